What follows belongs to an exercise in optimizing a design on an open flow for small area; a production flow would make more cautious choices.
Function was checked by simulation only, so behaviour that the tests miss may differ from the original.
Runs are listed by start time; runs that overlapped did not see each other's results, and the first one shown may already differ from the original design.
The series may have gaps, and a smaller design here may also do less where the tests do not look.
Power figures rest on the tool's default switching activity, not on a simulated workload.

===== flow/design.v =====
`default_nettype none
module arm_multicycle_core #(
  parameter int          ADDR_W    = 32,
  parameter logic [31:0] RESET_PC  = 32'h0,
  parameter int          SHIFT_EN  = 1,
  parameter int          UNDEF_NOP = 0
) (
  input  logic              clk,
  input  logic              rst_n,
  output logic              o_instr_req,
  output logic [ADDR_W-1:0] o_instr_addr,
  input  logic              i_instr_valid,
  input  logic [31:0]       i_instr,
  output logic              o_mem_req,
  output logic              o_mem_we,
  output logic [ADDR_W-1:0] o_mem_addr,
  output logic [31:0]       o_mem_wdata,
  input  logic              i_mem_ack,
  input  logic [31:0]       i_mem_rdata,
  output logic [ADDR_W-1:0] o_pc,
  output logic [3:0]        o_flags,
  output logic              o_halted
);
  typedef enum logic [2:0] {
    S_FETCH  = 3'd0,
    S_DECODE = 3'd1,
    S_EXEC   = 3'd2,
    S_MEM    = 3'd3,
    S_WB     = 3'd4,
    S_HALT   = 3'd5
  } state_t;
  localparam logic [3:0] c_AND = 4'b0000;
  localparam logic [3:0] c_EOR = 4'b0001;
  localparam logic [3:0] c_SUB = 4'b0010;
  localparam logic [3:0] c_RSB = 4'b0011;
  localparam logic [3:0] c_ADD = 4'b0100;
  localparam logic [3:0] c_CMP = 4'b1010;
  localparam logic [3:0] c_ORR = 4'b1100;
  localparam logic [3:0] c_MOV = 4'b1101;
  state_t            r_state, w_next;
  logic [ADDR_W-1:0] r_pc;
  logic [31:0]       r_ir;
  logic [31:0]       r_regs [0:15];    
  logic [3:0]        r_flags;
  logic [31:0]       r_opa, r_opb, r_rdv, r_result;
  logic              r_shc;
  logic [ADDR_W-1:0] r_maddr;
  logic [3:0] w_cond, w_cmd, w_rn, w_rd, w_rm, w_rot;
  logic [1:0] w_op, w_sh;
  logic [4:0] w_imm5;
  logic       w_i, w_s;
  assign w_cond = r_ir[31:28];
  assign w_op   = r_ir[27:26];
  assign w_i    = r_ir[25];
  assign w_cmd  = r_ir[24:21];
  assign w_s    = r_ir[20];         
  assign w_rn   = r_ir[19:16];
  assign w_rd   = r_ir[15:12];
  assign w_rot  = r_ir[11:8];
  assign w_imm5 = r_ir[11:7];
  assign w_sh   = r_ir[6:5];
  assign w_rm   = r_ir[3:0];
  logic [31:0]       w_pc32, w_pc8, w_rn_val, w_rd_val, w_rm_val;
  logic [ADDR_W-1:0] w_pc_inc;
  always_comb begin
    w_pc32             = '0;
    w_pc32[ADDR_W-1:0] = r_pc;
  end
  assign w_pc8    = w_pc32 + 32'd8;
  assign w_pc_inc = r_pc + ADDR_W'(4);
  assign w_rn_val = (w_rn == 4'd15) ? w_pc8 : r_regs[w_rn];
  assign w_rd_val = (w_rd == 4'd15) ? w_pc8 : r_regs[w_rd];
  assign w_rm_val = (w_rm == 4'd15) ? w_pc8 : r_regs[w_rm];
  logic w_n, w_z, w_c, w_v, w_cond_pass;
  assign {w_n, w_z, w_c, w_v} = r_flags;
  always_comb begin
    w_cond_pass = 1'b0;
    case (w_cond)
      4'b0000: w_cond_pass = w_z;
      4'b0001: w_cond_pass = ~w_z;
      4'b0010: w_cond_pass = w_c;
      4'b0011: w_cond_pass = ~w_c;
      4'b0100: w_cond_pass = w_n;
      4'b0101: w_cond_pass = ~w_n;
      4'b0110: w_cond_pass = w_v;
      4'b0111: w_cond_pass = ~w_v;
      4'b1000: w_cond_pass = w_c & ~w_z;
      4'b1001: w_cond_pass = ~w_c | w_z;
      4'b1010: w_cond_pass = (w_n == w_v);
      4'b1011: w_cond_pass = (w_n != w_v);
      4'b1100: w_cond_pass = ~w_z & (w_n == w_v);
      4'b1101: w_cond_pass = w_z | (w_n != w_v);
      4'b1110: w_cond_pass = 1'b1;
      default: w_cond_pass = 1'b0;
    endcase
  end
  logic w_cmd_ok, w_is_dp, w_is_ls, w_is_b, w_undef, w_is_cmp;
  always_comb begin
    case (w_cmd)
      c_AND, c_EOR, c_SUB, c_RSB, c_ADD, c_ORR, c_MOV, c_CMP: w_cmd_ok = 1'b1;
      default:                                                w_cmd_ok = 1'b0;
    endcase
  end
  assign w_is_dp  = (w_op == 2'b00) & w_cmd_ok & ~(~w_i & r_ir[4]);
  assign w_is_ls  = (w_op == 2'b01) & ~w_i & ~r_ir[22] & r_ir[24] & ~r_ir[21];
  assign w_is_b   = (w_op == 2'b10) & r_ir[25] & ~r_ir[24];
  assign w_undef  = ~(w_is_dp | w_is_ls | w_is_b);
  assign w_is_cmp = (w_cmd == c_CMP);
  logic [31:0] w_op2;
  logic        w_shc;
  logic [32:0] w_t33;
  logic [63:0] w_t64;
  always_comb begin
    w_op2 = w_rm_val;
    w_shc = w_c;
    w_t33 = '0;
    w_t64 = '0;
    if (w_i) begin
      w_t64 = {24'd0, r_ir[7:0], 24'd0, r_ir[7:0]} >> {w_rot, 1'b0};
      w_op2 = w_t64[31:0];
      w_shc = (w_rot == 4'd0) ? w_c : w_op2[31];
    end else if ((SHIFT_EN != 0) && (w_imm5 != 5'd0)) begin
      case (w_sh)
        2'b00: begin
          w_t33 = {1'b0, w_rm_val} << w_imm5;
          w_op2 = w_t33[31:0];
          w_shc = w_t33[32];
        end
        2'b01: begin
          w_t33 = {w_rm_val, 1'b0} >> w_imm5;
          w_op2 = w_t33[32:1];
          w_shc = w_t33[0];
        end
        2'b10: begin
          w_t33 = 33'($signed({w_rm_val, 1'b0}) >>> w_imm5);
          w_op2 = w_t33[32:1];
          w_shc = w_t33[0];
        end
        default: begin
          w_t64 = {w_rm_val, w_rm_val} >> w_imm5;
          w_op2 = w_t64[31:0];
          w_shc = w_op2[31];
        end
      endcase
    end
  end
  logic [31:0] w_alu_res;
  logic [3:0]  w_alu_flags;
  logic [32:0] w_sum;
  always_comb begin
    w_alu_res   = '0;
    w_sum       = '0;
    w_alu_flags = r_flags;
    case (w_cmd)
      c_AND: w_alu_res = r_opa & r_opb;
      c_EOR: w_alu_res = r_opa ^ r_opb;
      c_ORR: w_alu_res = r_opa | r_opb;
      c_MOV: w_alu_res = r_opb;
      c_SUB, c_CMP: begin
        w_sum          = {1'b0, r_opa} + {1'b0, ~r_opb} + 33'd1;
        w_alu_res      = w_sum[31:0];
        w_alu_flags[1] = w_sum[32];
        w_alu_flags[0] = (r_opa[31] ^ r_opb[31]) & (w_alu_res[31] ^ r_opa[31]);
      end
      c_RSB: begin
        w_sum          = {1'b0, r_opb} + {1'b0, ~r_opa} + 33'd1;
        w_alu_res      = w_sum[31:0];
        w_alu_flags[1] = w_sum[32];
        w_alu_flags[0] = (r_opb[31] ^ r_opa[31]) & (w_alu_res[31] ^ r_opb[31]);
      end
      c_ADD: begin
        w_sum          = {1'b0, r_opa} + {1'b0, r_opb};
        w_alu_res      = w_sum[31:0];
        w_alu_flags[1] = w_sum[32];
        w_alu_flags[0] = ~(r_opa[31] ^ r_opb[31]) & (w_alu_res[31] ^ r_opa[31]);
      end
      default: w_alu_res = '0;
    endcase
    if ((w_cmd == c_AND) || (w_cmd == c_EOR) || (w_cmd == c_ORR) || (w_cmd == c_MOV))
      w_alu_flags[1] = r_shc;
    w_alu_flags[3] = w_alu_res[31];
    w_alu_flags[2] = (w_alu_res == 32'd0);
  end
  logic [31:0] w_ea, w_btgt, w_res_al;
  assign w_ea     = r_ir[23] ? (r_opa + {20'd0, r_ir[11:0]}) : (r_opa - {20'd0, r_ir[11:0]});
  assign w_btgt   = w_pc8 + {{6{r_ir[23]}}, r_ir[23:0], 2'b00};
  assign w_res_al = {r_result[31:2], 2'b00};
  always_comb begin
    w_next      = r_state;
    o_instr_req = 1'b0;
    o_mem_req   = 1'b0;
    o_mem_we    = 1'b0;
    o_halted    = 1'b0;
    case (r_state)
      S_FETCH: begin
        o_instr_req = rst_n;      
        if (i_instr_valid) w_next = S_DECODE;
      end
      S_DECODE: begin
        if (!w_cond_pass)  w_next = S_FETCH;
        else if (w_undef)  w_next = (UNDEF_NOP != 0) ? S_FETCH : S_HALT;
        else               w_next = S_EXEC;
      end
      S_EXEC: begin
        if (w_is_dp)      w_next = w_is_cmp ? S_FETCH : S_WB;
        else if (w_is_ls) w_next = S_MEM;
        else              w_next = S_FETCH;
      end
      S_MEM: begin
        o_mem_req = 1'b1;
        o_mem_we  = ~w_s;
        if (i_mem_ack) w_next = w_s ? S_WB : S_FETCH;
      end
      S_WB:    w_next = S_FETCH;
      S_HALT: begin
        o_halted = 1'b1;
        w_next   = S_HALT;
      end
      default: w_next = S_FETCH;
    endcase
  end
  always_ff @(posedge clk or negedge rst_n) begin
    if (!rst_n) r_state <= S_FETCH;
    else        r_state <= w_next;
  end
  always_ff @(posedge clk or negedge rst_n) begin
    if (!rst_n) begin
      r_pc     <= RESET_PC[ADDR_W-1:0];
      r_ir     <= '0;
      r_flags  <= '0;
      r_opa    <= '0;
      r_opb    <= '0;
      r_rdv    <= '0;
      r_result <= '0;
      r_shc    <= 1'b0;
      r_maddr  <= '0;
      for (int i = 0; i < 16; i++) r_regs[i] <= '0;
    end else begin
      case (r_state)
        S_FETCH: if (i_instr_valid) r_ir <= i_instr;
        S_DECODE: begin
          r_opa <= w_rn_val;
          r_opb <= w_op2;
          r_shc <= w_shc;
          r_rdv <= w_rd_val;
          if (!w_cond_pass || (w_undef && (UNDEF_NOP != 0))) r_pc <= w_pc_inc;
        end
        S_EXEC: begin
          if (w_is_dp) begin
            r_result <= w_alu_res;
            if (w_s || w_is_cmp) r_flags <= w_alu_flags;
            if (w_is_cmp)        r_pc    <= w_pc_inc;
          end else if (w_is_ls) begin
            r_maddr <= {w_ea[ADDR_W-1:2], 2'b00};
          end else if (w_is_b) begin
            r_pc <= w_btgt[ADDR_W-1:0];
          end
        end
        S_MEM: begin
          if (i_mem_ack) begin
            if (w_s) r_result <= i_mem_rdata;
            else     r_pc     <= w_pc_inc;
          end
        end
        S_WB: begin
          if (w_rd == 4'd15) begin
            r_pc <= w_res_al[ADDR_W-1:0];
          end else begin
            r_regs[w_rd] <= r_result;
            r_pc         <= w_pc_inc;
          end
        end
        default: ;
      endcase
    end
  end
  assign o_instr_addr = r_pc;
  assign o_pc         = r_pc;
  assign o_flags      = r_flags;
  assign o_mem_addr   = r_maddr;
  assign o_mem_wdata  = r_rdv;
endmodule
`default_nettype wire

===== flow/run.sh =====
#!/bin/bash
# synth_recipe.tcl (not shown) runs the flow's synth.tcl, then flattens the netlist and writes it again
# the make line also repeats each setting of config.mk as NAME=value (left out here)
make -C /OpenROAD-flow-scripts/flow DESIGN_CONFIG=/design/flow/config.mk WORK_HOME=/design/flow/orfs CLKGATE_MAP_FILE= SYNTH_SCRIPT=/design/flow/synth_recipe.tcl finish

===== flow/config.mk =====
export PLATFORM = sky130hd
export DESIGN_NAME = arm_multicycle_core
export DESIGN_NICKNAME = arm_multicycle_core
export VERILOG_FILES = /design/flow/design.v
export SDC_FILE = /design/flow/constraint.sdc
export NUM_CORES = 8
export LEC_CHECK = 0
export CAP_MARGIN = 20
export CORE_MARGIN = 2
export CORE_UTILIZATION = 40
export PLACE_DENSITY = 0.6
export SLEW_MARGIN = 20

===== flow/constraint.sdc =====
create_clock -name core_clock -period 10.0 [get_ports {clk}]
set_input_delay 2.0000 -clock core_clock [delete_from_list [all_inputs] [get_ports {clk}]]
set_output_delay 2.0000 -clock core_clock [all_outputs]
set_load 0.01 [all_outputs]

==> metrics.md, run 1 <==
| Metric | Value |
|---|---|
| Status | `no timing/DRC/antenna violations` |
| NetSw | `14.77 mW` |
| DIE HEIGHT | `371.8 µm` |
| CTS H-tree lvls | `3` |
| Worst-path maximum fanout | `52` |
| Flop pwr share | `23.9%` |
| Worst Hold Class | `register to register` |
| Critical-path cell list | `inv_1, ha_4, inv_1, a22o_1, buf_4, nor4_1, a2bb2oi_2, o21ai_0, a311oi_1, nor2_1, o21ai_0, a21oi_1, a21oi_1, o21ai_0` |
| R2r setup slk | `3.48 ns` |
| Min-delay src | `r_maddr[13]` |
| WHS Endpoint | `r_maddr[13]` |
| VDD IR max | `192.6 µV` |
| Final #Nets | `6246` |
| Switching Share | `57.23%` |
| Drt first pass iters | `13` |
| Placer congestion estimate | `1.095` |
| Count of final max-slew check failures | `0` |
| Worst EP arrival | `7.09 ns` |
| Detail Route Antenna Nets | `0` |
| Final wirelength | `300.3 mm` |
| Vias | `57403` |
| Slew headroom | `14.22%` |
| R2R Path End | `r_opb[1]` |
| Synthesis Warnings | `2` |
| HPWL after DPL | `202.7 mm` |
| Avg WL per Cell | `38.42 µm` |
| #FFs+latches synth | `708` |
| CTS max path bufs | `3` |
| Tot GR Track Use | `42.03%` |
| Clk root buf | `clkbuf_16` |
| Setup TNS | `0 ns` |
| Clock latency on the worst-skew pair | `0.74 ns` |
| RSZ-0062 raised after global routing | `no` |
| Residual DRC | `0` |
| Fin. Hold Viols | `0` |
| Critical path launch point type | `register` |
| Crit-path slowest cell | `a2bb2oi_2` |
| Worst Clk Skew | `0.04026 ns` |
| Pin count of the biggest net entering global routing | `140` |
| Final Util | `45.38%` |
| Share of cells above drive strength 1 | `17.18%` |
| Worst path top cell family by delay | `compound AO/OA/AOI/OAI gates` |
| Fmax | `0.1534 GHz` |
| Initial antenna violation count | `19` |
| PortBufs | `197` |
| Synth Area per Inst | `8.923 µm²` |
| Worst reg-to-reg path cell count | `14` |
| Vias in the first global route | `53775` |
| Max_cap viols | `0` |
| Post-synthesis sequential area ratio | `32.74%` |
| WP data required | `10.56 ns` |
| Final worst-path cycle share | `65.21%` |
| Hold Path Depth | `2` |
| CTS buffer count | `86` |
| Synth-to-layout area growth | `12.20%` |
| Hold_ws | `0.4745 ns` |
| PwrDens | `425.2 nW/µm²` |
| Area of the core | `133800 µm²` |
| First DRT Iteration DRCs | `11404` |
| Worst-Margin Slew | `1.275 ns` |
| Pleak | `25.85 nW` |
| Post-CTS Resized | `0` |
| Die ar. | `138200 µm²` |
| Internal | `11.04 mW` |
| Final Critical Period | `6.521 ns` |
| I/O pin cnt | `204` |
| Vias per cell | `7.344` |
| Grt ovf | `0` |
| Clock Power Share | `13.0%` |
| Sum of buffers and inverters on the critical path | `3` |
| FP Rows | `134` |
| Gate power share | `63.1%` |
| Dominant synthesized flop cell | `dfrtp_1` |
| Die X-Extent | `371.8 µm` |
| Post-synth cell types | `110` |
| Worst r2r src | `r_ir[1]` |
| CP peak stage delay | `0.90 ns` |
| Post-CTS Hold Fix Bufs | `0` |
| Starting Density | `40.45%` |
| First-pass GRT wire length | `416.0 mm` |
| CP dominant cell by count | `o21ai_0` |
| Final setup violation count | `0` |
| # Post-CTS Setup Buffers | `0` |
| TritonCTS clock tree | `built` |
| Clock-pin slew on the worst setup and hold paths | `0.06 ns` |
| Async SR Flop Fraction | `100.0%` |
| CTS Sinks | `708` |
| Post-Synthesis Cell Area | `54120 µm²` |
| Kind of critical path | `register to register` |
| Cells after Synth | `6065` |
| Nature of the critical path endpoint | `register` |
| Post-synth EDFFs | `0` |
-- cells in the final DEF (no fill, tap or decap), types with 29 or more instances in the layout --
master	synthesis	layout
dfrtp_1	708	699
xor2_1	38	38
nor3_1	94	81
a221oi_1	72	72
clkbuf_16	0	87
a21oi_1	406	405
nand2b_1	52	51
a22oi_1	432	432
nor2b_1	39	37
and2_1	30	29
nor2_1	404	385
o22ai_1	77	77
nand2_1	443	426
mux2i_1	137	137
a222oi_1	88	88
o31ai_1	60	60
a31oi_1	65	64
o21ai_0	341	341
buf_4	47	180
nand4_1	97	97
mux2_2	535	535
a22o_1	29	29
clkdlybuf4s50_1	0	196
o221ai_1	74	74
nand3_1	151	151
xnor2_1	78	77
a211oi_1	59	59
nor4_1	34	33
o211ai_1	53	53
ha_1	202	198
and3_1	34	32
a21o_1	61	61
inv_1	150	149
-- routing by layer --
layer / global-route usage (%) / part of all wire (%) / vias up
li1: - / - / 22910
met1: 52.09 / 36 / 27897
met5: 0.9790 / 0.11 / -
met4: 30.49 / 9.3 / 24
met3: 17.71 / 15 / 1456
met2: 57.94 / 39 / 5116
-- cell families (layout without fill, tap and decap cells) --
logic type                 after synthesis  after routing  share of synthesized area [%]
AOI/OAI and AO/OA                     2106           2106                          27.02
other                                    1             18                       0.006930
xor gates and xnor gates               121            121                          2.049
muxes                                  695            695                          14.61
buffers and inverters                  727            693                          5.517
DFF                                    708            708                          32.74
and+or+nand+nor                       1502           1502                          13.28
adders and majority gates              205            205                          4.781
-- per-stage QoR --
step	area [µm²]	worst slack, ns	instances	power (mW)
2_1_floorplan	54130	5.148	6070	14.41
3_3_place_gp	57710	3.910	7650	21.32
3_5_place_dp	57730	4.058	7651	21.29
4_1_cts	60650	4.039	7802	24.68
5_1_grt	60690	3.545	7804	26.31
6_report	60720	3.479	7816	25.82
-- final cells by class --
type                       instances  area [µm²]
antenna                           12       30.03
clock buffer                     118        2434
clock inverter                    33       489.2
fill                           12869       73080
inverter                         160       600.6
multi-input combinational       4635       33830
sequential                       708       17730
tap                             1768        2212
timing repair buffer             382        3390
-- power by group through the flow --
stage / registers, mW / clock network, mW / logic [mW]
3_3_place_gp: 6.01 / 0 / 15.3
4_1_cts: 5.97 / 3.37 / 15.3
2_1_floorplan: 4.77 / 0 / 9.64
3_5_place_dp: 6.02 / 0 / 15.3
6_report: 6.17 / 3.36 / 16.3
5_1_grt: 6.17 / 3.47 / 16.7
-- worst max-delay path by stage --
stage	cells after the start	endpoint	slack (ns)	start
global route	14	r_opb[1]	3.54	r_ir[1]
CTS	14	r_opb[1]	4.04	r_ir[1]
detailed placement	14	r_opb[1]	4.06	r_ir[1]
global placement	23	r_maddr[31]	3.91	r_ir[6]
floorplan	22	r_maddr[31]	5.15	r_ir[1]
finish	14	r_opb[1]	3.48	r_ir[1]
-- state kept, by name, indices dropped and copies added (netlist names) --
register	flops
r_flags	4
r_ir	32
r_maddr	30
r_opa	32
r_opb	32
r_pc	30
r_rdv	32
r_regs	480
r_result	32
r_shc	1
r_state	3
-- cell usage after synthesis (all sizes together), types with 34 or more instances --
library cell	number	share of area [%]
a222oi	88	1.6
o221ai	74	1.2
a21oi	408	3.8
xor2	40	0.68
o21ai	350	3.2
a211oi	60	0.84
nor2	406	2.8
xnor2	81	1.4
nand4	100	1.2
mux2	536	11
nand2b	52	0.60
a21o	61	0.85
o31ai	60	0.83
nor4	36	0.47
a22oi	435	6.1
a31oi	65	0.75
o211ai	53	0.74
nand3	152	1.4
mux2i	137	2.5
a221oi	73	1.2
and3	34	0.39
nor3	95	0.90
clkbuf	389	2.7
dfrtp	708	33
ha	202	4.7
nor2b	39	0.45
nand2	444	3.1
buf	178	1.7
inv	155	1.1
o22ai	78	0.91
-- worst min-delay path, cell delays in order, from the launching register on --
cell     delay [ns]
dfrtp_1        0.33
nand2_1        0.05
o21ai_0        0.06
==> run 2, diff against run 1 <==
==> flow/design.v (replaced) <==
`default_nettype none
module arm_multicycle_core #(
  parameter int          ADDR_W    = 32,
  parameter logic [31:0] RESET_PC  = 32'h0,
  parameter int          SHIFT_EN  = 1,
  parameter int          UNDEF_NOP = 0
) (
  input  logic              clk,
  input  logic              rst_n,
  output logic              o_instr_req,
  output logic [ADDR_W-1:0] o_instr_addr,
  input  logic              i_instr_valid,
  input  logic [31:0]       i_instr,
  output logic              o_mem_req,
  output logic              o_mem_we,
  output logic [ADDR_W-1:0] o_mem_addr,
  output logic [31:0]       o_mem_wdata,
  input  logic              i_mem_ack,
  input  logic [31:0]       i_mem_rdata,
  output logic [ADDR_W-1:0] o_pc,
  output logic [3:0]        o_flags,
  output logic              o_halted
);
  localparam logic [2:0] S_FETCH  = 3'd0;
  localparam logic [2:0] S_DECODE = 3'd1;
  localparam logic [2:0] S_EXEC   = 3'd2;
  localparam logic [2:0] S_MEM    = 3'd3;
  localparam logic [2:0] S_WB     = 3'd4;
  localparam logic [2:0] S_HALT   = 3'd5;
  logic [2:0]  r_state, w_next;
  logic [31:2] r_pc;
  logic [31:0] r_ir;
  logic [3:0]  r_flags;
  logic [31:0] r_t;
  logic        r_shc;
  logic [31:0] r_ring [0:14];
  logic [14:0] r_rv;
  logic [3:0]  r_rot;       
  logic        r_pend;      
  logic [3:0]  r_pidx;
  wire st_fetch  = (r_state == S_FETCH);
  wire st_decode = (r_state == S_DECODE);
  wire st_exec   = (r_state == S_EXEC);
  wire st_mem    = (r_state == S_MEM);
  wire st_wb     = (r_state == S_WB);
  wire st_halt   = (r_state == S_HALT);
  wire [3:0] w_cond = r_ir[31:28];
  wire [1:0] w_op   = r_ir[27:26];
  wire       w_i    = r_ir[25];
  wire [3:0] w_cmd  = r_ir[24:21];
  wire       w_s    = r_ir[20];
  wire [3:0] w_rn   = r_ir[19:16];
  wire [3:0] w_rd   = r_ir[15:12];
  wire [3:0] w_rot  = r_ir[11:8];
  wire [4:0] w_imm5 = r_ir[11:7];
  wire [1:0] w_sh   = r_ir[6:5];
  wire [3:0] w_rm   = r_ir[3:0];
  wire [31:3] w_inc = r_pc[31:3] + 29'd1;
  wire [31:0] w_pc8 = {w_inc, r_pc[2], 2'b00};
  wire [31:2] w_pc4 = r_pc[2] ? {w_inc, 1'b0} : {r_pc[31:3], 1'b1};
  logic [3:0]  w_ridx;
  logic [31:0] w_rp;
  always_comb begin
    if (st_decode)    w_ridx = w_rm;
    else if (st_exec) w_ridx = (w_op == 2'b10) ? 4'd15 : w_rn;
    else              w_ridx = w_rd;
  end
  function automatic logic [3:0] f_mod15(input logic [3:0] a, input logic [3:0] b, input logic ci);
    logic [4:0] s;
    s = {1'b0, a} + {1'b0, b} + {4'd0, ci};
    if (s >= 5'd15) s = s - 5'd15;
    f_mod15 = s[3:0];
  endfunction
  wire [3:0]  w_rpos = f_mod15(w_ridx, r_rot, 1'b0);
  wire        w_byp  = st_decode & r_pend & (r_pidx == w_rm);
  logic [14:0] w_sel;
  always_comb begin
    for (int p = 0; p < 15; p++)
      w_sel[p] = (w_rpos == 4'(p)) & r_rv[p] & ~w_byp & (w_ridx != 4'd15);
    w_rp = (w_ridx == 4'd15) ? w_pc8 : (w_byp ? r_t : 32'd0);
    for (int p = 0; p < 15; p++)
      w_rp = w_rp | (r_ring[p] & {32{w_sel[p]}});
  end
  wire        w_wnew = st_wb & (w_rd != 4'd15);
  wire [3:0]  w_widx = r_pend ? r_pidx : w_rd;
  wire [3:0]  w_wpos = f_mod15(w_widx, r_rot, 1'b1);
  wire        w_wact = r_pend | w_wnew;
  logic [4:0] w_we;
  always_comb
    for (int j = 0; j < 5; j++) w_we[j] = w_wact & (w_wpos == 4'(3*j));
  wire        w_wdone = |w_we;
  wire w_n = r_flags[3], w_z = r_flags[2], w_c = r_flags[1], w_v = r_flags[0];
  logic w_cond_pass;
  always_comb begin
    case (w_cond)
      4'b0000: w_cond_pass = w_z;
      4'b0001: w_cond_pass = ~w_z;
      4'b0010: w_cond_pass = w_c;
      4'b0011: w_cond_pass = ~w_c;
      4'b0100: w_cond_pass = w_n;
      4'b0101: w_cond_pass = ~w_n;
      4'b0110: w_cond_pass = w_v;
      4'b0111: w_cond_pass = ~w_v;
      4'b1000: w_cond_pass = w_c & ~w_z;
      4'b1001: w_cond_pass = ~w_c | w_z;
      4'b1010: w_cond_pass = (w_n == w_v);
      4'b1011: w_cond_pass = (w_n != w_v);
      4'b1100: w_cond_pass = ~w_z & (w_n == w_v);
      4'b1101: w_cond_pass = w_z | (w_n != w_v);
      4'b1110: w_cond_pass = 1'b1;
      default: w_cond_pass = 1'b0;
    endcase
  end
  logic w_cmd_ok;
  always_comb begin
    case (w_cmd)
      4'b0000, 4'b0001, 4'b0010, 4'b0011,
      4'b0100, 4'b1010, 4'b1100, 4'b1101: w_cmd_ok = 1'b1;
      default:                            w_cmd_ok = 1'b0;
    endcase
  end
  wire w_is_dp = (w_op == 2'b00) & w_cmd_ok & ~(~w_i & r_ir[4]);
  wire w_is_ls = (w_op == 2'b01) & ~w_i & ~r_ir[22] & r_ir[24] & ~r_ir[21];
  wire w_is_b  = (w_op == 2'b10) & r_ir[25] & ~r_ir[24];
  wire w_undef = ~(w_is_dp | w_is_ls | w_is_b);
  logic [31:0] w_x, w_r, w_op2;
  logic [4:0]  w_amt;
  logic        w_lsl, w_rsh, w_fill, w_shc;
  logic [31:0] w_therm;
  always_comb begin
    w_x   = w_rp;
    w_amt = 5'd0;
    w_lsl = 1'b0;
    w_rsh = 1'b0;
    if (w_op[1]) begin
      w_x   = {r_ir[23:0], 8'd0};
      w_amt = 5'd6;
      w_rsh = 1'b1;
    end else if (w_op[0]) begin
      w_x   = {20'd0, r_ir[11:0]};
    end else if (w_i) begin
      w_x   = {24'd0, r_ir[7:0]};
      w_amt = {w_rot, 1'b0};
    end else if (SHIFT_EN != 0) begin
      case (w_sh)
        2'b00:   begin w_amt = 5'd0 - w_imm5; w_lsl = 1'b1; end
        2'b01,
        2'b10:   begin w_amt = w_imm5; w_rsh = 1'b1; end
        default: w_amt = w_imm5;
      endcase
    end
    w_r = w_x;
    if (w_amt[0]) w_r = {w_r[0],    w_r[31:1]};
    if (w_amt[1]) w_r = {w_r[1:0],  w_r[31:2]};
    if (w_amt[2]) w_r = {w_r[3:0],  w_r[31:4]};
    if (w_amt[3]) w_r = {w_r[7:0],  w_r[31:8]};
    if (w_amt[4]) w_r = {w_r[15:0], w_r[31:16]};
    w_fill = w_x[31] & (w_op[1] | w_sh[1]);
    for (int k = 0; k < 32; k++) w_therm[k] = (5'(k) < w_imm5);
    for (int k = 0; k < 32; k++) begin
      w_op2[k] = w_r[k];
      if (w_lsl & w_therm[k]) w_op2[k] = 1'b0;
      if (w_rsh & (w_op[1] ? (k >= 26) : w_therm[31-k])) w_op2[k] = w_fill;
    end
    w_shc = w_c;
    if (w_i) begin
      if (w_rot != 4'd0) w_shc = w_r[31];
    end else if ((SHIFT_EN != 0) && (w_imm5 != 5'd0)) begin
      w_shc = w_lsl ? w_r[0] : w_r[31];
    end
  end
  wire w_c_and = (w_cmd == 4'b0000);
  wire w_c_eor = (w_cmd == 4'b0001);
  wire w_c_sub = (w_cmd == 4'b0010);
  wire w_c_rsb = (w_cmd == 4'b0011);
  wire w_c_add = (w_cmd == 4'b0100);
  wire w_c_cmp = (w_cmd == 4'b1010);
  wire w_c_orr = (w_cmd == 4'b1100);
  wire w_dp    = (w_op == 2'b00);
  wire w_inv_a = w_dp & w_c_rsb;
  wire w_inv_b = w_dp ? (w_c_sub | w_c_cmp) : ((w_op == 2'b01) & ~r_ir[23]);
  wire w_cin   = w_dp ? (w_c_sub | w_c_cmp | w_c_rsb) : ((w_op == 2'b01) & ~r_ir[23]);
  wire w_arith = ~w_dp | w_c_sub | w_c_cmp | w_c_rsb | w_c_add;
  wire [31:0] w_xa = w_inv_a ? ~w_rp : w_rp;
  wire [31:0] w_yb = w_inv_b ? ~r_t  : r_t;
  wire [32:0] w_sum = {1'b0, w_xa} + {1'b0, w_yb} + {32'd0, w_cin};
  logic [31:0] w_res;
  always_comb begin
    if (w_arith)      w_res = w_sum[31:0];
    else if (w_c_and) w_res = w_rp & r_t;
    else if (w_c_eor) w_res = w_rp ^ r_t;
    else if (w_c_orr) w_res = w_rp | r_t;
    else              w_res = r_t;
  end
  wire       w_zero = (w_res == 32'd0);
  wire [3:0] w_nf = w_arith ?
                    {w_res[31], w_zero, w_sum[32], ~(w_xa[31] ^ w_yb[31]) & (w_sum[31] ^ w_xa[31])} :
                    {w_res[31], w_zero, r_shc, w_v};
  always_comb begin
    w_next = r_state;
    case (r_state)
      S_FETCH:  if (i_instr_valid) w_next = S_DECODE;
      S_DECODE: begin
        if (!w_cond_pass)  w_next = S_FETCH;
        else if (w_undef)  w_next = (UNDEF_NOP != 0) ? S_FETCH : S_HALT;
        else               w_next = S_EXEC;
      end
      S_EXEC: begin
        if (w_op == 2'b00)      w_next = w_c_cmp ? S_FETCH : S_WB;
        else if (w_op == 2'b01) w_next = S_MEM;
        else                    w_next = S_FETCH;
      end
      S_MEM:    if (i_mem_ack) w_next = w_s ? S_WB : S_FETCH;
      S_WB:     w_next = S_FETCH;
      S_HALT:   w_next = S_HALT;
      default:  w_next = S_FETCH;
    endcase
  end
  assign o_instr_req  = st_fetch & rst_n;
  assign o_mem_req    = st_mem;
  assign o_mem_we     = ~w_s;
  assign o_halted     = st_halt;
  assign o_instr_addr = {r_pc, 2'b00};
  assign o_pc         = {r_pc, 2'b00};
  assign o_flags      = r_flags;
  assign o_mem_addr   = {r_t[31:2], 2'b00};
  assign o_mem_wdata  = w_rp;
  always_ff @(posedge clk or negedge rst_n) begin
    if (!rst_n) r_state <= S_FETCH;
    else        r_state <= w_next;
  end
  always_ff @(posedge clk or negedge rst_n) begin
    if (!rst_n) begin
      r_pc    <= RESET_PC[31:2];
      r_flags <= '0;
      r_rv    <= '0;
      r_rot   <= '0;
      r_pend  <= 1'b0;
    end else begin
      if ((st_decode & (~w_cond_pass | (w_undef & (UNDEF_NOP != 0)))) |
          (st_exec & w_dp & w_c_cmp) |
          (st_mem & i_mem_ack & ~w_s) |
          (st_wb & (w_rd != 4'd15)))
        r_pc <= w_pc4;
      else if (st_exec & w_op[1])
        r_pc <= w_sum[31:2];
      else if (st_wb)
        r_pc <= r_t[31:2];
      if (st_exec & w_dp & (w_s | w_c_cmp)) r_flags <= w_nf;
      r_rot  <= (r_rot == 4'd14) ? 4'd0 : r_rot + 4'd1;
      r_pend <= w_wact & ~w_wdone;
      for (int p = 0; p < 15; p++)
        r_rv[p] <= ((p % 3) == 0 && w_we[p/3]) ? 1'b1 : r_rv[(p + 14) % 15];
    end
  end
  always_ff @(posedge clk) begin
    r_ir[31:28] <= i_instr[31:28];
    r_ir[25]    <= i_instr[25];
    r_ir[11:0]  <= i_instr[11:0];
    if (st_fetch) begin
      r_ir[27:26] <= i_instr[27:26];
      r_ir[24:12] <= i_instr[24:12];
    end
    if (w_wnew) r_pidx <= w_rd;
    if (st_decode) begin
      r_t   <= w_op2;
      r_shc <= w_shc;
    end else if (st_exec) begin
      r_t   <= w_res;
    end else if (st_mem & i_mem_ack & w_s) begin
      r_t   <= i_mem_rdata;
    end
    for (int p = 0; p < 15; p++)
      r_ring[p] <= ((p % 3) == 0 && w_we[p/3]) ? r_t : r_ring[(p + 14) % 15];
  end
endmodule
`default_nettype wire
==> run 2 against run 1 <==
Worst setup slack worse by 3.0 ns; via count decreased by 48%; sequential power shrank 37%; critical path type unchanged.
==> metrics.md, run 2 <==
| Metric | Value |
|---|---|
| Status | `no timing/DRC/antenna violations` |
| Gate power share | `56.0%` |
| Internal | `7.511 mW` |
| Initial antenna violation count | `5` |
| Post-Synthesis Cell Area | `31600 µm²` |
| Worst Clk Skew | `0.02390 ns` |
| Pleak | `14.17 nW` |
| Worst EP arrival | `9.87 ns` |
| Avg WL per Cell | `30.17 µm` |
| Clock Power Share | `17.4%` |
| FP Rows | `103` |
| CTS buffer count | `68` |
| Synthesis Warnings | `2` |
| Area contributors post-synth | `dfxtp_1 (32%), edfxtp_1 (4.9%), dfrtp_1 (4.5%)` |
| Largest Register | `r_ring` |
| Placer congestion estimate | `1.049` |
| NetSw | `7.201 mW` |
| Fmax | `0.1051 GHz` |
| CTS Sinks | `607` |
| Switching Share | `48.95%` |
| Hold Path Depth | `0` |
| Worst setup margin | `0.4887 ns` |
| Flop pwr share | `26.6%` |
| Clk root buf | `clkbuf_16` |
| Clock-pin slew on the worst setup and hold paths | `0.06 ns` |
| Pin count of the biggest net entering global routing | `71` |
| Vias | `30018` |
| Fin cells | `4696` |
| HPWL after DPL | `101.7 mm` |
| Final #Nets | `3777` |
| R2r setup slk | `0.49 ns` |
| Die ar. | `81260 µm²` |
| PwrDens | `401.0 nW/µm²` |
| #FFs+latches synth | `607` |
| Worst-Margin Slew | `1.240 ns` |
| CP peak stage delay | `0.76 ns` |
| Min-delay src | `r_ring[6][6]` |
| Top-count cell post-synth | `dfxtp_1` |
| VDD IR max | `225.5 µV` |
| Regs by FF count | `r_ring: 480 flops, r_ir: 32 flops, r_t: 32 flops` |
| RSZ-0062 raised after global routing | `no` |
| CTS H-tree lvls | `3` |
| Post-DP Area | `34400 µm²` |
| CTS max path bufs | `3` |
| Place WS | `0.7442 ns` |
| Dominant synthesized flop cell | `dfxtp_1` |
| Critical path launch point type | `register` |
| Placed Cells incl. Taps | `4576` |
| Worst Hold Class | `register to register` |
| Setup TNS | `0 ns` |
| R2R Path End | `r_t[31]` |
| Final worst-path cycle share | `95.11%` |
| Most frequent cells after synthesis | `dfxtp_1 (498), nand2_1 (352), o21ai_0 (234)` |
| Worst reg-to-reg path cell count | `34` |
| PortBufs | `197` |
| Crit-path slowest cell | `a2111oi_1` |
| Clock latency on the worst-skew pair | `0.62 ns` |
| Filler cell count | `7675` |
| First DRT Iteration DRCs | `4147` |
| Worst-path maximum fanout | `30` |
| Residual DRC | `0` |
| Async SR Flop Fraction | `9.390%` |
| Post-synth cell types | `112` |
| Final wirelength | `141.7 mm` |
| Vias in the first global route | `28108` |
| Post-synthesis sequential area ratio | `41.01%` |
| Post-route cell area | `36680 µm²` |
| WP data required | `10.36 ns` |
| Kind of critical path | `register to register` |
| Drt first pass iters | `6` |
| Share of cells above drive strength 1 | `11.22%` |
| Tot GR Track Use | `33.57%` |
| # Post-CTS Setup Buffers | `0` |
| Synth area leader | `dfxtp_1` |
| Area of the core | `78610 µm²` |
| Synth-to-layout area growth | `16.09%` |
| Most frequent cells in the layout | `dfxtp_1 (498), nand2_1 (350), o21ai_0 (234)` |
| Final setup violation count | `0` |
| Synth Area per Inst | `9.013 µm²` |
| DIE HEIGHT | `285.1 µm` |
| WHS Endpoint | `r_ring[7][6]` |
| Max_cap viols | `0` |
| Yosys top cell area share | `31.55%` |
| Final Critical Period | `9.511 ns` |
| Starting Density | `40.20%` |
| TritonCTS clock tree | `built` |
| Nature of the critical path endpoint | `register` |
| Count of final max-slew check failures | `0` |
| Post-CTS Hold Fix Bufs | `0` |
| First-pass GRT wire length | `200.9 mm` |
| I/O pin cnt | `204` |
| Worst r2r src | `r_state[0]` |
| Slew headroom | `16.46%` |
| Post-synth EDFFs | `52` |
| Cells after Synth | `3506` |
| Vias per cell | `6.392` |
| Max reg flops | `480` |
| Most common cell after layout, fill and taps aside | `dfxtp_1` |
| Grt ovf | `0` |
| Detail Route Antenna Nets | `0` |
| Fin. Hold Viols | `0` |
| Die X-Extent | `285.1 µm` |
## run 2: changes by cell type in the layout (fill, tap and decap cells not counted), moves of 52 or more
cell      previous run  this run
dfrtp_1            699        57
dfxtp_1              0       498
mux2_2             535        71
a22oi_1            432       126
a21oi_1            405       202
nor2_1             385       208
o21ai_0            341       234
ha_1               198       109
mux2i_1            137        58
a222oi_1            88        10
nand2_1            426       350
nand3_1            151        82
o221ai_1            74         9
edfxtp_1             0        52
## run 2: cell type report
cell class	instances	area (µm²)	area share [%]
multi-input cells	2478	16740	45.63
flip-flops and latches	607	12960	35.32
repair buffers	330	2980	8.124
clock buffers	101	2105	5.737
well taps	1050	1314	3.581
inverters	111	416.7	1.136
clock inverters	17	167.7	0.4570
diodes	2	5.005	0.01364
## run 2: cell families after synthesis
family	Yosys count	synth area share (%)
adder cells (fa/ha/maj)	113	4.569
AND/OR/NAND/NOR	995	15.42
buffers and inverters	426	6.533
flip-flops	607	41.01
other	1	0.01187
multiplexers	136	4.755
XOR/XNOR	135	3.785
AO/OA/AOI/OAI	1093	23.92
## run 2: worst max-delay path, delay by kind of cell (launching register included)
kind	cells	cell delay (ns)
AO/OA/AOI/OAI	16	4.63
XOR/XNOR	2	0.27
adder cells (fa/ha/maj)	3	1.01
buffers and inverters	5	0.94
flip-flops	1	0.59
multiplexers	1	0.31
AND/OR/NAND/NOR	7	1.47
## run 2: what timing repair did
action	CTS	global route
setup endpoints to repair	0	2
endpoints found under the hold margin	0	0
gates resized for setup	0	1
## run 2: worst max path at each step
stage | slack [ns] | to | startpoint
floorplan | 1.69 | r_flags[2] | r_state[1]
global placement | 0.83 | r_t[31] | r_state[0]
detailed placement | 0.74 | r_t[25] | r_state[0]
CTS | 0.64 | r_t[25] | r_state[0]
global route | 0.11 | r_t[31] | r_state[0]
finish | 0.49 | r_t[31] | r_state[0]
## run 2: through the flow
step           hold slack [ns]  power, mW  util, %
3_3_place_gp            0.3316      11.83    43.76
3_5_place_dp            0.3364      11.84    43.76
4_1_cts                 0.3418      14.41    46.65
6_report                0.3426      14.71    46.66
5_1_grt                 0.3467      15.25    46.66
2_1_floorplan           0.3236      8.537        -
## run 2: metal layers
| layer | GRT usage (%) | vias up | share of wire [%] |
|---|---|---|---|
| met5 | 0 | - | 0.0056 |
| met4 | 18.29 | 2 | 6.0 |
| met3 | 6.840 | 363 | 11 |
| met2 | 51.08 | 2001 | 43 |
| met1 | 44.63 | 14569 | 40 |
| li1 | - | 13083 | - |
## run 2: power by group through the flow
stage,sequential [mW],combinational (mW),clock (mW)
5_1_grt,3.96,8.63,2.67
4_1_cts,3.87,7.97,2.57
6_report,3.91,8.24,2.56
2_1_floorplan,3.68,4.85,0
3_3_place_gp,3.91,7.92,0
3_5_place_dp,3.91,7.93,0
==> run 3, diff against run 2 <==
==> flow/design.v (replaced) <==
`default_nettype none
module arm_mc_ringrf (
  input  logic        clk,
  input  logic        rst_n,
  input  logic [3:0]  i_nidx,      
  input  logic        i_rdat,      
  input  logic        i_rimm,      
  input  logic [3:0]  i_bidx,      
  input  logic        i_bchk,      
  input  logic [31:0] i_pc8,
  input  logic [31:0] i_rdata,
  input  logic [31:0] i_imm,
  input  logic        i_wnew,      
  input  logic [3:0]  i_widx,
  input  logic [31:0] i_wdata,     
  output logic [31:0] o_rp
);
  logic [31:0] r_ring [0:14];
  logic [14:0] r_rv;
  logic [3:0]  r_rot;
  logic        r_pend;
  logic [3:0]  r_pidx;
  logic [3:0]  r_rpos;      
  logic        r_r15;       
  function automatic logic [3:0] f_mod15(input logic [3:0] a, input logic [3:0] b, input logic ci);
    logic [4:0] s;
    s = {1'b0, a} + {1'b0, b} + {4'd0, ci};
    if (s >= 5'd15) s = s - 5'd15;
    f_mod15 = s[3:0];
  endfunction
  wire         w_byp  = i_bchk & r_pend & (r_pidx == i_bidx) & ~i_rimm;
  wire         w_oth  = w_byp | i_rdat | i_rimm;
  wire         w_r15  = r_r15 & ~w_oth;
  logic [14:0] w_sel;
  always_comb begin
    for (int p = 0; p < 15; p++)
      w_sel[p] = (r_rpos == 4'(p)) & r_rv[p] & ~w_oth & ~r_r15;
    o_rp = ({32{w_r15}} & i_pc8) | ({32{w_byp}} & i_wdata) | ({32{i_rdat}} & i_rdata) |
           ({32{i_rimm}} & i_imm);
    for (int p = 0; p < 15; p++)
      o_rp = o_rp | ({32{w_sel[p]}} & r_ring[p]);
  end
  wire [3:0]  w_widx = r_pend ? r_pidx : i_widx;
  wire [3:0]  w_wpos = f_mod15(w_widx, r_rot, 1'b1);
  wire        w_wact = r_pend | i_wnew;
  logic [4:0] w_we;
  always_comb
    for (int j = 0; j < 5; j++) w_we[j] = w_wact & (w_wpos == 4'(3*j));
  always_ff @(posedge clk or negedge rst_n) begin
    if (!rst_n) begin
      r_rv   <= '0;
      r_rot  <= '0;
      r_pend <= 1'b0;
    end else begin
      r_rot  <= (r_rot == 4'd14) ? 4'd0 : r_rot + 4'd1;
      r_pend <= w_wact & ~(|w_we);
      for (int p = 0; p < 15; p++)
        r_rv[p] <= ((p % 3) == 0 && w_we[p/3]) ? 1'b1 : r_rv[(p + 14) % 15];
    end
  end
  always_ff @(posedge clk) begin
    r_rpos <= f_mod15(i_nidx, r_rot, 1'b1);
    r_r15  <= (i_nidx == 4'd15);
    if (i_wnew) r_pidx <= i_widx;
    for (int p = 0; p < 15; p++)
      r_ring[p] <= ((p % 3) == 0 && w_we[p/3]) ? i_wdata : r_ring[(p + 14) % 15];
  end
endmodule
module arm_mc_shift (
  input  logic [31:0] i_x,
  input  logic [11:0] i_ir,
  input  logic        i_imm,
  input  logic        i_reg,
  input  logic        i_c,
  output logic [31:0] o_b,
  output logic        o_c
);
  wire [3:0] w_rot  = i_ir[11:8];
  wire [4:0] w_imm5 = i_ir[11:7];
  wire [1:0] w_sh   = i_ir[6:5];
  logic [1:0]  w_t1;
  logic [3:0]  w_t2;
  logic [7:0]  w_t3;
  logic [15:0] w_t4;
  logic [31:0] w_therm;
  always_comb begin
    w_t1    = {1'b0, w_imm5[0]};
    w_t2    = w_imm5[1] ? {w_t1, 2'b11}    : {2'b00, w_t1};
    w_t3    = w_imm5[2] ? {w_t2, 4'hF}     : {4'h0, w_t2};
    w_t4    = w_imm5[3] ? {w_t3, 8'hFF}    : {8'h00, w_t3};
    w_therm = w_imm5[4] ? {w_t4, 16'hFFFF} : {16'h0000, w_t4};
  end
  wire [4:0] w_neg5 = {w_imm5[4] ^ (|w_imm5[3:0]), w_imm5[3] ^ (|w_imm5[2:0]),
                       w_imm5[2] ^ (|w_imm5[1:0]), w_imm5[1] ^ w_imm5[0], w_imm5[0]};
  logic [31:0] w_r;
  logic [4:0]  w_amt;
  logic        w_lsl, w_rsh, w_fill;
  always_comb begin
    w_amt = 5'd0;
    w_lsl = 1'b0;
    w_rsh = 1'b0;
    if (i_imm) begin
      w_amt = {w_rot, 1'b0};
    end else if (i_reg) begin
      case (w_sh)
        2'b00:   begin w_amt = w_neg5; w_lsl = 1'b1; end
        2'b01,
        2'b10:   begin w_amt = w_imm5; w_rsh = 1'b1; end
        default: w_amt = w_imm5;
      endcase
    end
    w_r = i_x;
    if (w_amt[0]) w_r = {w_r[0],    w_r[31:1]};
    if (w_amt[1]) w_r = {w_r[1:0],  w_r[31:2]};
    if (w_amt[2]) w_r = {w_r[3:0],  w_r[31:4]};
    if (w_amt[3]) w_r = {w_r[7:0],  w_r[31:8]};
    if (w_amt[4]) w_r = {w_r[15:0], w_r[31:16]};
    w_fill = i_x[31] & w_sh[1];
    for (int k = 0; k < 32; k++) begin
      o_b[k] = w_r[k];
      if (w_lsl & w_therm[k]) o_b[k] = 1'b0;
      if (w_rsh & w_therm[31-k]) o_b[k] = w_fill;
    end
    o_c = i_c;
    if (i_imm) begin
      if (w_rot != 4'd0) o_c = w_r[31];
    end else if (w_imm5 != 5'd0) begin
      o_c = w_lsl ? w_r[0] : w_r[31];
    end
  end
endmodule
module arm_mc_alu (
  input  logic [31:0] i_a,
  input  logic [31:0] i_b,
  input  logic [3:0]  i_tp,
  input  logic        i_ga,
  input  logic        i_gna,
  input  logic        i_cin,
  output logic [31:0] o_res,
  output logic        o_cout,
  output logic        o_ovf
);
  logic [31:0] w_p, w_g, w_G, w_P;
  logic [32:0] w_cy;
  always_comb begin
    for (int k = 0; k < 32; k++) begin
      w_p[k] = i_tp[{i_a[k], i_b[k]}];
      w_g[k] = ~w_p[k] & (i_a[k] ? i_ga : i_gna);
    end
    w_G = w_g;
    w_P = w_p;
    w_G[0] = w_g[0] | (w_p[0] & i_cin);
    for (int d = 0; d < 5; d++)
      for (int i = 0; i < 32; i++)
        if ((i % (2 << d)) == ((2 << d) - 1)) begin
          w_G[i] = w_G[i] | (w_P[i] & w_G[i - (1 << d)]);
          w_P[i] = w_P[i] & w_P[i - (1 << d)];
        end
    for (int d = 3; d >= 0; d--)
      for (int i = 0; i < 32; i++)
        if (((i % (2 << d)) == ((1 << d) - 1)) && (i >= (2 << d))) begin
          w_G[i] = w_G[i] | (w_P[i] & w_G[i - (1 << d)]);
          w_P[i] = w_P[i] & w_P[i - (1 << d)];
        end
    w_cy   = {w_G, i_cin};
    o_res  = w_p ^ w_cy[31:0];
    o_cout = w_cy[32];
    o_ovf  = w_cy[32] ^ w_cy[31];
  end
endmodule
module arm_multicycle_core #(
  parameter int          ADDR_W    = 32,
  parameter logic [31:0] RESET_PC  = 32'h0,
  parameter int          SHIFT_EN  = 1,
  parameter int          UNDEF_NOP = 0
) (
  input  logic              clk,
  input  logic              rst_n,
  output logic              o_instr_req,
  output logic [ADDR_W-1:0] o_instr_addr,
  input  logic              i_instr_valid,
  input  logic [31:0]       i_instr,
  output logic              o_mem_req,
  output logic              o_mem_we,
  output logic [ADDR_W-1:0] o_mem_addr,
  output logic [31:0]       o_mem_wdata,
  input  logic              i_mem_ack,
  input  logic [31:0]       i_mem_rdata,
  output logic [ADDR_W-1:0] o_pc,
  output logic [3:0]        o_flags,
  output logic              o_halted
);
  localparam logic [2:0] S_FETCH  = 3'd0;
  localparam logic [2:0] S_DECODE = 3'd1;
  localparam logic [2:0] S_EXEC   = 3'd2;
  localparam logic [2:0] S_MEM    = 3'd3;
  localparam logic [2:0] S_WB     = 3'd4;
  localparam logic [2:0] S_HALT   = 3'd5;
  logic [2:0]  r_state, w_next;
  logic [31:2] r_pc;
  logic [31:0] r_ir;
  logic [3:0]  r_flags;
  logic [31:0] r_t;
  wire st_fetch  = (r_state == S_FETCH);
  wire st_decode = (r_state == S_DECODE);
  wire st_exec   = (r_state == S_EXEC);
  wire st_mem    = (r_state == S_MEM);
  wire st_wb     = (r_state == S_WB);
  wire st_halt   = (r_state == S_HALT);
  wire [3:0] w_cond = r_ir[31:28];
  wire [1:0] w_op   = r_ir[27:26];
  wire       w_i    = r_ir[25];
  wire [3:0] w_cmd  = r_ir[24:21];
  wire       w_s    = r_ir[20];         
  wire [3:0] w_rn   = r_ir[19:16];
  wire [3:0] w_rd   = r_ir[15:12];
  wire [3:0] w_rm   = r_ir[3:0];
  wire w_dp = (w_op == 2'b00);
  wire w_ls = (w_op == 2'b01);
  wire w_br = w_op[1];
  wire [31:3] w_inc = r_pc[31:3] + 29'd1;
  wire [31:0] w_pc8 = {w_inc, r_pc[2], 2'b00};
  wire [31:2] w_pc4 = r_pc[2] ? {w_inc, 1'b0} : {r_pc[31:3], 1'b1};
  logic [31:0] w_rp;
  wire        w_rimm = st_decode & ((w_dp & w_i) | w_ls | w_br);
  wire [31:0] w_imm  = w_br ? {{6{r_ir[23]}}, r_ir[23:0], 2'b00}
                            : {20'd0, r_ir[11:8] & {4{w_ls}}, r_ir[7:0]};
  logic [3:0] w_nidx;
  always_comb begin
    if (st_fetch)       w_nidx = i_instr[3:0];
    else if (st_decode) w_nidx = w_br ? 4'd15 : w_rn;
    else                w_nidx = w_rd;
  end
  arm_mc_ringrf u_rf (
    .clk(clk), .rst_n(rst_n),
    .i_nidx(w_nidx), .i_rdat(st_mem & w_s), .i_rimm(w_rimm), .i_bidx(w_rm), .i_bchk(st_decode),
    .i_pc8(w_pc8), .i_rdata(i_mem_rdata), .i_imm(w_imm),
    .i_wnew(st_wb & (w_rd != 4'd15)), .i_widx(w_rd), .i_wdata(r_t),
    .o_rp(w_rp)
  );
  wire w_n = r_flags[3], w_z = r_flags[2], w_c = r_flags[1], w_v = r_flags[0];
  logic w_cond_pass;
  always_comb begin
    case (w_cond)
      4'b0000: w_cond_pass = w_z;
      4'b0001: w_cond_pass = ~w_z;
      4'b0010: w_cond_pass = w_c;
      4'b0011: w_cond_pass = ~w_c;
      4'b0100: w_cond_pass = w_n;
      4'b0101: w_cond_pass = ~w_n;
      4'b0110: w_cond_pass = w_v;
      4'b0111: w_cond_pass = ~w_v;
      4'b1000: w_cond_pass = w_c & ~w_z;
      4'b1001: w_cond_pass = ~w_c | w_z;
      4'b1010: w_cond_pass = (w_n == w_v);
      4'b1011: w_cond_pass = (w_n != w_v);
      4'b1100: w_cond_pass = ~w_z & (w_n == w_v);
      4'b1101: w_cond_pass = w_z | (w_n != w_v);
      4'b1110: w_cond_pass = 1'b1;
      default: w_cond_pass = 1'b0;
    endcase
  end
  logic w_cmd_ok;
  always_comb begin
    case (w_cmd)
      4'b0000, 4'b0001, 4'b0010, 4'b0011,
      4'b0100, 4'b1010, 4'b1100, 4'b1101: w_cmd_ok = 1'b1;
      default:                            w_cmd_ok = 1'b0;
    endcase
  end
  wire w_is_dp = w_dp & w_cmd_ok & ~(~w_i & r_ir[4]);
  wire w_is_ls = w_ls & ~w_i & ~r_ir[22] & r_ir[24] & ~r_ir[21];
  wire w_is_b  = (w_op == 2'b10) & r_ir[25] & ~r_ir[24];
  wire w_undef = ~(w_is_dp | w_is_ls | w_is_b);
  logic [31:0] w_b;
  logic        w_shc;
  arm_mc_shift u_sh (
    .i_x(r_t), .i_ir(r_ir[11:0]),
    .i_imm(st_exec & w_dp & w_i), .i_reg(st_exec & w_dp & ~w_i & (SHIFT_EN != 0)),
    .i_c(w_c),
    .o_b(w_b), .o_c(w_shc)
  );
  localparam logic [3:0] T_XOR  = 4'b0110, T_XNOR = 4'b1001, T_AND  = 4'b1000,
                         T_OR   = 4'b1110, T_B    = 4'b1010, T_A    = 4'b1100;
  wire w_c_and = (w_cmd == 4'b0000);
  wire w_c_eor = (w_cmd == 4'b0001);
  wire w_c_sub = (w_cmd == 4'b0010);
  wire w_c_rsb = (w_cmd == 4'b0011);
  wire w_c_add = (w_cmd == 4'b0100);
  wire w_c_cmp = (w_cmd == 4'b1010);
  wire w_c_orr = (w_cmd == 4'b1100);
  wire w_arith = w_c_sub | w_c_cmp | w_c_rsb | w_c_add;
  logic [3:0] w_tp;
  logic       w_ga, w_gna, w_cin;
  always_comb begin
    w_tp  = T_A;                  
    w_ga  = 1'b0;
    w_gna = 1'b0;
    w_cin = 1'b0;
    if (st_wb) begin
      w_tp = T_B;                 
    end else if (st_exec) begin
      if (w_dp) begin
        if (w_c_add)                 begin w_tp = T_XOR;  w_ga = 1'b1; end
        else if (w_c_sub | w_c_cmp)  begin w_tp = T_XNOR; w_ga = 1'b1; w_cin = 1'b1; end
        else if (w_c_rsb)            begin w_tp = T_XNOR; w_gna = 1'b1; w_cin = 1'b1; end
        else if (w_c_and)            w_tp = T_AND;
        else if (w_c_eor)            w_tp = T_XOR;
        else if (w_c_orr)            w_tp = T_OR;
        else                         w_tp = T_B;
      end else if (w_ls & ~r_ir[23]) begin
        w_tp = T_XNOR; w_ga = 1'b1; w_cin = 1'b1;
      end else begin
        w_tp = T_XOR;  w_ga = 1'b1;
      end
    end
  end
  logic [31:0] w_res;
  logic        w_cout, w_ovf;
  arm_mc_alu u_alu (
    .i_a(w_rp), .i_b(w_b), .i_tp(w_tp), .i_ga(w_ga), .i_gna(w_gna), .i_cin(w_cin),
    .o_res(w_res), .o_cout(w_cout), .o_ovf(w_ovf)
  );
  wire       w_zero = ~|w_res;
  wire [3:0] w_nf   = w_arith ? {w_res[31], w_zero, w_cout, w_ovf}
                              : {w_res[31], w_zero, w_shc, w_v};
  always_comb begin
    w_next = r_state;
    case (r_state)
      S_FETCH:  if (i_instr_valid) w_next = S_DECODE;
      S_DECODE: begin
        if (!w_cond_pass)  w_next = S_FETCH;
        else if (w_undef)  w_next = (UNDEF_NOP != 0) ? S_FETCH : S_HALT;
        else               w_next = S_EXEC;
      end
      S_EXEC: begin
        if (w_dp)      w_next = w_c_cmp ? S_FETCH : S_WB;
        else if (w_ls) w_next = S_MEM;
        else           w_next = S_FETCH;
      end
      S_MEM:    if (i_mem_ack) w_next = w_s ? S_WB : S_FETCH;
      S_WB:     w_next = S_FETCH;
      S_HALT:   w_next = S_HALT;
      default:  w_next = S_FETCH;
    endcase
  end
  assign o_instr_req  = st_fetch & rst_n;
  assign o_mem_req    = st_mem;
  assign o_mem_we     = ~w_s;
  assign o_halted     = st_halt;
  assign o_instr_addr = {r_pc, 2'b00};
  assign o_pc         = {r_pc, 2'b00};
  assign o_flags      = r_flags;
  assign o_mem_addr   = {r_t[31:2], 2'b00};
  assign o_mem_wdata  = w_rp;
  always_ff @(posedge clk or negedge rst_n) begin
    if (!rst_n) r_state <= S_FETCH;
    else        r_state <= w_next;
  end
  always_ff @(posedge clk or negedge rst_n) begin
    if (!rst_n) begin
      r_pc    <= RESET_PC[31:2];
      r_flags <= '0;
    end else begin
      if ((st_decode & (~w_cond_pass | (w_undef & (UNDEF_NOP != 0)))) |
          (st_exec & w_dp & w_c_cmp) |
          (st_mem & i_mem_ack & ~w_s) |
          (st_wb & (w_rd != 4'd15)))
        r_pc <= w_pc4;
      else if ((st_exec & w_br) | st_wb)
        r_pc <= w_res[31:2];
      if (st_exec & w_dp & (w_s | w_c_cmp)) r_flags <= w_nf;
    end
  end
  always_ff @(posedge clk) begin
    r_ir[31:28] <= i_instr[31:28];
    r_ir[19:16] <= i_instr[19:16];
    r_ir[4:0]   <= i_instr[4:0];
    if (st_fetch) begin
      r_ir[27:20] <= i_instr[27:20];
      r_ir[15:5]  <= i_instr[15:5];
    end
    if (st_decode | st_exec | (st_mem & i_mem_ack & w_s)) r_t <= w_res;
  end
endmodule
`default_nettype wire
==> flow/flow/run.sh (new file) <==
#!/bin/bash
set -euo pipefail
W=$PWD
F=$W/flow
O=$W/ownflow
mkdir -p "$O"

# ORFS synth.tcl with the ABC script swapped
sed 's#^  log_cmd abc {\*}\$abc_args$#  set abc_args [lreplace $abc_args 1 1 '"$F"'/area.abc]\n  log_cmd abc {*}$abc_args#' \
  "$FLOW_HOME/scripts/synth.tcl" > "$O/orfs_synth.tcl"
grep -q "$F/area.abc" "$O/orfs_synth.tcl"
# The standard flow's synthesis script, sourcing that copy
sed 's#\$::env(SCRIPTS_DIR)/synth.tcl#'"$O"'/orfs_synth.tcl#' "$W/synth_recipe.tcl" > "$O/synth_recipe_area.tcl"
grep -q "$O/orfs_synth.tcl" "$O/synth_recipe_area.tcl"

bash "$W/standard.sh" "SYNTH_SCRIPT=$O/synth_recipe_area.tcl" synth > "$W/synth.log" 2>&1
bash "$W/standard.sh" "SYNTH_SCRIPT=$O/synth_recipe_area.tcl" \
  "BUFFER_PORTS_ARGS=-buffer_cell sky130_fd_sc_hd__buf_1" \
  "CTS_ARGS=-sink_clustering_enable -repair_clock_nets -sink_clustering_size 25 -sink_clustering_max_diameter 100 -dont_use_dummy_load" \
  finish > "$W/layout.log" 2>&1
test -s "$W/out/final.def"
==> flow/flow/area.abc (new file) <==
strash
&get -n
&st
&synch2
&dch -f
&nf -R 1000
&put
topo
dnsize
==> flow/standard.sh (new file) <==
#!/bin/bash
# synth_recipe.tcl (not shown) runs the flow's synth.tcl, then flattens the netlist and writes it again
# the make line also repeats each setting of config.mk as NAME=value (left out here)
make -C /OpenROAD-flow-scripts/flow DESIGN_CONFIG=/design/flow/config.mk WORK_HOME=/design/flow/orfs CLKGATE_MAP_FILE= SYNTH_SCRIPT=/design/flow/synth_recipe.tcl "${@:-finish}"
removed: flow/run.sh
==> run 3 against run 2 <==
Still clean; first-iteration DRC count shrank 28%; register-to-register slack gained 0.20 ns; clock power shrank about 50%; flip-flop and latch count grew 4; non-clock buffer count shrank 46; core utilization shrank 1.8 points; via count shrank 25%; final cell count shrank 24%; critical path depth shrank 1; fmax grew 2.1%; combinational power shrank 45%; die area shrank 19%; critical endpoint is now r_pc[31]; largest cell class is now flip-flops and latches.
==> metrics.md, run 3 <==
| Metric | Value |
|---|---|
| Status | `no timing/DRC/antenna violations` |
| Synth-to-layout area growth | `11.00%` |
| Synthesis Warnings | `5` |
| Grt ovf | `0` |
| Post-Synthesis Cell Area | `25510 µm²` |
| Worst Setup SP | `r_ir[10]` |
| Critical path launch point type | `register` |
| Initial antenna violation count | `3` |
| Dominant synthesized flop cell | `dfxtp_1` |
| CTS max path bufs | `3` |
| CTS H-tree lvls | `1` |
| WP data required | `10.53 ns` |
| Post-CTS Resized | `0` |
| Clk root buf | `clkbuf_16` |
| Clock Power Share | `12.5%` |
| Max reg flops | `480` |
| Residual DRC | `0` |
| Final wirelength | `105.0 mm` |
| Area contributors post-synth | `dfxtp_1 (39%), mux2_1 (7.6%), edfxtp_1 (6.5%)` |
| Multi-input combinational cell area | `11800 µm²` |
| Most frequent cells after synthesis | `dfxtp_1 (499), nand2_1 (283), mux2_1 (172), nor2_1 (172), o21ai_0 (166)` |
| Die ar. | `65820 µm²` |
| Post-synthesis sequential area ratio | `51.22%` |
| Placed Cells incl. Taps | `3561` |
| Worst EP arrival | `9.85 ns` |
| Synth Area per Inst | `10.22 µm²` |
| Crit-path slowest cell | `a21boi_0` |
| Most frequent cells in the layout | `dfxtp_1 (499), nand2_1 (280), buf_1 (196)` |
| Placer congestion estimate | `0.9872` |
| Post-synth EDFFs | `55` |
| Worst-Margin Slew | `1.091 ns` |
| First DRT Iteration DRCs | `2987` |
| Kind of critical path | `register to register` |
| Flop pwr share | `43.7%` |
| Worst r2r src | `r_ir[10]` |
| Count of final max-slew check failures | `0` |
| Place WS | `0.6940 ns` |
| Vias in the first global route | `21828` |
| PwrDens | `362.4 nW/µm²` |
| Hold Path Depth | `0` |
| Worst setup margin | `0.6859 ns` |
| Regs by FF count | `u_rf.r_ring: 480 flops, r_ir: 32 flops, r_t: 32 flops` |
| Final worst-path cycle share | `93.14%` |
| Post-CTS Hold Fix Bufs | `0` |
| Top-count cell post-synth | `dfxtp_1` |
| CP dominant cell by count | `o21ai_0` |
| Worst Hold Class | `register to register` |
| Post-DP Area | `27590 µm²` |
| Min-delay src | `u_rf.r_ring[1][17]` |
| Yosys top cell area share | `39.15%` |
| CTS buffer count | `29` |
| Setup TNS | `0 ns` |
| Post-route cell area | `28320 µm²` |
| Clock latency on the worst-skew pair | `0.62 ns` |
| Synth area leader | `dfxtp_1` |
| Final setup violation count | `0` |
| Tot GR Track Use | `30.77%` |
| Post-synth cell types | `59` |
| HPWL after DPL | `76.00 mm` |
| # Post-CTS Setup Buffers | `0` |
| Clock-pin slew on the worst setup and hold paths | `0.10 ns` |
| Final Critical Period | `9.314 ns` |
| Die X-Extent | `256.6 µm` |
| Largest Register | `u_rf.r_ring` |
| Most common cell after layout, fill and taps aside | `dfxtp_1` |
| #FFs+latches synth | `611` |
| Avg WL per Cell | `29.24 µm` |
| Async SR Flop Fraction | `9.329%` |
| Worst reg-to-reg path cell count | `33` |
| Final #Nets | `2835` |
| Slew headroom | `27.29%` |
| Filler cell count | `6042` |
| Total power | `10.26 mW` |
| Cells after Synth | `2496` |
| Worst-path maximum fanout | `18` |
| PortBufs | `197` |
| Max_cap viols | `0` |
| NetSw | `4.729 mW` |
| Internal | `5.533 mW` |
| Switching Share | `46.08%` |
| VDD IR max | `157.4 µV` |
| Starting Density | `40.45%` |
| Fmax | `0.1074 GHz` |
| Worst Clk Skew | `0.05178 ns` |
| Share of cells above drive strength 1 | `5.248%` |
| Pin count of the biggest net entering global routing | `59` |
| CTS Sinks | `611` |
| Vias per cell | `6.262` |
| Drt first pass iters | `7` |
| I/O pin cnt | `204` |
| Vias | `22487` |
| CP peak stage delay | `0.84 ns` |
| Area of the core | `63080 µm²` |
| RSZ-0062 raised after global routing | `no` |
| Seq. cell area | `13070 µm²` |
| Fin cells | `3591` |
| Pleak | `10.85 nW` |
| First-pass GRT wire length | `150.5 mm` |
| Nature of the critical path endpoint | `register` |
| FP Rows | `92` |
| R2r setup slk | `0.69 ns` |
| TritonCTS clock tree | `built` |
| Detail Route Antenna Nets | `0` |
| DIE HEIGHT | `256.6 µm` |
| Gate power share | `43.8%` |
| Fin. Hold Viols | `0` |
[run 3: worst paths after layout]
check,to
max in group asynchronous,r_pc[10]
worst max register to register,r_pc[31]
worst max-delay path,r_pc[31]
min in group asynchronous,u_rf.r_rot[1]
worst min-delay path,u_rf.r_ring[2][17]
worst min register to register,u_rf.r_ring[2][17]
[run 3: critical path: cells and delay by family (launching register included)]
family	cells	cell delay (ns)
AND/OR/NAND/NOR	10	1.56
flip-flops	1	0.78
AO/OA/AOI/OAI	18	5.15
adder cells (fa/ha/maj)	1	0.27
XOR/XNOR	1	0.47
buffers and inverters	3	0.96
[run 3: power groups by stage]
stage / clock, mW / combinational, mW / sequential (mW)
after floorplan: 0 / 2.88 / 4.12
after global placement: 0 / 4.35 / 4.46
after detailed placement: 0 / 4.40 / 4.48
after CTS: 1.30 / 4.42 / 4.44
after global routing: 1.38 / 4.83 / 4.57
final: 1.29 / 4.50 / 4.48
[run 3: area by class of cell]
type,count,area share (%)
Timing Repair Buffer,284,4.930
Multi-Input combinational cell,1748,41.67
Sequential cell,611,46.14
Inverter,72,0.9543
Clock buffer,29,2.562
Tap cell,846,3.738
Antenna cell,1,0.008836
[run 3: layer usage]
layer | routed length [µm] | global-route usage (%) | share of wire (%) | up-vias
met5 | 9 | 0 | 0.0086 | -
met4 | 5081 | 13.66 | 4.8 | 2
met3 | 9501 | 5.397 | 9.0 | 215
met2 | 47080 | 48.33 | 45 | 1216
met1 | 43330 | 41.48 | 41 | 11158
li1 | - | - | - | 9896
[run 3: stage by stage]
stage	hold slack (ns)	util, %
after floorplan	0.3236	-
after global placement	0.3282	43.73
after detailed placement	0.3349	43.73
after CTS	0.3100	44.88
after global routing	0.3076	44.89
final	0.3094	44.90
[run 3: kinds of logic after synthesis]
group           synth area share [%]
flops                          51.22
mux                            9.847
buf+inv                        3.119
other cells                  0.01470
xor+xnor                       2.437
compound gates                 20.21
fa+ha+maj                      1.089
simple gates                   12.06
==> run 4, diff against run 3 <==
--- a/flow/design.v
+++ b/flow/design.v
@@ -21,7 +21,6 @@
   logic        r_pend;
   logic [3:0]  r_pidx;
   logic [3:0]  r_rpos;      
-  logic        r_r15;       
   function automatic logic [3:0] f_mod15(input logic [3:0] a, input logic [3:0] b, input logic ci);
     logic [4:0] s;
     s = {1'b0, a} + {1'b0, b} + {4'd0, ci};
@@ -30,11 +29,11 @@
   endfunction
   wire         w_byp  = i_bchk & r_pend & (r_pidx == i_bidx) & ~i_rimm;
   wire         w_oth  = w_byp | i_rdat | i_rimm;
-  wire         w_r15  = r_r15 & ~w_oth;
+  wire         w_r15  = (r_rpos == 4'd15) & ~w_oth;
   logic [14:0] w_sel;
   always_comb begin
     for (int p = 0; p < 15; p++)
-      w_sel[p] = (r_rpos == 4'(p)) & r_rv[p] & ~w_oth & ~r_r15;
+      w_sel[p] = (r_rpos == 4'(p)) & r_rv[p] & ~w_oth;
     o_rp = ({32{w_r15}} & i_pc8) | ({32{w_byp}} & i_wdata) | ({32{i_rdat}} & i_rdata) |
            ({32{i_rimm}} & i_imm);
     for (int p = 0; p < 15; p++)
@@ -59,8 +58,7 @@
     end
   end
   always_ff @(posedge clk) begin
-    r_rpos <= f_mod15(i_nidx, r_rot, 1'b1);
-    r_r15  <= (i_nidx == 4'd15);
+    r_rpos <= (i_nidx == 4'd15) ? 4'd15 : f_mod15(i_nidx, r_rot, 1'b1);
     if (i_wnew) r_pidx <= i_widx;
     for (int p = 0; p < 15; p++)
       r_ring[p] <= ((p % 3) == 0 && w_we[p/3]) ? i_wdata : r_ring[(p + 14) % 15];
==> flow/run.sh (new file) <==
#!/bin/bash
# synth_recipe.tcl (not shown) runs the flow's synth.tcl, then flattens the netlist and writes it again
# the make line also repeats each setting of config.mk as NAME=value (left out here)
make -C /OpenROAD-flow-scripts/flow DESIGN_CONFIG=/design/flow/config.mk WORK_HOME=/design/flow/orfs CLKGATE_MAP_FILE= SYNTH_SCRIPT=/design/flow/synth_recipe.tcl finish
--- a/flow/config.mk
+++ b/flow/config.mk
@@ -8,5 +8,7 @@
 export CAP_MARGIN = 20
 export CORE_MARGIN = 2
 export CORE_UTILIZATION = 40
+export CTS_CLUSTER_DIAMETER = 100
+export CTS_CLUSTER_SIZE = 25
 export PLACE_DENSITY = 0.6
 export SLEW_MARGIN = 20
removed: flow/flow/run.sh
removed: flow/flow/area.abc
removed: flow/standard.sh
==> run 4 against run 3 <==
Still clean; combinational power up 42%; core utilization about the same; via count up 27%; clock-buffer cell count up 14; non-clock buffer count down 2; clock power up 12%; final cell count up 21%; flip-flop and latch count down 1; synthesized area up 20%; register-to-register slack better by 1.3 ns; sequential power up 2%; die area up 20%; highest routed layer is now met4.
==> metrics.md, run 4 <==
| Metric | Value |
|---|---|
| Status | `no timing/DRC/antenna violations` |
| Post-route cell area | `34110 µm²` |
| Initial antenna violation count | `2` |
| Area contributors post-synth | `dfxtp_1 (32%), edfxtp_1 (5.4%), mux2_2 (5.2%)` |
| PortBufs | `197` |
| Internal | `6.432 mW` |
| Final wirelength | `134.6 mm` |
| Worst setup margin | `1.970 ns` |
| Clock latency on the worst-skew pair | `0.65 ns` |
| Synthesis Warnings | `5` |
| Global-route track usage on met3 | `8.114%` |
| WP data required | `10.56 ns` |
| Clk root buf | `clkbuf_16` |
| Post-Synthesis Cell Area | `30680 µm²` |
| Nature of the critical path endpoint | `register` |
| Starting Density | `40.39%` |
| Fmax | `0.1245 GHz` |
| Residual DRC | `0` |
| Met2 Use GR | `48.15%` |
| Place WS | `2.305 ns` |
| Pleak | `12.92 nW` |
| RSZ-0062 raised after global routing | `no` |
| Worst-path maximum fanout | `17` |
| DIE HEIGHT | `280.9 µm` |
| #FFs+latches synth | `610` |
| Count of final max-slew check failures | `0` |
| Flop pwr share | `36.9%` |
| Final worst-path cycle share | `80.30%` |
| TritonCTS clock tree | `built` |
| Synth Area per Inst | `9.254 µm²` |
| Post-synthesis sequential area ratio | `42.53%` |
| Final Critical Period | `8.030 ns` |
| Total power | `12.40 mW` |
| Filler cell count | `7345` |
| Max reg flops | `480` |
| Clock-pin slew on the worst setup and hold paths | `0.11 ns` |
| Vias | `28514` |
| CTS Sinks | `610` |
| Most Crowded Layer GR | `met2` |
| Vias in the first global route | `26426` |
| Tot GR Track Use | `33.09%` |
| VDD IR max | `136.3 µV` |
| CP dominant cell by count | `nor2_1` |
| CTS buffer count | `30` |
| Gate power share | `51.5%` |
| Kind of critical path | `register to register` |
| Worst Clk Skew | `0.02264 ns` |
| Drt first pass iters | `7` |
| Async SR Flop Fraction | `9.344%` |
| Clock Power Share | `11.7%` |
| Synth-to-layout area growth | `11.18%` |
| Post-synth cell types | `121` |
| Post-synth EDFFs | `55` |
| First-pass GRT wire length | `190.7 mm` |
| M1 GR Usage | `45.08%` |
| Largest Register | `u_rf.r_ring` |
| Slew headroom | `20.44%` |
| Regs by FF count | `u_rf.r_ring: 480 flops, r_ir: 32 flops, r_t: 32 flops` |
| # Post-CTS Setup Buffers | `0` |
| Top-count cell post-synth | `dfxtp_1` |
| Worst-Margin Slew | `1.193 ns` |
| Post-DP Area | `33150 µm²` |
| Most common cell after layout, fill and taps aside | `dfxtp_1` |
| Avg WL per Cell | `30.85 µm` |
| I/O pin cnt | `204` |
| CTS max path bufs | `3` |
| Detail Route Antenna Nets | `0` |
| FP Rows | `101` |
| Fin. Hold Viols | `0` |
| PwrDens | `363.6 nW/µm²` |
| HPWL after DPL | `97.18 mm` |
| Synth area leader | `dfxtp_1` |
| Critical path launch point type | `register` |
| Hold_ws | `0.3369 ns` |
| Switching Share | `48.13%` |
| CP peak stage delay | `0.92 ns` |
| CTS H-tree lvls | `1` |
| Area of the core | `75950 µm²` |
| Worst Hold Class | `register to register` |
| Die ar. | `78930 µm²` |
| Grt ovf | `0` |
| First DRT Iteration DRCs | `4478` |
| Yosys top cell area share | `32.50%` |
| Crit-path slowest cell | `and4_1` |
| Post-CTS Hold Fix Bufs | `0` |
| Final #Nets | `3400` |
| Cells after Synth | `3315` |
| Die X-Extent | `280.9 µm` |
| Most frequent cells in the layout | `dfxtp_1 (497), nand2_1 (319), clkdlybuf4s50_1 (196)` |
| Worst EP arrival | `8.59 ns` |
| Most frequent cells after synthesis | `dfxtp_1 (498), nand2_1 (319), clkbuf_1 (176)` |
| Vias per cell | `6.537` |
| Max_cap viols | `0` |
| Setup TNS | `0 ns` |
| Share of cells above drive strength 1 | `11.44%` |
| Final setup violation count | `0` |
| NetSw | `5.969 mW` |
| Critical-path cell list | `nor3b_2, and4_1, a21oi_2, buf_4, and2_1, a221o_1, nor2_1, mux2i_1, or2_2, a211oi_1, nor2_1, a31oi_1, mux2_1, or4_1, nor4_1, nand4bb_1, o32ai_2` |
| Pin count of the biggest net entering global routing | `66` |
| Dominant synthesized flop cell | `dfxtp_1` |
| Placer congestion estimate | `1.046` |
| Post-CTS Resized | `0` |
run 4: per-stage QoR:
step | cells | util (%)
2_1_floorplan | 3320 | -
3_3_place_gp | 4308 | 43.64
3_5_place_dp | 4308 | 43.64
4_1_cts | 4358 | 44.86
5_1_grt | 4359 | 44.90
6_report | 4362 | 44.91
run 4: worst max-delay path: cells and delay by family (launching register included):
family	cells	cell delay, ns
AO/OA/AOI/OAI	5	2.10
multiplexers	2	0.73
flip-flops	1	0.65
AND/OR/NAND/NOR	9	4.11
buffers and inverters	1	0.31
run 4: path summary, 6_finish.rpt:
check | start | end | slack (ns) | depth (start not counted)
min | u_rf.r_ring[12][14] | u_rf.r_ring[13][14] | 0.34 | 0
max in group asynchronous | rst_n | u_rf.r_rot[1] | 7.72 | 2
min reg2reg | u_rf.r_ring[12][14] | u_rf.r_ring[13][14] | 0.34 | 0
min in group asynchronous | rst_n | r_flags[2] | 1.31 | 1
max reg2reg | r_state[0] | r_flags[2] | 1.97 | 17
max | r_state[0] | r_flags[2] | 1.97 | 17
run 4: power groups by stage:
| stage | sequential, mW | clock [mW] | combinational [mW] |
|---|---|---|---|
| 3_5_place_dp | 4.56 | 0 | 6.15 |
| 3_3_place_gp | 4.57 | 0 | 6.14 |
| 5_1_grt | 4.63 | 1.54 | 6.75 |
| 2_1_floorplan | 3.94 | 0 | 4.12 |
| 6_report | 4.57 | 1.45 | 6.39 |
| 4_1_cts | 4.52 | 1.46 | 6.19 |
run 4: area by class of cell:
| cell class | count | area (µm²) | area share [%] |
|---|---|---|---|
| Antenna cell | 3 | 7.507 | 0.02201 |
| Clock buffer | 43 | 842.1 | 2.469 |
| Clock inverter | 7 | 78.83 | 0.2311 |
| Inverter | 60 | 225.2 | 0.6603 |
| Multi-Input combinational cell | 2327 | 15990 | 46.88 |
| Sequential cell | 610 | 13050 | 38.26 |
| Tap cell | 1030 | 1289 | 3.778 |
| Timing Repair Buffer | 282 | 2628 | 7.703 |
run 4: metal layers:
metal  vias up  share of wire (%)  wire [µm]
met4         0                6.1       8164
met3       330                 11      15430
met5         -                  0          0
met2      1973                 42      56170
met1     13853                 41      54800
li1      12358                  -          -
run 4: cells by family after synthesis:
logic type | after synthesis | share of synthesized area [%]
AND/OR/NAND/NOR | 1106 | 18.88
AO/OA/AOI/OAI | 872 | 19.99
flip-flops | 610 | 42.53
buffers and inverters | 383 | 5.950
multiplexers | 261 | 9.992
XOR/XNOR | 61 | 1.741
adder cells (fa/ha/maj) | 21 | 0.9054
other | 1 | 0.01222
==> run 5, diff against run 4 <==
==> flow/flow/run.sh (new file) <==
#!/bin/bash
set -euo pipefail
W=$PWD
F=$W/flow
O=$W/ownflow
mkdir -p "$O"

# ORFS synth.tcl with the ABC script swapped
sed 's#^  log_cmd abc {\*}\$abc_args$#  set abc_args [lreplace $abc_args 1 1 '"$F"'/area.abc]\n  log_cmd abc {*}$abc_args#' \
  "$FLOW_HOME/scripts/synth.tcl" > "$O/orfs_synth.tcl"
grep -q "$F/area.abc" "$O/orfs_synth.tcl"
# The standard flow's synthesis script, sourcing that copy
sed 's#\$::env(SCRIPTS_DIR)/synth.tcl#'"$O"'/orfs_synth.tcl#' "$W/synth_recipe.tcl" > "$O/synth_recipe_area.tcl"
grep -q "$O/orfs_synth.tcl" "$O/synth_recipe_area.tcl"

bash "$W/standard.sh" "SYNTH_SCRIPT=$O/synth_recipe_area.tcl" synth > "$W/synth.log" 2>&1
bash "$W/standard.sh" "SYNTH_SCRIPT=$O/synth_recipe_area.tcl" \
  "BUFFER_PORTS_ARGS=-buffer_cell sky130_fd_sc_hd__buf_1" \
  "CTS_ARGS=-sink_clustering_enable -repair_clock_nets -sink_clustering_size 25 -sink_clustering_max_diameter 100 -dont_use_dummy_load" \
  finish > "$W/layout.log" 2>&1
test -s "$W/out/final.def"
==> flow/flow/area.abc (new file) <==
strash
&get -n
&st
&syn2
&synch2
&put
dch -f
amap
topo
dnsize
==> flow/standard.sh (new file) <==
#!/bin/bash
# synth_recipe.tcl (not shown) runs the flow's synth.tcl, then flattens the netlist and writes it again
# the make line also repeats each setting of config.mk as NAME=value (left out here)
make -C /OpenROAD-flow-scripts/flow DESIGN_CONFIG=/design/flow/config.mk WORK_HOME=/design/flow/orfs CLKGATE_MAP_FILE= SYNTH_SCRIPT=/design/flow/synth_recipe.tcl "${@:-finish}"
==> flow/config.mk (replaced) <==
export PLATFORM = sky130hd
export DESIGN_NAME = arm_multicycle_core
export DESIGN_NICKNAME = arm_multicycle_core
export VERILOG_FILES = /design/flow/design.v
export SDC_FILE = /design/flow/constraint.sdc
export NUM_CORES = 8
export LEC_CHECK = 0
export CAP_MARGIN = 0
export CORE_MARGIN = 2
export CORE_UTILIZATION = 40
export PLACE_DENSITY = 0.6
export SLEW_MARGIN = 0
removed: flow/run.sh
==> run 5 against run 4 <==
Flip-flop and latch count did not move; synthesized cell count fell by 21%; clock power fell by 12%; final cell count fell by 15%; critical path type unchanged; register-to-register slack got worse by 1.3 ns; worst setup slack got worse by 1.3 ns; global-route usage rose by 1.6 points; still clean on timing, DRC and antenna; clock skew rose by 0.058 ns; fmax fell by 14%.
==> metrics.md, run 5 <==
| Metric | Value |
|---|---|
| Fmax | `0.1076 GHz` |
| # diodes | `0` |
| Most frequent cells in the layout | `dfxtp_1 (498), nor2_1 (273), clkinv_1 (269)` |
| Final worst-path cycle share | `92.94%` |
| Area contributors post-synth | `dfxtp_1 (40%), edfxtp_1 (6.6%), dfrtp_1 (5.7%)` |
| Gate power share | `48.5%` |
| Regs by FF count | `u_rf.r_ring: 480 flops, r_ir: 32 flops, r_t: 32 flops` |
| Final Critical Period | `9.294 ns` |
| Die X-Extent | `254.1 µm` |
| Tot GR Track Use | `34.67%` |
| Synth-to-layout area growth | `11.71%` |
| Final #Nets | `2958` |
| Final setup violation count | `0` |
| Cells after Synth | `2612` |
| Most common cell after layout, fill and taps aside | `dfxtp_1` |
| Die ar. | `64590 µm²` |
| Slew headroom | `11.93%` |
| Synth Area per Inst | `9.582 µm²` |
| Final wirelength | `115.0 mm` |
| Met2 Use GR | `53.02%` |
| Grt ovf | `0` |
| Worst setup margin | `0.7061 ns` |
| Avg WL per Cell | `31.04 µm` |
| RSZ-0062 raised after global routing | `no` |
| R2r setup slk | `0.71 ns` |
| Fin. Hold Viols | `0` |
| Critical path launch point type | `register` |
| Async SR Flop Fraction | `9.344%` |
| I/O pin cnt | `204` |
| Post-Synthesis Cell Area | `25030 µm²` |
| Detail Route Antenna Nets | `0` |
| VDD IR max | `224.1 µV` |
| Max reg flops | `480` |
| Area of the core | `61830 µm²` |
| Switching Share | `48.72%` |
| PortBufs | `197` |
| Synth area leader | `dfxtp_1` |
| Vias in the first global route | `23077` |
| Dominant synthesized flop cell | `dfxtp_1` |
| CTS Sinks | `610` |
| Placer congestion estimate | `1.026` |
| FP Rows | `91` |
| Initial antenna violation count | `2` |
| Worst Clk Skew | `0.08032 ns` |
| WP data required | `10.43 ns` |
| Most frequent cells after synthesis | `dfxtp_1 (498), nor2_1 (290), clkinv_1 (274)` |
| NetSw | `5.600 mW` |
| First DRT Iteration DRCs | `4039` |
| Worst EP arrival | `9.72 ns` |
| Post-DP Area | `27200 µm²` |
| Post-synth cell types | `59` |
| Clock Power Share | `11.2%` |
| Worst reg-to-reg path cell count | `40` |
| Clock latency on the worst-skew pair | `0.64 ns` |
| Count of final max-slew check failures | `0` |
| CP peak stage delay | `0.52 ns` |
| Crit-path slowest cell | `a222oi_1` |
| Synthesis Warnings | `5` |
| Vias | `24231` |
| CP dominant cell by count | `clkinv_1` |
| Place WS | `0.3874 ns` |
| Share of cells above drive strength 1 | `5.720%` |
| HPWL after DPL | `82.49 mm` |
| Post-route cell area | `27960 µm²` |
| Worst Hold Class | `register to register` |
| CTS buffer count | `29` |
| M1 GR Usage | `46.85%` |
| Most Crowded Layer GR | `met2` |
| Residual DRC | `0` |
| Final Util | `45.22%` |
| # Post-CTS Setup Buffers | `0` |
| Status | `no timing/DRC/antenna violations` |
| DIE HEIGHT | `254.1 µm` |
| Total power | `11.49 mW` |
| Vias per cell | `6.542` |
| Clk root buf | `clkbuf_16` |
| Setup TNS | `0 ns` |
| Yosys top cell area share | `39.83%` |
| #FFs+latches synth | `610` |
| Internal | `5.894 mW` |
| TritonCTS clock tree | `built` |
| Top-count cell post-synth | `dfxtp_1` |
| CTS H-tree lvls | `1` |
| Kind of critical path | `register to register` |
| Worst-Margin Slew | `1.288 ns` |
| PwrDens | `411.1 nW/µm²` |
| Largest Register | `u_rf.r_ring` |
| Clock-pin slew on the worst setup and hold paths | `0.10 ns` |
| Post-CTS Resized | `0` |
| Global-route track usage on met3 | `7.716%` |
| First-pass GRT wire length | `162.3 mm` |
| Pleak | `9.965 nW` |
| Nature of the critical path endpoint | `register` |
| Post-CTS Hold Fix Bufs | `0` |
| Max_cap viols | `0` |
| Pin count of the biggest net entering global routing | `59` |
| Starting Density | `40.48%` |
| Hold Path Depth | `0` |
| Post-synthesis sequential area ratio | `52.13%` |
| Post-synth EDFFs | `55` |
| Worst-path maximum fanout | `14` |
| Drt first pass iters | `9` |
| CTS max path bufs | `3` |
| Flop pwr share | `40.3%` |
## run 5: cell count changes in the layout (fill, tap and decap cells not counted), sizes merged, moves of 145 or more
cell	change
clkinv	+264
buf	+204
clkdlybuf4s50	-196
o22ai	+154
o22a	+153
mux2	-146
nand2	-145
## run 5: kinds of logic after synthesis
kind of cell | after synthesis | synth area share [%]
compound gates | 993 | 29.30
flops | 610 | 52.13
xor+xnor | 2 | 0.07000
simple gates | 641 | 11.17
buf+inv | 344 | 6.209
fa+ha+maj | 21 | 1.110
other cells | 1 | 0.01498
## run 5: critical path: cells and delay by family, from the launching register on
| kind | cells | cell delay [ns] |
|---|---|---|
| buffers and inverters | 8 | 1.53 |
| AO/OA/AOI/OAI | 16 | 4.23 |
| AND/OR/NAND/NOR | 16 | 2.88 |
| flip-flops | 1 | 0.46 |
## run 5: layer usage
metal  wire length, µm  share of wire [%]  vias to the layer above
met5                11             0.0096                        -
met4              5563                4.8                        2
met2             49980                 43                     1590
li1                  -                  -                    10465
met1             45910                 40                    11938
met3             13500                 12                      236
## run 5: final timing paths
kind,start,endpoint
worst min register to register,u_rf.r_ring[3][6],u_rf.r_ring[4][6]
max in group asynchronous,rst_n,r_pc[26]
worst max register to register,r_state[1],r_flags[0]
min in group asynchronous,rst_n,r_state[2]
worst max-delay path,r_state[1],r_flags[0]
worst min-delay path,u_rf.r_ring[3][6],u_rf.r_ring[4][6]
## run 5: area by class of cell
class / instances / area [µm²]
inverter: 274 / 1036
tap: 837 / 1047
clock buffer: 29 / 725.7
multi-input combinational: 1663 / 10640
fill: 6004 / 33870
timing repair buffer: 291 / 1461
sequential: 610 / 13050
## run 5: stage by stage
step / hold slack, ns / std cells
CTS: 0.3056 / 3704
finish: 0.3070 / 3704
detailed placement: 0.3370 / 3675
floorplan: 0.3243 / 2617
global route: 0.3054 / 3704
global placement: 0.3295 / 3675
## run 5: power groups by stage
stage / registers, mW / clock network [mW] / logic, mW
floorplan: 4.16 / 0 / 3.49
global placement: 4.60 / 0 / 5.35
detailed placement: 4.62 / 0 / 5.40
CTS: 4.58 / 1.29 / 5.42
global route: 4.69 / 1.37 / 5.96
finish: 4.63 / 1.28 / 5.57
==> run 6, diff against run 5 <==
--- a/flow/design.v
+++ b/flow/design.v
@@ -48,18 +48,17 @@
   always_ff @(posedge clk or negedge rst_n) begin
     if (!rst_n) begin
       r_rv   <= '0;
-      r_rot  <= '0;
       r_pend <= 1'b0;
     end else begin
-      r_rot  <= (r_rot == 4'd14) ? 4'd0 : r_rot + 4'd1;
       r_pend <= w_wact & ~(|w_we);
       for (int p = 0; p < 15; p++)
         r_rv[p] <= ((p % 3) == 0 && w_we[p/3]) ? 1'b1 : r_rv[(p + 14) % 15];
     end
   end
   always_ff @(posedge clk) begin
+    r_rot  <= (r_rot >= 4'd14) ? 4'd0 : r_rot + 4'd1;
     r_rpos <= (i_nidx == 4'd15) ? 4'd15 : f_mod15(i_nidx, r_rot, 1'b1);
-    if (i_wnew) r_pidx <= i_widx;
+    r_pidx <= i_widx;
     for (int p = 0; p < 15; p++)
       r_ring[p] <= ((p % 3) == 0 && w_we[p/3]) ? i_wdata : r_ring[(p + 14) % 15];
   end
@@ -196,7 +195,7 @@
   localparam logic [2:0] S_HALT   = 3'd5;
   logic [2:0]  r_state, w_next;
   logic [31:2] r_pc;
-  logic [31:0] r_ir;
+  logic [27:0] r_ir;        
   logic [3:0]  r_flags;
   logic [31:0] r_t;
   wire st_fetch  = (r_state == S_FETCH);
@@ -205,7 +204,7 @@
   wire st_mem    = (r_state == S_MEM);
   wire st_wb     = (r_state == S_WB);
   wire st_halt   = (r_state == S_HALT);
-  wire [3:0] w_cond = r_ir[31:28];
+  wire [3:0] w_cond = i_instr[31:28];    
   wire [1:0] w_op   = r_ir[27:26];
   wire       w_i    = r_ir[25];
   wire [3:0] w_cmd  = r_ir[24:21];
@@ -237,7 +236,7 @@
     .o_rp(w_rp)
   );
   wire w_n = r_flags[3], w_z = r_flags[2], w_c = r_flags[1], w_v = r_flags[0];
-  logic w_cond_pass;
+  logic w_cond_pass, r_cpass;
   always_comb begin
     case (w_cond)
       4'b0000: w_cond_pass = w_z;
@@ -327,7 +326,7 @@
     case (r_state)
       S_FETCH:  if (i_instr_valid) w_next = S_DECODE;
       S_DECODE: begin
-        if (!w_cond_pass)  w_next = S_FETCH;
+        if (!r_cpass)      w_next = S_FETCH;
         else if (w_undef)  w_next = (UNDEF_NOP != 0) ? S_FETCH : S_HALT;
         else               w_next = S_EXEC;
       end
@@ -360,7 +359,7 @@
       r_pc    <= RESET_PC[31:2];
       r_flags <= '0;
     end else begin
-      if ((st_decode & (~w_cond_pass | (w_undef & (UNDEF_NOP != 0)))) |
+      if ((st_decode & (~r_cpass | (w_undef & (UNDEF_NOP != 0)))) |
           (st_exec & w_dp & w_c_cmp) |
           (st_mem & i_mem_ack & ~w_s) |
           (st_wb & (w_rd != 4'd15)))
@@ -371,7 +370,7 @@
     end
   end
   always_ff @(posedge clk) begin
-    r_ir[31:28] <= i_instr[31:28];
+    r_cpass     <= w_cond_pass;
     r_ir[19:16] <= i_instr[19:16];
     r_ir[4:0]   <= i_instr[4:0];
     if (st_fetch) begin
--- a/flow/flow/run.sh
+++ b/flow/flow/run.sh
@@ -16,6 +16,6 @@
 bash "$W/standard.sh" "SYNTH_SCRIPT=$O/synth_recipe_area.tcl" synth > "$W/synth.log" 2>&1
 bash "$W/standard.sh" "SYNTH_SCRIPT=$O/synth_recipe_area.tcl" \
   "BUFFER_PORTS_ARGS=-buffer_cell sky130_fd_sc_hd__buf_1" \
-  "CTS_ARGS=-sink_clustering_enable -repair_clock_nets -sink_clustering_size 25 -sink_clustering_max_diameter 100 -dont_use_dummy_load" \
+  "CTS_ARGS=-sink_clustering_enable -repair_clock_nets -sink_clustering_size 16 -sink_clustering_max_diameter 80 -buf_list sky130_fd_sc_hd__clkbuf_8 -dont_use_dummy_load" \
   finish > "$W/layout.log" 2>&1
 test -s "$W/out/final.def"
==> run 6 against run 5 <==
Still clean on timing, DRC and antenna; first-iteration DRC count fell by 7.0%; synthesized cell count rose by 1.0%; clock-buffer cell count is 16 higher; hold slack about the same; final cell count grew 0.76%; sequential share of layout area is essentially flat; global-route usage decreased by 0.30 points; critical path type unchanged; critical endpoint is now r_pc[31].
==> metrics.md, run 6 <==
| Metric | Value |
|---|---|
| Area of the core | `61830 µm²` |
| Flop pwr share | `43.6%` |
| Vias per cell | `6.598` |
| Avg WL per Cell | `30.42 µm` |
| Adder-cell share of the synthesized area | `1.209%` |
| HPWL after DPL | `79.88 mm` |
| Detail Route Antenna Nets | `0` |
| Synth area leader | `dfxtp_1` |
| #FFs+latches synth | `607` |
| Die X-Extent | `254.2 µm` |
| Synth-to-layout area growth | `10.62%` |
| Final worst-path cycle share | `93.22%` |
| Grt ovf | `0` |
| Filler cell count | `6031` |
| Min-delay src | `u_rf.r_ring[7][13]` |
| Post-Synthesis Cell Area | `25040 µm²` |
| Most frequent cells after synthesis | `dfxtp_1 (503), clkinv_1 (296), nor2_1 (270)` |
| Final setup violation count | `0` |
| RSZ-0062 raised after global routing | `no` |
| Nature of the critical path endpoint | `register` |
| NetSw | `5.051 mW` |
| Residual DRC | `0` |
| Synthesis Warnings | `5` |
| CP peak stage delay | `0.47 ns` |
| Post-synth EDFFs | `51` |
| Crit-path slowest cell | `dfrtp_1` |
| Slew headroom | `20.38%` |
| Post-synthesis compound-gate area fraction | `29.88%` |
| Worst Hold Class | `register to register` |
| R2R Path End | `r_pc[31]` |
| Post-synthesis xor/xnor area fraction | `0%` |
| WP data required | `10.58 ns` |
| Most common cell after layout, fill and taps aside | `dfxtp_1` |
| WHS Endpoint | `u_rf.r_ring[8][13]` |
| Worst Clk Skew | `0.09278 ns` |
| Fmax | `0.1073 GHz` |
| CP dominant cell by count | `clkinv_1` |
| Multi-input combinational cell area | `10680 µm²` |
| Initial antenna violation count | `10` |
| Worst-Margin Slew | `1.164 ns` |
| Setup TNS | `0 ns` |
| Clk root buf | `clkbuf_8` |
| Clock latency on the worst-skew pair | `0.71 ns` |
| R2r setup slk | `0.68 ns` |
| Area contributors post-synth | `dfxtp_1 (40%), edfxtp_1 (6.1%), o22a_1 (5.7%)` |
| Largest family of logic cells by synthesized area | `compound AO/OA/AOI/OAI gates` |
| First-pass GRT wire length | `161.6 mm` |
| Internal | `5.615 mW` |
| Post-CTS Hold Fix Bufs | `0` |
| Critical path launch point type | `register` |
| PwrDens | `385.0 nW/µm²` |
| Tot GR Track Use | `34.37%` |
| Most frequent cells in the layout | `dfxtp_1 (503), clkinv_1 (293), nor2_1 (247)` |
| Status | `no timing/DRC/antenna violations` |
| Post-synthesis sequential area ratio | `51.62%` |
| Worst reg-to-reg path cell count | `45` |
| Synth Area per Inst | `9.489 µm²` |
| Worst path top cell family by delay | `compound AO/OA/AOI/OAI gates` |
| Worst-path maximum fanout | `16` |
| Dominant synthesized flop cell | `dfxtp_1` |
| Final #Nets | `2984` |
| TritonCTS clock tree | `built` |
| Vias in the first global route | `23468` |
| CTS H-tree lvls | `2` |
| Post-synth cell types | `59` |
| Regs by FF count | `u_rf.r_ring: 480 flops, r_t: 32 flops, r_pc: 30 flops` |
| Gate power share | `45.2%` |
| Starting Density | `40.50%` |
| Final wirelength | `113.5 mm` |
| Simple-gate share of the synthesized area | `10.74%` |
| DIE HEIGHT | `254.2 µm` |
| VDD IR max | `147.7 µV` |
| Worst r2r src | `r_state[2]` |
| Sum of buffers and inverters on the critical path | `12` |
| Final Critical Period | `9.322 ns` |
| Die ar. | `64620 µm²` |
| Count of final max-slew check failures | `0` |
| I/O pin cnt | `204` |
| Mux share of post-synthesis cell area | `0%` |
| CTS buffer count | `45` |
| CTS max path bufs | `3` |
| FP Rows | `91` |
| Fin. Hold Viols | `0` |
| Pin count of the biggest net entering global routing | `55` |
| Worst EP arrival | `9.90 ns` |
| Hold_ws | `0.3074 ns` |
| Placed Cells incl. Taps | `3683` |
| Hold Path Depth | `0` |
| Max reg flops | `480` |
| First DRT Iteration DRCs | `3756` |
| Share of cells above drive strength 1 | `5.465%` |
| Seq. cell area | `12930 µm²` |
| Placer congestion estimate | `1.114` |
| Async SR Flop Fraction | `8.731%` |
| Pleak | `9.732 nW` |
| Kind of critical path | `register to register` |
| Clock-pin slew on the worst setup and hold paths | `0.11 ns` |
| Fin cells | `3732` |
| CTS Sinks | `607` |
| Largest Register | `u_rf.r_ring` |
| Top-count cell post-synth | `dfxtp_1` |
| Cells after Synth | `2639` |
| Clock Power Share | `11.2%` |
| Yosys top cell area share | `40.21%` |
| Switching Share | `47.36%` |
| Drt first pass iters | `8` |
| Vias | `24625` |
| Max_cap viols | `0` |
| PortBufs | `197` |
## run 6: cell count changes in the layout (fill, tap and decap cells not counted), moves of 14 or more
cell,change
clkinv_1,+24
o21ai_0,+30
clkbuf_8,+45
buf_4,-18
clkbuf_16,-29
nand2_1,-16
nor2_1,-26
nand3_1,+14
## run 6: worst max-delay path by stage
stage               startpoint  cells after the start  slack [ns]        to
finish              r_state[2]                     45        0.68  r_pc[31]
global route        r_state[2]                     45        0.02  r_pc[31]
CTS                 r_state[1]                     39        0.44  r_pc[31]
detailed placement  r_state[1]                     39        0.56  r_pc[31]
global placement    r_state[1]                     39        0.69  r_pc[31]
floorplan           r_state[2]                     42        1.31  r_pc[31]
## run 6: kinds of logic (layout without fill, tap and decap cells)
family	after synthesis	in the layout
buffers and inverters	366	613
AND/OR/NAND/NOR	616	616
adder cells (fa/ha/maj)	23	23
AO/OA/AOI/OAI	1026	1026
other	1	10
flip-flops	607	607
## run 6: area by class of cell
class | count | share of cell area [%]
Antenna cell | 4 | 0.03613
Clock buffer | 45 | 2.236
Inverter | 296 | 4.024
Multi-Input combinational cell | 1671 | 38.55
Sequential cell | 607 | 46.67
Tap cell | 837 | 3.780
Timing Repair Buffer | 272 | 4.706
## run 6: metrics by stage
step / setup slack [ns] / total power [mW] / area, µm² / util, %
2_1_floorplan: 1.313 / 7.340 / 25060 / -
3_3_place_gp: 0.6859 / 9.230 / 27050 / 43.75
3_5_place_dp: 0.5633 / 9.299 / 27050 / 43.75
4_1_cts: 0.4391 / 10.48 / 27670 / 44.75
5_1_grt: 0.01678 / 11.18 / 27690 / 44.79
6_report: 0.6782 / 10.67 / 27700 / 44.81
## run 6: timing repair
item | in CTS | in global routing
hold endpoints to repair | 0 | 0
setup endpoints to repair | 0 | 3
setup buffers | 0 | 0
gates resized for setup | 0 | 8
## run 6: power groups by stage
stage / Combinational [mW] / Sequential (mW) / Clock [mW]
after global placement: 4.60 / 4.63 / 0
after global routing: 5.17 / 4.73 / 1.28
after floorplan: 3.10 / 4.24 / 0
final: 4.82 / 4.65 / 1.19
after CTS: 4.68 / 4.60 / 1.20
after detailed placement: 4.66 / 4.64 / 0
## run 6: per-layer routing
metal  up-vias  wire (µm)  GRT usage [%]
li1      10587          -              -
met1     11948      46060          47.18
met2      1744      47070          49.72
met3       338      13800          8.828
met4         8       6542          17.87
met5         -         55         0.3008
==> run 7, diff against run 6 <==
--- a/flow/design.v
+++ b/flow/design.v
@@ -13,7 +13,8 @@
   input  logic        i_wnew,      
   input  logic [3:0]  i_widx,
   input  logic [31:0] i_wdata,     
-  output logic [31:0] o_rp
+  output logic [31:0] o_rp,
+  output logic        o_byp        
 );
   logic [31:0] r_ring [0:14];
   logic [14:0] r_rv;
@@ -27,15 +28,14 @@
     if (s >= 5'd15) s = s - 5'd15;
     f_mod15 = s[3:0];
   endfunction
-  wire         w_byp  = i_bchk & r_pend & (r_pidx == i_bidx) & ~i_rimm;
-  wire         w_oth  = w_byp | i_rdat | i_rimm;
+  assign       o_byp  = i_bchk & r_pend & (r_pidx == i_bidx) & ~i_rimm;
+  wire         w_oth  = i_rdat | i_rimm;
   wire         w_r15  = (r_rpos == 4'd15) & ~w_oth;
   logic [14:0] w_sel;
   always_comb begin
     for (int p = 0; p < 15; p++)
       w_sel[p] = (r_rpos == 4'(p)) & r_rv[p] & ~w_oth;
-    o_rp = ({32{w_r15}} & i_pc8) | ({32{w_byp}} & i_wdata) | ({32{i_rdat}} & i_rdata) |
-           ({32{i_rimm}} & i_imm);
+    o_rp = ({32{w_r15}} & i_pc8) | ({32{i_rdat}} & i_rdata) | ({32{i_rimm}} & i_imm);
     for (int p = 0; p < 15; p++)
       o_rp = o_rp | ({32{w_sel[p]}} & r_ring[p]);
   end
@@ -219,6 +219,7 @@
   wire [31:0] w_pc8 = {w_inc, r_pc[2], 2'b00};
   wire [31:2] w_pc4 = r_pc[2] ? {w_inc, 1'b0} : {r_pc[31:3], 1'b1};
   logic [31:0] w_rp;
+  logic        w_byp;
   wire        w_rimm = st_decode & ((w_dp & w_i) | w_ls | w_br);
   wire [31:0] w_imm  = w_br ? {{6{r_ir[23]}}, r_ir[23:0], 2'b00}
                             : {20'd0, r_ir[11:8] & {4{w_ls}}, r_ir[7:0]};
@@ -233,7 +234,7 @@
     .i_nidx(w_nidx), .i_rdat(st_mem & w_s), .i_rimm(w_rimm), .i_bidx(w_rm), .i_bchk(st_decode),
     .i_pc8(w_pc8), .i_rdata(i_mem_rdata), .i_imm(w_imm),
     .i_wnew(st_wb & (w_rd != 4'd15)), .i_widx(w_rd), .i_wdata(r_t),
-    .o_rp(w_rp)
+    .o_rp(w_rp), .o_byp(w_byp)
   );
   wire w_n = r_flags[3], w_z = r_flags[2], w_c = r_flags[1], w_v = r_flags[0];
   logic w_cond_pass, r_cpass;
@@ -377,7 +378,7 @@
       r_ir[27:20] <= i_instr[27:20];
       r_ir[15:5]  <= i_instr[15:5];
     end
-    if (st_decode | st_exec | (st_mem & i_mem_ack & w_s)) r_t <= w_res;
+    if ((st_decode & ~w_byp) | st_exec | (st_mem & i_mem_ack & w_s)) r_t <= w_res;
   end
 endmodule
 `default_nettype wire
==> flow/flow/area.abc (replaced) <==
strash
&get -n
&st
&syn2
&synch2
&put
dch -f
amap -F 3 -A 3
topo
dnsize
==> run 7 against run 6 <==
Synthesized cell count decreased by 6.1%; clock power fell by 3%; die area is 2.0% lower; critical endpoint unchanged; via count down 4.0%; power increased by 1.4%; highest routed layer unchanged; combinational power rose by 5.8%; synthesized area decreased by 2.1%; sequential share of layout area is 0.63 points higher; hold slack better by 0.039 ns; still clean on timing, DRC and antenna.
==> metrics.md, run 7 <==
| Metric | Value |
|---|---|
| Place WS | `0.5147 ns` |
| Nature of the critical path endpoint | `register` |
| CP dominant cell by count | `clkinv_1` |
| Starting Density | `40.56%` |
| RSZ-0062 raised after global routing | `no` |
| VDD IR max | `186.4 µV` |
| Vias per cell | `6.677` |
| Setup TNS | `0 ns` |
| FP Rows | `90` |
| Fin. Hold Viols | `0` |
| Dominant synthesized flop cell | `dfxtp_1` |
| First DRT Iteration DRCs | `3750` |
| Synth Area per Inst | `9.902 µm²` |
| CP peak stage delay | `0.49 ns` |
| Most frequent cells after synthesis | `dfxtp_1 (503), clkinv_1 (267), nor2_1 (204)` |
| WP data required | `10.58 ns` |
| DIE HEIGHT | `251.6 µm` |
| Slew headroom | `17.99%` |
| R2R Path End | `r_pc[31]` |
| Post-CTS Hold Fix Bufs | `0` |
| Final wirelength | `106.3 mm` |
| Clock latency on the worst-skew pair | `0.66 ns` |
| NetSw | `5.114 mW` |
| CTS Sinks | `607` |
| PwrDens | `395.6 nW/µm²` |
| #FFs+latches synth | `607` |
| Pleak | `9.711 nW` |
| Status | `no timing/DRC/antenna violations` |
| Cells after Synth | `2477` |
| I/O pin cnt | `204` |
| Initial antenna violation count | `4` |
| Worst Hold Class | `register to register` |
| Final Util | `45.20%` |
| Post-Synthesis Cell Area | `24530 µm²` |
| Internal | `5.700 mW` |
| Critical path launch point type | `register` |
| Regs by FF count | `u_rf.r_ring: 480 flops, r_t: 32 flops, r_pc: 30 flops` |
| Largest Register | `u_rf.r_ring` |
| Max reg flops | `480` |
| Crit-path slowest cell | `a222oi_1` |
| Vias | `23638` |
| Worst-Margin Slew | `1.227 ns` |
| Area of the core | `60470 µm²` |
| Residual DRC | `0` |
| CP Capture Point | `r_pc[31]` |
| TritonCTS clock tree | `built` |
| Most common cell after layout, fill and taps aside | `dfxtp_1` |
| Hold_ws | `0.3462 ns` |
| Die ar. | `63320 µm²` |
| Fmax | `0.1111 GHz` |
| Count of final max-slew check failures | `0` |
| Worst r2r src | `r_state[1]` |
| Drt first pass iters | `10` |
| Async SR Flop Fraction | `8.731%` |
| HPWL after DPL | `75.74 mm` |
| R2r setup slk | `1.00 ns` |
| # diodes | `0` |
| Post-synth EDFFs | `51` |
| CTS H-tree lvls | `2` |
| Synthesis Warnings | `5` |
| Pin count of the biggest net entering global routing | `41` |
| Vias in the first global route | `22850` |
| Post-DP Area | `26680 µm²` |
| CTS buffer count | `44` |
| Detail Route Antenna Nets | `0` |
| Synth area leader | `dfxtp_1` |
| Post-route cell area | `27330 µm²` |
| Post-synth cell types | `56` |
| Gate power share | `47.1%` |
| Final worst-path cycle share | `89.98%` |
| Most frequent cells in the layout | `dfxtp_1 (503), clkinv_1 (261), nor2_1 (197)` |
| Worst setup margin | `1.002 ns` |
| Grt ovf | `0` |
| Worst reg-to-reg path cell count | `40` |
| Avg WL per Cell | `30.02 µm` |
| Kind of critical path | `register to register` |
| Area contributors post-synth | `dfxtp_1 (41%), o22a_1 (6.4%), edfxtp_1 (6.2%)` |
| Clk root buf | `clkbuf_8` |
| Synth-to-layout area growth | `11.44%` |
| Worst-path maximum fanout | `21` |
| Switching Share | `47.29%` |
| Final Critical Period | `8.998 ns` |
| Flop pwr share | `42.2%` |
| Worst Setup SP | `r_state[1]` |
| Max_cap viols | `0` |
| Share of cells above drive strength 1 | `6.853%` |
| CTS max path bufs | `3` |
| PortBufs | `197` |
| Placer congestion estimate | `1.063` |
| First-pass GRT wire length | `152.4 mm` |
| Die X-Extent | `251.6 µm` |
| Clock Power Share | `10.7%` |
| Clock-pin slew on the worst setup and hold paths | `0.10 ns` |
| Yosys top cell area share | `41.05%` |
| Final #Nets | `2851` |
| Worst Clk Skew | `0.03765 ns` |
| Post-synthesis sequential area ratio | `52.71%` |
| Final setup violation count | `0` |
| Top-count cell post-synth | `dfxtp_1` |
| Worst EP arrival | `9.58 ns` |
| Tot GR Track Use | `32.51%` |
[run 7: power by group through the flow]
stage               clock [mW]  combinational, mW  sequential [mW]
floorplan                    0               3.20             4.16
finish                    1.15               5.10             4.56
global placement             0               4.88             4.54
CTS                       1.16               4.95             4.51
detailed placement           0               4.92             4.56
global route              1.25               5.44             4.63
[run 7: worst min-delay path by stage]
stage                              startpoint                   to  slack (ns)  depth (start not counted)
after floorplan            u_rf.r_ring[9][13]  u_rf.r_ring[10][13]        0.33                          0
after global placement    u_rf.r_ring[10][12]  u_rf.r_ring[11][12]        0.33                          0
after detailed placement   u_rf.r_ring[9][16]  u_rf.r_ring[10][16]        0.34                          0
after CTS                  u_rf.r_ring[0][25]   u_rf.r_ring[1][25]        0.34                          0
after global routing      u_rf.r_ring[12][22]  u_rf.r_ring[13][22]        0.34                          0
final                     u_rf.r_ring[10][28]  u_rf.r_ring[11][28]        0.35                          0
[run 7: per-stage QoR]
stage,power [mW],cells
2_1_floorplan,7.361,2482
3_3_place_gp,9.421,3494
3_5_place_dp,9.473,3494
4_1_cts,10.62,3538
5_1_grt,11.31,3540
6_report,10.81,3540
[run 7: kinds of logic (layout without fill, tap and decap cells)]
group | count (synthesis) | after routing | synth area share [%]
adder cells (fa/ha/maj) | 23 | 23 | 1.235
AO/OA/AOI/OAI | 995 | 995 | 30.22
buffers and inverters | 337 | 613 | 6.229
flip-flops | 607 | 607 | 52.71
XOR/XNOR | 4 | 4 | 0.1429
other | 1 | 6 | 0.01529
AND/OR/NAND/NOR | 510 | 510 | 9.453
[run 7: cell type report]
class | instances | area [µm²]
well taps | 782 | 978.4
fillers | 5835 | 33140
flip-flops and latches | 607 | 12930
clock buffers | 44 | 605.6
repair buffers | 302 | 1529
multi-input cells | 1538 | 10290
inverters | 267 | 1006
[run 7: what timing repair did]
action | in CTS | in global routing
gates resized for setup | 0 | 7
setup buffers | 0 | 2
setup endpoints to repair | 0 | 9
[run 7: worst max-delay path: cells and delay by family, from the launching register on]
kind / cells / cell delay (ns)
compound gates: 15 / 3.86
buf+inv: 11 / 1.96
flops: 1 / 0.43
simple gates: 14 / 2.66
[run 7: layer usage]
layer  up-vias  global-route usage, %  share of wire, %
li1      10163                      -                 -
met2      1707                  49.19                43
met4         6                  15.71               5.3
met5         -                      0             0.077
met3       291                  6.675                11
met1     11471                  44.31                41
==> run 8, diff against run 7 <==
--- a/flow/design.v
+++ b/flow/design.v
@@ -17,7 +17,7 @@
   output logic        o_byp        
 );
   logic [31:0] r_ring [0:14];
-  logic [14:0] r_rv;
+  logic [1:0]  r_clr;       
   logic [3:0]  r_rot;
   logic        r_pend;
   logic [3:0]  r_pidx;
@@ -31,10 +31,12 @@
   assign       o_byp  = i_bchk & r_pend & (r_pidx == i_bidx) & ~i_rimm;
   wire         w_oth  = i_rdat | i_rimm;
   wire         w_r15  = (r_rpos == 4'd15) & ~w_oth;
+  wire         w_clr  = (r_clr != 2'd3);
+  wire [2:0]   w_cln  = {~w_clr, ~w_clr | r_clr[1], ~w_clr | (r_clr != 2'd0)};
   logic [14:0] w_sel;
   always_comb begin
     for (int p = 0; p < 15; p++)
-      w_sel[p] = (r_rpos == 4'(p)) & r_rv[p] & ~w_oth;
+      w_sel[p] = (r_rpos == 4'(p)) & w_cln[p % 3] & ~w_oth;
     o_rp = ({32{w_r15}} & i_pc8) | ({32{i_rdat}} & i_rdata) | ({32{i_rimm}} & i_imm);
     for (int p = 0; p < 15; p++)
       o_rp = o_rp | ({32{w_sel[p]}} & r_ring[p]);
@@ -42,17 +44,18 @@
   wire [3:0]  w_widx = r_pend ? r_pidx : i_widx;
   wire [3:0]  w_wpos = f_mod15(w_widx, r_rot, 1'b1);
   wire        w_wact = r_pend | i_wnew;
-  logic [4:0] w_we;
+  logic [4:0] w_we, w_wr;
   always_comb
     for (int j = 0; j < 5; j++) w_we[j] = w_wact & (w_wpos == 4'(3*j));
+  assign w_wr = w_we | {5{w_clr}};
+  wire [31:0] w_wdata = i_wdata & {32{~w_clr}};
   always_ff @(posedge clk or negedge rst_n) begin
     if (!rst_n) begin
-      r_rv   <= '0;
+      r_clr  <= '0;
       r_pend <= 1'b0;
     end else begin
       r_pend <= w_wact & ~(|w_we);
-      for (int p = 0; p < 15; p++)
-        r_rv[p] <= ((p % 3) == 0 && w_we[p/3]) ? 1'b1 : r_rv[(p + 14) % 15];
+      if (w_clr) r_clr <= r_clr + 2'd1;
     end
   end
   always_ff @(posedge clk) begin
@@ -60,7 +63,7 @@
     r_rpos <= (i_nidx == 4'd15) ? 4'd15 : f_mod15(i_nidx, r_rot, 1'b1);
     r_pidx <= i_widx;
     for (int p = 0; p < 15; p++)
-      r_ring[p] <= ((p % 3) == 0 && w_we[p/3]) ? i_wdata : r_ring[(p + 14) % 15];
+      r_ring[p] <= ((p % 3) == 0 && w_wr[p/3]) ? w_wdata : r_ring[(p + 14) % 15];
   end
 endmodule
 module arm_mc_shift (
==> flow/flow/area.abc (replaced) <==
strash
&get -n
&st
&syn2
&synch2
&put
dch -f
amap -F 3 -A 3
topo
upsize -c
dnsize -c
--- a/flow/config.mk
+++ b/flow/config.mk
@@ -7,6 +7,6 @@
 export LEC_CHECK = 0
 export CAP_MARGIN = 0
 export CORE_MARGIN = 2
-export CORE_UTILIZATION = 40
-export PLACE_DENSITY = 0.6
+export CORE_UTILIZATION = 55
+export PLACE_DENSITY = 0.75
 export SLEW_MARGIN = 0
==> run 8 against run 7 <==
Clock power about the same; still clean on timing, DRC and antenna; global-route usage increased by 11 points; clock skew increased by 0.029 ns; final area decreased by 1.8%; sequential power decreased by 7.2%; worst setup slack improved by 0.22 ns; flip-flop and latch count decreased by 13; via count increased by 4.2%; non-clock buffer count decreased by 49; first-iteration DRC count increased by 14%; sequential share of layout area decreased by 0.32 points; synthesized area increased by 1.0%.
==> metrics.md, run 8 <==
| Metric | Value |
|---|---|
| Count of final max-slew check failures | `0` |
| Most frequent cells in the layout | `dfxtp_1 (503), clkinv_1 (292), nand2_1 (267)` |
| RSZ-0062 raised after global routing | `no` |
| Initial antenna violation count | `6` |
| DIE HEIGHT | `216.3 µm` |
| Met2 routed WL | `42.30 mm` |
| Residual DRC | `0` |
| VDD IR max | `248.5 µV` |
| First DRT Iteration DRCs | `4281` |
| Avg WL per Cell | `29.72 µm` |
| First-pass GRT wire length | `149.4 mm` |
| Die ar. | `46770 µm²` |
| Drt first pass iters | `10` |
| I/O pin cnt | `204` |
| Final wirelength | `103.6 mm` |
| Detail Route Antenna Nets | `0` |
| Fmax | `0.1140 GHz` |
| Top-count cell post-synth | `dfxtp_1` |
| Post-DP Area | `26220 µm²` |
| Max reg flops | `480` |
| Worst reg-to-reg path cell count | `33` |
| Placed Cells incl. Taps | `3441` |
| Metal-1 WL | `37.48 mm` |
| Clock latency on the worst-skew pair | `0.66 ns` |
| CP peak stage delay | `0.77 ns` |
| CTS H-tree lvls | `2` |
| Final Critical Period | `8.774 ns` |
| Final worst-path cycle share | `87.74%` |
| Synthesis Warnings | `5` |
| Cells after Synth | `2661` |
| Pin count of the biggest net entering global routing | `57` |
| Place WS | `1.686 ns` |
| Kind of critical path | `register to register` |
| Worst r2r src | `r_ir[27]` |
| WHS Endpoint | `u_rf.r_ring[4][7]` |
| Async SR Flop Fraction | `6.734%` |
| R2R Path End | `r_flags[2]` |
| Worst path top cell family by delay | `compound AO/OA/AOI/OAI gates` |
| Dominant synthesized flop cell | `dfxtp_1` |
| Vias | `24641` |
| Vias in the first global route | `22894` |
| Starting Density | `55.92%` |
| Levels on crit path | `33` |
| Post-synth cell types | `78` |
| Synth Area per Inst | `9.313 µm²` |
| Area contributors post-synth | `dfxtp_1 (41%), edfxtp_1 (6.2%), o22ai_1 (5.7%)` |
| Yosys top cell area share | `40.63%` |
| TritonCTS clock tree | `built` |
| Worst EP arrival | `9.29 ns` |
| Crit-path slowest cell | `o21ai_0` |
| HPWL after DPL | `74.47 mm` |
| # diodes | `0` |
| Clk root buf | `clkbuf_8` |
| Post-CTS Hold Fix Bufs | `0` |
| # Post-CTS Setup Buffers | `0` |
| Post-route cell area | `26830 µm²` |
| Share of cells above drive strength 1 | `6.740%` |
| Slew headroom | `15.54%` |
| Fin cells | `3485` |
| Tot GR Track Use | `43.02%` |
| WP data required | `10.52 ns` |
| FP Rows | `77` |
| DR WL met3 | `15.58 mm` |
| Clock-pin slew on the worst setup and hold paths | `0.10 ns` |
| Post-CTS Resized | `0` |
| Grt ovf | `0` |
| CTS buffer count | `44` |
| Post-synth EDFFs | `51` |
| Max_cap viols | `0` |
| Highest Signal Layer | `met5` |
| Post-synthesis sequential area ratio | `50.85%` |
| Final #Nets | `2988` |
| Fin. Hold Viols | `0` |
| Pleak | `9.574 nW` |
| Final setup violation count | `0` |
| Setup TNS | `0 ns` |
| Final Util | `60.54%` |
| Synth-to-layout area growth | `8.260%` |
| CP dominant cell by count | `inv_2` |
| R2r setup slk | `1.23 ns` |
| Vias per cell | `7.071` |
| Worst Clk Skew | `0.06650 ns` |
| Largest Register | `u_rf.r_ring` |
| Post-Synthesis Cell Area | `24780 µm²` |
| Worst Hold Class | `register to register` |
| #FFs+latches synth | `594` |
| PortBufs | `197` |
| Area of the core | `44320 µm²` |
| Die X-Extent | `216.3 µm` |
| Most frequent cells after synthesis | `dfxtp_1 (503), clkinv_1 (292), nand2_1 (267)` |
| Nature of the critical path endpoint | `register` |
| CTS Sinks | `594` |
| Worst-path maximum fanout | `21` |
| Placer congestion estimate | `1.065` |
| Worst-Margin Slew | `1.254 ns` |
| Critical path launch point type | `register` |
| Min-delay src | `u_rf.r_ring[3][7]` |
| Sum of buffers and inverters on the critical path | `5` |
| Synth area leader | `dfxtp_1` |
| Worst setup margin | `1.226 ns` |
| Most common cell after layout, fill and taps aside | `dfxtp_1` |
| CTS max path bufs | `3` |
| PwrDens | `386.3 nW/µm²` |
| Status | `no timing/DRC/antenna violations` |
| Regs by FF count | `u_rf.r_ring: 480 flops, r_t: 32 flops, r_pc: 30 flops` |
| Hold Path Depth | `0` |
## run 8: changes by cell type in the layout (fill, tap and decap cells not counted), moves of 14 or more
cell and change:
o22a_1 -171, a22oi_1 -53, inv_2 +27, o21ai_0 +117
o22ai_1 +65, inv_1 +14, nand2_1 +140, nor3b_2 -14
nor2_1 -17, buf_4 -49, clkinv_1 +31, a21oi_1 -14
a221oi_1 +43
## run 8: area by class of cell
cell class	count	area (µm²)
Clock buffer	44	605.6
Fill cell	3882	17490
Inverter	340	1305
Multi-Input combinational cell	1662	10420
Sequential cell	594	12600
Tap cell	592	740.7
Timing Repair Buffer	253	1161
## run 8: cell families after synthesis
logic type      share of synthesized area [%]
compound gates                          28.90
simple gates                            11.46
flops                                   50.85
buf+inv                                 7.386
fa+ha+maj                               1.323
xor+xnor                              0.07069
other cells                           0.01513
## run 8: power breakdown
part	switching [mW]	leakage (nW)	internal [mW]	total, mW
combinational	3.57	4.14	1.41	4.99
clock	0.751	0.316	0.396	1.15
sequential	0.841	5.12	3.39	4.23
total	5.17	9.57	5.20	10.4
## run 8: metal layers
metal,global-route usage (%),vias to the layer above
met1,55.70,11617
met2,61.89,2057
li1,-,10500
met5,0,-
met4,28.70,8
met3,13.21,459
## run 8: worst max-delay path by stage
stage	from	endpoint	slack, ns
4_1_cts	r_ir[27]	r_pc[31]	1.64
6_report	r_ir[27]	r_flags[2]	1.23
5_1_grt	r_state[1]	r_pc[31]	0.91
2_1_floorplan	r_ir[10]	r_pc[31]	3.38
3_3_place_gp	r_state[1]	r_pc[31]	1.80
3_5_place_dp	r_ir[27]	r_pc[31]	1.69
## run 8: stage by stage
| stage | hold WS [ns] | power (mW) |
|---|---|---|
| finish | 0.3286 | 10.37 |
| global route | 0.3298 | 10.76 |
| CTS | 0.3291 | 10.07 |
| detailed placement | 0.3342 | 8.953 |
| global placement | 0.3301 | 8.849 |
| floorplan | 0.3262 | 7.024 |
==> run 9, diff against run 8 <==
==> flow/flow/area.abc (replaced) <==
strash
&get -n
&st
&syn2
&synch2
&put
dch -f
amap -F 3 -A 3
topo
dnsize
==> run 9 against run 8 <==
Critical path depth grew 7; synthesized cell count unchanged; clock power hardly changed; clock-buffer cell count down 1; register-to-register slack worse by 0.24 ns; wire length rose by 0.77%; critical endpoint is now r_pc[31]; largest cell class unchanged; highest routed layer unchanged.
==> metrics.md, run 9 <==
| Metric | Value |
|---|---|
| Dominant synthesized flop cell | `dfxtp_1` |
| Synthesis Warnings | `5` |
| Placed Cells incl. Taps | `3470` |
| Grt ovf | `0` |
| Worst Setup SP | `r_ir[8]` |
| FP Rows | `77` |
| R2r setup slk | `0.99 ns` |
| Seq. cell area | `12600 µm²` |
| Final setup violation count | `0` |
| Vias in the first global route | `22268` |
| Place WS | `0.8662 ns` |
| Final #Nets | `3016` |
| Post-CTS Hold Fix Bufs | `0` |
| Post-Synthesis Cell Area | `24380 µm²` |
| VDD IR max | `234.0 µV` |
| Worst Hold Class | `register to register` |
| Die X-Extent | `214.5 µm` |
| First DRT Iteration DRCs | `4825` |
| DIE HEIGHT | `214.5 µm` |
| Die ar. | `46030 µm²` |
| Clock latency on the worst-skew pair | `0.65 ns` |
| Avg WL per Cell | `29.70 µm` |
| Largest Register | `u_rf.r_ring` |
| CP dominant cell by count | `clkinv_1` |
| Final worst-path cycle share | `90.13%` |
| Most frequent cells in the layout | `dfxtp_1 (503), clkinv_1 (338), nand2_1 (268)` |
| Pin count of the biggest net entering global routing | `45` |
| CTS max path bufs | `3` |
| Initial antenna violation count | `2` |
| Post-synthesis compound-gate area fraction | `28.93%` |
| Pleak | `9.447 nW` |
| Final Critical Period | `9.013 ns` |
| Count of final max-slew check failures | `0` |
| Vias | `24616` |
| Drt first pass iters | `12` |
| CTS Sinks | `594` |
| HPWL after DPL | `76.31 mm` |
| Starting Density | `55.37%` |
| Fin. Hold Viols | `0` |
| Area contributors post-synth | `dfxtp_1 (41%), edfxtp_1 (6.3%), o22ai_1 (5.8%)` |
| Kind of critical path | `register to register` |
| Status | `no timing/DRC/antenna violations` |
| Slew headroom | `23.36%` |
| WP data required | `10.46 ns` |
| Setup TNS | `0 ns` |
| Regs by FF count | `u_rf.r_ring: 480 flops, r_t: 32 flops, r_pc: 30 flops` |
| Total power | `10.37 mW` |
| CTS buffer count | `43` |
| Top-count cell post-synth | `dfxtp_1` |
| Post-synth cell types | `55` |
| Worst reg-to-reg path cell count | `40` |
| Synth-to-layout area growth | `9.633%` |
| PwrDens | `387.8 nW/µm²` |
| Adder-cell share of the synthesized area | `1.345%` |
| Max reg flops | `480` |
| Most frequent cells after synthesis | `dfxtp_1 (503), clkinv_1 (340), nand2_1 (268)` |
| Worst-path maximum fanout | `17` |
| Hold_ws | `0.3191 ns` |
| Fin cells | `3514` |
| TritonCTS clock tree | `built` |
| Multi-input combinational cell area | `10140 µm²` |
| Filler cell count | `3839` |
| Post-synthesis sequential area ratio | `51.69%` |
| Crit-path slowest cell | `edfxtp_1` |
| #FFs+latches synth | `594` |
| Placer congestion estimate | `1.062` |
| Fmax | `0.1110 GHz` |
| Largest family of logic cells by synthesized area | `compound AO/OA/AOI/OAI gates` |
| CP peak stage delay | `0.61 ns` |
| Worst setup margin | `0.9875 ns` |
| Yosys top cell area share | `41.30%` |
| Share of cells above drive strength 1 | `5.478%` |
| Most common cell after layout, fill and taps aside | `dfxtp_1` |
| Worst EP arrival | `9.47 ns` |
| Async SR Flop Fraction | `6.734%` |
| Nature of the critical path endpoint | `register` |
| # Post-CTS Setup Buffers | `0` |
| Final wirelength | `104.4 mm` |
| First-pass GRT wire length | `149.5 mm` |
| Vias per cell | `7.005` |
| Area of the core | `44030 µm²` |
| Post-synthesis xor/xnor area fraction | `0.07185%` |
| Final Util | `60.71%` |
| Simple-gate share of the synthesized area | `10.56%` |
| Synth area leader | `dfxtp_1` |
| RSZ-0062 raised after global routing | `no` |
| Post-route cell area | `26730 µm²` |
| Worst r2r src | `r_ir[8]` |
| Clock-pin slew on the worst setup and hold paths | `0.11 ns` |
| R2R Path End | `r_pc[31]` |
| Max_cap viols | `0` |
| Detail Route Antenna Nets | `0` |
| Worst Clk Skew | `0.06134 ns` |
| Post-synth EDFFs | `51` |
| Synth Area per Inst | `9.162 µm²` |
| Critical path launch point type | `register` |
| PortBufs | `197` |
| CP Capture Point | `r_pc[31]` |
| Cells after Synth | `2661` |
| Tot GR Track Use | `43.73%` |
| CTS H-tree lvls | `2` |
| Worst-Margin Slew | `1.150 ns` |
| Clk root buf | `clkbuf_8` |
| Residual DRC | `0` |
| I/O pin cnt | `204` |
| Post-DP Area | `26120 µm²` |
| Mux share of post-synthesis cell area | `0%` |
[run 9: changes by cell type after synthesis, moves of 5 or more]
cell | previous run | this run
o21ai_0 | 223 | 235
nor2_1 | 185 | 204
clkinv_1 | 292 | 340
nor2_2 | 10 | 0
o21ai_1 | 11 | 0
inv_2 | 32 | 0
nor4_4 | 5 | 0
inv_1 | 14 | 0
nor2_4 | 7 | 0
nor4_1 | 9 | 17
nor3_1 | 41 | 47
[run 9: how the worst min path moves through the flow]
stage                        start                   to  slack, ns  depth (start not counted)
2_1_floorplan   u_rf.r_ring[9][26]  u_rf.r_ring[10][26]       0.33                          0
3_3_place_gp   u_rf.r_ring[12][22]  u_rf.r_ring[13][22]       0.33                          0
3_5_place_dp   u_rf.r_ring[12][22]  u_rf.r_ring[13][22]       0.33                          0
4_1_cts          u_rf.r_ring[1][8]    u_rf.r_ring[2][8]       0.31                          0
5_1_grt          u_rf.r_ring[1][8]    u_rf.r_ring[2][8]       0.32                          0
6_report         u_rf.r_ring[1][8]    u_rf.r_ring[2][8]       0.32                          0
[run 9: cell type report]
class / count / area share (%)
multi-input combinational: 1662 / 37.92
sequential: 594 / 47.15
inverter: 340 / 4.775
antenna: 1 / 0.009362
clock buffer: 43 / 2.214
tap: 592 / 2.771
timing repair buffer: 282 / 5.159
[run 9: worst max-delay path: cells and delay by family, from the launching register on]
| kind | cells | cell delay, ns |
|---|---|---|
| compound gates | 17 | 4.42 |
| buf+inv | 11 | 1.76 |
| simple gates | 9 | 1.22 |
| flops | 1 | 0.61 |
| fa+ha+maj | 2 | 0.52 |
| xor+xnor | 1 | 0.28 |
[run 9: cell families (layout without fill, tap and decap cells)]
| family | after synthesis | count (layout) |
|---|---|---|
| fa+ha+maj | 25 | 25 |
| xor+xnor | 2 | 2 |
| other cells | 1 | 7 |
| simple gates | 613 | 613 |
| compound gates | 1016 | 1016 |
| buf+inv | 410 | 665 |
| flops | 594 | 594 |
[run 9: where the power goes]
| group | switching, mW | internal (mW) | total, mW |
|---|---|---|---|
| clock network | 0.736 | 0.387 | 1.12 |
| registers | 0.821 | 3.39 | 4.21 |
| logic | 3.61 | 1.42 | 5.03 |
| total | 5.17 | 5.20 | 10.4 |
[run 9: what timing repair did]
action                                  in CTS  in global routing
resized for setup                            0                  5
endpoints found under the setup margin       0                  8
endpoints found under the hold margin        0                  0
[run 9: routing by layer]
layer	share of wire (%)	global-route usage [%]
met1	37	60.21
met3	15	11.33
met5	0.026	0
met2	41	62.80
met4	6.8	23.82
==> run 10, diff against run 9 <==
--- a/flow/design.v
+++ b/flow/design.v
@@ -1,4 +1,25 @@
 `default_nettype none
+module arm_mc_rdmux (
+  input  logic [17:0]  i_sel,
+  input  logic [575:0] i_d,
+  output logic [31:0]  o_y
+);
+  localparam int N = 18;
+  always_comb begin
+    o_y = '0;
+    for (int k = 0; k < N; k++)
+      o_y = o_y | ({32{i_sel[k]}} & i_d[32*k +: 32]);
+  end
+endmodule
+module arm_mc_wport (
+  input  logic        i_we,
+  input  logic        i_keep,
+  input  logic [31:0] i_d,
+  input  logic [31:0] i_p,
+  output logic [31:0] o_y
+);
+  assign o_y = ({32{i_we}} & i_d) | ({32{i_keep}} & i_p);
+endmodule
 module arm_mc_ringrf (
   input  logic        clk,
   input  logic        rst_n,
@@ -33,22 +54,34 @@
   wire         w_r15  = (r_rpos == 4'd15) & ~w_oth;
   wire         w_clr  = (r_clr != 2'd3);
   wire [2:0]   w_cln  = {~w_clr, ~w_clr | r_clr[1], ~w_clr | (r_clr != 2'd0)};
-  logic [14:0] w_sel;
+  logic [14:0]  w_sel;
+  logic [575:0] w_src;
   always_comb begin
-    for (int p = 0; p < 15; p++)
+    for (int p = 0; p < 15; p++) begin
       w_sel[p] = (r_rpos == 4'(p)) & w_cln[p % 3] & ~w_oth;
-    o_rp = ({32{w_r15}} & i_pc8) | ({32{i_rdat}} & i_rdata) | ({32{i_rimm}} & i_imm);
-    for (int p = 0; p < 15; p++)
-      o_rp = o_rp | ({32{w_sel[p]}} & r_ring[p]);
+      w_src[32*p +: 32] = r_ring[p];
+    end
+    w_src[32*15 +: 32] = i_pc8;
+    w_src[32*16 +: 32] = i_rdata;
+    w_src[32*17 +: 32] = i_imm;
   end
+  arm_mc_rdmux u_rd (
+    .i_sel({i_rimm, i_rdat, w_r15, w_sel}), .i_d(w_src), .o_y(o_rp)
+  );
   wire [3:0]  w_widx = r_pend ? r_pidx : i_widx;
   wire [3:0]  w_wpos = f_mod15(w_widx, r_rot, 1'b1);
   wire        w_wact = r_pend | i_wnew;
-  logic [4:0] w_we, w_wr;
+  logic [4:0]  w_we;
   always_comb
     for (int j = 0; j < 5; j++) w_we[j] = w_wact & (w_wpos == 4'(3*j));
-  assign w_wr = w_we | {5{w_clr}};
-  wire [31:0] w_wdata = i_wdata & {32{~w_clr}};
+  wire  [4:0]  w_keep = ~(w_we | {5{w_clr}});
+  logic [159:0] w_wp;
+  for (genvar j = 0; j < 5; j++) begin : g_wp
+    arm_mc_wport u_wp (
+      .i_we(w_we[j]), .i_keep(w_keep[j]), .i_d(i_wdata),
+      .i_p(r_ring[(3*j + 14) % 15]), .o_y(w_wp[32*j +: 32])
+    );
+  end
   always_ff @(posedge clk or negedge rst_n) begin
     if (!rst_n) begin
       r_clr  <= '0;
@@ -63,7 +96,7 @@
     r_rpos <= (i_nidx == 4'd15) ? 4'd15 : f_mod15(i_nidx, r_rot, 1'b1);
     r_pidx <= i_widx;
     for (int p = 0; p < 15; p++)
-      r_ring[p] <= ((p % 3) == 0 && w_wr[p/3]) ? w_wdata : r_ring[(p + 14) % 15];
+      r_ring[p] <= ((p % 3) == 0) ? w_wp[32*(p/3) +: 32] : r_ring[(p + 14) % 15];
   end
 endmodule
 module arm_mc_shift (
--- a/flow/flow/run.sh
+++ b/flow/flow/run.sh
@@ -1,4 +1,18 @@
 #!/bin/bash
+# Own layout flow: the standard flow (standard.sh) with these changes
+# that reduce cell area at the design's clock period and constraints:
+#   1. synthesis is the standard synthesis script, except that
+#      - ABC maps the combinational logic with an area-oriented script
+#        (flow/area.abc) instead of ORFS's speed script,
+#      - each module is synthesized separately (SYNTH_HIERARCHICAL 1; the
+#        script flattens the result, as the standard synthesis does), and
+#      - the register file's read multiplexer (module arm_mc_rdmux) and write
+#        positions (arm_mc_wport) are mapped by hand to sky130 cells
+#        (flow/rdmux_cells.v, flow/wport_cells.v, from gen/gen_cells.py).
+#      Flip-flops are mapped exactly as in the standard synthesis (dfflibmap
+#      runs before ABC), with the same names.
+#   2. every input and output port still gets a buffer, but a
+#      sky130_fd_sc_hd__buf_1 instead of ORFS's default choice.
 set -euo pipefail
 W=$PWD
 F=$W/flow
@@ -13,8 +27,12 @@
 sed 's#\$::env(SCRIPTS_DIR)/synth.tcl#'"$O"'/orfs_synth.tcl#' "$W/synth_recipe.tcl" > "$O/synth_recipe_area.tcl"
 grep -q "$O/orfs_synth.tcl" "$O/synth_recipe_area.tcl"
 
-bash "$W/standard.sh" "SYNTH_SCRIPT=$O/synth_recipe_area.tcl" synth > "$W/synth.log" 2>&1
-bash "$W/standard.sh" "SYNTH_SCRIPT=$O/synth_recipe_area.tcl" \
+# replace the two hand-mapped modules right after the design is read
+printf 'read_verilog -overwrite %s\nread_verilog -overwrite %s\nhierarchy -check -top %s\n' \
+  "$F/rdmux_cells.v" "$F/wport_cells.v" "$FLOW_TOP" > "$O/canon.tcl"
+
+bash "$W/standard.sh" "SYNTH_SCRIPT=$O/synth_recipe_area.tcl" "SYNTH_CANONICALIZE_TCL=$O/canon.tcl" SYNTH_HIERARCHICAL=1 SYNTH_MINIMUM_KEEP_SIZE=0 synth > "$W/synth.log" 2>&1
+bash "$W/standard.sh" "SYNTH_SCRIPT=$O/synth_recipe_area.tcl" "SYNTH_CANONICALIZE_TCL=$O/canon.tcl" SYNTH_HIERARCHICAL=1 SYNTH_MINIMUM_KEEP_SIZE=0 \
   "BUFFER_PORTS_ARGS=-buffer_cell sky130_fd_sc_hd__buf_1" \
   "CTS_ARGS=-sink_clustering_enable -repair_clock_nets -sink_clustering_size 16 -sink_clustering_max_diameter 80 -buf_list sky130_fd_sc_hd__clkbuf_8 -dont_use_dummy_load" \
   finish > "$W/layout.log" 2>&1
==> flow/flow/rdmux_cells.v (new file) <==
// Structural arm_mc_rdmux for N = 18: per bit, six a222oi (three select/data
// pairs each) and a NAND3-NAND3-OR2 tree. Generated by gen/gen_cells.py.
module arm_mc_rdmux (i_sel, i_d, o_y);
  input  [17:0]  i_sel;
  input  [575:0] i_d;
  output [31:0]  o_y;
  wire [5:0] n0;
  wire [1:0] m0;
  sky130_fd_sc_hd__a222oi_1 ua0_0 (.A1(i_sel[0]), .A2(i_d[0]), .B1(i_sel[1]), .B2(i_d[32]), .C1(i_sel[2]), .C2(i_d[64]), .Y(n0[0]));
  sky130_fd_sc_hd__a222oi_1 ua0_1 (.A1(i_sel[3]), .A2(i_d[96]), .B1(i_sel[4]), .B2(i_d[128]), .C1(i_sel[5]), .C2(i_d[160]), .Y(n0[1]));
  sky130_fd_sc_hd__a222oi_1 ua0_2 (.A1(i_sel[6]), .A2(i_d[192]), .B1(i_sel[7]), .B2(i_d[224]), .C1(i_sel[8]), .C2(i_d[256]), .Y(n0[2]));
  sky130_fd_sc_hd__a222oi_1 ua0_3 (.A1(i_sel[9]), .A2(i_d[288]), .B1(i_sel[10]), .B2(i_d[320]), .C1(i_sel[11]), .C2(i_d[352]), .Y(n0[3]));
  sky130_fd_sc_hd__a222oi_1 ua0_4 (.A1(i_sel[12]), .A2(i_d[384]), .B1(i_sel[13]), .B2(i_d[416]), .C1(i_sel[14]), .C2(i_d[448]), .Y(n0[4]));
  sky130_fd_sc_hd__a222oi_1 ua0_5 (.A1(i_sel[15]), .A2(i_d[480]), .B1(i_sel[16]), .B2(i_d[512]), .C1(i_sel[17]), .C2(i_d[544]), .Y(n0[5]));
  sky130_fd_sc_hd__nand3_1 un0_0 (.A(n0[0]), .B(n0[1]), .C(n0[2]), .Y(m0[0]));
  sky130_fd_sc_hd__nand3_1 un0_1 (.A(n0[3]), .B(n0[4]), .C(n0[5]), .Y(m0[1]));
  sky130_fd_sc_hd__or2_0 uo0 (.A(m0[0]), .B(m0[1]), .X(o_y[0]));
  wire [5:0] n1;
  wire [1:0] m1;
  sky130_fd_sc_hd__a222oi_1 ua1_0 (.A1(i_sel[0]), .A2(i_d[1]), .B1(i_sel[1]), .B2(i_d[33]), .C1(i_sel[2]), .C2(i_d[65]), .Y(n1[0]));
  sky130_fd_sc_hd__a222oi_1 ua1_1 (.A1(i_sel[3]), .A2(i_d[97]), .B1(i_sel[4]), .B2(i_d[129]), .C1(i_sel[5]), .C2(i_d[161]), .Y(n1[1]));
  sky130_fd_sc_hd__a222oi_1 ua1_2 (.A1(i_sel[6]), .A2(i_d[193]), .B1(i_sel[7]), .B2(i_d[225]), .C1(i_sel[8]), .C2(i_d[257]), .Y(n1[2]));
  sky130_fd_sc_hd__a222oi_1 ua1_3 (.A1(i_sel[9]), .A2(i_d[289]), .B1(i_sel[10]), .B2(i_d[321]), .C1(i_sel[11]), .C2(i_d[353]), .Y(n1[3]));
  sky130_fd_sc_hd__a222oi_1 ua1_4 (.A1(i_sel[12]), .A2(i_d[385]), .B1(i_sel[13]), .B2(i_d[417]), .C1(i_sel[14]), .C2(i_d[449]), .Y(n1[4]));
  sky130_fd_sc_hd__a222oi_1 ua1_5 (.A1(i_sel[15]), .A2(i_d[481]), .B1(i_sel[16]), .B2(i_d[513]), .C1(i_sel[17]), .C2(i_d[545]), .Y(n1[5]));
  sky130_fd_sc_hd__nand3_1 un1_0 (.A(n1[0]), .B(n1[1]), .C(n1[2]), .Y(m1[0]));
  sky130_fd_sc_hd__nand3_1 un1_1 (.A(n1[3]), .B(n1[4]), .C(n1[5]), .Y(m1[1]));
  sky130_fd_sc_hd__or2_0 uo1 (.A(m1[0]), .B(m1[1]), .X(o_y[1]));
  wire [5:0] n2;
  wire [1:0] m2;
  sky130_fd_sc_hd__a222oi_1 ua2_0 (.A1(i_sel[0]), .A2(i_d[2]), .B1(i_sel[1]), .B2(i_d[34]), .C1(i_sel[2]), .C2(i_d[66]), .Y(n2[0]));
  sky130_fd_sc_hd__a222oi_1 ua2_1 (.A1(i_sel[3]), .A2(i_d[98]), .B1(i_sel[4]), .B2(i_d[130]), .C1(i_sel[5]), .C2(i_d[162]), .Y(n2[1]));
  sky130_fd_sc_hd__a222oi_1 ua2_2 (.A1(i_sel[6]), .A2(i_d[194]), .B1(i_sel[7]), .B2(i_d[226]), .C1(i_sel[8]), .C2(i_d[258]), .Y(n2[2]));
  sky130_fd_sc_hd__a222oi_1 ua2_3 (.A1(i_sel[9]), .A2(i_d[290]), .B1(i_sel[10]), .B2(i_d[322]), .C1(i_sel[11]), .C2(i_d[354]), .Y(n2[3]));
  sky130_fd_sc_hd__a222oi_1 ua2_4 (.A1(i_sel[12]), .A2(i_d[386]), .B1(i_sel[13]), .B2(i_d[418]), .C1(i_sel[14]), .C2(i_d[450]), .Y(n2[4]));
  sky130_fd_sc_hd__a222oi_1 ua2_5 (.A1(i_sel[15]), .A2(i_d[482]), .B1(i_sel[16]), .B2(i_d[514]), .C1(i_sel[17]), .C2(i_d[546]), .Y(n2[5]));
  sky130_fd_sc_hd__nand3_1 un2_0 (.A(n2[0]), .B(n2[1]), .C(n2[2]), .Y(m2[0]));
  sky130_fd_sc_hd__nand3_1 un2_1 (.A(n2[3]), .B(n2[4]), .C(n2[5]), .Y(m2[1]));
  sky130_fd_sc_hd__or2_0 uo2 (.A(m2[0]), .B(m2[1]), .X(o_y[2]));
  wire [5:0] n3;
  wire [1:0] m3;
  sky130_fd_sc_hd__a222oi_1 ua3_0 (.A1(i_sel[0]), .A2(i_d[3]), .B1(i_sel[1]), .B2(i_d[35]), .C1(i_sel[2]), .C2(i_d[67]), .Y(n3[0]));
  sky130_fd_sc_hd__a222oi_1 ua3_1 (.A1(i_sel[3]), .A2(i_d[99]), .B1(i_sel[4]), .B2(i_d[131]), .C1(i_sel[5]), .C2(i_d[163]), .Y(n3[1]));
  sky130_fd_sc_hd__a222oi_1 ua3_2 (.A1(i_sel[6]), .A2(i_d[195]), .B1(i_sel[7]), .B2(i_d[227]), .C1(i_sel[8]), .C2(i_d[259]), .Y(n3[2]));
  sky130_fd_sc_hd__a222oi_1 ua3_3 (.A1(i_sel[9]), .A2(i_d[291]), .B1(i_sel[10]), .B2(i_d[323]), .C1(i_sel[11]), .C2(i_d[355]), .Y(n3[3]));
  sky130_fd_sc_hd__a222oi_1 ua3_4 (.A1(i_sel[12]), .A2(i_d[387]), .B1(i_sel[13]), .B2(i_d[419]), .C1(i_sel[14]), .C2(i_d[451]), .Y(n3[4]));
  sky130_fd_sc_hd__a222oi_1 ua3_5 (.A1(i_sel[15]), .A2(i_d[483]), .B1(i_sel[16]), .B2(i_d[515]), .C1(i_sel[17]), .C2(i_d[547]), .Y(n3[5]));
  sky130_fd_sc_hd__nand3_1 un3_0 (.A(n3[0]), .B(n3[1]), .C(n3[2]), .Y(m3[0]));
  sky130_fd_sc_hd__nand3_1 un3_1 (.A(n3[3]), .B(n3[4]), .C(n3[5]), .Y(m3[1]));
  sky130_fd_sc_hd__or2_0 uo3 (.A(m3[0]), .B(m3[1]), .X(o_y[3]));
  wire [5:0] n4;
  wire [1:0] m4;
  sky130_fd_sc_hd__a222oi_1 ua4_0 (.A1(i_sel[0]), .A2(i_d[4]), .B1(i_sel[1]), .B2(i_d[36]), .C1(i_sel[2]), .C2(i_d[68]), .Y(n4[0]));
  sky130_fd_sc_hd__a222oi_1 ua4_1 (.A1(i_sel[3]), .A2(i_d[100]), .B1(i_sel[4]), .B2(i_d[132]), .C1(i_sel[5]), .C2(i_d[164]), .Y(n4[1]));
  sky130_fd_sc_hd__a222oi_1 ua4_2 (.A1(i_sel[6]), .A2(i_d[196]), .B1(i_sel[7]), .B2(i_d[228]), .C1(i_sel[8]), .C2(i_d[260]), .Y(n4[2]));
  sky130_fd_sc_hd__a222oi_1 ua4_3 (.A1(i_sel[9]), .A2(i_d[292]), .B1(i_sel[10]), .B2(i_d[324]), .C1(i_sel[11]), .C2(i_d[356]), .Y(n4[3]));
  sky130_fd_sc_hd__a222oi_1 ua4_4 (.A1(i_sel[12]), .A2(i_d[388]), .B1(i_sel[13]), .B2(i_d[420]), .C1(i_sel[14]), .C2(i_d[452]), .Y(n4[4]));
  sky130_fd_sc_hd__a222oi_1 ua4_5 (.A1(i_sel[15]), .A2(i_d[484]), .B1(i_sel[16]), .B2(i_d[516]), .C1(i_sel[17]), .C2(i_d[548]), .Y(n4[5]));
  sky130_fd_sc_hd__nand3_1 un4_0 (.A(n4[0]), .B(n4[1]), .C(n4[2]), .Y(m4[0]));
  sky130_fd_sc_hd__nand3_1 un4_1 (.A(n4[3]), .B(n4[4]), .C(n4[5]), .Y(m4[1]));
  sky130_fd_sc_hd__or2_0 uo4 (.A(m4[0]), .B(m4[1]), .X(o_y[4]));
  wire [5:0] n5;
  wire [1:0] m5;
  sky130_fd_sc_hd__a222oi_1 ua5_0 (.A1(i_sel[0]), .A2(i_d[5]), .B1(i_sel[1]), .B2(i_d[37]), .C1(i_sel[2]), .C2(i_d[69]), .Y(n5[0]));
  sky130_fd_sc_hd__a222oi_1 ua5_1 (.A1(i_sel[3]), .A2(i_d[101]), .B1(i_sel[4]), .B2(i_d[133]), .C1(i_sel[5]), .C2(i_d[165]), .Y(n5[1]));
  sky130_fd_sc_hd__a222oi_1 ua5_2 (.A1(i_sel[6]), .A2(i_d[197]), .B1(i_sel[7]), .B2(i_d[229]), .C1(i_sel[8]), .C2(i_d[261]), .Y(n5[2]));
  sky130_fd_sc_hd__a222oi_1 ua5_3 (.A1(i_sel[9]), .A2(i_d[293]), .B1(i_sel[10]), .B2(i_d[325]), .C1(i_sel[11]), .C2(i_d[357]), .Y(n5[3]));
  sky130_fd_sc_hd__a222oi_1 ua5_4 (.A1(i_sel[12]), .A2(i_d[389]), .B1(i_sel[13]), .B2(i_d[421]), .C1(i_sel[14]), .C2(i_d[453]), .Y(n5[4]));
  sky130_fd_sc_hd__a222oi_1 ua5_5 (.A1(i_sel[15]), .A2(i_d[485]), .B1(i_sel[16]), .B2(i_d[517]), .C1(i_sel[17]), .C2(i_d[549]), .Y(n5[5]));
  sky130_fd_sc_hd__nand3_1 un5_0 (.A(n5[0]), .B(n5[1]), .C(n5[2]), .Y(m5[0]));
  sky130_fd_sc_hd__nand3_1 un5_1 (.A(n5[3]), .B(n5[4]), .C(n5[5]), .Y(m5[1]));
  sky130_fd_sc_hd__or2_0 uo5 (.A(m5[0]), .B(m5[1]), .X(o_y[5]));
  wire [5:0] n6;
  wire [1:0] m6;
  sky130_fd_sc_hd__a222oi_1 ua6_0 (.A1(i_sel[0]), .A2(i_d[6]), .B1(i_sel[1]), .B2(i_d[38]), .C1(i_sel[2]), .C2(i_d[70]), .Y(n6[0]));
  sky130_fd_sc_hd__a222oi_1 ua6_1 (.A1(i_sel[3]), .A2(i_d[102]), .B1(i_sel[4]), .B2(i_d[134]), .C1(i_sel[5]), .C2(i_d[166]), .Y(n6[1]));
  sky130_fd_sc_hd__a222oi_1 ua6_2 (.A1(i_sel[6]), .A2(i_d[198]), .B1(i_sel[7]), .B2(i_d[230]), .C1(i_sel[8]), .C2(i_d[262]), .Y(n6[2]));
  sky130_fd_sc_hd__a222oi_1 ua6_3 (.A1(i_sel[9]), .A2(i_d[294]), .B1(i_sel[10]), .B2(i_d[326]), .C1(i_sel[11]), .C2(i_d[358]), .Y(n6[3]));
  sky130_fd_sc_hd__a222oi_1 ua6_4 (.A1(i_sel[12]), .A2(i_d[390]), .B1(i_sel[13]), .B2(i_d[422]), .C1(i_sel[14]), .C2(i_d[454]), .Y(n6[4]));
  sky130_fd_sc_hd__a222oi_1 ua6_5 (.A1(i_sel[15]), .A2(i_d[486]), .B1(i_sel[16]), .B2(i_d[518]), .C1(i_sel[17]), .C2(i_d[550]), .Y(n6[5]));
  sky130_fd_sc_hd__nand3_1 un6_0 (.A(n6[0]), .B(n6[1]), .C(n6[2]), .Y(m6[0]));
  sky130_fd_sc_hd__nand3_1 un6_1 (.A(n6[3]), .B(n6[4]), .C(n6[5]), .Y(m6[1]));
  sky130_fd_sc_hd__or2_0 uo6 (.A(m6[0]), .B(m6[1]), .X(o_y[6]));
  wire [5:0] n7;
  wire [1:0] m7;
  sky130_fd_sc_hd__a222oi_1 ua7_0 (.A1(i_sel[0]), .A2(i_d[7]), .B1(i_sel[1]), .B2(i_d[39]), .C1(i_sel[2]), .C2(i_d[71]), .Y(n7[0]));
  sky130_fd_sc_hd__a222oi_1 ua7_1 (.A1(i_sel[3]), .A2(i_d[103]), .B1(i_sel[4]), .B2(i_d[135]), .C1(i_sel[5]), .C2(i_d[167]), .Y(n7[1]));
  sky130_fd_sc_hd__a222oi_1 ua7_2 (.A1(i_sel[6]), .A2(i_d[199]), .B1(i_sel[7]), .B2(i_d[231]), .C1(i_sel[8]), .C2(i_d[263]), .Y(n7[2]));
  sky130_fd_sc_hd__a222oi_1 ua7_3 (.A1(i_sel[9]), .A2(i_d[295]), .B1(i_sel[10]), .B2(i_d[327]), .C1(i_sel[11]), .C2(i_d[359]), .Y(n7[3]));
  sky130_fd_sc_hd__a222oi_1 ua7_4 (.A1(i_sel[12]), .A2(i_d[391]), .B1(i_sel[13]), .B2(i_d[423]), .C1(i_sel[14]), .C2(i_d[455]), .Y(n7[4]));
  sky130_fd_sc_hd__a222oi_1 ua7_5 (.A1(i_sel[15]), .A2(i_d[487]), .B1(i_sel[16]), .B2(i_d[519]), .C1(i_sel[17]), .C2(i_d[551]), .Y(n7[5]));
  sky130_fd_sc_hd__nand3_1 un7_0 (.A(n7[0]), .B(n7[1]), .C(n7[2]), .Y(m7[0]));
  sky130_fd_sc_hd__nand3_1 un7_1 (.A(n7[3]), .B(n7[4]), .C(n7[5]), .Y(m7[1]));
  sky130_fd_sc_hd__or2_0 uo7 (.A(m7[0]), .B(m7[1]), .X(o_y[7]));
  wire [5:0] n8;
  wire [1:0] m8;
  sky130_fd_sc_hd__a222oi_1 ua8_0 (.A1(i_sel[0]), .A2(i_d[8]), .B1(i_sel[1]), .B2(i_d[40]), .C1(i_sel[2]), .C2(i_d[72]), .Y(n8[0]));
  sky130_fd_sc_hd__a222oi_1 ua8_1 (.A1(i_sel[3]), .A2(i_d[104]), .B1(i_sel[4]), .B2(i_d[136]), .C1(i_sel[5]), .C2(i_d[168]), .Y(n8[1]));
  sky130_fd_sc_hd__a222oi_1 ua8_2 (.A1(i_sel[6]), .A2(i_d[200]), .B1(i_sel[7]), .B2(i_d[232]), .C1(i_sel[8]), .C2(i_d[264]), .Y(n8[2]));
  sky130_fd_sc_hd__a222oi_1 ua8_3 (.A1(i_sel[9]), .A2(i_d[296]), .B1(i_sel[10]), .B2(i_d[328]), .C1(i_sel[11]), .C2(i_d[360]), .Y(n8[3]));
  sky130_fd_sc_hd__a222oi_1 ua8_4 (.A1(i_sel[12]), .A2(i_d[392]), .B1(i_sel[13]), .B2(i_d[424]), .C1(i_sel[14]), .C2(i_d[456]), .Y(n8[4]));
  sky130_fd_sc_hd__a222oi_1 ua8_5 (.A1(i_sel[15]), .A2(i_d[488]), .B1(i_sel[16]), .B2(i_d[520]), .C1(i_sel[17]), .C2(i_d[552]), .Y(n8[5]));
  sky130_fd_sc_hd__nand3_1 un8_0 (.A(n8[0]), .B(n8[1]), .C(n8[2]), .Y(m8[0]));
  sky130_fd_sc_hd__nand3_1 un8_1 (.A(n8[3]), .B(n8[4]), .C(n8[5]), .Y(m8[1]));
  sky130_fd_sc_hd__or2_0 uo8 (.A(m8[0]), .B(m8[1]), .X(o_y[8]));
  wire [5:0] n9;
  wire [1:0] m9;
  sky130_fd_sc_hd__a222oi_1 ua9_0 (.A1(i_sel[0]), .A2(i_d[9]), .B1(i_sel[1]), .B2(i_d[41]), .C1(i_sel[2]), .C2(i_d[73]), .Y(n9[0]));
  sky130_fd_sc_hd__a222oi_1 ua9_1 (.A1(i_sel[3]), .A2(i_d[105]), .B1(i_sel[4]), .B2(i_d[137]), .C1(i_sel[5]), .C2(i_d[169]), .Y(n9[1]));
  sky130_fd_sc_hd__a222oi_1 ua9_2 (.A1(i_sel[6]), .A2(i_d[201]), .B1(i_sel[7]), .B2(i_d[233]), .C1(i_sel[8]), .C2(i_d[265]), .Y(n9[2]));
  sky130_fd_sc_hd__a222oi_1 ua9_3 (.A1(i_sel[9]), .A2(i_d[297]), .B1(i_sel[10]), .B2(i_d[329]), .C1(i_sel[11]), .C2(i_d[361]), .Y(n9[3]));
  sky130_fd_sc_hd__a222oi_1 ua9_4 (.A1(i_sel[12]), .A2(i_d[393]), .B1(i_sel[13]), .B2(i_d[425]), .C1(i_sel[14]), .C2(i_d[457]), .Y(n9[4]));
  sky130_fd_sc_hd__a222oi_1 ua9_5 (.A1(i_sel[15]), .A2(i_d[489]), .B1(i_sel[16]), .B2(i_d[521]), .C1(i_sel[17]), .C2(i_d[553]), .Y(n9[5]));
  sky130_fd_sc_hd__nand3_1 un9_0 (.A(n9[0]), .B(n9[1]), .C(n9[2]), .Y(m9[0]));
  sky130_fd_sc_hd__nand3_1 un9_1 (.A(n9[3]), .B(n9[4]), .C(n9[5]), .Y(m9[1]));
  sky130_fd_sc_hd__or2_0 uo9 (.A(m9[0]), .B(m9[1]), .X(o_y[9]));
  wire [5:0] n10;
  wire [1:0] m10;
  sky130_fd_sc_hd__a222oi_1 ua10_0 (.A1(i_sel[0]), .A2(i_d[10]), .B1(i_sel[1]), .B2(i_d[42]), .C1(i_sel[2]), .C2(i_d[74]), .Y(n10[0]));
  sky130_fd_sc_hd__a222oi_1 ua10_1 (.A1(i_sel[3]), .A2(i_d[106]), .B1(i_sel[4]), .B2(i_d[138]), .C1(i_sel[5]), .C2(i_d[170]), .Y(n10[1]));
  sky130_fd_sc_hd__a222oi_1 ua10_2 (.A1(i_sel[6]), .A2(i_d[202]), .B1(i_sel[7]), .B2(i_d[234]), .C1(i_sel[8]), .C2(i_d[266]), .Y(n10[2]));
  sky130_fd_sc_hd__a222oi_1 ua10_3 (.A1(i_sel[9]), .A2(i_d[298]), .B1(i_sel[10]), .B2(i_d[330]), .C1(i_sel[11]), .C2(i_d[362]), .Y(n10[3]));
  sky130_fd_sc_hd__a222oi_1 ua10_4 (.A1(i_sel[12]), .A2(i_d[394]), .B1(i_sel[13]), .B2(i_d[426]), .C1(i_sel[14]), .C2(i_d[458]), .Y(n10[4]));
  sky130_fd_sc_hd__a222oi_1 ua10_5 (.A1(i_sel[15]), .A2(i_d[490]), .B1(i_sel[16]), .B2(i_d[522]), .C1(i_sel[17]), .C2(i_d[554]), .Y(n10[5]));
  sky130_fd_sc_hd__nand3_1 un10_0 (.A(n10[0]), .B(n10[1]), .C(n10[2]), .Y(m10[0]));
  sky130_fd_sc_hd__nand3_1 un10_1 (.A(n10[3]), .B(n10[4]), .C(n10[5]), .Y(m10[1]));
  sky130_fd_sc_hd__or2_0 uo10 (.A(m10[0]), .B(m10[1]), .X(o_y[10]));
  wire [5:0] n11;
  wire [1:0] m11;
  sky130_fd_sc_hd__a222oi_1 ua11_0 (.A1(i_sel[0]), .A2(i_d[11]), .B1(i_sel[1]), .B2(i_d[43]), .C1(i_sel[2]), .C2(i_d[75]), .Y(n11[0]));
  sky130_fd_sc_hd__a222oi_1 ua11_1 (.A1(i_sel[3]), .A2(i_d[107]), .B1(i_sel[4]), .B2(i_d[139]), .C1(i_sel[5]), .C2(i_d[171]), .Y(n11[1]));
  sky130_fd_sc_hd__a222oi_1 ua11_2 (.A1(i_sel[6]), .A2(i_d[203]), .B1(i_sel[7]), .B2(i_d[235]), .C1(i_sel[8]), .C2(i_d[267]), .Y(n11[2]));
  sky130_fd_sc_hd__a222oi_1 ua11_3 (.A1(i_sel[9]), .A2(i_d[299]), .B1(i_sel[10]), .B2(i_d[331]), .C1(i_sel[11]), .C2(i_d[363]), .Y(n11[3]));
  sky130_fd_sc_hd__a222oi_1 ua11_4 (.A1(i_sel[12]), .A2(i_d[395]), .B1(i_sel[13]), .B2(i_d[427]), .C1(i_sel[14]), .C2(i_d[459]), .Y(n11[4]));
  sky130_fd_sc_hd__a222oi_1 ua11_5 (.A1(i_sel[15]), .A2(i_d[491]), .B1(i_sel[16]), .B2(i_d[523]), .C1(i_sel[17]), .C2(i_d[555]), .Y(n11[5]));
  sky130_fd_sc_hd__nand3_1 un11_0 (.A(n11[0]), .B(n11[1]), .C(n11[2]), .Y(m11[0]));
  sky130_fd_sc_hd__nand3_1 un11_1 (.A(n11[3]), .B(n11[4]), .C(n11[5]), .Y(m11[1]));
  sky130_fd_sc_hd__or2_0 uo11 (.A(m11[0]), .B(m11[1]), .X(o_y[11]));
  wire [5:0] n12;
  wire [1:0] m12;
  sky130_fd_sc_hd__a222oi_1 ua12_0 (.A1(i_sel[0]), .A2(i_d[12]), .B1(i_sel[1]), .B2(i_d[44]), .C1(i_sel[2]), .C2(i_d[76]), .Y(n12[0]));
  sky130_fd_sc_hd__a222oi_1 ua12_1 (.A1(i_sel[3]), .A2(i_d[108]), .B1(i_sel[4]), .B2(i_d[140]), .C1(i_sel[5]), .C2(i_d[172]), .Y(n12[1]));
  sky130_fd_sc_hd__a222oi_1 ua12_2 (.A1(i_sel[6]), .A2(i_d[204]), .B1(i_sel[7]), .B2(i_d[236]), .C1(i_sel[8]), .C2(i_d[268]), .Y(n12[2]));
  sky130_fd_sc_hd__a222oi_1 ua12_3 (.A1(i_sel[9]), .A2(i_d[300]), .B1(i_sel[10]), .B2(i_d[332]), .C1(i_sel[11]), .C2(i_d[364]), .Y(n12[3]));
  sky130_fd_sc_hd__a222oi_1 ua12_4 (.A1(i_sel[12]), .A2(i_d[396]), .B1(i_sel[13]), .B2(i_d[428]), .C1(i_sel[14]), .C2(i_d[460]), .Y(n12[4]));
  sky130_fd_sc_hd__a222oi_1 ua12_5 (.A1(i_sel[15]), .A2(i_d[492]), .B1(i_sel[16]), .B2(i_d[524]), .C1(i_sel[17]), .C2(i_d[556]), .Y(n12[5]));
  sky130_fd_sc_hd__nand3_1 un12_0 (.A(n12[0]), .B(n12[1]), .C(n12[2]), .Y(m12[0]));
  sky130_fd_sc_hd__nand3_1 un12_1 (.A(n12[3]), .B(n12[4]), .C(n12[5]), .Y(m12[1]));
  sky130_fd_sc_hd__or2_0 uo12 (.A(m12[0]), .B(m12[1]), .X(o_y[12]));
  wire [5:0] n13;
  wire [1:0] m13;
  sky130_fd_sc_hd__a222oi_1 ua13_0 (.A1(i_sel[0]), .A2(i_d[13]), .B1(i_sel[1]), .B2(i_d[45]), .C1(i_sel[2]), .C2(i_d[77]), .Y(n13[0]));
  sky130_fd_sc_hd__a222oi_1 ua13_1 (.A1(i_sel[3]), .A2(i_d[109]), .B1(i_sel[4]), .B2(i_d[141]), .C1(i_sel[5]), .C2(i_d[173]), .Y(n13[1]));
  sky130_fd_sc_hd__a222oi_1 ua13_2 (.A1(i_sel[6]), .A2(i_d[205]), .B1(i_sel[7]), .B2(i_d[237]), .C1(i_sel[8]), .C2(i_d[269]), .Y(n13[2]));
  sky130_fd_sc_hd__a222oi_1 ua13_3 (.A1(i_sel[9]), .A2(i_d[301]), .B1(i_sel[10]), .B2(i_d[333]), .C1(i_sel[11]), .C2(i_d[365]), .Y(n13[3]));
  sky130_fd_sc_hd__a222oi_1 ua13_4 (.A1(i_sel[12]), .A2(i_d[397]), .B1(i_sel[13]), .B2(i_d[429]), .C1(i_sel[14]), .C2(i_d[461]), .Y(n13[4]));
  sky130_fd_sc_hd__a222oi_1 ua13_5 (.A1(i_sel[15]), .A2(i_d[493]), .B1(i_sel[16]), .B2(i_d[525]), .C1(i_sel[17]), .C2(i_d[557]), .Y(n13[5]));
  sky130_fd_sc_hd__nand3_1 un13_0 (.A(n13[0]), .B(n13[1]), .C(n13[2]), .Y(m13[0]));
  sky130_fd_sc_hd__nand3_1 un13_1 (.A(n13[3]), .B(n13[4]), .C(n13[5]), .Y(m13[1]));
  sky130_fd_sc_hd__or2_0 uo13 (.A(m13[0]), .B(m13[1]), .X(o_y[13]));
  wire [5:0] n14;
  wire [1:0] m14;
  sky130_fd_sc_hd__a222oi_1 ua14_0 (.A1(i_sel[0]), .A2(i_d[14]), .B1(i_sel[1]), .B2(i_d[46]), .C1(i_sel[2]), .C2(i_d[78]), .Y(n14[0]));
  sky130_fd_sc_hd__a222oi_1 ua14_1 (.A1(i_sel[3]), .A2(i_d[110]), .B1(i_sel[4]), .B2(i_d[142]), .C1(i_sel[5]), .C2(i_d[174]), .Y(n14[1]));
  sky130_fd_sc_hd__a222oi_1 ua14_2 (.A1(i_sel[6]), .A2(i_d[206]), .B1(i_sel[7]), .B2(i_d[238]), .C1(i_sel[8]), .C2(i_d[270]), .Y(n14[2]));
  sky130_fd_sc_hd__a222oi_1 ua14_3 (.A1(i_sel[9]), .A2(i_d[302]), .B1(i_sel[10]), .B2(i_d[334]), .C1(i_sel[11]), .C2(i_d[366]), .Y(n14[3]));
  sky130_fd_sc_hd__a222oi_1 ua14_4 (.A1(i_sel[12]), .A2(i_d[398]), .B1(i_sel[13]), .B2(i_d[430]), .C1(i_sel[14]), .C2(i_d[462]), .Y(n14[4]));
  sky130_fd_sc_hd__a222oi_1 ua14_5 (.A1(i_sel[15]), .A2(i_d[494]), .B1(i_sel[16]), .B2(i_d[526]), .C1(i_sel[17]), .C2(i_d[558]), .Y(n14[5]));
  sky130_fd_sc_hd__nand3_1 un14_0 (.A(n14[0]), .B(n14[1]), .C(n14[2]), .Y(m14[0]));
  sky130_fd_sc_hd__nand3_1 un14_1 (.A(n14[3]), .B(n14[4]), .C(n14[5]), .Y(m14[1]));
  sky130_fd_sc_hd__or2_0 uo14 (.A(m14[0]), .B(m14[1]), .X(o_y[14]));
  wire [5:0] n15;
  wire [1:0] m15;
  sky130_fd_sc_hd__a222oi_1 ua15_0 (.A1(i_sel[0]), .A2(i_d[15]), .B1(i_sel[1]), .B2(i_d[47]), .C1(i_sel[2]), .C2(i_d[79]), .Y(n15[0]));
  sky130_fd_sc_hd__a222oi_1 ua15_1 (.A1(i_sel[3]), .A2(i_d[111]), .B1(i_sel[4]), .B2(i_d[143]), .C1(i_sel[5]), .C2(i_d[175]), .Y(n15[1]));
  sky130_fd_sc_hd__a222oi_1 ua15_2 (.A1(i_sel[6]), .A2(i_d[207]), .B1(i_sel[7]), .B2(i_d[239]), .C1(i_sel[8]), .C2(i_d[271]), .Y(n15[2]));
  sky130_fd_sc_hd__a222oi_1 ua15_3 (.A1(i_sel[9]), .A2(i_d[303]), .B1(i_sel[10]), .B2(i_d[335]), .C1(i_sel[11]), .C2(i_d[367]), .Y(n15[3]));
  sky130_fd_sc_hd__a222oi_1 ua15_4 (.A1(i_sel[12]), .A2(i_d[399]), .B1(i_sel[13]), .B2(i_d[431]), .C1(i_sel[14]), .C2(i_d[463]), .Y(n15[4]));
  sky130_fd_sc_hd__a222oi_1 ua15_5 (.A1(i_sel[15]), .A2(i_d[495]), .B1(i_sel[16]), .B2(i_d[527]), .C1(i_sel[17]), .C2(i_d[559]), .Y(n15[5]));
  sky130_fd_sc_hd__nand3_1 un15_0 (.A(n15[0]), .B(n15[1]), .C(n15[2]), .Y(m15[0]));
  sky130_fd_sc_hd__nand3_1 un15_1 (.A(n15[3]), .B(n15[4]), .C(n15[5]), .Y(m15[1]));
  sky130_fd_sc_hd__or2_0 uo15 (.A(m15[0]), .B(m15[1]), .X(o_y[15]));
  wire [5:0] n16;
  wire [1:0] m16;
  sky130_fd_sc_hd__a222oi_1 ua16_0 (.A1(i_sel[0]), .A2(i_d[16]), .B1(i_sel[1]), .B2(i_d[48]), .C1(i_sel[2]), .C2(i_d[80]), .Y(n16[0]));
  sky130_fd_sc_hd__a222oi_1 ua16_1 (.A1(i_sel[3]), .A2(i_d[112]), .B1(i_sel[4]), .B2(i_d[144]), .C1(i_sel[5]), .C2(i_d[176]), .Y(n16[1]));
  sky130_fd_sc_hd__a222oi_1 ua16_2 (.A1(i_sel[6]), .A2(i_d[208]), .B1(i_sel[7]), .B2(i_d[240]), .C1(i_sel[8]), .C2(i_d[272]), .Y(n16[2]));
  sky130_fd_sc_hd__a222oi_1 ua16_3 (.A1(i_sel[9]), .A2(i_d[304]), .B1(i_sel[10]), .B2(i_d[336]), .C1(i_sel[11]), .C2(i_d[368]), .Y(n16[3]));
  sky130_fd_sc_hd__a222oi_1 ua16_4 (.A1(i_sel[12]), .A2(i_d[400]), .B1(i_sel[13]), .B2(i_d[432]), .C1(i_sel[14]), .C2(i_d[464]), .Y(n16[4]));
  sky130_fd_sc_hd__a222oi_1 ua16_5 (.A1(i_sel[15]), .A2(i_d[496]), .B1(i_sel[16]), .B2(i_d[528]), .C1(i_sel[17]), .C2(i_d[560]), .Y(n16[5]));
  sky130_fd_sc_hd__nand3_1 un16_0 (.A(n16[0]), .B(n16[1]), .C(n16[2]), .Y(m16[0]));
  sky130_fd_sc_hd__nand3_1 un16_1 (.A(n16[3]), .B(n16[4]), .C(n16[5]), .Y(m16[1]));
  sky130_fd_sc_hd__or2_0 uo16 (.A(m16[0]), .B(m16[1]), .X(o_y[16]));
  wire [5:0] n17;
  wire [1:0] m17;
  sky130_fd_sc_hd__a222oi_1 ua17_0 (.A1(i_sel[0]), .A2(i_d[17]), .B1(i_sel[1]), .B2(i_d[49]), .C1(i_sel[2]), .C2(i_d[81]), .Y(n17[0]));
  sky130_fd_sc_hd__a222oi_1 ua17_1 (.A1(i_sel[3]), .A2(i_d[113]), .B1(i_sel[4]), .B2(i_d[145]), .C1(i_sel[5]), .C2(i_d[177]), .Y(n17[1]));
  sky130_fd_sc_hd__a222oi_1 ua17_2 (.A1(i_sel[6]), .A2(i_d[209]), .B1(i_sel[7]), .B2(i_d[241]), .C1(i_sel[8]), .C2(i_d[273]), .Y(n17[2]));
  sky130_fd_sc_hd__a222oi_1 ua17_3 (.A1(i_sel[9]), .A2(i_d[305]), .B1(i_sel[10]), .B2(i_d[337]), .C1(i_sel[11]), .C2(i_d[369]), .Y(n17[3]));
  sky130_fd_sc_hd__a222oi_1 ua17_4 (.A1(i_sel[12]), .A2(i_d[401]), .B1(i_sel[13]), .B2(i_d[433]), .C1(i_sel[14]), .C2(i_d[465]), .Y(n17[4]));
  sky130_fd_sc_hd__a222oi_1 ua17_5 (.A1(i_sel[15]), .A2(i_d[497]), .B1(i_sel[16]), .B2(i_d[529]), .C1(i_sel[17]), .C2(i_d[561]), .Y(n17[5]));
  sky130_fd_sc_hd__nand3_1 un17_0 (.A(n17[0]), .B(n17[1]), .C(n17[2]), .Y(m17[0]));
  sky130_fd_sc_hd__nand3_1 un17_1 (.A(n17[3]), .B(n17[4]), .C(n17[5]), .Y(m17[1]));
  sky130_fd_sc_hd__or2_0 uo17 (.A(m17[0]), .B(m17[1]), .X(o_y[17]));
  wire [5:0] n18;
  wire [1:0] m18;
  sky130_fd_sc_hd__a222oi_1 ua18_0 (.A1(i_sel[0]), .A2(i_d[18]), .B1(i_sel[1]), .B2(i_d[50]), .C1(i_sel[2]), .C2(i_d[82]), .Y(n18[0]));
  sky130_fd_sc_hd__a222oi_1 ua18_1 (.A1(i_sel[3]), .A2(i_d[114]), .B1(i_sel[4]), .B2(i_d[146]), .C1(i_sel[5]), .C2(i_d[178]), .Y(n18[1]));
  sky130_fd_sc_hd__a222oi_1 ua18_2 (.A1(i_sel[6]), .A2(i_d[210]), .B1(i_sel[7]), .B2(i_d[242]), .C1(i_sel[8]), .C2(i_d[274]), .Y(n18[2]));
  sky130_fd_sc_hd__a222oi_1 ua18_3 (.A1(i_sel[9]), .A2(i_d[306]), .B1(i_sel[10]), .B2(i_d[338]), .C1(i_sel[11]), .C2(i_d[370]), .Y(n18[3]));
  sky130_fd_sc_hd__a222oi_1 ua18_4 (.A1(i_sel[12]), .A2(i_d[402]), .B1(i_sel[13]), .B2(i_d[434]), .C1(i_sel[14]), .C2(i_d[466]), .Y(n18[4]));
  sky130_fd_sc_hd__a222oi_1 ua18_5 (.A1(i_sel[15]), .A2(i_d[498]), .B1(i_sel[16]), .B2(i_d[530]), .C1(i_sel[17]), .C2(i_d[562]), .Y(n18[5]));
  sky130_fd_sc_hd__nand3_1 un18_0 (.A(n18[0]), .B(n18[1]), .C(n18[2]), .Y(m18[0]));
  sky130_fd_sc_hd__nand3_1 un18_1 (.A(n18[3]), .B(n18[4]), .C(n18[5]), .Y(m18[1]));
  sky130_fd_sc_hd__or2_0 uo18 (.A(m18[0]), .B(m18[1]), .X(o_y[18]));
  wire [5:0] n19;
  wire [1:0] m19;
  sky130_fd_sc_hd__a222oi_1 ua19_0 (.A1(i_sel[0]), .A2(i_d[19]), .B1(i_sel[1]), .B2(i_d[51]), .C1(i_sel[2]), .C2(i_d[83]), .Y(n19[0]));
  sky130_fd_sc_hd__a222oi_1 ua19_1 (.A1(i_sel[3]), .A2(i_d[115]), .B1(i_sel[4]), .B2(i_d[147]), .C1(i_sel[5]), .C2(i_d[179]), .Y(n19[1]));
  sky130_fd_sc_hd__a222oi_1 ua19_2 (.A1(i_sel[6]), .A2(i_d[211]), .B1(i_sel[7]), .B2(i_d[243]), .C1(i_sel[8]), .C2(i_d[275]), .Y(n19[2]));
  sky130_fd_sc_hd__a222oi_1 ua19_3 (.A1(i_sel[9]), .A2(i_d[307]), .B1(i_sel[10]), .B2(i_d[339]), .C1(i_sel[11]), .C2(i_d[371]), .Y(n19[3]));
  sky130_fd_sc_hd__a222oi_1 ua19_4 (.A1(i_sel[12]), .A2(i_d[403]), .B1(i_sel[13]), .B2(i_d[435]), .C1(i_sel[14]), .C2(i_d[467]), .Y(n19[4]));
  sky130_fd_sc_hd__a222oi_1 ua19_5 (.A1(i_sel[15]), .A2(i_d[499]), .B1(i_sel[16]), .B2(i_d[531]), .C1(i_sel[17]), .C2(i_d[563]), .Y(n19[5]));
  sky130_fd_sc_hd__nand3_1 un19_0 (.A(n19[0]), .B(n19[1]), .C(n19[2]), .Y(m19[0]));
  sky130_fd_sc_hd__nand3_1 un19_1 (.A(n19[3]), .B(n19[4]), .C(n19[5]), .Y(m19[1]));
  sky130_fd_sc_hd__or2_0 uo19 (.A(m19[0]), .B(m19[1]), .X(o_y[19]));
  wire [5:0] n20;
  wire [1:0] m20;
  sky130_fd_sc_hd__a222oi_1 ua20_0 (.A1(i_sel[0]), .A2(i_d[20]), .B1(i_sel[1]), .B2(i_d[52]), .C1(i_sel[2]), .C2(i_d[84]), .Y(n20[0]));
  sky130_fd_sc_hd__a222oi_1 ua20_1 (.A1(i_sel[3]), .A2(i_d[116]), .B1(i_sel[4]), .B2(i_d[148]), .C1(i_sel[5]), .C2(i_d[180]), .Y(n20[1]));
  sky130_fd_sc_hd__a222oi_1 ua20_2 (.A1(i_sel[6]), .A2(i_d[212]), .B1(i_sel[7]), .B2(i_d[244]), .C1(i_sel[8]), .C2(i_d[276]), .Y(n20[2]));
  sky130_fd_sc_hd__a222oi_1 ua20_3 (.A1(i_sel[9]), .A2(i_d[308]), .B1(i_sel[10]), .B2(i_d[340]), .C1(i_sel[11]), .C2(i_d[372]), .Y(n20[3]));
  sky130_fd_sc_hd__a222oi_1 ua20_4 (.A1(i_sel[12]), .A2(i_d[404]), .B1(i_sel[13]), .B2(i_d[436]), .C1(i_sel[14]), .C2(i_d[468]), .Y(n20[4]));
  sky130_fd_sc_hd__a222oi_1 ua20_5 (.A1(i_sel[15]), .A2(i_d[500]), .B1(i_sel[16]), .B2(i_d[532]), .C1(i_sel[17]), .C2(i_d[564]), .Y(n20[5]));
  sky130_fd_sc_hd__nand3_1 un20_0 (.A(n20[0]), .B(n20[1]), .C(n20[2]), .Y(m20[0]));
  sky130_fd_sc_hd__nand3_1 un20_1 (.A(n20[3]), .B(n20[4]), .C(n20[5]), .Y(m20[1]));
  sky130_fd_sc_hd__or2_0 uo20 (.A(m20[0]), .B(m20[1]), .X(o_y[20]));
  wire [5:0] n21;
  wire [1:0] m21;
  sky130_fd_sc_hd__a222oi_1 ua21_0 (.A1(i_sel[0]), .A2(i_d[21]), .B1(i_sel[1]), .B2(i_d[53]), .C1(i_sel[2]), .C2(i_d[85]), .Y(n21[0]));
  sky130_fd_sc_hd__a222oi_1 ua21_1 (.A1(i_sel[3]), .A2(i_d[117]), .B1(i_sel[4]), .B2(i_d[149]), .C1(i_sel[5]), .C2(i_d[181]), .Y(n21[1]));
  sky130_fd_sc_hd__a222oi_1 ua21_2 (.A1(i_sel[6]), .A2(i_d[213]), .B1(i_sel[7]), .B2(i_d[245]), .C1(i_sel[8]), .C2(i_d[277]), .Y(n21[2]));
  sky130_fd_sc_hd__a222oi_1 ua21_3 (.A1(i_sel[9]), .A2(i_d[309]), .B1(i_sel[10]), .B2(i_d[341]), .C1(i_sel[11]), .C2(i_d[373]), .Y(n21[3]));
  sky130_fd_sc_hd__a222oi_1 ua21_4 (.A1(i_sel[12]), .A2(i_d[405]), .B1(i_sel[13]), .B2(i_d[437]), .C1(i_sel[14]), .C2(i_d[469]), .Y(n21[4]));
  sky130_fd_sc_hd__a222oi_1 ua21_5 (.A1(i_sel[15]), .A2(i_d[501]), .B1(i_sel[16]), .B2(i_d[533]), .C1(i_sel[17]), .C2(i_d[565]), .Y(n21[5]));
  sky130_fd_sc_hd__nand3_1 un21_0 (.A(n21[0]), .B(n21[1]), .C(n21[2]), .Y(m21[0]));
  sky130_fd_sc_hd__nand3_1 un21_1 (.A(n21[3]), .B(n21[4]), .C(n21[5]), .Y(m21[1]));
  sky130_fd_sc_hd__or2_0 uo21 (.A(m21[0]), .B(m21[1]), .X(o_y[21]));
  wire [5:0] n22;
  wire [1:0] m22;
  sky130_fd_sc_hd__a222oi_1 ua22_0 (.A1(i_sel[0]), .A2(i_d[22]), .B1(i_sel[1]), .B2(i_d[54]), .C1(i_sel[2]), .C2(i_d[86]), .Y(n22[0]));
  sky130_fd_sc_hd__a222oi_1 ua22_1 (.A1(i_sel[3]), .A2(i_d[118]), .B1(i_sel[4]), .B2(i_d[150]), .C1(i_sel[5]), .C2(i_d[182]), .Y(n22[1]));
  sky130_fd_sc_hd__a222oi_1 ua22_2 (.A1(i_sel[6]), .A2(i_d[214]), .B1(i_sel[7]), .B2(i_d[246]), .C1(i_sel[8]), .C2(i_d[278]), .Y(n22[2]));
  sky130_fd_sc_hd__a222oi_1 ua22_3 (.A1(i_sel[9]), .A2(i_d[310]), .B1(i_sel[10]), .B2(i_d[342]), .C1(i_sel[11]), .C2(i_d[374]), .Y(n22[3]));
  sky130_fd_sc_hd__a222oi_1 ua22_4 (.A1(i_sel[12]), .A2(i_d[406]), .B1(i_sel[13]), .B2(i_d[438]), .C1(i_sel[14]), .C2(i_d[470]), .Y(n22[4]));
  sky130_fd_sc_hd__a222oi_1 ua22_5 (.A1(i_sel[15]), .A2(i_d[502]), .B1(i_sel[16]), .B2(i_d[534]), .C1(i_sel[17]), .C2(i_d[566]), .Y(n22[5]));
  sky130_fd_sc_hd__nand3_1 un22_0 (.A(n22[0]), .B(n22[1]), .C(n22[2]), .Y(m22[0]));
  sky130_fd_sc_hd__nand3_1 un22_1 (.A(n22[3]), .B(n22[4]), .C(n22[5]), .Y(m22[1]));
  sky130_fd_sc_hd__or2_0 uo22 (.A(m22[0]), .B(m22[1]), .X(o_y[22]));
  wire [5:0] n23;
  wire [1:0] m23;
  sky130_fd_sc_hd__a222oi_1 ua23_0 (.A1(i_sel[0]), .A2(i_d[23]), .B1(i_sel[1]), .B2(i_d[55]), .C1(i_sel[2]), .C2(i_d[87]), .Y(n23[0]));
  sky130_fd_sc_hd__a222oi_1 ua23_1 (.A1(i_sel[3]), .A2(i_d[119]), .B1(i_sel[4]), .B2(i_d[151]), .C1(i_sel[5]), .C2(i_d[183]), .Y(n23[1]));
  sky130_fd_sc_hd__a222oi_1 ua23_2 (.A1(i_sel[6]), .A2(i_d[215]), .B1(i_sel[7]), .B2(i_d[247]), .C1(i_sel[8]), .C2(i_d[279]), .Y(n23[2]));
  sky130_fd_sc_hd__a222oi_1 ua23_3 (.A1(i_sel[9]), .A2(i_d[311]), .B1(i_sel[10]), .B2(i_d[343]), .C1(i_sel[11]), .C2(i_d[375]), .Y(n23[3]));
  sky130_fd_sc_hd__a222oi_1 ua23_4 (.A1(i_sel[12]), .A2(i_d[407]), .B1(i_sel[13]), .B2(i_d[439]), .C1(i_sel[14]), .C2(i_d[471]), .Y(n23[4]));
  sky130_fd_sc_hd__a222oi_1 ua23_5 (.A1(i_sel[15]), .A2(i_d[503]), .B1(i_sel[16]), .B2(i_d[535]), .C1(i_sel[17]), .C2(i_d[567]), .Y(n23[5]));
  sky130_fd_sc_hd__nand3_1 un23_0 (.A(n23[0]), .B(n23[1]), .C(n23[2]), .Y(m23[0]));
  sky130_fd_sc_hd__nand3_1 un23_1 (.A(n23[3]), .B(n23[4]), .C(n23[5]), .Y(m23[1]));
  sky130_fd_sc_hd__or2_0 uo23 (.A(m23[0]), .B(m23[1]), .X(o_y[23]));
  wire [5:0] n24;
  wire [1:0] m24;
  sky130_fd_sc_hd__a222oi_1 ua24_0 (.A1(i_sel[0]), .A2(i_d[24]), .B1(i_sel[1]), .B2(i_d[56]), .C1(i_sel[2]), .C2(i_d[88]), .Y(n24[0]));
  sky130_fd_sc_hd__a222oi_1 ua24_1 (.A1(i_sel[3]), .A2(i_d[120]), .B1(i_sel[4]), .B2(i_d[152]), .C1(i_sel[5]), .C2(i_d[184]), .Y(n24[1]));
  sky130_fd_sc_hd__a222oi_1 ua24_2 (.A1(i_sel[6]), .A2(i_d[216]), .B1(i_sel[7]), .B2(i_d[248]), .C1(i_sel[8]), .C2(i_d[280]), .Y(n24[2]));
  sky130_fd_sc_hd__a222oi_1 ua24_3 (.A1(i_sel[9]), .A2(i_d[312]), .B1(i_sel[10]), .B2(i_d[344]), .C1(i_sel[11]), .C2(i_d[376]), .Y(n24[3]));
  sky130_fd_sc_hd__a222oi_1 ua24_4 (.A1(i_sel[12]), .A2(i_d[408]), .B1(i_sel[13]), .B2(i_d[440]), .C1(i_sel[14]), .C2(i_d[472]), .Y(n24[4]));
  sky130_fd_sc_hd__a222oi_1 ua24_5 (.A1(i_sel[15]), .A2(i_d[504]), .B1(i_sel[16]), .B2(i_d[536]), .C1(i_sel[17]), .C2(i_d[568]), .Y(n24[5]));
  sky130_fd_sc_hd__nand3_1 un24_0 (.A(n24[0]), .B(n24[1]), .C(n24[2]), .Y(m24[0]));
  sky130_fd_sc_hd__nand3_1 un24_1 (.A(n24[3]), .B(n24[4]), .C(n24[5]), .Y(m24[1]));
  sky130_fd_sc_hd__or2_0 uo24 (.A(m24[0]), .B(m24[1]), .X(o_y[24]));
  wire [5:0] n25;
  wire [1:0] m25;
  sky130_fd_sc_hd__a222oi_1 ua25_0 (.A1(i_sel[0]), .A2(i_d[25]), .B1(i_sel[1]), .B2(i_d[57]), .C1(i_sel[2]), .C2(i_d[89]), .Y(n25[0]));
  sky130_fd_sc_hd__a222oi_1 ua25_1 (.A1(i_sel[3]), .A2(i_d[121]), .B1(i_sel[4]), .B2(i_d[153]), .C1(i_sel[5]), .C2(i_d[185]), .Y(n25[1]));
  sky130_fd_sc_hd__a222oi_1 ua25_2 (.A1(i_sel[6]), .A2(i_d[217]), .B1(i_sel[7]), .B2(i_d[249]), .C1(i_sel[8]), .C2(i_d[281]), .Y(n25[2]));
  sky130_fd_sc_hd__a222oi_1 ua25_3 (.A1(i_sel[9]), .A2(i_d[313]), .B1(i_sel[10]), .B2(i_d[345]), .C1(i_sel[11]), .C2(i_d[377]), .Y(n25[3]));
  sky130_fd_sc_hd__a222oi_1 ua25_4 (.A1(i_sel[12]), .A2(i_d[409]), .B1(i_sel[13]), .B2(i_d[441]), .C1(i_sel[14]), .C2(i_d[473]), .Y(n25[4]));
  sky130_fd_sc_hd__a222oi_1 ua25_5 (.A1(i_sel[15]), .A2(i_d[505]), .B1(i_sel[16]), .B2(i_d[537]), .C1(i_sel[17]), .C2(i_d[569]), .Y(n25[5]));
  sky130_fd_sc_hd__nand3_1 un25_0 (.A(n25[0]), .B(n25[1]), .C(n25[2]), .Y(m25[0]));
  sky130_fd_sc_hd__nand3_1 un25_1 (.A(n25[3]), .B(n25[4]), .C(n25[5]), .Y(m25[1]));
  sky130_fd_sc_hd__or2_0 uo25 (.A(m25[0]), .B(m25[1]), .X(o_y[25]));
  wire [5:0] n26;
  wire [1:0] m26;
  sky130_fd_sc_hd__a222oi_1 ua26_0 (.A1(i_sel[0]), .A2(i_d[26]), .B1(i_sel[1]), .B2(i_d[58]), .C1(i_sel[2]), .C2(i_d[90]), .Y(n26[0]));
  sky130_fd_sc_hd__a222oi_1 ua26_1 (.A1(i_sel[3]), .A2(i_d[122]), .B1(i_sel[4]), .B2(i_d[154]), .C1(i_sel[5]), .C2(i_d[186]), .Y(n26[1]));
  sky130_fd_sc_hd__a222oi_1 ua26_2 (.A1(i_sel[6]), .A2(i_d[218]), .B1(i_sel[7]), .B2(i_d[250]), .C1(i_sel[8]), .C2(i_d[282]), .Y(n26[2]));
  sky130_fd_sc_hd__a222oi_1 ua26_3 (.A1(i_sel[9]), .A2(i_d[314]), .B1(i_sel[10]), .B2(i_d[346]), .C1(i_sel[11]), .C2(i_d[378]), .Y(n26[3]));
  sky130_fd_sc_hd__a222oi_1 ua26_4 (.A1(i_sel[12]), .A2(i_d[410]), .B1(i_sel[13]), .B2(i_d[442]), .C1(i_sel[14]), .C2(i_d[474]), .Y(n26[4]));
  sky130_fd_sc_hd__a222oi_1 ua26_5 (.A1(i_sel[15]), .A2(i_d[506]), .B1(i_sel[16]), .B2(i_d[538]), .C1(i_sel[17]), .C2(i_d[570]), .Y(n26[5]));
  sky130_fd_sc_hd__nand3_1 un26_0 (.A(n26[0]), .B(n26[1]), .C(n26[2]), .Y(m26[0]));
  sky130_fd_sc_hd__nand3_1 un26_1 (.A(n26[3]), .B(n26[4]), .C(n26[5]), .Y(m26[1]));
  sky130_fd_sc_hd__or2_0 uo26 (.A(m26[0]), .B(m26[1]), .X(o_y[26]));
  wire [5:0] n27;
  wire [1:0] m27;
  sky130_fd_sc_hd__a222oi_1 ua27_0 (.A1(i_sel[0]), .A2(i_d[27]), .B1(i_sel[1]), .B2(i_d[59]), .C1(i_sel[2]), .C2(i_d[91]), .Y(n27[0]));
  sky130_fd_sc_hd__a222oi_1 ua27_1 (.A1(i_sel[3]), .A2(i_d[123]), .B1(i_sel[4]), .B2(i_d[155]), .C1(i_sel[5]), .C2(i_d[187]), .Y(n27[1]));
  sky130_fd_sc_hd__a222oi_1 ua27_2 (.A1(i_sel[6]), .A2(i_d[219]), .B1(i_sel[7]), .B2(i_d[251]), .C1(i_sel[8]), .C2(i_d[283]), .Y(n27[2]));
  sky130_fd_sc_hd__a222oi_1 ua27_3 (.A1(i_sel[9]), .A2(i_d[315]), .B1(i_sel[10]), .B2(i_d[347]), .C1(i_sel[11]), .C2(i_d[379]), .Y(n27[3]));
  sky130_fd_sc_hd__a222oi_1 ua27_4 (.A1(i_sel[12]), .A2(i_d[411]), .B1(i_sel[13]), .B2(i_d[443]), .C1(i_sel[14]), .C2(i_d[475]), .Y(n27[4]));
  sky130_fd_sc_hd__a222oi_1 ua27_5 (.A1(i_sel[15]), .A2(i_d[507]), .B1(i_sel[16]), .B2(i_d[539]), .C1(i_sel[17]), .C2(i_d[571]), .Y(n27[5]));
  sky130_fd_sc_hd__nand3_1 un27_0 (.A(n27[0]), .B(n27[1]), .C(n27[2]), .Y(m27[0]));
  sky130_fd_sc_hd__nand3_1 un27_1 (.A(n27[3]), .B(n27[4]), .C(n27[5]), .Y(m27[1]));
  sky130_fd_sc_hd__or2_0 uo27 (.A(m27[0]), .B(m27[1]), .X(o_y[27]));
  wire [5:0] n28;
  wire [1:0] m28;
  sky130_fd_sc_hd__a222oi_1 ua28_0 (.A1(i_sel[0]), .A2(i_d[28]), .B1(i_sel[1]), .B2(i_d[60]), .C1(i_sel[2]), .C2(i_d[92]), .Y(n28[0]));
  sky130_fd_sc_hd__a222oi_1 ua28_1 (.A1(i_sel[3]), .A2(i_d[124]), .B1(i_sel[4]), .B2(i_d[156]), .C1(i_sel[5]), .C2(i_d[188]), .Y(n28[1]));
  sky130_fd_sc_hd__a222oi_1 ua28_2 (.A1(i_sel[6]), .A2(i_d[220]), .B1(i_sel[7]), .B2(i_d[252]), .C1(i_sel[8]), .C2(i_d[284]), .Y(n28[2]));
  sky130_fd_sc_hd__a222oi_1 ua28_3 (.A1(i_sel[9]), .A2(i_d[316]), .B1(i_sel[10]), .B2(i_d[348]), .C1(i_sel[11]), .C2(i_d[380]), .Y(n28[3]));
  sky130_fd_sc_hd__a222oi_1 ua28_4 (.A1(i_sel[12]), .A2(i_d[412]), .B1(i_sel[13]), .B2(i_d[444]), .C1(i_sel[14]), .C2(i_d[476]), .Y(n28[4]));
  sky130_fd_sc_hd__a222oi_1 ua28_5 (.A1(i_sel[15]), .A2(i_d[508]), .B1(i_sel[16]), .B2(i_d[540]), .C1(i_sel[17]), .C2(i_d[572]), .Y(n28[5]));
  sky130_fd_sc_hd__nand3_1 un28_0 (.A(n28[0]), .B(n28[1]), .C(n28[2]), .Y(m28[0]));
  sky130_fd_sc_hd__nand3_1 un28_1 (.A(n28[3]), .B(n28[4]), .C(n28[5]), .Y(m28[1]));
  sky130_fd_sc_hd__or2_0 uo28 (.A(m28[0]), .B(m28[1]), .X(o_y[28]));
  wire [5:0] n29;
  wire [1:0] m29;
  sky130_fd_sc_hd__a222oi_1 ua29_0 (.A1(i_sel[0]), .A2(i_d[29]), .B1(i_sel[1]), .B2(i_d[61]), .C1(i_sel[2]), .C2(i_d[93]), .Y(n29[0]));
  sky130_fd_sc_hd__a222oi_1 ua29_1 (.A1(i_sel[3]), .A2(i_d[125]), .B1(i_sel[4]), .B2(i_d[157]), .C1(i_sel[5]), .C2(i_d[189]), .Y(n29[1]));
  sky130_fd_sc_hd__a222oi_1 ua29_2 (.A1(i_sel[6]), .A2(i_d[221]), .B1(i_sel[7]), .B2(i_d[253]), .C1(i_sel[8]), .C2(i_d[285]), .Y(n29[2]));
  sky130_fd_sc_hd__a222oi_1 ua29_3 (.A1(i_sel[9]), .A2(i_d[317]), .B1(i_sel[10]), .B2(i_d[349]), .C1(i_sel[11]), .C2(i_d[381]), .Y(n29[3]));
  sky130_fd_sc_hd__a222oi_1 ua29_4 (.A1(i_sel[12]), .A2(i_d[413]), .B1(i_sel[13]), .B2(i_d[445]), .C1(i_sel[14]), .C2(i_d[477]), .Y(n29[4]));
  sky130_fd_sc_hd__a222oi_1 ua29_5 (.A1(i_sel[15]), .A2(i_d[509]), .B1(i_sel[16]), .B2(i_d[541]), .C1(i_sel[17]), .C2(i_d[573]), .Y(n29[5]));
  sky130_fd_sc_hd__nand3_1 un29_0 (.A(n29[0]), .B(n29[1]), .C(n29[2]), .Y(m29[0]));
  sky130_fd_sc_hd__nand3_1 un29_1 (.A(n29[3]), .B(n29[4]), .C(n29[5]), .Y(m29[1]));
  sky130_fd_sc_hd__or2_0 uo29 (.A(m29[0]), .B(m29[1]), .X(o_y[29]));
  wire [5:0] n30;
  wire [1:0] m30;
  sky130_fd_sc_hd__a222oi_1 ua30_0 (.A1(i_sel[0]), .A2(i_d[30]), .B1(i_sel[1]), .B2(i_d[62]), .C1(i_sel[2]), .C2(i_d[94]), .Y(n30[0]));
  sky130_fd_sc_hd__a222oi_1 ua30_1 (.A1(i_sel[3]), .A2(i_d[126]), .B1(i_sel[4]), .B2(i_d[158]), .C1(i_sel[5]), .C2(i_d[190]), .Y(n30[1]));
  sky130_fd_sc_hd__a222oi_1 ua30_2 (.A1(i_sel[6]), .A2(i_d[222]), .B1(i_sel[7]), .B2(i_d[254]), .C1(i_sel[8]), .C2(i_d[286]), .Y(n30[2]));
  sky130_fd_sc_hd__a222oi_1 ua30_3 (.A1(i_sel[9]), .A2(i_d[318]), .B1(i_sel[10]), .B2(i_d[350]), .C1(i_sel[11]), .C2(i_d[382]), .Y(n30[3]));
  sky130_fd_sc_hd__a222oi_1 ua30_4 (.A1(i_sel[12]), .A2(i_d[414]), .B1(i_sel[13]), .B2(i_d[446]), .C1(i_sel[14]), .C2(i_d[478]), .Y(n30[4]));
  sky130_fd_sc_hd__a222oi_1 ua30_5 (.A1(i_sel[15]), .A2(i_d[510]), .B1(i_sel[16]), .B2(i_d[542]), .C1(i_sel[17]), .C2(i_d[574]), .Y(n30[5]));
  sky130_fd_sc_hd__nand3_1 un30_0 (.A(n30[0]), .B(n30[1]), .C(n30[2]), .Y(m30[0]));
  sky130_fd_sc_hd__nand3_1 un30_1 (.A(n30[3]), .B(n30[4]), .C(n30[5]), .Y(m30[1]));
  sky130_fd_sc_hd__or2_0 uo30 (.A(m30[0]), .B(m30[1]), .X(o_y[30]));
  wire [5:0] n31;
  wire [1:0] m31;
  sky130_fd_sc_hd__a222oi_1 ua31_0 (.A1(i_sel[0]), .A2(i_d[31]), .B1(i_sel[1]), .B2(i_d[63]), .C1(i_sel[2]), .C2(i_d[95]), .Y(n31[0]));
  sky130_fd_sc_hd__a222oi_1 ua31_1 (.A1(i_sel[3]), .A2(i_d[127]), .B1(i_sel[4]), .B2(i_d[159]), .C1(i_sel[5]), .C2(i_d[191]), .Y(n31[1]));
  sky130_fd_sc_hd__a222oi_1 ua31_2 (.A1(i_sel[6]), .A2(i_d[223]), .B1(i_sel[7]), .B2(i_d[255]), .C1(i_sel[8]), .C2(i_d[287]), .Y(n31[2]));
  sky130_fd_sc_hd__a222oi_1 ua31_3 (.A1(i_sel[9]), .A2(i_d[319]), .B1(i_sel[10]), .B2(i_d[351]), .C1(i_sel[11]), .C2(i_d[383]), .Y(n31[3]));
  sky130_fd_sc_hd__a222oi_1 ua31_4 (.A1(i_sel[12]), .A2(i_d[415]), .B1(i_sel[13]), .B2(i_d[447]), .C1(i_sel[14]), .C2(i_d[479]), .Y(n31[4]));
  sky130_fd_sc_hd__a222oi_1 ua31_5 (.A1(i_sel[15]), .A2(i_d[511]), .B1(i_sel[16]), .B2(i_d[543]), .C1(i_sel[17]), .C2(i_d[575]), .Y(n31[5]));
  sky130_fd_sc_hd__nand3_1 un31_0 (.A(n31[0]), .B(n31[1]), .C(n31[2]), .Y(m31[0]));
  sky130_fd_sc_hd__nand3_1 un31_1 (.A(n31[3]), .B(n31[4]), .C(n31[5]), .Y(m31[1]));
  sky130_fd_sc_hd__or2_0 uo31 (.A(m31[0]), .B(m31[1]), .X(o_y[31]));
endmodule
==> flow/flow/wport_cells.v (new file) <==
// Structural arm_mc_wport: 32 a22o cells. Generated by gen/gen_cells.py.
module arm_mc_wport (i_we, i_keep, i_d, i_p, o_y);
  input i_we, i_keep;
  input [31:0] i_d, i_p;
  output [31:0] o_y;
  sky130_fd_sc_hd__a22o_1 u0 (.A1(i_we), .A2(i_d[0]), .B1(i_keep), .B2(i_p[0]), .X(o_y[0]));
  sky130_fd_sc_hd__a22o_1 u1 (.A1(i_we), .A2(i_d[1]), .B1(i_keep), .B2(i_p[1]), .X(o_y[1]));
  sky130_fd_sc_hd__a22o_1 u2 (.A1(i_we), .A2(i_d[2]), .B1(i_keep), .B2(i_p[2]), .X(o_y[2]));
  sky130_fd_sc_hd__a22o_1 u3 (.A1(i_we), .A2(i_d[3]), .B1(i_keep), .B2(i_p[3]), .X(o_y[3]));
  sky130_fd_sc_hd__a22o_1 u4 (.A1(i_we), .A2(i_d[4]), .B1(i_keep), .B2(i_p[4]), .X(o_y[4]));
  sky130_fd_sc_hd__a22o_1 u5 (.A1(i_we), .A2(i_d[5]), .B1(i_keep), .B2(i_p[5]), .X(o_y[5]));
  sky130_fd_sc_hd__a22o_1 u6 (.A1(i_we), .A2(i_d[6]), .B1(i_keep), .B2(i_p[6]), .X(o_y[6]));
  sky130_fd_sc_hd__a22o_1 u7 (.A1(i_we), .A2(i_d[7]), .B1(i_keep), .B2(i_p[7]), .X(o_y[7]));
  sky130_fd_sc_hd__a22o_1 u8 (.A1(i_we), .A2(i_d[8]), .B1(i_keep), .B2(i_p[8]), .X(o_y[8]));
  sky130_fd_sc_hd__a22o_1 u9 (.A1(i_we), .A2(i_d[9]), .B1(i_keep), .B2(i_p[9]), .X(o_y[9]));
  sky130_fd_sc_hd__a22o_1 u10 (.A1(i_we), .A2(i_d[10]), .B1(i_keep), .B2(i_p[10]), .X(o_y[10]));
  sky130_fd_sc_hd__a22o_1 u11 (.A1(i_we), .A2(i_d[11]), .B1(i_keep), .B2(i_p[11]), .X(o_y[11]));
  sky130_fd_sc_hd__a22o_1 u12 (.A1(i_we), .A2(i_d[12]), .B1(i_keep), .B2(i_p[12]), .X(o_y[12]));
  sky130_fd_sc_hd__a22o_1 u13 (.A1(i_we), .A2(i_d[13]), .B1(i_keep), .B2(i_p[13]), .X(o_y[13]));
  sky130_fd_sc_hd__a22o_1 u14 (.A1(i_we), .A2(i_d[14]), .B1(i_keep), .B2(i_p[14]), .X(o_y[14]));
  sky130_fd_sc_hd__a22o_1 u15 (.A1(i_we), .A2(i_d[15]), .B1(i_keep), .B2(i_p[15]), .X(o_y[15]));
  sky130_fd_sc_hd__a22o_1 u16 (.A1(i_we), .A2(i_d[16]), .B1(i_keep), .B2(i_p[16]), .X(o_y[16]));
  sky130_fd_sc_hd__a22o_1 u17 (.A1(i_we), .A2(i_d[17]), .B1(i_keep), .B2(i_p[17]), .X(o_y[17]));
  sky130_fd_sc_hd__a22o_1 u18 (.A1(i_we), .A2(i_d[18]), .B1(i_keep), .B2(i_p[18]), .X(o_y[18]));
  sky130_fd_sc_hd__a22o_1 u19 (.A1(i_we), .A2(i_d[19]), .B1(i_keep), .B2(i_p[19]), .X(o_y[19]));
  sky130_fd_sc_hd__a22o_1 u20 (.A1(i_we), .A2(i_d[20]), .B1(i_keep), .B2(i_p[20]), .X(o_y[20]));
  sky130_fd_sc_hd__a22o_1 u21 (.A1(i_we), .A2(i_d[21]), .B1(i_keep), .B2(i_p[21]), .X(o_y[21]));
  sky130_fd_sc_hd__a22o_1 u22 (.A1(i_we), .A2(i_d[22]), .B1(i_keep), .B2(i_p[22]), .X(o_y[22]));
  sky130_fd_sc_hd__a22o_1 u23 (.A1(i_we), .A2(i_d[23]), .B1(i_keep), .B2(i_p[23]), .X(o_y[23]));
  sky130_fd_sc_hd__a22o_1 u24 (.A1(i_we), .A2(i_d[24]), .B1(i_keep), .B2(i_p[24]), .X(o_y[24]));
  sky130_fd_sc_hd__a22o_1 u25 (.A1(i_we), .A2(i_d[25]), .B1(i_keep), .B2(i_p[25]), .X(o_y[25]));
  sky130_fd_sc_hd__a22o_1 u26 (.A1(i_we), .A2(i_d[26]), .B1(i_keep), .B2(i_p[26]), .X(o_y[26]));
  sky130_fd_sc_hd__a22o_1 u27 (.A1(i_we), .A2(i_d[27]), .B1(i_keep), .B2(i_p[27]), .X(o_y[27]));
  sky130_fd_sc_hd__a22o_1 u28 (.A1(i_we), .A2(i_d[28]), .B1(i_keep), .B2(i_p[28]), .X(o_y[28]));
  sky130_fd_sc_hd__a22o_1 u29 (.A1(i_we), .A2(i_d[29]), .B1(i_keep), .B2(i_p[29]), .X(o_y[29]));
  sky130_fd_sc_hd__a22o_1 u30 (.A1(i_we), .A2(i_d[30]), .B1(i_keep), .B2(i_p[30]), .X(o_y[30]));
  sky130_fd_sc_hd__a22o_1 u31 (.A1(i_we), .A2(i_d[31]), .B1(i_keep), .B2(i_p[31]), .X(o_y[31]));
endmodule
==> run 10 against run 9 <==
Still clean on timing, DRC and antenna; critical path depth fell by 6; hold slack got worse by 0.045 ns; die area fell by 1.9%; register-to-register slack got worse by 0.31 ns; clock skew rose by 0.021 ns; via count fell by 6.8%; final area fell by 1.9%; worst setup slack got worse by 0.31 ns; final cell count fell by 8.3%.
==> metrics.md, run 10 <==
| Metric | Value |
|---|---|
| Status | `no timing/DRC/antenna violations` |
| Avg WL per Cell | `28.95 µm` |
| Worst-Margin Slew | `1.399 ns` |
| Post-Synthesis Cell Area | `23910 µm²` |
| Regs by FF count | `u_rf.r_ring: 480 flops, r_t: 32 flops, r_pc: 30 flops` |
| Vias in the first global route | `21002` |
| #FFs+latches synth | `594` |
| Critical path launch point type | `register` |
| CP peak stage delay | `0.63 ns` |
| Most common cell after layout, fill and taps aside | `dfxtp_1` |
| Most frequent cells after synthesis | `dfxtp_1 (503), o22ai_1 (249), clkinv_1 (224)` |
| Synthesis Warnings | `12` |
| Cells after Synth | `2394` |
| Detail Route Antenna Nets | `0` |
| Min-delay src | `u_rf.r_ring[12][9]` |
| Fmax | `0.1073 GHz` |
| Die ar. | `45160 µm²` |
| CTS Sinks | `594` |
| Final worst-path cycle share | `93.18%` |
| Most frequent cells in the layout | `dfxtp_1 (503), o22ai_1 (249), clkinv_1 (221)` |
| Pin count of the biggest net entering global routing | `42` |
| Nature of the critical path endpoint | `register` |
| Slew headroom | `6.755%` |
| Worst Clk Skew | `0.08252 ns` |
| Setup TNS | `0 ns` |
| Vias | `22944` |
| Final #Nets | `2734` |
| WP data required | `10.54 ns` |
| Post-CTS Hold Fix Bufs | `0` |
| Largest Register | `u_rf.r_ring` |
| First DRT Iteration DRCs | `3891` |
| Crit-path slowest cell | `o21ai_0` |
| CTS H-tree lvls | `2` |
| # diodes | `0` |
| Tot GR Track Use | `40.04%` |
| Async SR Flop Fraction | `6.734%` |
| Synth-to-layout area growth | `9.618%` |
| Max reg flops | `480` |
| Vias per cell | `7.117` |
| Post-synth EDFFs | `51` |
| Area contributors post-synth | `dfxtp_1 (42%), a222oi_1 (8.2%), o22ai_1 (6.5%)` |
| Clock-pin slew on the worst setup and hold paths | `0.10 ns` |
| CP dominant cell by count | `clkinv_1` |
| PwrDens | `419.8 nW/µm²` |
| Worst Hold Class | `register to register` |
| First-pass GRT wire length | `134.9 mm` |
| Placer congestion estimate | `1.037` |
| Synth area leader | `dfxtp_1` |
| Max_cap viols | `0` |
| CTS buffer count | `46` |
| RSZ-0062 raised after global routing | `no` |
| Kind of critical path | `register to register` |
| I/O pin cnt | `204` |
| Top-count cell post-synth | `dfxtp_1` |
| Worst EP arrival | `9.86 ns` |
| Final Util | `60.98%` |
| Post-synthesis sequential area ratio | `52.70%` |
| Synth Area per Inst | `9.988 µm²` |
| TritonCTS clock tree | `built` |
| Initial antenna violation count | `1` |
| Area of the core | `42980 µm²` |
| VDD IR max | `252.5 µV` |
| Drt first pass iters | `10` |
| Starting Density | `55.63%` |
| Final wirelength | `93.34 mm` |
| DIE HEIGHT | `212.5 µm` |
| Worst-path maximum fanout | `8` |
| Total power | `11.00 mW` |
| PortBufs | `197` |
| HPWL after DPL | `66.20 mm` |
| Dominant synthesized flop cell | `dfxtp_1` |
| Pleak | `9.450 nW` |
| Count of final max-slew check failures | `0` |
| Clk root buf | `clkbuf_8` |
| Hold_ws | `0.2746 ns` |
| Die X-Extent | `212.5 µm` |
| Post-synth cell types | `46` |
| CTS max path bufs | `3` |
| Worst r2r src | `r_state[1]` |
| Fin. Hold Viols | `0` |
| Yosys top cell area share | `42.11%` |
| Residual DRC | `0` |
| FP Rows | `76` |
| Final setup violation count | `0` |
| Final Critical Period | `9.318 ns` |
| Clock latency on the worst-skew pair | `0.67 ns` |
| Worst Setup SP | `r_state[1]` |
| Share of cells above drive strength 1 | `5.987%` |
| Grt ovf | `0` |
## run 10: Yosys stat by module, one instance, submodules excluded
module,times used,flops+latches,area (µm²),cells inside
arm_mc_alu,1,0,1969,380
arm_mc_ringrf,1,495,10900,673
arm_mc_rdmux,1,0,2442,288
arm_mc_wport,5,0,280.3,32
arm_multicycle_core,1,99,5175,561
arm_mc_shift,1,0,2021,332
## run 10: kinds of logic (layout without fill, tap and decap cells)
kind of cell	after synthesis	after routing	synth area share (%)
AOI/OAI and AO/OA	991	991	30.95
other	1	8	0.01568
DFF	594	594	52.70
and+or+nand+nor	489	489	9.246
buffers and inverters	294	532	5.714
adders and majority gates	25	25	1.371
## run 10: power breakdown
part | internal [mW] | leakage, nW | switching, mW
Clock | 0.412 | 0.331 | 0.741
Sequential | 3.46 | 5.10 | 0.877
Combinational | 1.67 | 4.01 | 3.85
## run 10: worst paths after layout
path	end	slack (ns)	cells after the start
max reg2reg	r_flags[2]	0.68	34
max	r_flags[2]	0.68	34
min in group asynchronous	r_state[1]	1.41	2
max in group asynchronous	r_pc[7]	8.10	2
min	u_rf.r_ring[13][9]	0.27	0
min reg2reg	u_rf.r_ring[13][9]	0.27	0
## run 10: worst max-delay path: cells and delay by family, from the launching register on
kind | cells | cell delay, ns
buffers and inverters | 6 | 1.35
AND/OR/NAND/NOR | 10 | 2.73
flip-flops | 1 | 0.44
AO/OA/AOI/OAI | 18 | 4.69
## run 10: repair_timing
item	in CTS	in global routing
setup buffers	0	0
gates resized for setup	0	6
setup endpoints to repair	0	3
## run 10: cell type report
cell class,count,area [µm²]
Clock buffer,46,633.1
Fill cell,3645,16770
Inverter,224,852.1
Multi-Input combinational cell,1513,10160
Sequential cell,594,12600
Tap cell,585,732.0
Timing Repair Buffer,262,1229
## run 10: per-layer routing
metal | track usage [%] | up-vias | routed length (µm)
met1 | 54.53 | 11063 | 37090
met4 | 17.60 | 2 | 4029
met5 | 0 | - | 18
met2 | 60.00 | 1654 | 40260
li1 | - | 9989 | -
met3 | 10.35 | 236 | 11950
## run 10: per-stage QoR
stage / cell area (µm²) / setup WS, ns / std cells
6_report: 26210 / 0.6824 / 3224
5_1_grt: 26210 / 0.09776 / 3224
4_1_cts: 26190 / 0.6003 / 3224
3_5_place_dp: 25550 / 0.6787 / 3178
3_3_place_gp: 25550 / 0.8737 / 3178
2_1_floorplan: 23940 / 0.3781 / 2401
==> run 11, diff against run 10 <==
--- a/flow/design.v
+++ b/flow/design.v
@@ -26,13 +26,11 @@
   input  logic [3:0]  i_nidx,      
   input  logic        i_rdat,      
   input  logic        i_rimm,      
-  input  logic [3:0]  i_bidx,      
   input  logic        i_bchk,      
   input  logic [31:0] i_pc8,
   input  logic [31:0] i_rdata,
   input  logic [31:0] i_imm,
   input  logic        i_wnew,      
-  input  logic [3:0]  i_widx,
   input  logic [31:0] i_wdata,     
   output logic [31:0] o_rp,
   output logic        o_byp        
@@ -41,7 +39,7 @@
   logic [1:0]  r_clr;       
   logic [3:0]  r_rot;
   logic        r_pend;
-  logic [3:0]  r_pidx;
+  logic [3:0]  r_ppos;      
   logic [3:0]  r_rpos;      
   function automatic logic [3:0] f_mod15(input logic [3:0] a, input logic [3:0] b, input logic ci);
     logic [4:0] s;
@@ -49,7 +47,7 @@
     if (s >= 5'd15) s = s - 5'd15;
     f_mod15 = s[3:0];
   endfunction
-  assign       o_byp  = i_bchk & r_pend & (r_pidx == i_bidx) & ~i_rimm;
+  assign       o_byp  = i_bchk & r_pend & (r_ppos == r_rpos) & ~i_rimm;
   wire         w_oth  = i_rdat | i_rimm;
   wire         w_r15  = (r_rpos == 4'd15) & ~w_oth;
   wire         w_clr  = (r_clr != 2'd3);
@@ -68,8 +66,8 @@
   arm_mc_rdmux u_rd (
     .i_sel({i_rimm, i_rdat, w_r15, w_sel}), .i_d(w_src), .o_y(o_rp)
   );
-  wire [3:0]  w_widx = r_pend ? r_pidx : i_widx;
-  wire [3:0]  w_wpos = f_mod15(w_widx, r_rot, 1'b1);
+  wire [3:0]  w_cpos = r_pend ? r_ppos : r_rpos;
+  wire [3:0]  w_wpos = (w_cpos == 4'd14) ? 4'd0 : w_cpos + 4'd1;
   wire        w_wact = r_pend | i_wnew;
   logic [4:0]  w_we;
   always_comb
@@ -94,7 +92,7 @@
   always_ff @(posedge clk) begin
     r_rot  <= (r_rot >= 4'd14) ? 4'd0 : r_rot + 4'd1;
     r_rpos <= (i_nidx == 4'd15) ? 4'd15 : f_mod15(i_nidx, r_rot, 1'b1);
-    r_pidx <= i_widx;
+    r_ppos <= w_wpos;
     for (int p = 0; p < 15; p++)
       r_ring[p] <= ((p % 3) == 0) ? w_wp[32*(p/3) +: 32] : r_ring[(p + 14) % 15];
   end
@@ -267,9 +265,9 @@
   end
   arm_mc_ringrf u_rf (
     .clk(clk), .rst_n(rst_n),
-    .i_nidx(w_nidx), .i_rdat(st_mem & w_s), .i_rimm(w_rimm), .i_bidx(w_rm), .i_bchk(st_decode),
+    .i_nidx(w_nidx), .i_rdat(st_mem & w_s), .i_rimm(w_rimm), .i_bchk(st_decode),
     .i_pc8(w_pc8), .i_rdata(i_mem_rdata), .i_imm(w_imm),
-    .i_wnew(st_wb & (w_rd != 4'd15)), .i_widx(w_rd), .i_wdata(r_t),
+    .i_wnew(st_wb & (w_rd != 4'd15)), .i_wdata(r_t),
     .o_rp(w_rp), .o_byp(w_byp)
   );
   wire w_n = r_flags[3], w_z = r_flags[2], w_c = r_flags[1], w_v = r_flags[0];
==> run 11 against run 10 <==
Global-route usage up 1.8 points; critical path depth did not move; critical path type unchanged; die area fell by 0.86%; power is 2.2% lower.
==> metrics.md, run 11 <==
| Metric | Value |
|---|---|
| Status | `no timing/DRC/antenna violations` |
| Post-synthesis xor/xnor area fraction | `0%` |
| Post-synth EDFFs | `51` |
| Top-count cell post-synth | `dfxtp_1` |
| CTS Sinks | `594` |
| Async SR Flop Fraction | `6.734%` |
| First DRT Iteration DRCs | `4089` |
| Internal | `5.552 mW` |
| Vias per cell | `7.318` |
| Worst EP arrival | `10.05 ns` |
| Switching Share | `48.44%` |
| # Post-CTS Setup Buffers | `0` |
| CTS max path bufs | `3` |
| NetSw | `5.216 mW` |
| Count of final max-slew check failures | `0` |
| Post-CTS Hold Fix Bufs | `0` |
| RSZ-0062 raised after global routing | `no` |
| Clock Power Share | `10.6%` |
| VDD IR max | `251.9 µV` |
| WP data required | `10.59 ns` |
| DIE HEIGHT | `211.6 µm` |
| Flop pwr share | `42.3%` |
| Drt first pass iters | `12` |
| Most frequent cells in the layout | `dfxtp_1 (503), o22ai_1 (250), clkinv_1 (217)` |
| Worst Hold Class | `register to register` |
| CP peak stage delay | `0.70 ns` |
| Post-synthesis sequential area ratio | `53.17%` |
| Max reg flops | `480` |
| Pleak | `9.255 nW` |
| Adder-cell share of the synthesized area | `1.035%` |
| Synth-to-layout area growth | `9.407%` |
| #FFs+latches synth | `594` |
| Final #Nets | `2696` |
| Synth Area per Inst | `10.03 µm²` |
| Largest Register | `u_rf.r_ring` |
| Pin count of the biggest net entering global routing | `42` |
| Clock-pin slew on the worst setup and hold paths | `0.12 ns` |
| Final Critical Period | `9.456 ns` |
| Starting Density | `55.39%` |
| Detail Route Antenna Nets | `0` |
| Slew headroom | `9.347%` |
| Die X-Extent | `211.6 µm` |
| Synthesis Warnings | `12` |
| Largest family of logic cells by synthesized area | `compound AO/OA/AOI/OAI gates` |
| Post-synth cell types | `44` |
| Worst setup margin | `0.5438 ns` |
| Filler cell count | `3664` |
| Die ar. | `44770 µm²` |
| PortBufs | `197` |
| Kind of critical path | `register to register` |
| Post-Synthesis Cell Area | `23700 µm²` |
| Clk root buf | `clkbuf_8` |
| Most common cell after layout, fill and taps aside | `dfxtp_1` |
| Simple-gate share of the synthesized area | `9.127%` |
| Final worst-path cycle share | `94.56%` |
| Vias in the first global route | `21359` |
| First-pass GRT wire length | `137.7 mm` |
| Final setup violation count | `0` |
| HPWL after DPL | `65.03 mm` |
| Tot GR Track Use | `41.88%` |
| Placed Cells incl. Taps | `3109` |
| Worst Clk Skew | `0.08514 ns` |
| Clock latency on the worst-skew pair | `0.68 ns` |
| Cells after Synth | `2363` |
| Placer congestion estimate | `1.037` |
| Critical path launch point type | `register` |
| Gate power share | `47.1%` |
| Share of cells above drive strength 1 | `5.830%` |
| Regs by FF count | `u_rf.r_ring: 480 flops, r_t: 32 flops, r_pc: 30 flops` |
| I/O pin cnt | `204` |
| Post-synthesis compound-gate area fraction | `30.99%` |
| Synth area leader | `dfxtp_1` |
| CTS H-tree lvls | `2` |
| Residual DRC | `0` |
| Hold Path Depth | `0` |
| Vias | `23088` |
| Setup TNS | `0 ns` |
| Crit-path slowest cell | `clkinv_1` |
| Mux share of post-synthesis cell area | `0%` |
| Fin cells | `3155` |
| Yosys top cell area share | `42.48%` |
| Worst reg-to-reg path cell count | `34` |
| Max_cap viols | `0` |
| Fmax | `0.1058 GHz` |
| FP Rows | `76` |
| Area contributors post-synth | `dfxtp_1 (42%), a222oi_1 (8.3%), o22ai_1 (6.6%)` |
| Most frequent cells after synthesis | `dfxtp_1 (503), o22ai_1 (250), clkinv_1 (218)` |
| PwrDens | `415.2 nW/µm²` |
| Final wirelength | `96.52 mm` |
| CP dominant cell by count | `clkinv_1` |
| Initial antenna violation count | `3` |
| Worst-path maximum fanout | `32` |
| Worst-Margin Slew | `1.360 ns` |
| CTS buffer count | `44` |
| Post-CTS Resized | `0` |
| Grt ovf | `0` |
| Area of the core | `42790 µm²` |
| Nature of the critical path endpoint | `register` |
| Dominant synthesized flop cell | `dfxtp_1` |
| TritonCTS clock tree | `built` |
| Avg WL per Cell | `30.59 µm` |
| Place WS | `0.7539 ns` |
| Fin. Hold Viols | `0` |
-- run 11: cell types whose count changed in the layout (fill, tap and decap cells not counted), sizes merged, moves of 4 or more --
cell,change
a21oi,-5
clkinv,-4
nor2,-6
ha,-5
-- run 11: final timing paths --
check / startpoint / end / slack (ns)
setup / recovery: r_state[1] / r_flags[2] / 0.54
setup reg to reg: r_state[1] / r_flags[2] / 0.54
min in group asynchronous: rst_n / r_pc[27] / 1.43
max in group asynchronous: rst_n / r_pc[25] / 8.11
hold / removal: u_rf.r_ring[13][26] / u_rf.r_ring[14][26] / 0.29
hold reg to reg: u_rf.r_ring[13][26] / u_rf.r_ring[14][26] / 0.29
-- run 11: stage by stage --
stage	cell area (µm²)	utilization [%]	hold slack [ns]	power, mW
5_1_grt	25930	60.59	0.2865	11.24
4_1_cts	25920	60.58	0.2805	10.50
3_5_place_dp	25320	59.17	0.3360	9.361
6_report	25930	60.60	0.2852	10.77
2_1_floorplan	23730	-	0.3305	7.349
3_3_place_gp	25320	59.17	0.3328	9.272
-- run 11: power by group through the flow --
stage          logic, mW  registers, mW  clock network (mW)
6_report            5.07           4.56                1.14
5_1_grt             5.38           4.62                1.23
4_1_cts             4.87           4.49                1.14
3_5_place_dp        4.84           4.52                   0
3_3_place_gp        4.79           4.49                   0
2_1_floorplan       3.20           4.15                   0
-- run 11: layout make-up --
class | instances | area [µm²] | area share (%)
tap | 546 | 683.2 | 2.634
timing repair buffer | 263 | 1249 | 4.815
sequential | 594 | 12600 | 48.60
multi-input combinational | 1488 | 9966 | 38.43
inverter | 218 | 822.0 | 3.170
clock buffer | 44 | 605.6 | 2.335
antenna | 2 | 5.005 | 0.01930
-- run 11: cells by family after synthesis --
family,count (synthesis)
flip-flops,594
other,1
AND/OR/NAND/NOR,478
AO/OA/AOI/OAI,983
buffers and inverters,288
adder cells (fa/ha/maj),19
-- run 11: layer usage --
metal,vias to the layer above,global-route usage (%),wire [µm]
met1,11007,55.30,36670
met2,1867,61.12,40490
met4,4,26.74,6939
met5,-,0,28
li1,9851,-,-
met3,359,10.78,12400
-- run 11: per-module statistics from Yosys (local to each module, per instance) --
module               area (µm²)  times used
arm_mc_rdmux               2442           1
arm_mc_ringrf             10690           1
arm_mc_shift               2021           1
arm_mc_wport              280.3           5
arm_mc_alu                 1969           1
arm_multicycle_core        5175           1
-- run 11: worst max-delay path: cells and delay by family (launching register included) --
family | cells | cell delay [ns]
DFF | 1 | 0.44
AOI/OAI and AO/OA | 18 | 4.55
and+or+nand+nor | 9 | 2.50
buffers and inverters | 7 | 1.93

re-timing with driven ports:
In the flow no input, the clock included, has a driving cell. The finished layouts below were timed again as built, in two steps. Step 1 sets driving cells, clkbuf_16 on the clock port and buf_2 on the other inputs (assumed; they add their load-dependent delay and slew). Step 2, shift: input delay + t, output delay - t, t = (earliest + latest rising clock arrival at the registers) / 2. This alone moves slack from input paths to output paths. a / b / c = no drivers / after step 1 / after step 2; a / b = the first two.
run | t (ns) | setup slack, ns | clock arrival spread, ns | worst data-port slew with drivers (ns)
run 1 | 0.795 | 3.479 / 3.479 / 3.479 | 0.042 / 0.042 | 0.09
run 2 | 0.681 | 0.489 / 0.489 / 0.489 | 0.024 / 0.024 | 0.05
run 3 | 0.659 | 0.686 / 0.686 / 0.686 | 0.052 / 0.053 | 0.06
run 4 | 0.702 | 1.970 / 1.970 / 1.970 | 0.024 / 0.023 | 0.05
run 5 | 0.659 | 0.706 / 0.706 / 0.706 | 0.080 / 0.081 | 0.09
run 6 | 0.723 | 0.678 / 0.678 / 0.678 | 0.093 / 0.093 | 0.07
run 7 | 0.698 | 1.002 / 1.002 / 1.002 | 0.038 / 0.038 | 0.06
run 8 | 0.688 | 1.226 / 1.226 / 1.226 | 0.068 / 0.068 | 0.07
run 9 | 0.678 | 0.987 / 0.987 / 0.987 | 0.061 / 0.061 | 0.05
run 10 | 0.682 | 0.682 / 0.682 / 0.682 | 0.084 / 0.083 | 0.07
run 11 | 0.692 | 0.544 / 0.544 / 0.544 | 0.103 / 0.104 | 0.05
After both steps every run listed still meets setup and hold.
